This design comes from an exercise in tuning for small area on the open sky130 flow, not from production work.
Function was checked by simulation only, so behaviour that the tests miss may differ from the original.
Order is by start time. A run may have started before the one above it ended, and the first run may already hold edits.
Some runs may be left out. An edit can pass the tests and still lose a function that they never use.
In runs 11 to 24 the design's own scripts or RTL, not TritonCTS, make the clock network.
No driver is modelled on the clock port, so clock power and skew are understated where the tree is cut down; a real chip needs a root buffer or a tree.

File: design.v
module hub75_bcm_ctl #(
  parameter int COLOR_COUNT = 3,
  parameter int COLOR_BITS = 4,
  parameter int COL_ADDR_BITS = 6,
  parameter int ROW_ADDR_BITS = 4,
  parameter int SECTIONS = 2,
  parameter int BLANK_CYCLES = 4,
  parameter int ON_UNIT = 8
) (
  input  logic clk,
  input  logic rst,
  input  logic enable,
  input  logic [7:0] brightness,
  input  logic [SECTIONS*COLOR_COUNT*(2**COL_ADDR_BITS)*COLOR_BITS-1:0] row_in,
  input  logic row_valid,
  output logic row_req,
  output logic [ROW_ADDR_BITS-1:0] next_row,
  output logic hub_clk,
  output logic hub_lat,
  output logic hub_noe,
  output logic [ROW_ADDR_BITS-1:0] hub_mux,
  output logic [SECTIONS*COLOR_COUNT-1:0] s_out,
  output logic frame_done
);
  localparam int C = 2**COL_ADDR_BITS;
  localparam int SC = SECTIONS*COLOR_COUNT;
  localparam int L = 255;
  localparam logic [1:0] P_IDLE = 2'd0, P_SHIFT = 2'd1, P_BLANK = 2'd2, P_DISP = 2'd3;
  logic [1:0] ph, ph_n;            
  logic [6:0] cnt, cnt_n;          
  logic [1:0] plane, plane_n;
  logic [6:0] br, br_n;            
  logic nreq;                      
  logic load, nload;
  logic sh, bl, dp, cin, e, req_n, done_n, lat_n;
  logic [5:0] up;
  logic [6:0] mask;
  assign load = row_req & row_valid;
  assign nload = nreq | ~row_valid;
  always_comb begin
    sh = ph == P_SHIFT;
    bl = ph == P_BLANK;
    dp = ph == P_DISP;
    cin = cnt[0] | ~sh;
    {e, up} = {1'b0, cnt[6:1]} + 7'(cin);
    ph_n = ph;
    plane_n = plane;
    req_n = row_req;
    done_n = 1'b0;
    case (ph)
      P_IDLE: begin
        req_n = row_req ? !row_valid : enable;
        if (load) ph_n = P_SHIFT;
      end
      P_SHIFT: if (e) ph_n = P_BLANK;
      P_BLANK: if (e) ph_n = P_DISP;
      default: if (e) begin
        plane_n = plane + 1'b1;
        if (plane == 2'd3) begin
          ph_n = P_IDLE;
          req_n = enable;
          done_n = &next_row;
        end else begin
          ph_n = P_SHIFT;
        end
      end
    endcase
    case (plane)
      2'd0: mask = 7'b0001110;
      2'd1: mask = 7'b0000110;
      2'd2: mask = 7'b0000010;
      default: mask = 7'b0000000;
    endcase
    if (ph == P_IDLE) cnt_n = '0;
    else cnt_n = {up, sh & ~cnt[0]}
                 | (sh & e ? 7'b1101110 : 7'b0)
                 | (bl & e || dp & !e ? mask : 7'b0);
    lat_n = ph_n == P_BLANK && cnt_n == 7'b1110110;
    br_n = bl & e ? {brightness[7:2], &brightness[1:0]} : br;
  end
  always_ff @(posedge clk) br <= br_n;
  logic [SC-1:0][L-1:0] ring, rin;
  localparam int H0 = 63, H1 = 126, H2 = 190, H3 = 254;
  for (genvar b = 0; b < 4; b++) begin : g_pl
    for (genvar kk = (b == 0 ? 1 : 0); kk < C; kk++) begin : g_col
      localparam int HB = b == 0 ? H0 : b == 1 ? H1 : b == 2 ? H2 : H3;
      localparam int J = (2*(HB - kk)) % L;
      for (genvar i = 0; i < SC; i++) begin : g_ln
        assign rin[i][J] = row_in[(i*C + C-1 - kk)*COLOR_BITS + b];
      end
    end
  end
  always_ff @(posedge clk) begin
    for (int i = 0; i < SC; i++)
      for (int k = 0; k < L; k++)
        ring[i][k] <= ~((load | ring[i][(k+L-1)%L]) & (nload | rin[i][k]));
  end
  logic [SC-1:0] tap, s_n;
  always_comb
    for (int i = 0; i < SC; i++) begin
      case (plane_n)
        2'd0: tap[i] = ring[i][125];
        2'd1: tap[i] = ~ring[i][141];
        2'd2: tap[i] = ring[i][167];
        default: tap[i] = ~ring[i][209];
      endcase
      s_n[i] = load ? row_in[(i*C + C-1)*COLOR_BITS] :
               ph_n == P_SHIFT && (cnt_n[0] ? s_out[i] : tap[i]);
    end
  always_ff @(posedge clk or posedge rst) begin
    if (rst) begin
      ph <= P_IDLE;
      cnt <= '0;
      plane <= '0;
      next_row <= '0;
      hub_lat <= 1'b0;
      hub_noe <= 1'b1;
      hub_mux <= '0;
      s_out <= '0;
      row_req <= 1'b0;
      nreq <= 1'b1;
      frame_done <= 1'b0;
    end else begin
      ph <= ph_n;
      cnt <= cnt_n;
      plane <= plane_n;
      if (dp && e && plane == 2'd3) next_row <= next_row + 1'b1;
      hub_lat <= lat_n;
      hub_noe <= !(ph_n == P_DISP && {cnt_n[6:1], 1'b1} <= br_n);
      if (lat_n) hub_mux <= next_row;
      s_out <= s_n;
      row_req <= req_n;
      nreq <= !req_n;
      frame_done <= done_n;
    end
  end
  assign hub_clk = cnt[0];
endmodule
File: run.sh
#!/bin/bash
# synth_recipe.tcl (not shown) runs the flow's synth.tcl, then flattens the netlist and writes it again
# the make line also repeats each setting of config.mk as NAME=value (left out here)
make -C /OpenROAD-flow-scripts/flow DESIGN_CONFIG=/design/flow/config.mk WORK_HOME=/design/flow/orfs CLKGATE_MAP_FILE= SYNTH_SCRIPT=/design/flow/synth_recipe.tcl finish
File: config.mk
export PLATFORM = sky130hd
export DESIGN_NAME = hub75_bcm_ctl
export DESIGN_NICKNAME = hub75_bcm_ctl
export VERILOG_FILES = /design/flow/design.v
export SDC_FILE = /design/flow/constraint.sdc
export NUM_CORES = 4
export LEC_CHECK = 0
export CAP_MARGIN = 20
export CORE_AREA = 10 10 530 530
export DIE_AREA = 0 0 540 540
export SLEW_MARGIN = 20
File: constraint.sdc
create_clock -name core_clock -period 10.0 [get_ports {clk}]
set_input_delay 2.0000 -clock core_clock [delete_from_list [all_inputs] [get_ports {clk}]]
set_output_delay 2.0000 -clock core_clock [all_outputs]
set_load 0.01 [all_outputs]
==> results of run 1 <==
## cells by family after synthesis
kind of cell	synth area share, %
buffers and inverters	3.23
multiplexers	0.583
flip-flops	72.0
AND/OR/NAND/NOR	0.788
XOR/XNOR	0.120
adder cells (fa/ha/maj)	0.486
AO/OA/AOI/OAI	22.8
## state kept, by name, indices dropped and copies added, names as in the netlist
| signal | cells |
|---|---|
| next_row | 4 |
| ring | 1530 |
| hub_mux | 4 |
| plane | 2 |
| br | 7 |
| nreq | 1 |
| hub_lat | 1 |
| s_out | 6 |
| row_req | 1 |
| cnt | 7 |
| ph | 2 |
| frame_done | 1 |
| hub_noe | 1 |
## cell type report
type | count | area [sq um] | area share [%]
clock inverter | 62 | 746 | 1.08
clock buffer | 240 | 4990 | 7.25
antenna | 24 | 60.1 | 0.0872
sequential | 1567 | 31500 | 45.8
tap | 3552 | 4440 | 6.46
multi-input combinational | 1694 | 10900 | 15.8
inverter | 18 | 67.6 | 0.0982
timing repair buffer | 1611 | 16100 | 23.4
## per-layer routing
layer | vias to the layer above | global-route usage [%] | share of wire (%) | routed length (um)
met5 | - | 0 | 0.14 | 281
li1 | 17000 | - | - | -
met3 | 316 | 4.52 | 8.5 | 16900
met4 | 40 | 4.00 | 2.9 | 5820
met1 | 17300 | 13.3 | 36 | 72400
met2 | 1460 | 23.6 | 52 | 103000
## how the worst min path moves through the flow
stage,startpoint,end,slack (ps),cells after the start
floorplan,ring[254],ring[0],410,1
global placement,ring[1497],ring[1498],410,1
detailed placement,ring[1238],ring[1239],410,1
CTS,ring[564],ring[565],390,1
global route,ring[564],ring[565],410,1
finish,ring[534],ring[535],400,1
## cell usage in the layout (no fill, tap or decap), drive strengths merged, types with 12 or more instances in the layout
master	netlist	layout
clkinv	0	37
inv	18	27
diode	0	24
dfrtp	28	28
clkbuf	328	240
nor2	21	21
o22ai	1530	1530
dfxtp	1537	1537
clkdlybuf4s50	0	1566
mux2	12	12
mux2i	12	12
buf	25	45
ha	17	17
## through the flow
stage                     std cells  setup slack [ps]
after global routing           8760              5570
after CTS                      8744              5810
after global placement         8442              5000
after detailed placement       8442              4890
final                          8768              5700
after floorplan                3632              6560
## critical path: stages
cell and delay [ps]:
clkdlybuf4s50_1 550, and2_4 630, buf_4 650, buf_4 760
o22ai_1 180
==> notes.md, run 1 <==
CTS sink cnt=1567; Hold/Removal Path Class=reg2reg; leading cell types by count after synthesis=1537 x dfxtp_1, 1530 x o22ai_1, 328 x clkbuf_1; unrepaired setup endpoints after global routing=no; Mapped Area=0.0438 sq mm; final critical-path required period=about 4300 ps; syn_nets=5197; flop-to-flop setup slack=5990 ps; number of synthesized register bits=1567; count of final setup violators=0; Horiz. Die Dim=540 um; CTS root buf=clkbuf_16; Maximum Capacitance Violations=0; f_max=0.232 GHz; Overall Global Routing Usage=12.7%; Syn. warnings=1; postcts setup bufs=0; drt first-iter violations=2136; critical path endpoint=ring[621]; most frequent cell after synthesis=dfxtp_1; RD Place Congestion=0.878; Clock Path Buffers=4; Post-synth EDFFs=0; Rel. slew slack=approximately a quarter; Post-route DRC=0; Worst-Margin Slew=1120 ps; CTS tree=built; CP endpoint kind=flip-flop; Netlist cell types=50; WP data required=approximately 11000 ps; vias in the first global route=36900; CTS H-tree lvls=4; I/O pins=1567; Max Transition Viols Final=0; hpwl dp=154000 um; status=timing/DRC/antenna clean; worst clock skew=54.0 ps; Avg Vias per Cell=4.12; Synth area leader=dfxtp_1; R2R depth=11; area grow syn2layout=57.1%; drt first pass iters=5; Vert. Die Dim=540 um; buffers added on ports=1566; NumNets Final=6627; Avg Cell Area, Syn=~12 sq um; Main synth FF type=dfxtp_1; vias post-DR=about 36000; die area=a little under 0.3 sq mm; reg2reg start=ph[1]; Final Cell Area=0.0688 sq mm; final worst path period share=between 40% and 50%; first-pass GRT wire length=about 270000 um; cells after synthesis=3632; # fillers=about 28000; Synth async-reset ratio=1.91%; crit path from=row_valid; largest net degree at the start of global routing=about 210; Setup Total Neg Slack=0 ps; Site Rows=between 150 and 200; Fin. Hold Viols=0; initial core utilization=16.3%; Startpoint Class=input pin; layout cell share with drive strength beyond 1=6.72%; Worst EP arrival=4920 ps; final WL=199000 um; post-synth top area share=70.2%; CTS clk-pin slew, worst paths=60 ps; sequential fraction of the synthesis area=72.0%; top cells by area, synth=dfxtp_1 70%, o22ai_1 22%, clkbuf_1 2.8%, dfrtp_1 1.6%, ha_1 0.49%; total gr overflow=0; cts repair resizes=0; worst-path maximum fanout=85; antenna violations before repair=70; # hold bufs at CTS=0; worst skew pair latency=830 ps; Placed Area=between 0.06 and 0.07 sq mm; core area=0.269 sq mm; CTS Buf Count=170; Crit Path Class=in2reg; post-layout util=25.6%; worst flop-to-flop path endpoint=s_out[2]; DR WL/cell=22.7 um; minimum hold slack=401 ps; Final ANT Viol Nets=0
Power of run 1 is not shown: the default activity estimate is doubtful for this run.
==> inputs of run 2 (changes only) <==
==> flow/run.sh (new file) <==
#!/bin/bash
set -euo pipefail
bash standard.sh \
  'BUFFER_PORTS_ARGS=-buffer_cell sky130_fd_sc_hd__buf_1' \
  'CTS_ARGS=-sink_clustering_enable -repair_clock_nets -dont_use_dummy_load -sink_clustering_size 20 -sink_clustering_max_diameter 40 -buf_list {sky130_fd_sc_hd__clkbuf_8}' \
  finish > flow.log 2>&1
==> standard.sh (new file) <==
#!/bin/bash
# synth_recipe.tcl (not shown) runs the flow's synth.tcl, then flattens the netlist and writes it again
# the make line also repeats each setting of config.mk as NAME=value (left out here)
make -C /OpenROAD-flow-scripts/flow DESIGN_CONFIG=/design/flow/config.mk WORK_HOME=/design/flow/orfs CLKGATE_MAP_FILE= SYNTH_SCRIPT=/design/flow/synth_recipe.tcl "${@:-finish}"
--- a/config.mk
+++ b/config.mk
@@ -6,6 +6,6 @@
 export NUM_CORES = 4
 export LEC_CHECK = 0
 export CAP_MARGIN = 20
-export CORE_AREA = 10 10 530 530
-export DIE_AREA = 0 0 540 540
+export CORE_MARGIN = 2
+export CORE_UTILIZATION = 55
 export SLEW_MARGIN = 20
removed: run.sh
==> run 2 against run 1 <==
Compared with the run above:
- synthesized cell count unchanged
- the run now fails in I/O pin placement
- area after synthesis unchanged
==> notes.md, run 2 <==
status=did not finish; Halt Stage=I/O pin placement; Error=[ERROR PPL-0024] Number of IO pins (1567) exceeds maximum number of available positions (1032). Increase the die perimeter from 1144.86um to 2131.12um.; syn_nets=between 5000 and 6000; Horiz. Die Dim=286 um; initial core utilization=55.5%; sequential fraction of the synthesis area=a little under three quarters; Main synth FF type=dfxtp_1; leading cell types by count after synthesis=1537 x dfxtp_1, 1530 x o22ai_1, 328 x clkbuf_1; Mapped Area=0.0438 sq mm; cells after synthesis=3632; number of synthesized register bits=1567; Syn. warnings=1; Synth area leader=dfxtp_1; most frequent cell after synthesis=dfxtp_1; Site Rows=103; Avg Cell Area, Syn=12.1 sq um; Post-synth EDFFs=0; Synth async-reset ratio=1.91%; Netlist cell types=50; Vert. Die Dim=286 um; post-synth top area share=70.2%; top cells by area, synth=dfxtp_1 70%, o22ai_1 22%, clkbuf_1 2.8%, dfrtp_1 1.6%, ha_1 0.49%
-- run 2: kinds of logic after synthesis --
group                      Yosys count  synth area share, %
AOI/OAI and AO/OA                 1581                 22.8
and+or+nand+nor                     66                0.788
adders and majority gates           17                0.486
DFF                               1567                 72.0
xor gates and xnor gates             6                0.120
buffers and inverters              371                 3.23
muxes                               24                0.583
==> inputs of run 3 (changes only) <==
==> flow/run.sh (replaced) <==
#!/bin/bash
set -euo pipefail
bash standard.sh \
  'BUFFER_PORTS_ARGS=-buffer_cell sky130_fd_sc_hd__buf_1' \
  'CTS_ARGS=-sink_clustering_enable -repair_clock_nets -dont_use_dummy_load -sink_clustering_size 30 -sink_clustering_max_diameter 60 -buf_list {sky130_fd_sc_hd__clkbuf_4 sky130_fd_sc_hd__clkbuf_8}' \
  finish > flow.log 2>&1
==> run 3 against run 2 <==
Compared with the run above:
- the run again fails in I/O pin placement
- synthesized cell count is the same
- area after synthesis is the same
==> notes.md, run 3 <==
Post-synth EDFFs=0; sequential fraction of the synthesis area=between 70% and 80%; post-synth top area share=approximately 70%; simple logic cell fraction of the synthesized area=less than 1%; post-synthesis compound-gate area fraction=roughly 23%; largest family of logic cells by synthesized area=compound AO/OA/AOI/OAI gates; Synth async-reset ratio=1.91%; Netlist cell types=50; Avg Cell Area, Syn=12.1 sq um; Synth area leader=dfxtp_1; Halt Stage=I/O pin placement; Horiz. Die Dim=286 um; adder-cell area share of the yosys netlist=less than 1%; syn_nets=5197; post-synthesis xor/xnor area fraction=less than 1%; Main synth FF type=dfxtp_1; Vert. Die Dim=286 um; status=did not finish; Mapped Area=~0.044 sq mm; multiplexer share of the synthesized area=0.583%; cells after synthesis=3632; Site Rows=103; most frequent cell after synthesis=dfxtp_1; leading cell types by count after synthesis=1537 x dfxtp_1, 1530 x o22ai_1, 328 x clkbuf_1; top cells by area, synth=dfxtp_1 70%, o22ai_1 22%, clkbuf_1 2.8%, dfrtp_1 1.6%, ha_1 0.49%; Error=[ERROR PPL-0024] Number of IO pins (1567) exceeds maximum number of available positions (1032). Increase the die perimeter from 1144.86um to 2131.12um.; initial core utilization=between 50% and 60%; number of synthesized register bits=1567; Syn. warnings=1
## run 3: cell counts after synthesis
No cell type changed its count.
## run 3: cell families after synthesis
logic type,count (synthesis)
simple gates,66
flops,1567
xor+xnor,6
fa+ha+maj,17
compound gates,1581
buf+inv,371
mux,24
==> inputs of run 4 (changes only) <==
==> flow/run.sh (replaced) <==
#!/bin/bash
set -euo pipefail
bash standard.sh \
  'BUFFER_PORTS_ARGS=-buffer_cell sky130_fd_sc_hd__buf_1' \
  'CTS_ARGS=-sink_clustering_enable -repair_clock_nets -dont_use_dummy_load -sink_clustering_size 30 -sink_clustering_max_diameter 60 -buf_list {sky130_fd_sc_hd__clkbuf_8}' \
  'PLACE_PINS_ARGS=-min_distance 1 -min_distance_in_tracks' \
  finish > flow.log 2>&1
--- a/config.mk
+++ b/config.mk
@@ -7,5 +7,5 @@
 export LEC_CHECK = 0
 export CAP_MARGIN = 20
 export CORE_MARGIN = 2
-export CORE_UTILIZATION = 55
-export SLEW_MARGIN = 20
+export CORE_UTILIZATION = 50
+export SLEW_MARGIN = 35
==> run 4 against run 3 <==
Compared with the run above:
- the flow stops in global routing
- synthesized cell count unchanged
- area after synthesis unchanged
==> notes.md, run 4 <==
sequential fraction of the synthesis area=around 72%; CTS root buf=clkbuf_8; Avg Cell Area, Syn=around 12 sq um; Netlist cell types=50; Main synth FF type=dfxtp_1; syn_nets=approximately 5200; number of synthesized register bits=about 1600; post-synthesis compound-gate area fraction=22.8%; Vert. Die Dim=300 um; total gr overflow=2; cells after synthesis=3632; Post-synth EDFFs=0; Syn. warnings=1; Horiz. Die Dim=300 um; top cells by area, synth=dfxtp_1 70%, o22ai_1 22%, clkbuf_1 2.8%, dfrtp_1 1.6%, ha_1 0.49%; Synth async-reset ratio=under 10%; simple logic cell fraction of the synthesized area=less than 1%; buffers added on ports=1566; largest net degree at the start of global routing=about 230; I/O pins=around 1600; Halt Stage=global routing; largest family of logic cells by synthesized area=compound AO/OA/AOI/OAI gates; post-synthesis xor/xnor area fraction=0.120%; RD Place Congestion=0.956; multiplexer share of the synthesized area=less than 1%; Overall Global Routing Usage=36.0%; # hold bufs at CTS=0; cts repair resizes=0; post-synth top area share=70.2%; CTS Buf Count=87; initial core utilization=between 50% and 60%; adder-cell area share of the yosys netlist=0.486%; first-pass GRT wire length=232000 um; CTS H-tree lvls=3; status=did not finish; Error=[ERROR GRT-0116] Global routing finished with congestion. Check the congestion regions in the DRC Viewer.; hpwl dp=121000 um; vias in the first global route=35500; postcts setup bufs=0; most frequent cell after synthesis=dfxtp_1; Mapped Area=0.0438 sq mm; Synth area leader=dfxtp_1; Clock Path Buffers=3; CTS sink cnt=1567; Site Rows=108; leading cell types by count after synthesis=1537 x dfxtp_1, 1530 x o22ai_1, 328 x clkbuf_1
-- run 4: cell counts after synthesis --
Identical to the previous run, type by type.
-- run 4: how the worst max path moves through the flow --
stage	start	end	slack, ps
detailed placement	row_valid	ring[365]	5040
global placement	row_valid	ring[583]	5050
floorplan	row_valid	hub_mux[0]	6560
CTS	row_valid	ring[779]	5840
-- run 4: stage by stage --
stage	cell area (sq um)	util (%)	hold WS, ps	setup WS, ps	cells
detailed placement	50200	57.8	412	5040	6023
CTS	51400	59.2	341	5840	6110
floorplan	43800	-	408	6560	3632
global placement	50100	57.7	408	5050	6020
-- run 4: kinds of logic after synthesis --
group | count (synthesis)
xor gates and xnor gates | 6
DFF | 1567
and+or+nand+nor | 66
adders and majority gates | 17
AOI/OAI and AO/OA | 1581
buffers and inverters | 371
muxes | 24
-- run 4: layer usage --
| layer | track usage (%) | GRT overflow |
|---|---|---|
| met1 | 38.6 | 0 |
| met2 | 51.2 | 2 |
| met3 | 20.9 | 0 |
| met4 | 28.9 | 0 |
| met5 | 2.38 | 0 |
==> inputs of run 5 (changes only) <==
==> flow/run.sh (replaced) <==
#!/bin/bash
# Standard ORFS layout, with minimum-size port buffers and a clock tree
# built from small buffers without dummy loads.
set -euo pipefail
bash standard.sh \
  'BUFFER_PORTS_ARGS=-buffer_cell sky130_fd_sc_hd__buf_1' \
  'CTS_ARGS=-sink_clustering_enable -repair_clock_nets -dont_use_dummy_load -buf_list {sky130_fd_sc_hd__clkbuf_4 sky130_fd_sc_hd__clkbuf_8}' \
  finish > flow.log 2>&1
--- a/config.mk
+++ b/config.mk
@@ -6,6 +6,6 @@
 export NUM_CORES = 4
 export LEC_CHECK = 0
 export CAP_MARGIN = 20
-export CORE_MARGIN = 2
-export CORE_UTILIZATION = 50
-export SLEW_MARGIN = 35
+export CORE_AREA = 10 10 530 530
+export DIE_AREA = 0 0 540 540
+export SLEW_MARGIN = 20
==> run 5 against run 4 <==
Compared with the run above:
- now clean on timing, DRC and antenna
- synthesized cell count did not move
- area after synthesis unchanged
==> notes.md, run 5 <==
Clock Path Buffers=4; NumNets Final=around 6700; WP data required=10770 ps; minimum hold slack=around 340 ps; hold path cells=1; Synth async-reset ratio=between 1.5 and 2%; number of synthesized register bits=1567; CTS Buf Count=about 270; Maximum Capacitance Violations=0; post-synth top area share=70.2%; CP endpoint kind=flip-flop; R2R depth=12; core area=0.269 sq mm; hold path endpoint=ring[36]; syn_nets=5197; Worst EP arrival=roughly 4900 ps; Final ANT Viol Nets=0; most frequent cell after synthesis=dfxtp_1; flop-to-flop setup slack=5880 ps; Largest regs=ring: 1530 flops, br: 7 flops, cnt: 7 flops; number of flip-flops in the largest register=around 1500; worst clock skew=between 100 and 150 ps; CTS root buf=clkbuf_8; reg2reg start=ph[1]; vias post-DR=36600; Syn. warnings=1; top cells by area, synth=dfxtp_1 70%, o22ai_1 22%, clkbuf_1 2.8%, dfrtp_1 1.6%, ha_1 0.49%; worst skew pair latency=a little over 900 ps; total gr overflow=0; largest net degree at the start of global routing=235; drt first pass iters=5; CTS clk-pin slew, worst paths=60 ps; Synth area leader=dfxtp_1; RD Place Congestion=0.961; f_max=0.243 GHz; Hold/Removal Path Class=reg2reg; Hold Crit Start=ring[35]; count of final setup violators=0; CTS tree=built; unrepaired setup endpoints after global routing=no; Post-synth EDFFs=0; buffers added on ports=approximately 1600; Mapped Area=0.0438 sq mm; Avg Vias per Cell=4.19; cells after synthesis=3632; Site Rows=190; die area=0.292 sq mm; Horiz. Die Dim=540 um; layout cell share with drive strength beyond 1=6.47%; final worst path period share=41.2%; Post-route DRC=0; Startpoint Class=flip-flop; commonest non-fill, non-tap cells in the layout=1566 x buf_1, 1537 x dfxtp_1, 1528 x o22ai_1; status=timing/DRC/antenna clean; CTS H-tree lvls=5; # hold bufs at CTS=0; leading cell types by count after synthesis=1537 x dfxtp_1, 1530 x o22ai_1, 328 x clkbuf_1; worst-path maximum fanout=16; vias in the first global route=37500; I/O pins=around 1600; worst flop-to-flop path endpoint=hub_mux[0]; commonest non-fill, non-tap cell in the layout=buf_1; first-pass GRT wire length=261000 um; final WL=~190000 um; Max Transition Viols Final=0; sequential fraction of the synthesis area=72.0%; initial core utilization=16.3%; Rel. slew slack=18.1%; drt first-iter violations=2124; antenna violations before repair=58; CTS sink cnt=1567; Worst-Margin Slew=approximately 1200 ps; Crit Path Class=reg2reg; Overall Global Routing Usage=12.0%; Setup Total Neg Slack=0 ps; final critical-path required period=4120 ps; Main synth FF type=dfxtp_1; area grow syn2layout=30.0%; hpwl dp=~150000 um; largest register by flop count=ring; Vert. Die Dim=between 500 and 600 um; postcts setup bufs=0; Fin. Hold Viols=0; Avg Cell Area, Syn=12.1 sq um; cts repair resizes=0; Netlist cell types=50; DR WL/cell=21.7 um
-- run 5: how the worst max path moves through the flow --
stage                     slack [ps]      start    endpoint  depth (start not counted)
after detailed placement        5040  row_valid   ring[318]                          6
final                           5880      ph[1]  hub_mux[0]                         12
after CTS                       5810      ph[1]  hub_mux[0]                         12
after global placement          5100  row_valid   ring[418]                          6
after floorplan                 6560  row_valid  hub_mux[0]                          6
after global routing            5540      ph[1]  hub_mux[0]                         12
-- run 5: per-stage QoR --
stage | instance area, sq um | cells | util (%) | setup slack [ps]
after global placement | 53200 | 8436 | 19.8 | 5100
after floorplan | 43800 | 3632 | - | 6560
after global routing | 56900 | 8727 | 21.2 | 5540
final | 56900 | 8737 | 21.2 | 5880
after CTS | 56900 | 8701 | 21.2 | 5810
after detailed placement | 53200 | 8436 | 19.8 | 5040
-- run 5: critical path, stage by stage, from the launching register on --
cell	delay, ps
dfrtp_1	390
inv_1	110
ha_1	290
nor2b_1	210
inv_1	70
ha_1	210
ha_1	530
nand2_1	110
nor3_1	770
a31o_2	230
a31oi_2	90
nor4_4	570
mux2_2	390
-- run 5: area by class of cell --
type                    count  area [sq um]
repair buffers           1605          6280
flip-flops and latches   1567         31500
diodes                     36          90.1
fillers                 29400        212000
inverters                  18          67.6
multi-input cells        1694         10900
clock buffers             265          3650
well taps                3552          4440
-- run 5: cells by family after synthesis --
| family | after synthesis | synth area share, % |
|---|---|---|
| AND/OR/NAND/NOR | 66 | 0.788 |
| adder cells (fa/ha/maj) | 17 | 0.486 |
| multiplexers | 24 | 0.583 |
| flip-flops | 1567 | 72.0 |
| XOR/XNOR | 6 | 0.120 |
| AO/OA/AOI/OAI | 1581 | 22.8 |
| buffers and inverters | 371 | 3.23 |
-- run 5: metal layers --
layer / track usage [%] / vias up / wire length [um]
met5: 0 / - / 106
met4: 5.56 / 16 / 8750
met3: 4.09 / 390 / 16800
met2: 21.8 / 1753 / 96600
met1: 12.4 / 17400 / 67600
li1: - / 17100 / -
Power of run 5 is not shown: the default activity estimate is doubtful for this run.
==> inputs of run 6 (changes only) <==
==> flow/run.sh (replaced) <==
#!/bin/bash
set -euo pipefail
bash standard.sh \
  'BUFFER_PORTS_ARGS=-buffer_cell sky130_fd_sc_hd__buf_1' \
  'CTS_ARGS=-sink_clustering_enable -repair_clock_nets -dont_use_dummy_load -sink_clustering_size 20 -sink_clustering_max_diameter 50 -buf_list {sky130_fd_sc_hd__clkbuf_8}' \
  finish > flow.log 2>&1
--- a/config.mk
+++ b/config.mk
@@ -8,4 +8,4 @@
 export CAP_MARGIN = 20
 export CORE_AREA = 10 10 530 530
 export DIE_AREA = 0 0 540 540
-export SLEW_MARGIN = 20
+export SLEW_MARGIN = 35
==> run 6 against run 5 <==
Compared with the run above:
- count of clock-buffer cells in the layout is 110 lower
- routed wire length shrank 1.1%
- critical endpoint is now ring[810]
- global-route usage shrank 0.13 points
- die area unchanged
- setup slack improved by 18 ps
- largest cell class unchanged
- hold slack improved by 24 ps
==> notes.md, run 6 <==
DR WL/cell=around 22 um; Hold/Removal Path Class=reg2reg; largest family of logic cells by synthesized area=compound AO/OA/AOI/OAI gates; vias post-DR=35900; minimum hold slack=361 ps; Worst EP arrival=4780 ps; Post-synth EDFFs=0; syn_nets=approximately 5200; Synth area leader=dfxtp_1; worst clock skew=approximately 87 ps; Fin. Hold Viols=0; Crit Path Class=in2reg; CTS sink cnt=1567; leading cell types by count after synthesis=1537 x dfxtp_1, 1530 x o22ai_1, 328 x clkbuf_1; NumNets Final=6608; CP endpoint kind=flip-flop; Vert. Die Dim=540 um; Avg Vias per Cell=4.17; post-synthesis xor/xnor area fraction=0.120%; Setup Total Neg Slack=0 ps; drt first-iter violations=2234; R2R depth=11; core area=0.269 sq mm; adder-cell area share of the yosys netlist=0.486%; Placed Area=0.0532 sq mm; I/O pins=around 1600; multiplexer share of the synthesized area=0.583%; hold path cells=1; Site Rows=190; Maximum Capacitance Violations=0; final critical-path required period=between 4000 and 5000 ps; CP max stage cell=nand2b_4; Largest regs=ring: 1530 flops, br: 7 flops, cnt: 7 flops; hpwl dp=147000 um; Most common cell on crit path=buf_12; Startpoint Class=input pin; number of flip-flops in the largest register=1530; Final ANT Viol Nets=0; post-synthesis compound-gate area fraction=22.8%; sequential fraction of the synthesis area=just over 70%; Netlist cell types=50; crit path setup slack, layout=a little under 6000 ps; Overall Global Routing Usage=11.9%; Final Cell Area=0.0555 sq mm; CTS root buf=clkbuf_8; buffers added on ports=1566; Max Transition Viols Final=0; most frequent cell after synthesis=dfxtp_1; CP delay by family, top=buffers and inverters; total gr overflow=0; first-pass GRT wire length=roughly 260000 um; simple logic cell fraction of the synthesized area=0.788%; commonest non-fill, non-tap cells in the layout=1566 x buf_1, 1535 x dfxtp_1, 1528 x o22ai_1; Rel. slew slack=between 30% and 40%; Avg Cell Area, Syn=12.1 sq um; post-synth top area share=70.2%; Syn. warnings=1; # hold bufs at CTS=0; f_max=0.244 GHz; antenna violations before repair=48; count of final setup violators=0; Setup WS pre-CTS=5040 ps; final worst path period share=41.0%; CTS H-tree lvls=4; largest net degree at the start of global routing=roughly 220; worst-path maximum fanout=~190; Post-route DRC=0; area grow syn2layout=26.7%; RD Place Congestion=0.961; CTS Buf Count=155; reg2reg start=ph[1]; Synth async-reset ratio=1.91%; CTS clk-pin slew, worst paths=about 120 ps; commonest non-fill, non-tap cell in the layout=buf_1; unrepaired setup endpoints after global routing=no; largest register by flop count=ring; initial core utilization=16.3%; worst flop-to-flop path endpoint=s_out[2]; Hold Crit Start=ring[936]; die area=0.292 sq mm; status=timing/DRC/antenna clean; postcts setup bufs=0; Horiz. Die Dim=540 um; number of synthesized register bits=~1600; layout cell share with drive strength beyond 1=4.52%; WP data required=roughly 11000 ps; cts repair resizes=0; Worst-Margin Slew=between 1000 and 1500 ps; WP buf/inv=4; CTS tree=built; top cells by area, synth=dfxtp_1 70%, o22ai_1 22%, clkbuf_1 2.8%, dfrtp_1 1.6%, ha_1 0.49%; drt first pass iters=7; hold path endpoint=ring[937]; Main synth FF type=dfxtp_1; cells after synthesis=3632; crit-path cells=buf_1, nand2b_4, buf_12, buf_12, buf_16, o22ai_1; final WL=188000 um; flop-to-flop setup slack=6060 ps; vias in the first global route=36300; Clock Path Buffers=4; worst skew pair latency=approximately 900 ps; # fillers=29400; CP max stage delay=540 ps; Mapped Area=0.0438 sq mm
## run 6: worst reg2reg max path, cell delays in order (launching register included)
cell	delay [ps]
dfrtp_1	400
inv_1	150
ha_1	330
nor2b_1	320
inv_1	80
ha_1	230
ha_1	390
and3_2	410
and3_1	240
a31oi_1	560
o221ai_1	380
a32o_1	330
## run 6: worst max path at each step
stage | cells past startpoint | startpoint | endpoint | slack [ps]
2_1_floorplan | 6 | row_valid | hub_mux[0] | 6560
3_5_place_dp | 6 | row_valid | ring[318] | 5040
6_report | 6 | row_valid | ring[810] | 5900
3_3_place_gp | 6 | row_valid | ring[418] | 5100
5_1_grt | 6 | row_valid | ring[416] | 5820
4_1_cts | 6 | row_valid | ring[429] | 6050
## run 6: cell families after synthesis
logic type	count (synthesis)
compound gates	1581
flops	1567
buf+inv	371
simple gates	66
mux	24
fa+ha+maj	17
xor+xnor	6
## run 6: layer usage
metal	vias to the layer above	global-route usage (%)	routed length, um
met1	17100	12.4	67900
li1	16800	-	-
met3	330	3.97	16300
met4	6	4.79	7270
met2	1619	21.8	96300
met5	-	0	32
## run 6: per-stage QoR
| step | util (%) | std cells |
|---|---|---|
| final | 20.7 | 8624 |
| after global placement | 19.8 | 8436 |
| after global routing | 20.6 | 8612 |
| after CTS | 20.6 | 8592 |
| after detailed placement | 19.8 | 8437 |
| after floorplan | - | 3632 |
## run 6: layout make-up
class	instances	area [sq um]	share of cell area (%)
Multi-Input combinational cell	1694	10900	19.6
Tap cell	3552	4440	8.01
Inverter	18	67.6	0.122
Sequential cell	1567	31500	56.8
Clock buffer	155	2130	3.84
Timing Repair Buffer	1607	6350	11.4
Antenna cell	31	77.6	0.140
Power of run 6 is not shown: the default activity estimate is doubtful for this run.
==> inputs of run 7 (changes only) <==
==> flow/run.sh (replaced) <==
#!/bin/bash
set -euo pipefail
bash standard.sh \
  'BUFFER_PORTS_ARGS=-buffer_cell sky130_fd_sc_hd__buf_1' \
  'CTS_ARGS=-sink_clustering_enable -repair_clock_nets -dont_use_dummy_load -sink_clustering_size 36 -sink_clustering_max_diameter 60 -buf_list {sky130_fd_sc_hd__clkbuf_16}' \
  finish > flow.log 2>&1
==> run 7 against run 6 <==
Compared with the run above:
- final cell count down 0.60%
- hold slack worse by 14 ps
- count of clock-buffer cells in the layout fell by 48
- fmax shrank 2.9%
- area after synthesis unchanged
- flip-flop and latch count did not move
- register-to-register slack hardly changed
- still clean on timing, DRC and antenna
- setup slack worse by 120 ps
- sequential share of layout area down 0.54 points
==> notes.md, run 7 <==
Worst-Margin Slew=988 ps; Synth async-reset ratio=under 10%; largest net degree at the start of global routing=219; post-synth top area share=70.2%; CP max stage delay=around 530 ps; Synth area leader=dfxtp_1; Final ANT Viol Nets=0; WP data required=about 11000 ps; buffers added on ports=1566; syn_nets=5197; Netlist cell types=50; final WL=186000 um; vias in the first global route=35900; post-layout util=approximately a fifth; worst skew pair latency=820 ps; Avg Vias per Cell=4.16; Worst EP arrival=4810 ps; most frequent cell after synthesis=dfxtp_1; # fillers=roughly 29000; Hold/Removal Path Class=reg2reg; antenna violations before repair=45; Vert. Die Dim=540 um; count of final setup violators=0; commonest non-fill, non-tap cell in the layout=buf_1; Setup Total Neg Slack=0 ps; CTS clk-pin slew, worst paths=approximately 110 ps; adder-cell area share of the yosys netlist=0.486%; crit-path cells=buf_1, nand2b_4, buf_12, buf_12, buf_16, o22ai_1; # hold bufs at CTS=0; initial core utilization=16.3%; final worst path period share=about 42%; top cells by area, synth=dfxtp_1 70%, o22ai_1 22%, clkbuf_1 2.8%, dfrtp_1 1.6%, ha_1 0.49%; cts repair resizes=0; leading cell types by count after synthesis=1537 x dfxtp_1, 1530 x o22ai_1, 328 x clkbuf_1; Max Transition Viols Final=0; Largest regs=ring: 1530 flops, br: 7 flops, cnt: 7 flops; Avg Cell Area, Syn=12.1 sq um; multiplexer share of the synthesized area=0.583%; post-synthesis xor/xnor area fraction=0.120%; postcts setup bufs=0; worst clock skew=84.4 ps; status=timing/DRC/antenna clean; number of synthesized register bits=1567; final critical-path required period=roughly 4200 ps; Overall Global Routing Usage=about an eighth; hpwl dp=147000 um; CTS H-tree lvls=3; Most common cell on crit path=buf_12; CP max stage cell=nand2b_4; DR WL/cell=21.7 um; post-synthesis compound-gate area fraction=22.8%; Rel. slew slack=between 30% and 40%; Startpoint Class=input pin; simple logic cell fraction of the synthesized area=0.788%; unrepaired setup endpoints after global routing=no; NumNets Final=6560; CTS sink cnt=1567; Clock Path Buffers=4; layout cell share with drive strength beyond 1=3.61%; die area=between 0.2 and 0.3 sq mm; Post-route DRC=0; f_max=0.237 GHz; CTS root buf=clkbuf_16; Fin. Hold Viols=0; Post-synth EDFFs=0; CTS Buf Count=107; Mapped Area=~0.044 sq mm; Maximum Capacitance Violations=0; commonest non-fill, non-tap cells in the layout=1566 x buf_1, 1535 x dfxtp_1, 1528 x o22ai_1; number of flip-flops in the largest register=between 1500 and 2000; worst-path maximum fanout=between 150 and 200; RD Place Congestion=0.961; Crit Path Class=in2reg; area grow syn2layout=27.9%; Site Rows=190; Syn. warnings=1; drt first-iter violations=2435; Horiz. Die Dim=540 um; sequential fraction of the synthesis area=just over 70%; minimum hold slack=347 ps; largest register by flop count=ring; largest family of logic cells by synthesized area=compound AO/OA/AOI/OAI gates; drt first pass iters=5; core area=0.269 sq mm; first-pass GRT wire length=257000 um; Main synth FF type=dfxtp_1; CTS tree=built; CP endpoint kind=flip-flop; vias post-DR=35600; total gr overflow=0; cells after synthesis=~3600; I/O pins=1567
==> run 7: worst max-delay path: cells and delay by family <==
kind	cells	cell delay [ps]
AO/OA/AOI/OAI	1	210
buffers and inverters	4	1400
AND/OR/NAND/NOR	1	530
==> run 7: final cells by class <==
class	count	area (sq um)	area share, %
flip-flops and latches	1567	31500	56.3
inverters	18	67.6	0.121
multi-input cells	1694	10900	19.4
well taps	3552	4440	7.93
clock buffers	107	2680	4.78
diodes	27	67.6	0.121
repair buffers	1607	6350	11.3
==> run 7: cell families after synthesis <==
logic type / Yosys count
mux: 24
buf+inv: 371
simple gates: 66
xor+xnor: 6
flops: 1567
fa+ha+maj: 17
compound gates: 1581
==> run 7: through the flow <==
stage          area [sq um]  worst slack (ps)  instances
2_1_floorplan         43800              6560       3632
5_1_grt               56000              5710       8562
3_3_place_gp          53200              5100       8436
4_1_cts               55900              5960       8544
6_report              56000              5770       8572
3_5_place_dp          53200              5040       8437
==> run 7: final timing paths <==
check | endpoint | cells past startpoint | slack [ps] | startpoint
setup / recovery | ring[810] | 6 | 5770 | row_valid
hold / removal | ring[1168] | 1 | 350 | ring[1167]
setup reg to reg | hub_mux[2] | 12 | 6070 | ph[1]
hold reg to reg | ring[1168] | 1 | 350 | ring[1167]
max in group asynchronous | hub_noe | 3 | 8330 | rst
min in group asynchronous | cnt[5] | 3 | 1290 | rst
==> run 7: layer usage <==
layer / global-route usage, % / wire length, um / vias up
li1: - / - / 16700
met1: 12.5 / 67600 / 17000
met2: 21.9 / 96300 / 1532
met3: 3.65 / 15600 / 294
met4: 4.12 / 6580 / 6
met5: 0 / 34 / -
Power of run 7 is not shown: the default activity estimate is doubtful for this run.
==> inputs of run 8 (changes only) <==
--- a/design.v
+++ b/design.v
@@ -28,6 +28,8 @@
   localparam logic [1:0] P_IDLE = 2'd0, P_SHIFT = 2'd1, P_BLANK = 2'd2, P_DISP = 2'd3;
   logic [1:0] ph, ph_n;            
   logic [6:0] cnt, cnt_n;          
+  logic [5:0] cnt_hi;
+  assign cnt = {cnt_hi, hub_clk};
   logic [1:0] plane, plane_n;
   logic [6:0] br, br_n;            
   logic nreq;                      
@@ -78,7 +80,10 @@
     lat_n = ph_n == P_BLANK && cnt_n == 7'b1110110;
     br_n = bl & e ? {brightness[7:2], &brightness[1:0]} : br;
   end
-  always_ff @(posedge clk) br <= br_n;
+  always_ff @(posedge clk) begin
+    br <= br_n;
+    cnt_hi <= cnt_n[6:1];
+  end
   logic [SC-1:0][L-1:0] ring, rin;
   localparam int H0 = 63, H1 = 126, H2 = 190, H3 = 254;
   for (genvar b = 0; b < 4; b++) begin : g_pl
@@ -110,7 +115,7 @@
   always_ff @(posedge clk or posedge rst) begin
     if (rst) begin
       ph <= P_IDLE;
-      cnt <= '0;
+      hub_clk <= 1'b0;
       plane <= '0;
       next_row <= '0;
       hub_lat <= 1'b0;
@@ -122,7 +127,7 @@
       frame_done <= 1'b0;
     end else begin
       ph <= ph_n;
-      cnt <= cnt_n;
+      hub_clk <= cnt_n[0];
       plane <= plane_n;
       if (dp && e && plane == 2'd3) next_row <= next_row + 1'b1;
       hub_lat <= lat_n;
@@ -134,5 +139,4 @@
       frame_done <= done_n;
     end
   end
-  assign hub_clk = cnt[0];
 endmodule
==> flow/run.sh (replaced) <==
#!/bin/bash
set -euo pipefail
bash standard.sh \
  'BUFFER_PORTS_ARGS=-buffer_cell sky130_fd_sc_hd__buf_1' \
  'CTS_ARGS=-sink_clustering_enable -repair_clock_nets -dont_use_dummy_load -sink_clustering_size 20 -sink_clustering_max_diameter 50 -buf_list {sky130_fd_sc_hd__clkbuf_8}' \
  finish > flow.log 2>&1
--- a/config.mk
+++ b/config.mk
@@ -8,4 +8,5 @@
 export CAP_MARGIN = 20
 export CORE_AREA = 10 10 530 530
 export DIE_AREA = 0 0 540 540
+export PLACE_DENSITY = 0.7
 export SLEW_MARGIN = 35
==> run 8 against run 7 <==
Compared with the run above:
- fmax is 3.3% higher
- synthesized cell count stayed put
- first-iteration DRC count is 2.3% higher
- critical path depth stayed put
- non-clock buffer count is 3 lower
- setup slack better by 130 ps
- routed wire length is 0.41% lower
- area after synthesis hardly changed
- register-to-register slack better by 130 ps
- global-route usage is 0.12 points lower
- critical endpoint is now ring[16]
==> notes.md, run 8 <==
status=timing/DRC/antenna clean; final critical-path required period=4090 ps; Overall Global Routing Usage=11.7%; vias in the first global route=35500; # hold bufs at CTS=0; reg2reg start=ph[0]; critical path endpoint=ring[16]; hpwl dp=145000 um; vias post-DR=35800; RD Place Congestion=0.921; area grow syn2layout=26.2%; worst flop-to-flop path endpoint=hub_noe; largest register by flop count=ring; Hold/Removal Path Class=reg2reg; sequential fraction of the synthesis area=71.9%; layout cell share with drive strength beyond 1=4.32%; minimum hold slack=307 ps; Rel. slew slack=31.0%; post-synth top area share=between 70 and 80%; I/O pins=~1600; worst skew pair latency=930 ps; worst-path maximum fanout=around 160; Netlist cell types=50; worst clock skew=152 ps; Maximum Capacitance Violations=0; most frequent cell after synthesis=dfxtp_1; leading cell types by count after synthesis=1543 x dfxtp_1, 1530 x o22ai_1, 343 x clkbuf_1; Main synth FF type=dfxtp_1; Max Transition Viols Final=0; Clock Path Buffers=4; commonest non-fill, non-tap cell in the layout=buf_1; Avg Vias per Cell=4.16; syn_nets=approximately 5200; Placed Area=0.0532 sq mm; cts repair resizes=0; CTS sink cnt=1567; Crit Path Class=in2reg; CP endpoint kind=flip-flop; Startpoint Class=input pin; largest net degree at the start of global routing=~220; final WL=roughly 190000 um; total gr overflow=0; number of synthesized register bits=around 1600; commonest non-fill, non-tap cells in the layout=1566 x buf_1, 1542 x dfxtp_1, 1525 x o22ai_1; number of flip-flops in the largest register=~1500; postcts setup bufs=0; Final ANT Viol Nets=0; buffers added on ports=1566; core area=0.269 sq mm; NumNets Final=roughly 6600; final worst path period share=40.9%; count of final setup violators=0; Post-synth EDFFs=0; CTS Buf Count=144; top cells by area, synth=dfxtp_1 71%, o22ai_1 22%, clkbuf_1 2.9%, dfrtp_1 1.3%, ha_1 0.49%; Vert. Die Dim=540 um; Worst EP arrival=4790 ps; die area=about 0.3 sq mm; f_max=0.244 GHz; flop-to-flop setup slack=between 6000 and 7000 ps; Worst-Margin Slew=1040 ps; CTS root buf=clkbuf_8; Final Cell Area=0.0553 sq mm; initial core utilization=around 16%; Mapped Area=between 0.04 and 0.05 sq mm; R2R depth=15; unrepaired setup endpoints after global routing=no; Avg Cell Area, Syn=roughly 12 sq um; Setup Total Neg Slack=0 ps; crit path from=row_valid; CTS H-tree lvls=4; drt first-iter violations=2491; hold path cells=1; antenna violations before repair=between 40 and 50; CTS tree=built; WP data required=~11000 ps; Synth area leader=dfxtp_1; cells after synthesis=approximately 3600; Syn. warnings=1; Site Rows=190; Fin. Hold Viols=0; Largest regs=ring: 1530 flops, br: 7 flops; Synth async-reset ratio=1.53%; CTS clk-pin slew, worst paths=100 ps; Post-route DRC=0; Horiz. Die Dim=about 540 um; DR WL/cell=around 22 um; drt first pass iters=5; first-pass GRT wire length=252000 um
-- run 8: cell type report --
class,count,area [sq um]
Clock buffer,144,1980
Sequential cell,1567,31500
Timing Repair Buffer,1604,6310
Antenna cell,21,52.6
Multi-Input combinational cell,1694,10900
Tap cell,3552,4440
Fill cell,29500,213000
Inverter,18,67.6
-- run 8: stage by stage --
step | util (%) | instances | worst slack [ps]
floorplan | - | 3632 | 6560
global placement | 19.8 | 8433 | 5410
detailed placement | 19.8 | 8434 | 5240
CTS | 20.5 | 8578 | 6080
global route | 20.6 | 8593 | 6010
finish | 20.6 | 8600 | 5910
-- run 8: worst max-delay path, stage by stage --
cell and delay (ps):
buf_1 220, and2_4 560, buf_12 300, buf_12 400, buf_16 460, o22ai_1 160
-- run 8: cells by family (layout without fill, tap and decap cells) --
| family | count (synthesis) | after routing | share of synthesized area [%] |
|---|---|---|---|
| muxes | 24 | 24 | 0.583 |
| xor gates and xnor gates | 6 | 6 | 0.120 |
| AOI/OAI and AO/OA | 1581 | 1581 | 22.8 |
| and+or+nand+nor | 66 | 66 | 0.789 |
| DFF | 1567 | 1567 | 71.9 |
| buffers and inverters | 371 | 1766 | 3.23 |
| adders and majority gates | 17 | 17 | 0.486 |
| other | 0 | 21 | 0 |
-- run 8: how the worst min path moves through the flow --
stage,to,start,slack [ps]
floorplan,ring[0],ring[254],410
detailed placement,ring[1181],ring[1180],410
finish,ring[721],ring[720],310
global route,ring[721],ring[720],350
CTS,ring[721],ring[720],330
global placement,ring[904],ring[903],410
-- run 8: metal layers --
layer	up-vias	global-route usage, %	part of all wire, %
met4	8	4.66	4.2
li1	16800	-	-
met5	-	0	0.029
met2	1608	20.6	49
met1	17100	12.8	37
met3	300	3.96	9.2
Power of run 8 is not shown: the default activity estimate is doubtful for this run.
==> inputs of run 9 (changes only) <==
==> flow/run.sh (replaced) <==
#!/bin/bash
set -euo pipefail
bash standard.sh \
  'BUFFER_PORTS_ARGS=-buffer_cell sky130_fd_sc_hd__buf_1' \
  'CTS_ARGS=-sink_clustering_enable -repair_clock_nets -dont_use_dummy_load -sink_clustering_size 32 -sink_clustering_max_diameter 60 -buf_list {sky130_fd_sc_hd__clkbuf_16}' \
  finish > flow.log 2>&1
==> run 9 against run 8 <==
Compared with the run above:
- highest routed layer unchanged
- synthesized cell count unchanged
- cell area rose by 0.90%
- clock skew shrank 27 ps
- routed wire length decreased by 0.40%
- register-to-register slack improved by 20 ps
- hold slack gained 39 ps
- flip-flop and latch count unchanged
- sequential share of layout area shrank 0.51 points
- non-clock buffer count unchanged
- critical path depth unchanged
==> notes.md, run 9 <==
postcts setup bufs=0; CTS H-tree lvls=3; layout cell share with drive strength beyond 1=between 3 and 4%; cts repair resizes=0; I/O pins=roughly 1600; CTS Buf Count=approximately 100; # fillers=29400; worst-path maximum fanout=155; RD Place Congestion=0.921; first-pass GRT wire length=251000 um; R2R depth=16; worst clock skew=125 ps; status=timing/DRC/antenna clean; area grow syn2layout=27.4%; WP data required=10550 ps; buffers added on ports=1566; post-layout util=about a fifth; vias post-DR=about 36000; total gr overflow=0; final critical-path required period=4250 ps; Fin. Hold Viols=0; f_max=about 0.24 GHz; Vert. Die Dim=540 um; Startpoint Class=input pin; Crit Path Class=in2reg; flop-to-flop setup slack=between 6000 and 7000 ps; CTS sink cnt=around 1600; largest net degree at the start of global routing=219; final worst path period share=42.5%; largest register by flop count=ring; leading cell types by count after synthesis=1543 x dfxtp_1, 1530 x o22ai_1, 343 x clkbuf_1; Worst EP arrival=4800 ps; Synth area leader=dfxtp_1; Avg Cell Area, Syn=around 12 sq um; Main synth FF type=dfxtp_1; number of flip-flops in the largest register=1530; Rel. slew slack=between 20% and 30%; CP endpoint kind=flip-flop; Largest regs=ring: 1530 flops, br: 7 flops; final WL=185000 um; Hold/Removal Path Class=reg2reg; crit path from=row_valid; most frequent cell after synthesis=dfxtp_1; syn_nets=5197; die area=0.292 sq mm; commonest non-fill, non-tap cell in the layout=buf_1; reg2reg start=ph[1]; Horiz. Die Dim=540 um; unrepaired setup endpoints after global routing=no; Syn. warnings=1; # hold bufs at CTS=0; hpwl dp=145000 um; vias in the first global route=35200; Maximum Capacitance Violations=0; sequential fraction of the synthesis area=71.9%; Avg Vias per Cell=4.16; NumNets Final=6549; Sequential cell area=around 0.031 sq mm; critical path endpoint=ring[488]; Final ANT Viol Nets=0; CTS clk-pin slew, worst paths=about 110 ps; Worst-Margin Slew=1070 ps; worst skew pair latency=820 ps; CTS tree=built; count of final setup violators=0; Post-route DRC=0; Setup Total Neg Slack=0 ps; worst flop-to-flop path endpoint=hub_noe; cells after synthesis=roughly 3600; multi-input logic area=between 0.01 and 0.015 sq mm; drt first pass iters=5; drt first-iter violations=2500; DR WL/cell=21.6 um; Synth async-reset ratio=1.53%; antenna violations before repair=41; initial core utilization=between 15 and 20%; commonest non-fill, non-tap cells in the layout=1566 x buf_1, 1542 x dfxtp_1, 1525 x o22ai_1; top cells by area, synth=dfxtp_1 71%, o22ai_1 22%, clkbuf_1 2.9%, dfrtp_1 1.3%, ha_1 0.49%; Overall Global Routing Usage=11.6%; Site Rows=190; CTS root buf=clkbuf_16; post-synth top area share=between 70% and 80%; Post-synth EDFFs=0; Netlist cell types=50; Max Transition Viols Final=0; Clock Path Buffers=4; core area=0.269 sq mm; Mapped Area=0.0438 sq mm; number of synthesized register bits=1567
-- run 9: critical path: stages --
cell and delay [ps]:
buf_1 220, and2_4 550, buf_12 290, buf_12 410, buf_16 460, o22ai_1 150
-- run 9: logic make-up (layout without fill, tap and decap cells) --
family,count (synthesis),after routing,synth area share (%)
AO/OA/AOI/OAI,1581,1581,22.8
multiplexers,24,24,0.583
AND/OR/NAND/NOR,66,66,0.789
other,0,21,0
adder cells (fa/ha/maj),17,17,0.486
flip-flops,1567,1567,71.9
buffers and inverters,371,1721,3.23
XOR/XNOR,6,6,0.120
-- run 9: routing by layer --
metal | global-route usage, % | vias up | routed length [um]
met5 | 0 | - | 40
met4 | 4.71 | 6 | 8050
met3 | 3.45 | 309 | 15500
met2 | 20.6 | 1584 | 91400
met1 | 12.9 | 17000 | 69700
li1 | - | 16700 | -
-- run 9: how the worst min path moves through the flow --
stage	slack, ps	depth (start not counted)	from	end
floorplan	410	1	ring[254]	ring[0]
global placement	410	1	ring[903]	ring[904]
detailed placement	410	1	ring[1180]	ring[1181]
CTS	350	1	ring[674]	ring[675]
global route	360	1	ring[674]	ring[675]
finish	350	1	ring[674]	ring[675]
-- run 9: through the flow --
stage / hold WS, ps / setup slack (ps) / area, sq um / std cells
6_report: 346 / 5750 / 55800 / 8555
2_1_floorplan: 408 / 6560 / 43800 / 3632
4_1_cts: 353 / 6080 / 55700 / 8533
3_3_place_gp: 409 / 5410 / 53100 / 8433
5_1_grt: 359 / 5810 / 55700 / 8550
3_5_place_dp: 412 / 5240 / 53200 / 8434
-- run 9: layout make-up --
type / count / share of cell area, %
clock buffer: 99 / 4.44
multi-input combinational: 1694 / 19.6
tap: 3552 / 7.97
sequential: 1567 / 56.5
inverter: 18 / 0.121
antenna: 21 / 0.0942
timing repair buffer: 1604 / 11.3
Power of run 9 is not shown: the default activity estimate is doubtful for this run.
==> inputs of run 10 (changes only) <==
==> flow/run.sh (replaced) <==
#!/bin/bash
set -euo pipefail
bash standard.sh \
  'BUFFER_PORTS_ARGS=-buffer_cell sky130_fd_sc_hd__buf_1' \
  'CTS_ARGS=-sink_clustering_enable -repair_clock_nets -dont_use_dummy_load -sink_clustering_size 22 -sink_clustering_max_diameter 40 -buf_list {sky130_fd_sc_hd__clkbuf_8}' \
  finish > flow.log 2>&1
--- a/config.mk
+++ b/config.mk
@@ -8,5 +8,5 @@
 export CAP_MARGIN = 20
 export CORE_AREA = 10 10 530 530
 export DIE_AREA = 0 0 540 540
-export PLACE_DENSITY = 0.7
+export PLACE_DENSITY = 0.8
 export SLEW_MARGIN = 35
==> run 10 against run 9 <==
Compared with the run above:
- core utilization grew 0.096 points
- register-to-register slack lost 230 ps
- cell area grew 0.46%
- first-iteration DRC count grew 12%
- final cell count grew 1.3%
- sequential share of layout area shrank 0.26 points
- flip-flop and latch count is the same
==> notes.md, run 10 <==
final WL=198000 um; antenna violations before repair=67; Synth area leader=dfxtp_1; Worst EP arrival=4730 ps; initial core utilization=16.3%; Placed Area=0.0532 sq mm; CTS tree=built; Netlist cell types=50; Synth async-reset ratio=1.53%; worst-path maximum fanout=148; drt first pass iters=5; CTS H-tree lvls=4; commonest non-fill, non-tap cells in the layout=1566 x buf_1, 1542 x dfxtp_1, 1528 x o22ai_1; CTS root buf=clkbuf_8; hpwl dp=157000 um; unrepaired setup endpoints after global routing=no; Startpoint Class=input pin; number of flip-flops in the largest register=around 1500; core area=about 0.27 sq mm; largest net degree at the start of global routing=236; Overall Global Routing Usage=12.5%; Sequential cell area=about 0.031 sq mm; Rel. slew slack=approximately 24%; post-layout util=between 20% and 30%; I/O pins=~1600; multi-input logic area=0.0109 sq mm; Final ANT Viol Nets=0; Post-route DRC=0; syn_nets=5197; layout cell share with drive strength beyond 1=under 10%; largest register by flop count=ring; CP endpoint kind=flip-flop; Site Rows=190; cts repair resizes=0; vias in the first global route=36000; buffers added on ports=1566; Vert. Die Dim=540 um; top cells by area, synth=dfxtp_1 71%, o22ai_1 22%, clkbuf_1 2.9%, dfrtp_1 1.3%, ha_1 0.49%; WL met1=between 70000 and 80000 um; Final Cell Area=0.0560 sq mm; final critical-path required period=around 4000 ps; Largest regs=ring: 1530 flops, br: 7 flops; Avg Vias per Cell=4.23; DR WL/cell=22.8 um; # hold bufs at CTS=0; Worst-Margin Slew=roughly 1100 ps; Mapped Area=about 0.044 sq mm; top layer used by detailed routing=met5; WL met2=~96000 um; RD Place Congestion=1.00; post-synth top area share=70.6%; die area=0.292 sq mm; most frequent cell after synthesis=dfxtp_1; Main synth FF type=dfxtp_1; CTS sink cnt=1567; # fillers=between 20000 and 30000; worst clock skew=152 ps; Fin. Hold Viols=0; CTS clk-pin slew, worst paths=70 ps; NumNets Final=6648; Crit Path Class=in2reg; first-pass GRT wire length=266000 um; Maximum Capacitance Violations=0; vias post-DR=36600; Horiz. Die Dim=540 um; Syn. warnings=1; leading cell types by count after synthesis=1543 x dfxtp_1, 1530 x o22ai_1, 343 x clkbuf_1; area grow syn2layout=28.0%; number of synthesized register bits=1567; status=timing/DRC/antenna clean; f_max=0.247 GHz; Setup Total Neg Slack=0 ps; Max Transition Viols Final=0; cells after synthesis=about 3600; routed length on met3=between 15000 and 20000 um; postcts setup bufs=0; drt first-iter violations=2807; CTS Buf Count=190; Post-synth EDFFs=0; sequential fraction of the synthesis area=71.9%; Avg Cell Area, Syn=~12 sq um; total gr overflow=0; Clock Path Buffers=4; Hold/Removal Path Class=reg2reg; final worst path period share=between 40% and 50%; count of final setup violators=0; commonest non-fill, non-tap cell in the layout=buf_1; worst skew pair latency=940 ps; WP data required=between 10000 and 15000 ps
-- run 10: changes by cell type in the layout (fill, tap and decap cells not counted), sizes merged --
cell | before | now
buf | 1604 | 1612
clkbuf | 99 | 190
diode | 21 | 36
-- run 10: cells by family (layout without fill, tap and decap cells) --
group	count (synthesis)	in the layout	share of synthesized area, %
fa+ha+maj	17	17	0.486
simple gates	66	66	0.789
other cells	0	36	0
compound gates	1581	1581	22.8
buf+inv	371	1820	3.23
mux	24	24	0.583
flops	1567	1567	71.9
xor+xnor	6	6	0.120
-- run 10: worst paths after layout --
check,from,to,slack (ps),cells after the start
setup / recovery,row_valid,ring[263],5960,6
hold / removal,ring[441],ring[442],300,1
setup reg to reg,ph[1],s_out[1],5990,11
hold reg to reg,ring[441],ring[442],300,1
max in group asynchronous,rst,s_out[1],8320,2
min in group asynchronous,rst,ph[1],1140,2
-- run 10: worst max-delay path, cell delays in order --
cell,delay (ps)
buf_1,200
and2_4,630
buf_12,460
buf_12,390
buf_16,420
o22ai_1,160
-- run 10: final cells by class --
| type | instances | share of cell area, % |
|---|---|---|
| Tap cell | 3552 | 7.93 |
| Timing Repair Buffer | 1612 | 11.4 |
| Antenna cell | 36 | 0.161 |
| Clock buffer | 190 | 4.67 |
| Sequential cell | 1567 | 56.2 |
| Multi-Input combinational cell | 1694 | 19.5 |
| Inverter | 18 | 0.121 |
-- run 10: per-stage QoR --
step | std cells | hold WS [ps] | worst slack, ps
after floorplan | 3632 | 408 | 6560
after global placement | 8440 | 408 | 5230
after detailed placement | 8440 | 413 | 5200
after CTS | 8630 | 262 | 5990
after global routing | 8658 | 307 | 5760
final | 8669 | 302 | 5960
-- run 10: per-layer routing --
layer	vias to the layer above	global-route usage, %
met5	-	0
met4	18	6.01
met3	413	4.18
met2	1908	21.3
met1	17400	13.9
li1	16900	-
Power of run 10 is not shown: the default activity estimate is doubtful for this run.
==> inputs of run 11 (changes only) <==
==> flow/run.sh (replaced) <==
#!/bin/bash
# Standard ORFS layout, with minimum-size port buffers and the clock tree
# built by cts_tree.tcl (recursive-bisection clusters) in place of TritonCTS.
set -euo pipefail
export CT_LEAF_SINKS=${CT_LEAF_SINKS:-20}
export CT_SLEW_TARGET=${CT_SLEW_TARGET:-1.0}
export CT_LEAF_SINKS=36 CT_LEAF_BUF=sky130_fd_sc_hd__inv_16 CT_UP_BUF=sky130_fd_sc_hd__clkinv_16 CT_ROOT_BUF=sky130_fd_sc_hd__clkinv_16 CT_FANOUTS="6 4"
bash standard.sh \
  'BUFFER_PORTS_ARGS=-buffer_cell sky130_fd_sc_hd__buf_1' \
  "PRE_CTS_TCL=$PWD/flow/cts_tree.tcl" \
  finish > flow.log 2>&1
==> flow/cts_tree.tcl (new file) <==
# Clock tree built by recursive bisection: the flip-flops are split into
# compact clusters of about CT_LEAF_SINKS sinks, each driven by one leaf
# buffer at its centre; the leaf buffers are split the same way into groups
# driven by mid buffers, which the root buffer drives. The clock port drives
# only the root buffer. Replaces clock_tree_synthesis in ORFS's cts.tcl.

proc ct_env {name default} {
  if {[info exists ::env($name)] && $::env($name) ne ""} { return $::env($name) }
  return $default
}

# items: list of {x y payload}; k: number of groups. Returns a list of groups.
proc ct_split {items k} {
  if {$k <= 1 || [llength $items] <= 1} { return [list $items] }
  set xs [lmap i $items {lindex $i 0}]
  set ys [lmap i $items {lindex $i 1}]
  set dx [expr {[tcl::mathfunc::max {*}$xs] - [tcl::mathfunc::min {*}$xs]}]
  set dy [expr {[tcl::mathfunc::max {*}$ys] - [tcl::mathfunc::min {*}$ys]}]
  set sorted [lsort -integer -index [expr {$dx >= $dy ? 0 : 1}] $items]
  set k1 [expr {$k / 2}]
  set k2 [expr {$k - $k1}]
  set n [llength $items]
  set n1 [expr {int(round(double($n) * $k1 / $k))}]
  return [concat [ct_split [lrange $sorted 0 [expr {$n1 - 1}]] $k1] \
                 [ct_split [lrange $sorted $n1 end] $k2]]
}

proc ct_centre {items} {
  set sx 0.0; set sy 0.0
  foreach i $items { set sx [expr {$sx + [lindex $i 0]}]; set sy [expr {$sy + [lindex $i 1]}] }
  set n [llength $items]
  return [list [expr {int($sx / $n)}] [expr {int($sy / $n)}]]
}

proc ct_add_buffer {block master name xy in_net out_net} {
  set inst [odb::dbInst_create $block $master $name]
  set w [$master getWidth]; set h [$master getHeight]
  $inst setLocation [expr {[lindex $xy 0] - $w / 2}] [expr {[lindex $xy 1] - $h / 2}]
  $inst setPlacementStatus PLACED
  [$inst findITerm A] connect $in_net
  foreach it [$inst getITerms] {
    if {[$it isOutputSignal]} { $it connect $out_net }
  }
  return $inst
}

proc ct_build {args} {
  set db [ord::get_db]
  set block [ord::get_db_block]
  set leaf_sinks [ct_env CT_LEAF_SINKS 20]
  set fanouts [ct_env CT_FANOUTS {8 4}]
  set leaf_master [$db findMaster [ct_env CT_LEAF_BUF sky130_fd_sc_hd__clkbuf_8]]
  set up_master [$db findMaster [ct_env CT_UP_BUF sky130_fd_sc_hd__clkbuf_16]]
  set root_master [$db findMaster [ct_env CT_ROOT_BUF sky130_fd_sc_hd__clkbuf_16]]
  set clk [$block findNet [ct_env CT_CLOCK_NET clk]]
  set sinks {}
  foreach it [$clk getITerms] {
    set b [[$it getInst] getBBox]
    lappend sinks [list [expr {([$b xMin] + [$b xMax]) / 2}] [expr {([$b yMin] + [$b yMax]) / 2}] $it]
  }
  # Level 0: the sinks grouped into leaf clusters. Each level's nodes are
  # {x y net} where net is the net the node's buffer will drive.
  set n [expr {int(ceil(double([llength $sinks]) / $leaf_sinks))}]
  set nodes {}
  set i 0
  foreach grp [ct_split $sinks $n] {
    set net [odb::dbNet_create $block ctnet_0_$i]
    $net setSigType CLOCK
    foreach s $grp {
      set it [lindex $s 2]
      $it disconnect
      $it connect $net
    }
    lappend nodes [list {*}[ct_centre $grp] $net]
    incr i
  }
  puts "ct_build: [llength $sinks] sinks, $n leaf buffers"
  set level 0
  set master $leaf_master
  # Each pass places the buffers for the current nodes, grouping them under
  # new parent nets, until a single node (the root) remains.
  while {1} {
    set fo [lindex $fanouts [expr {min($level, [llength $fanouts] - 1)}]]
    set np [expr {int(ceil(double([llength $nodes]) / $fo))}]
    if {[llength $nodes] == 1} { set np 0 }
    if {$np == 0} {
      set nd [lindex $nodes 0]
      set rm [expr {$level == 0 ? $master : $root_master}]
      ct_add_buffer $block $rm ctbuf_${level}_0 [lrange $nd 0 1] $clk [lindex $nd 2]
      break
    }
    set parents {}
    set j 0
    foreach grp [ct_split $nodes $np] {
      set pnet [odb::dbNet_create $block ctnet_[expr {$level + 1}]_$j]
      $pnet setSigType CLOCK
      set k 0
      foreach nd $grp {
        ct_add_buffer $block $master ctbuf_${level}_${j}_$k [lrange $nd 0 1] $pnet [lindex $nd 2]
        incr k
      }
      lappend parents [list {*}[ct_centre $grp] $pnet]
      incr j
    }
    puts "ct_build: level [expr {$level + 1}]: $np buffers"
    set nodes $parents
    set master $up_master
    incr level
  }
  set_propagated_clock [all_clocks]
  ct_upsize_leaves $block
  puts "ct_build: done"
}

# Swap each leaf buffer whose flip-flops see a clock slew above CT_SLEW_TARGET
# (ns, with placement parasitics) for CT_LEAF_BIG.
proc ct_upsize_leaves {block} {
  set big [[ord::get_db] findMaster [ct_env CT_LEAF_BIG sky130_fd_sc_hd__clkbuf_16]]
  set target [ct_env CT_SLEW_TARGET 0.105]
  estimate_parasitics -placement
  set swapped 0
  foreach inst [$block getInsts] {
    if {![string match ctbuf_0_* [$inst getName]]} { continue }
    set worst 0
    foreach it [$inst getITerms] {
      if {![$it isOutputSignal]} { continue }
      foreach sink [[$it getNet] getITerms] {
        if {![$sink isInputSignal]} { continue }
        set pin [get_pins [$sink getName]]
        foreach e {rise fall} { set worst [expr {max($worst, [get_property $pin slew_max_$e])}] }
      }
    }
    if {$worst > $target} {
      $inst swapMaster $big
      incr swapped
    }
  }
  puts "ct_build: $swapped leaf buffers upsized"
}

rename clock_tree_synthesis ct_orig_clock_tree_synthesis
proc clock_tree_synthesis {args} { ct_build }
--- a/config.mk
+++ b/config.mk
@@ -8,5 +8,5 @@
 export CAP_MARGIN = 20
 export CORE_AREA = 10 10 530 530
 export DIE_AREA = 0 0 540 540
-export PLACE_DENSITY = 0.8
+export PLACE_DENSITY = 0.7
 export SLEW_MARGIN = 35
==> run 11 against run 10 <==
Compared with the run above:
- largest cell class unchanged
- still clean
- sequential share of layout area grew 1.6 points
- register-to-register slack gained 180 ps
- highest routed layer unchanged
- area after synthesis is the same
==> notes.md, run 11 <==
status=timing/DRC/antenna clean; Overall Global Routing Usage=11.4%; Site Rows=190; commonest non-fill, non-tap cell in the layout=buf_1; layout cell share with drive strength beyond 1=2.59%; CP endpoint kind=flip-flop; Vert. Die Dim=540 um; Worst EP arrival=4780 ps; drt first pass iters=6; Fin. Hold Viols=0; Worst-Margin Slew=1080 ps; Netlist cell types=50; total gr overflow=0; Main synth FF type=dfxtp_1; number of flip-flops in the largest register=between 1500 and 2000; top cells by area, synth=dfxtp_1 71%, o22ai_1 22%, clkbuf_1 2.9%, dfrtp_1 1.3%, ha_1 0.49%; vias in the first global route=34500; Maximum Capacitance Violations=0; NumNets Final=6505; CTS clk-pin slew, worst paths=about 120 ps; die area=between 0.2 and 0.3 sq mm; f_max=0.229 GHz; hpwl dp=145000 um; buffers added on ports=approximately 1600; Most common cell on crit path=buf_12; sequential fraction of the synthesis area=a little under three quarters; post-synth top area share=between 70% and 80%; Syn. warnings=1; largest register by flop count=ring; Setup Total Neg Slack=0 ps; final critical-path required period=4370 ps; Avg Cell Area, Syn=12.1 sq um; Startpoint Class=input pin; I/O pins=1567; CP max stage cell=and2_4; Post-route DRC=0; area grow syn2layout=24.5%; Mapped Area=between 0.04 and 0.05 sq mm; crit-path cells=buf_1, and2_4, buf_12, buf_12, buf_16, o22ai_1; initial core utilization=between 15 and 20%; # hold bufs at CTS=0; leading cell types by count after synthesis=1543 x dfxtp_1, 1530 x o22ai_1, 343 x clkbuf_1; vias post-DR=around 35000; drt first-iter violations=2513; antenna violations before repair=40; flop-to-flop setup slack=6170 ps; cells after synthesis=3632; Avg Vias per Cell=about 4.2; Crit Path Class=in2reg; worst skew pair latency=between 600 and 700 ps; most frequent cell after synthesis=dfxtp_1; final worst path period share=about 44%; largest net degree at the start of global routing=219; cts repair resizes=0; WP data required=10410 ps; syn_nets=5197; count of final setup violators=0; Hold/Removal Path Class=reg2reg; Largest regs=ring: 1530 flops, br: 7 flops; Post-synth EDFFs=0; commonest non-fill, non-tap cells in the layout=1566 x buf_1, 1542 x dfxtp_1, 1525 x o22ai_1; final WL=between 150000 and 200000 um; unrepaired setup endpoints after global routing=no; CP max stage delay=550 ps; Rel. slew slack=approximately 28%; core area=0.269 sq mm; number of synthesized register bits=1567; worst clock skew=55.1 ps; Max Transition Viols Final=0; RD Place Congestion=0.921; Synth area leader=dfxtp_1; Synth async-reset ratio=1.53%; first-pass GRT wire length=249000 um; Final ANT Viol Nets=0; Horiz. Die Dim=540 um; # fillers=~30000; worst-path maximum fanout=155; DR WL/cell=approximately 22 um; postcts setup bufs=0
## run 11: cell families after synthesis
group           synth area share, %
compound gates                 22.8
xor+xnor                      0.120
fa+ha+maj                     0.486
buf+inv                        3.23
flops                          71.9
mux                           0.583
simple gates                  0.789
## run 11: per-layer routing
| layer | part of all wire [%] | wire length (um) | GRT usage [%] | vias to the layer above |
|---|---|---|---|---|
| met4 | 4.0 | 7270 | 3.55 | 8 |
| li1 | - | - | - | 16700 |
| met3 | 8.4 | 15500 | 2.99 | 226 |
| met1 | 38 | 70000 | 13.0 | 16900 |
| met5 | 0.027 | 49 | 0 | - |
| met2 | 50 | 91000 | 20.6 | 1513 |
## run 11: final cells by class
type | count | area [sq um] | share of cell area [%]
timing repair buffer | 1604 | 6310 | 11.6
tap | 3552 | 4440 | 8.16
antenna | 20 | 50.0 | 0.0918
inverter | 73 | 1280 | 2.35
multi-input combinational | 1694 | 10900 | 20.0
sequential | 1567 | 31500 | 57.8
## run 11: final timing paths
path	cells after the start	from	end
hold / removal	1	ring[118]	ring[119]
hold reg to reg	1	ring[118]	ring[119]
max in group asynchronous	2	rst	hub_mux[0]
setup / recovery	6	row_valid	ring[16]
setup reg to reg	16	ph[1]	hub_noe
min in group asynchronous	2	rst	ph[1]
## run 11: per-stage QoR
| step | utilization, % | hold WS, ps | instances | setup WS (ps) | cell area, sq um |
|---|---|---|---|---|---|
| floorplan | - | 408 | 3632 | 6560 | 43800 |
| global placement | 19.8 | 409 | 8433 | 5410 | 53100 |
| detailed placement | 19.8 | 412 | 8434 | 5240 | 53200 |
| CTS | 20.3 | 389 | 8489 | 5910 | 54400 |
| global route | 20.3 | 411 | 8503 | 5690 | 54500 |
| finish | 20.3 | 393 | 8510 | 5630 | 54500 |
## run 11: worst max-delay path: cells and delay by family
kind                   cells  cell delay (ps)
AOI/OAI and AO/OA          1              160
buffers and inverters      4             1400
and+or+nand+nor            1              550
Power of run 11 is not shown: the default activity estimate is doubtful for this run.
==> inputs of run 12 (changes only) <==
==> flow/run.sh (replaced) <==
#!/bin/bash
# Standard ORFS layout, with minimum-size port buffers and the clock tree
# built by cts_tree.tcl (recursive-bisection clusters) in place of TritonCTS.
set -euo pipefail
# Leaves: inv_16 driving about 36 flip-flops; two levels of clkbuf_16 with
# fanout 4; a clkinv_16 root on the clock port (two inversions in all).
export CT_LEAF_SINKS=${CT_LEAF_SINKS:-36}
export CT_LEAF_BUF=${CT_LEAF_BUF:-sky130_fd_sc_hd__inv_16}
export CT_UP_BUFS=${CT_UP_BUFS:-"sky130_fd_sc_hd__clkbuf_16 sky130_fd_sc_hd__clkbuf_16"}
export CT_ROOT_BUF=${CT_ROOT_BUF:-sky130_fd_sc_hd__clkinv_16}
export CT_FANOUTS=${CT_FANOUTS:-"4 4"}
export CT_SLEW_TARGET=${CT_SLEW_TARGET:-0.112}
bash standard.sh \
  'BUFFER_PORTS_ARGS=-buffer_cell sky130_fd_sc_hd__buf_1' \
  "PRE_CTS_TCL=$PWD/flow/cts_tree.tcl" \
  finish > flow.log 2>&1
--- a/flow/cts_tree.tcl
+++ b/flow/cts_tree.tcl
@@ -91,6 +91,12 @@
     }
     set parents {}
     set j 0
+    if {$level > 0} {
+      set ups [ct_env CT_UP_BUFS ""]
+      if {[llength $ups]} {
+        set master [$db findMaster [lindex $ups [expr {min($level - 1, [llength $ups] - 1)}]]]
+      }
+    }
     foreach grp [ct_split $nodes $np] {
       set pnet [odb::dbNet_create $block ctnet_[expr {$level + 1}]_$j]
       $pnet setSigType CLOCK
@@ -108,34 +114,83 @@
     incr level
   }
   set_propagated_clock [all_clocks]
-  ct_upsize_leaves $block
+  ct_check_polarity $block $clk
+  ct_split_leaves $block
   puts "ct_build: done"
 }
 
-# Swap each leaf buffer whose flip-flops see a clock slew above CT_SLEW_TARGET
-# (ns, with placement parasitics) for CT_LEAF_BIG.
-proc ct_upsize_leaves {block} {
-  set big [[ord::get_db] findMaster [ct_env CT_LEAF_BIG sky130_fd_sc_hd__clkbuf_16]]
-  set target [ct_env CT_SLEW_TARGET 0.105]
-  estimate_parasitics -placement
-  set swapped 0
-  foreach inst [$block getInsts] {
-    if {![string match ctbuf_0_* [$inst getName]]} { continue }
-    set worst 0
-    foreach it [$inst getITerms] {
-      if {![$it isOutputSignal]} { continue }
-      foreach sink [[$it getNet] getITerms] {
-        if {![$sink isInputSignal]} { continue }
-        set pin [get_pins [$sink getName]]
-        foreach e {rise fall} { set worst [expr {max($worst, [get_property $pin slew_max_$e])}] }
+# Every path from the clock port to a flip-flop must pass an even number of
+# inverters; follow one path down and stop the flow if not.
+proc ct_check_polarity {block clk} {
+  set inv 0
+  set net $clk
+  while {1} {
+    set next {}
+    foreach it [$net getITerms] {
+      if {[$it isInputSignal]} { set next [$it getInst]; break }
+    }
+    if {$next eq "" || ![string match ctbuf_* [$next getName]]} { break }
+    if {[string match *inv* [[$next getMaster] getName]]} { incr inv }
+    foreach it [$next getITerms] { if {[$it isOutputSignal]} { set net [$it getNet] } }
+  }
+  puts "ct_build: $inv inverting levels"
+  if {$inv % 2} { error "ct_build: odd number of inverting levels in the clock tree" }
+}
+
+# Split each leaf cluster whose flip-flops see a clock slew above
+# CT_SLEW_TARGET (ns, with placement parasitics) in two, the new half driven
+# by a new leaf cell on the same parent net. Repeated CT_SPLIT_PASSES times.
+proc ct_pin_xy {it} {
+  set b [[$it getInst] getBBox]
+  return [list [expr {([$b xMin] + [$b xMax]) / 2}] [expr {([$b yMin] + [$b yMax]) / 2}]]
+}
+
+proc ct_split_leaves {block} {
+  set target [ct_env CT_SLEW_TARGET 0.115]
+  set passes [ct_env CT_SPLIT_PASSES 3]
+  set added 0
+  for {set pass 0} {$pass < $passes} {incr pass} {
+    estimate_parasitics -placement
+    set bad {}
+    foreach inst [$block getInsts] {
+      if {![string match ctbuf_0_* [$inst getName]]} { continue }
+      set worst 0
+      foreach it [$inst getITerms] {
+        if {![$it isOutputSignal]} { continue }
+        foreach sink [[$it getNet] getITerms] {
+          if {![$sink isInputSignal]} { continue }
+          set pin [get_pins [$sink getName]]
+          foreach e {rise fall} { set worst [expr {max($worst, [get_property $pin slew_max_$e])}] }
+        }
       }
+      if {$worst > $target} { lappend bad $inst }
     }
-    if {$worst > $target} {
-      $inst swapMaster $big
-      incr swapped
+    if {![llength $bad]} { break }
+    foreach inst $bad {
+      set in_net [[$inst findITerm A] getNet]
+      foreach it [$inst getITerms] { if {[$it isOutputSignal]} { set out_net [$it getNet] } }
+      set sinks {}
+      foreach sink [$out_net getITerms] {
+        if {[$sink isInputSignal]} { lappend sinks [list {*}[ct_pin_xy $sink] $sink] }
+      }
+      if {[llength $sinks] < 2} { continue }
+      lassign [ct_split $sinks 2] g1 g2
+      set name [$inst getName]_s$pass
+      set net [odb::dbNet_create $block ctnet_$name]
+      $net setSigType CLOCK
+      foreach s $g2 {
+        set it [lindex $s 2]
+        $it disconnect
+        $it connect $net
+      }
+      ct_add_buffer $block [$inst getMaster] $name [ct_centre $g2] $in_net $net
+      set xy [ct_centre $g1]
+      set m [$inst getMaster]
+      $inst setLocation [expr {[lindex $xy 0] - [$m getWidth] / 2}] [expr {[lindex $xy 1] - [$m getHeight] / 2}]
+      incr added
     }
   }
-  puts "ct_build: $swapped leaf buffers upsized"
+  puts "ct_build: $added leaf clusters split"
 }
 
 rename clock_tree_synthesis ct_orig_clock_tree_synthesis
==> run 12 against run 11 <==
Compared with the run above:
- largest cell class unchanged
- sequential share of layout area fell by 0.16 points
- critical path type unchanged
- cell area rose by 0.27%
- fmax increased by 1.1%
- routed wire length is 0.19% higher
- setup slack improved by 47 ps
- via count rose by 0.40%
- first-iteration DRC count increased by 6.1%
==> notes.md, run 12 <==
CP max stage cell=and2_4; Startpoint Class=input pin; area grow syn2layout=24.8%; minimum hold slack=380 ps; total gr overflow=0; Hold/Removal Path Class=reg2reg; Synth async-reset ratio=about 1.5%; buffers added on ports=roughly 1600; Avg Cell Area, Syn=12.1 sq um; Rel. slew slack=29.6%; number of synthesized register bits=1567; CP max stage delay=around 550 ps; worst skew pair latency=700 ps; unrepaired setup endpoints after global routing=no; Worst EP arrival=4790 ps; Maximum Capacitance Violations=0; CP endpoint kind=flip-flop; layout cell share with drive strength beyond 1=approximately 2.8%; final worst path period share=43.2%; postcts setup bufs=0; Post-route DRC=0; I/O pins=between 1500 and 2000; Netlist cell types=50; final WL=about 180000 um; Fin. Hold Viols=0; Site Rows=190; initial core utilization=between 10% and 20%; crit path setup slack, layout=5680 ps; Synth area leader=dfxtp_1; CTS clk-pin slew, worst paths=around 110 ps; Setup WS pre-CTS=5240 ps; status=timing/DRC/antenna clean; Vert. Die Dim=540 um; cts repair resizes=0; drt first pass iters=5; Setup Total Neg Slack=0 ps; Syn. warnings=1; worst flop-to-flop path endpoint=hub_mux[1]; Max Transition Viols Final=0; leading cell types by count after synthesis=1543 x dfxtp_1, 1530 x o22ai_1, 343 x clkbuf_1; flop-to-flop setup slack=6220 ps; Most common cell on crit path=buf_12; commonest non-fill, non-tap cells in the layout=1566 x buf_1, 1542 x dfxtp_1, 1525 x o22ai_1; syn_nets=slightly above 5000; number of flip-flops in the largest register=1530; DR WL/cell=21.6 um; largest register by flop count=ring; Mapped Area=~0.044 sq mm; Hold Crit Start=ring[1478]; f_max=0.231 GHz; worst-path maximum fanout=155; Post-synth EDFFs=0; vias post-DR=~35000; commonest non-fill, non-tap cell in the layout=buf_1; top cells by area, synth=dfxtp_1 71%, o22ai_1 22%, clkbuf_1 2.9%, dfrtp_1 1.3%, ha_1 0.49%; WP data required=10470 ps; Worst-Margin Slew=1060 ps; first-pass GRT wire length=250000 um; drt first-iter violations=2666; cells after synthesis=3632; reg2reg start=ph[1]; hold path endpoint=ring[1479]; hold path cells=1; Largest regs=ring: 1530 flops, br: 7 flops; most frequent cell after synthesis=dfxtp_1; Horiz. Die Dim=540 um; Final ANT Viol Nets=0; vias in the first global route=around 35000; largest net degree at the start of global routing=approximately 220; sequential fraction of the synthesis area=71.9%; worst clock skew=about 56 ps; Overall Global Routing Usage=11.4%; Avg Vias per Cell=approximately 4.2; # hold bufs at CTS=0; die area=0.292 sq mm; NumNets Final=between 6000 and 7000; post-synth top area share=70.6%; core area=0.269 sq mm; final critical-path required period=4320 ps; RD Place Congestion=0.921; antenna violations before repair=42; count of final setup violators=0; R2R depth=11; crit-path cells=buf_1, and2_4, buf_12, buf_12, buf_16, o22ai_1; Crit Path Class=in2reg; Main synth FF type=dfxtp_1; hpwl dp=around 150000 um
-- run 12: cell counts after synthesis --
Identical to the previous run, type by type.
-- run 12: how the worst max path moves through the flow --
stage | cells past startpoint | end | from
floorplan | 6 | hub_mux[0] | row_valid
global placement | 5 | ring[27] | row_valid
detailed placement | 6 | ring[1456] | row_valid
CTS | 6 | ring[1456] | row_valid
global route | 6 | ring[1463] | row_valid
finish | 6 | ring[1456] | row_valid
-- run 12: per-stage QoR --
step	cells	instance area, sq um	util, %
after floorplan	3632	43800	-
after global placement	8433	53100	19.8
after detailed placement	8434	53200	19.8
after CTS	8498	54600	20.3
after global routing	8513	54600	20.3
final	8518	54600	20.3
-- run 12: metal layers --
layer	routed length, um	GRT usage, %	vias up
met5	69	0	-
met4	7060	3.59	10
met3	15400	2.95	244
met2	92000	20.7	1531
met1	69700	13.0	17000
li1	-	-	16700
-- run 12: worst max-delay path, delay by kind of cell --
kind	cells	cell delay [ps]
AO/OA/AOI/OAI	1	180
buffers and inverters	4	1390
AND/OR/NAND/NOR	1	550
-- run 12: final cells by class --
type,count,area (sq um)
well taps,3552,4440
multi-input cells,1694,10900
repair buffers,1604,6310
flip-flops and latches,1567,31500
diodes,19,47.5
inverters,68,1080
fillers,29600,214000
plain buffers,14,350
-- run 12: kinds of logic after synthesis --
| group | Yosys count | synth area share [%] |
|---|---|---|
| AO/OA/AOI/OAI | 1581 | 22.8 |
| XOR/XNOR | 6 | 0.120 |
| adder cells (fa/ha/maj) | 17 | 0.486 |
| buffers and inverters | 371 | 3.23 |
| flip-flops | 1567 | 71.9 |
| multiplexers | 24 | 0.583 |
| AND/OR/NAND/NOR | 66 | 0.789 |
Power of run 12 is not shown: the default activity estimate is doubtful for this run.
==> inputs of run 13 (changes only) <==
--- a/flow/run.sh
+++ b/flow/run.sh
@@ -4,7 +4,7 @@
 set -euo pipefail
 # Leaves: inv_16 driving about 36 flip-flops; two levels of clkbuf_16 with
 # fanout 4; a clkinv_16 root on the clock port (two inversions in all).
-export CT_LEAF_SINKS=${CT_LEAF_SINKS:-36}
+export CT_LEAF_SINKS=${CT_LEAF_SINKS:-34}
 export CT_LEAF_BUF=${CT_LEAF_BUF:-sky130_fd_sc_hd__inv_16}
 export CT_UP_BUFS=${CT_UP_BUFS:-"sky130_fd_sc_hd__clkbuf_16 sky130_fd_sc_hd__clkbuf_16"}
 export CT_ROOT_BUF=${CT_ROOT_BUF:-sky130_fd_sc_hd__clkinv_16}
==> run 13 against run 12 <==
Compared with the run above:
- still clean
- die area is the same
- area after synthesis unchanged
- first-iteration DRC count is 7.4% lower
- global-route usage is essentially flat
- register-to-register slack worse by 70 ps
- core utilization is essentially flat
- synthesized cell count unchanged
- hold slack better by 11 ps
- fmax is 0.29% lower
- critical path type unchanged
==> notes.md, run 13 <==
crit-path cells=buf_1, and2_4, buf_12, buf_12, buf_16, o22ai_1; die area=just under 0.3 sq mm; cts repair resizes=0; largest net degree at the start of global routing=219; number of synthesized register bits=1567; Rel. slew slack=30.7%; worst skew pair latency=~680 ps; Main synth FF type=dfxtp_1; WP buf/inv=4; worst clock skew=53.4 ps; drt first-iter violations=between 2000 and 2500; Fin. Hold Viols=0; Crit Path Class=in2reg; total gr overflow=0; worst-path maximum fanout=roughly 160; final worst path period share=43.3%; Largest regs=ring: 1530 flops, br: 7 flops; Setup Total Neg Slack=0 ps; vias in the first global route=34700; Synth area leader=dfxtp_1; Final ANT Viol Nets=0; CP max stage cell=and2_4; status=timing/DRC/antenna clean; # hold bufs at CTS=0; Post-route DRC=0; post-synth top area share=70.6%; Netlist cell types=50; Mapped Area=roughly 0.044 sq mm; final critical-path required period=4330 ps; buffers added on ports=about 1600; Post-synth EDFFs=0; Worst-Margin Slew=approximately 1000 ps; DR WL/cell=approximately 22 um; Most common cell on crit path=buf_12; antenna violations before repair=42; CP max stage delay=~550 ps; I/O pins=1567; Startpoint Class=input pin; unrepaired setup endpoints after global routing=no; Horiz. Die Dim=540 um; Overall Global Routing Usage=11.4%; cells after synthesis=roughly 3600; Vert. Die Dim=540 um; Sequential cell area=0.0315 sq mm; commonest non-fill, non-tap cells in the layout=1566 x buf_1, 1542 x dfxtp_1, 1525 x o22ai_1; WP data required=10490 ps; Maximum Capacitance Violations=0; CTS clk-pin slew, worst paths=between 100 and 150 ps; core area=0.269 sq mm; hpwl dp=about 150000 um; Final Cell Area=0.0547 sq mm; crit path setup slack, layout=5670 ps; drt first pass iters=5; Avg Cell Area, Syn=12.1 sq um; Site Rows=190; Synth async-reset ratio=~1.5%; # fillers=around 30000; Hold/Removal Path Class=reg2reg; vias post-DR=35500; CP endpoint kind=flip-flop; Layout Cells excl Fill=between 8000 and 9000; Avg Vias per Cell=4.17; leading cell types by count after synthesis=1543 x dfxtp_1, 1530 x o22ai_1, 343 x clkbuf_1; sequential fraction of the synthesis area=71.9%; RD Place Congestion=between 0.9 and 1; largest register by flop count=ring; f_max=about 0.23 GHz; postcts setup bufs=0; count of final setup violators=0; flop-to-flop setup slack=6150 ps; area grow syn2layout=24.9%; Syn. warnings=1; commonest non-fill, non-tap cell in the layout=buf_1; multi-input logic area=between 0.01 and 0.015 sq mm; initial core utilization=16.3%; top cells by area, synth=dfxtp_1 71%, o22ai_1 22%, clkbuf_1 2.9%, dfrtp_1 1.3%, ha_1 0.49%; first-pass GRT wire length=250000 um; final WL=184000 um; number of flip-flops in the largest register=1530; most frequent cell after synthesis=dfxtp_1; Placed Area=0.0532 sq mm; Max Transition Viols Final=0; NumNets Final=6516; layout cell share with drive strength beyond 1=2.81%; syn_nets=5197; Inst Count DP=8434; Worst EP arrival=~4800 ps; CP delay by family, top=buffers and inverters; Setup WS pre-CTS=5240 ps
==> run 13: routing by layer <==
layer	GRT usage [%]	part of all wire, %
met5	0	0.037
met4	3.53	3.6
met3	3.14	8.5
met2	20.7	50
met1	12.9	38
==> run 13: final cells by class <==
type	count	area share [%]
Tap cell	3552	8.13
Buffer	15	0.686
Timing Repair Buffer	1604	11.5
Sequential cell	1567	57.6
Multi-Input combinational cell	1694	20.0
Inverter	69	2.01
Antenna cell	18	0.0824
==> run 13: path summary, 6_finish.rpt <==
kind,from,to,cells after the start
max in group asynchronous,rst,plane[1],2
setup reg to reg,ph[1],hub_noe,16
setup / recovery,row_valid,ring[508],6
min in group asynchronous,rst,s_out[2],2
hold / removal,ring[1397],ring[1398],1
hold reg to reg,ring[1397],ring[1398],1
==> run 13: logic make-up after synthesis <==
family	Yosys count	synth area share, %
buf+inv	371	3.23
simple gates	66	0.789
fa+ha+maj	17	0.486
compound gates	1581	22.8
xor+xnor	6	0.120
flops	1567	71.9
mux	24	0.583
==> run 13: per-stage QoR <==
| step | hold WS (ps) | utilization [%] |
|---|---|---|
| 5_1_grt | 400 | 20.4 |
| 6_report | 390 | 20.4 |
| 3_3_place_gp | 409 | 19.8 |
| 3_5_place_dp | 412 | 19.8 |
| 2_1_floorplan | 408 | - |
| 4_1_cts | 389 | 20.3 |
Power of run 13 is not shown: the default activity estimate is doubtful for this run.
==> inputs of run 14 (changes only) <==
--- a/flow/run.sh
+++ b/flow/run.sh
@@ -13,4 +13,5 @@
 bash standard.sh \
   'BUFFER_PORTS_ARGS=-buffer_cell sky130_fd_sc_hd__buf_1' \
   "PRE_CTS_TCL=$PWD/flow/cts_tree.tcl" \
+  'PLACE_PINS_ARGS=-min_distance 1 -min_distance_in_tracks' \
   finish > flow.log 2>&1
--- a/config.mk
+++ b/config.mk
@@ -6,7 +6,7 @@
 export NUM_CORES = 4
 export LEC_CHECK = 0
 export CAP_MARGIN = 20
-export CORE_AREA = 10 10 530 530
-export DIE_AREA = 0 0 540 540
+export CORE_AREA = 10 10 410 410
+export DIE_AREA = 0 0 420 420
 export PLACE_DENSITY = 0.7
 export SLEW_MARGIN = 35
==> run 14 against run 13 <==
Compared with the run above:
- clock skew grew 31 ps
- setup slack worse by 300 ps
- fmax fell by 6.5%
- register-to-register slack worse by 120 ps
- via count is 5.9% higher
- sequential share of layout area is 1.4 points higher
- synthesized cell count is the same
- final cell count is 15% lower
- flip-flop and latch count unchanged
- cell area is 2.4% lower
- critical endpoint is now ring[54]
==> notes.md, run 14 <==
Syn. warnings=1; final WL=182000 um; buffers added on ports=1566; Rel. slew slack=34.9%; f_max=0.216 GHz; Maximum Capacitance Violations=0; Netlist cell types=50; area grow syn2layout=21.9%; vias post-DR=approximately 38000; postcts setup bufs=0; antenna violations before repair=251; hpwl dp=between 100000 and 150000 um; vias in the first global route=around 36000; sequential fraction of the synthesis area=between 70% and 80%; largest family of logic cells by synthesized area=compound AO/OA/AOI/OAI gates; worst-path maximum fanout=151; Site Rows=146; initial core utilization=27.6%; core area=0.159 sq mm; top cells by area, synth=dfxtp_1 71%, o22ai_1 22%, clkbuf_1 2.9%, dfrtp_1 1.3%, ha_1 0.49%; Vert. Die Dim=~420 um; WL met1=slightly above 60000 um; Post-synth EDFFs=0; Worst-Margin Slew=976 ps; first-pass GRT wire length=roughly 250000 um; Final ANT Viol Nets=0; Avg Cell Area, Syn=12.1 sq um; post-synthesis compound-gate area fraction=22.8%; Mapped Area=about 0.044 sq mm; Crit Path Class=in2reg; post-synth top area share=roughly 71%; leading cell types by count after synthesis=1543 x dfxtp_1, 1530 x o22ai_1, 343 x clkbuf_1; multiplexer share of the synthesized area=less than 1%; number of flip-flops in the largest register=1530; RD Place Congestion=0.976; worst skew pair latency=670 ps; routed length on met3=18600 um; CTS clk-pin slew, worst paths=100 ps; most frequent cell after synthesis=dfxtp_1; drt first pass iters=5; # hold bufs at CTS=0; number of synthesized register bits=1567; Startpoint Class=input pin; minimum hold slack=386 ps; Horiz. Die Dim=between 400 and 500 um; Post-route DRC=0; final critical-path required period=roughly 4600 ps; Setup Total Neg Slack=0 ps; layout cell share with drive strength beyond 1=2.57%; adder-cell area share of the yosys netlist=0.486%; die area=0.176 sq mm; simple logic cell fraction of the synthesized area=0.789%; cts repair resizes=0; Worst EP arrival=5120 ps; commonest non-fill, non-tap cell in the layout=buf_1; syn_nets=5197; WP data required=10480 ps; Overall Global Routing Usage=19.0%; post-synthesis xor/xnor area fraction=less than 1%; WL met2=81900 um; largest register by flop count=ring; NumNets Final=6508; total gr overflow=0; worst clock skew=roughly 84 ps; largest net degree at the start of global routing=207; DR WL/cell=25.1 um; top layer used by detailed routing=met5; count of final setup violators=0; Largest regs=ring: 1530 flops, br: 7 flops; Main synth FF type=dfxtp_1; Hold/Removal Path Class=reg2reg; Avg Vias per Cell=between 5 and 6; unrepaired setup endpoints after global routing=no; final worst path period share=46.4%; commonest non-fill, non-tap cells in the layout=1565 x buf_1, 1543 x dfxtp_1, 1529 x o22ai_1; Max Transition Viols Final=0; # fillers=between 15000 and 20000; CP endpoint kind=flip-flop; Fin. Hold Viols=0; cells after synthesis=between 3000 and 4000; I/O pins=1567; status=timing/DRC/antenna clean; Synth area leader=dfxtp_1; drt first-iter violations=3358; Synth async-reset ratio=about 1.5%
-- run 14: cell count changes in the layout (fill, tap and decap cells not counted), sizes merged --
cell    before   now
buf       1604  1593
clkbuf      15    16
diode       18   230
inv         68    70
-- run 14: critical path, stage by stage --
cell and delay (ps):
buf_1 180, and2_4 630, buf_12 350, buf_16 370, buf_12 450, buf_16 430
o22ai_1 200
-- run 14: final timing paths --
check                                 from          to  slack, ps  cells past startpoint
worst max-delay path             row_valid    ring[54]       5360                      7
worst max register to register       ph[1]    s_out[5]       6030                     11
worst min-delay path            ring[1122]  ring[1123]        390                      1
worst min register to register  ring[1122]  ring[1123]        390                      1
min in group asynchronous              rst     hub_lat       1380                      2
max in group asynchronous              rst     row_req       8200                      2
-- run 14: logic make-up (layout without fill, tap and decap cells) --
family / count (synthesis) / count (layout)
DFF: 1567 / 1567
muxes: 24 / 24
other: 0 / 230
xor gates and xnor gates: 6 / 6
buffers and inverters: 371 / 1680
AOI/OAI and AO/OA: 1581 / 1581
adders and majority gates: 17 / 17
and+or+nand+nor: 66 / 66
-- run 14: final cells by class --
type | count | area, sq um | share of cell area (%)
sequential | 1567 | 31500 | 59.0
multi-input combinational | 1694 | 10900 | 20.4
timing repair buffer | 1594 | 6300 | 11.8
tap | 2072 | 2590 | 4.86
inverter | 71 | 1140 | 2.13
antenna | 230 | 576 | 1.08
buffer | 15 | 375 | 0.703
-- run 14: metal layers --
metal,GRT usage (%),vias up
met2,27.9,2067
met1,19.4,17600
met5,1.07,-
li1,-,16900
met4,19.2,70
met3,8.85,983
-- run 14: through the flow --
step / cells / worst slack [ps] / utilization, % / area, sq um
after CTS: 7011 / 5760 / 33.2 / 52700
after global placement: 6941 / 5150 / 32.2 / 51200
after floorplan: 3632 / 6560 / - / 43800
after global routing: 7211 / 5290 / 33.6 / 53300
final: 7243 / 5360 / 33.6 / 53400
after detailed placement: 6943 / 5100 / 32.3 / 51300
Power of run 14 is not shown: the default activity estimate is doubtful for this run.
==> inputs of run 15 (changes only) <==
--- a/config.mk
+++ b/config.mk
@@ -6,7 +6,7 @@
 export NUM_CORES = 4
 export LEC_CHECK = 0
 export CAP_MARGIN = 20
-export CORE_AREA = 10 10 410 410
-export DIE_AREA = 0 0 420 420
+export CORE_AREA = 10 10 350 350
+export DIE_AREA = 0 0 360 360
 export PLACE_DENSITY = 0.7
 export SLEW_MARGIN = 35
==> run 15 against run 14 <==
Compared with the run above:
- still clean on timing, DRC and antenna
- flip-flop and latch count stayed put
- setup slack gained 470 ps
- hold slack improved by 9.1 ps
- critical path depth fell by 1
- sequential share of layout area increased by 0.81 points
- clock skew fell by 28 ps
- final cell count down 8.1%
- area after synthesis unchanged
- cell area fell by 1.4%
- first-iteration DRC count increased by 3.7%
- fmax rose by 11%
- critical path type unchanged
- highest routed layer unchanged
==> notes.md, run 15 <==
status=timing/DRC/antenna clean; postcts setup bufs=0; Vert. Die Dim=approximately 360 um; DR WL/cell=about 26 um; hold path endpoint=ring[566]; RD Place Congestion=0.985; CTS clk-pin slew, worst paths=100 ps; unrepaired setup endpoints after global routing=no; initial core utilization=38.2%; worst-path maximum fanout=182; R2R depth=11; Global Route met1 Usage=27.5%; Crit Path Class=in2reg; GRT busiest layer=met2; M3 GR Usage=roughly 12%; Startpoint Class=input pin; Layout Cells excl Fill=6657; CP delay by family, top=buffers and inverters; sequential fraction of the synthesis area=71.9%; NumNets Final=6507; worst flop-to-flop path endpoint=s_out[4]; Final ANT Viol Nets=0; syn_nets=approximately 5200; Hold Crit Start=ring[565]; Placed Area=0.0506 sq mm; post-synth top area share=70.6%; antenna violations before repair=248; die area=approximately 0.13 sq mm; Rel. slew slack=39.1%; crit-path cells=buf_1, and2_4, buf_12, buf_12, buf_12, o22ai_1; Avg Cell Area, Syn=roughly 12 sq um; CP endpoint kind=flip-flop; WP buf/inv=4; cells after synthesis=roughly 3600; final worst path period share=between 40% and 50%; Site Rows=124; hpwl dp=around 120000 um; commonest non-fill, non-tap cell in the layout=buf_1; Netlist cell types=50; number of synthesized register bits=1567; # fillers=around 11000; Avg Vias per Cell=5.58; vias in the first global route=~35000; total gr overflow=0; first-pass GRT wire length=239000 um; count of final setup violators=0; CP max stage cell=buf_12; Largest regs=ring: 1530 flops, br: 7 flops; Final Cell Area=0.0526 sq mm; largest net degree at the start of global routing=238; Mapped Area=about 0.044 sq mm; Worst-Margin Slew=909 ps; hold path cells=1; final critical-path required period=4160 ps; vias post-DR=37100; reg2reg start=ph[1]; largest register by flop count=ring; area grow syn2layout=20.3%; Synth area leader=dfxtp_1; flop-to-flop setup slack=6280 ps; f_max=0.240 GHz; Inst Count DP=6381; Horiz. Die Dim=~360 um; Syn. warnings=1; minimum hold slack=~400 ps; WP data required=10480 ps; Worst EP arrival=between 4000 and 5000 ps; I/O pins=1567; Overall Global Routing Usage=24.6%; number of flip-flops in the largest register=about 1500; Post-route DRC=0; cts repair resizes=0; Maximum Capacitance Violations=0; final WL=172000 um; Most common cell on crit path=buf_12; # hold bufs at CTS=0; top cells by area, synth=dfxtp_1 71%, o22ai_1 22%, clkbuf_1 2.9%, dfrtp_1 1.3%, ha_1 0.49%; most frequent cell after synthesis=dfxtp_1; commonest non-fill, non-tap cells in the layout=1566 x buf_1, 1543 x dfxtp_1, 1529 x o22ai_1; drt first pass iters=8; Setup Total Neg Slack=0 ps; buffers added on ports=1566; worst skew pair latency=about 640 ps; Post-synth EDFFs=0; worst clock skew=56.2 ps; leading cell types by count after synthesis=1543 x dfxtp_1, 1530 x o22ai_1, 343 x clkbuf_1; Max Transition Viols Final=0; Main synth FF type=dfxtp_1; CP max stage delay=approximately 520 ps; core area=0.115 sq mm; Hold/Removal Path Class=reg2reg; layout cell share with drive strength beyond 1=under 10%; GR Util met2=33.9%; Synth async-reset ratio=around 1.5%; drt first-iter violations=between 3000 and 4000; Fin. Hold Viols=0
[run 15: cell counts after synthesis]
Identical to the previous run, type by type.
[run 15: per-stage QoR]
| stage | util, % | setup WS, ps |
|---|---|---|
| floorplan | - | 6560 |
| global placement | 44.1 | 5080 |
| detailed placement | 44.2 | 5020 |
| CTS | 45.4 | 5690 |
| global route | 45.9 | 5730 |
| finish | 46.0 | 5840 |
[run 15: final cells by class]
type                       instances  area (sq um)  area share (%)
sequential                      1567         31500            59.8
inverter                          68          1080            2.05
multi-input combinational       1694         10900            20.7
tap                             1512          1890            3.59
buffer                            15           375           0.713
timing repair buffer            1596          6400            12.2
antenna                          205           513           0.975
[run 15: how the worst max path moves through the flow]
stage                         start    endpoint  depth (start not counted)
after detailed placement  row_valid   ring[426]                          5
after floorplan           row_valid  hub_mux[0]                          6
after global placement    row_valid  ring[1521]                          5
final                     row_valid    ring[22]                          6
after global routing      row_valid  ring[1513]                          7
after CTS                 row_valid   ring[429]                          5
[run 15: cell families after synthesis]
kind of cell | count (synthesis) | share of synthesized area [%]
AOI/OAI and AO/OA | 1581 | 22.8
xor gates and xnor gates | 6 | 0.120
adders and majority gates | 17 | 0.486
buffers and inverters | 371 | 3.23
DFF | 1567 | 71.9
muxes | 24 | 0.583
and+or+nand+nor | 66 | 0.789
[run 15: layer usage]
metal | vias to the layer above | routed length [um]
li1 | 16900 | -
met3 | 813 | 19100
met5 | - | 785
met4 | 114 | 17100
met2 | 2036 | 71400
met1 | 17200 | 63300
Power of run 15 is not shown: the default activity estimate is doubtful for this run.
==> inputs of run 16 (changes only) <==
--- a/design.v
+++ b/design.v
@@ -54,11 +54,13 @@
         req_n = row_req ? !row_valid : enable;
         if (load) ph_n = P_SHIFT;
       end
-      P_SHIFT: if (e) ph_n = P_BLANK;
+      P_SHIFT: if (e) begin
+        ph_n = P_BLANK;
+        plane_n = plane + 1'b1;
+      end
       P_BLANK: if (e) ph_n = P_DISP;
       default: if (e) begin
-        plane_n = plane + 1'b1;
-        if (plane == 2'd3) begin
+        if (plane == 2'd0) begin
           ph_n = P_IDLE;
           req_n = enable;
           done_n = &next_row;
@@ -68,16 +70,16 @@
       end
     endcase
     case (plane)
-      2'd0: mask = 7'b0001110;
-      2'd1: mask = 7'b0000110;
-      2'd2: mask = 7'b0000010;
+      2'd1: mask = 7'b0001110;
+      2'd2: mask = 7'b0000110;
+      2'd3: mask = 7'b0000010;
       default: mask = 7'b0000000;
     endcase
     if (ph == P_IDLE) cnt_n = '0;
     else cnt_n = {up, sh & ~cnt[0]}
                  | (sh & e ? 7'b1101110 : 7'b0)
                  | (bl & e || dp & !e ? mask : 7'b0);
-    lat_n = ph_n == P_BLANK && cnt_n == 7'b1110110;
+    lat_n = bl && cnt[4:1] == 4'b1010;
     br_n = bl & e ? {brightness[7:2], &brightness[1:0]} : br;
   end
   always_ff @(posedge clk) begin
@@ -103,7 +105,7 @@
   logic [SC-1:0] tap, s_n;
   always_comb
     for (int i = 0; i < SC; i++) begin
-      case (plane_n)
+      case (plane)
         2'd0: tap[i] = ring[i][125];
         2'd1: tap[i] = ~ring[i][141];
         2'd2: tap[i] = ring[i][167];
@@ -129,7 +131,7 @@
       ph <= ph_n;
       hub_clk <= cnt_n[0];
       plane <= plane_n;
-      if (dp && e && plane == 2'd3) next_row <= next_row + 1'b1;
+      if (dp && e && plane == 2'd0) next_row <= next_row + 1'b1;
       hub_lat <= lat_n;
       hub_noe <= !(ph_n == P_DISP && {cnt_n[6:1], 1'b1} <= br_n);
       if (lat_n) hub_mux <= next_row;
--- a/flow/run.sh
+++ b/flow/run.sh
@@ -13,5 +13,4 @@
 bash standard.sh \
   'BUFFER_PORTS_ARGS=-buffer_cell sky130_fd_sc_hd__buf_1' \
   "PRE_CTS_TCL=$PWD/flow/cts_tree.tcl" \
-  'PLACE_PINS_ARGS=-min_distance 1 -min_distance_in_tracks' \
   finish > flow.log 2>&1
--- a/config.mk
+++ b/config.mk
@@ -6,7 +6,7 @@
 export NUM_CORES = 4
 export LEC_CHECK = 0
 export CAP_MARGIN = 20
-export CORE_AREA = 10 10 350 350
-export DIE_AREA = 0 0 360 360
+export CORE_AREA = 10 10 530 530
+export DIE_AREA = 0 0 540 540
 export PLACE_DENSITY = 0.7
 export SLEW_MARGIN = 35
==> run 16 against run 15 <==
Compared with the run above:
- still clean on timing, DRC and antenna
- global-route usage fell by 14 points
- core utilization shrank 26 points
- cell area rose by 3.7%
- setup slack worse by 36 ps
- area after synthesis fell by 0.38%
- largest cell class unchanged
==> notes.md, run 16 <==
WP data required=10500 ps; cts repair resizes=0; worst skew pair latency=730 ps; Post-route DRC=0; Mapped Area=0.0436 sq mm; Synth async-reset ratio=1.53%; critical path depth=6; Vert. Die Dim=540 um; Netlist cell types=48; flop-to-flop setup slack=6390 ps; Synth area leader=dfxtp_1; Inst Count DP=8420; worst clock skew=roughly 120 ps; crit path from=row_valid; post-synth top area share=70.8%; core area=approximately 0.27 sq mm; CTS clk-pin slew, worst paths=110 ps; Sequential cell area=0.0315 sq mm; largest net degree at the start of global routing=232; unrepaired setup endpoints after global routing=no; Rel. slew slack=between 20% and 30%; Hold/Removal Path Class=reg2reg; Most common cell on crit path=buf_12; Worst-Margin Slew=around 1100 ps; Worst EP arrival=4700 ps; Avg Vias per Cell=4.07; # hold bufs at CTS=0; Final ANT Viol Nets=0; R2R depth=15; final critical-path required period=~4200 ps; Crit Path Class=in2reg; Post-synth EDFFs=0; crit-path cells=buf_1, nand2b_4, buf_12, buf_12, buf_16, o22ai_1; Overall Global Routing Usage=10.7%; hold path cells=1; final worst path period share=42.0%; count of final setup violators=0; Max Transition Viols Final=0; number of flip-flops in the largest register=1530; Syn. warnings=1; area grow syn2layout=25.2%; largest register by flop count=ring; first-pass GRT wire length=237000 um; WP buf/inv=4; leading cell types by count after synthesis=1543 x dfxtp_1, 1530 x o22ai_1, 246 x clkbuf_1; drt first-iter violations=2084; Horiz. Die Dim=540 um; CP max stage delay=480 ps; Final Cell Area=0.0546 sq mm; worst flop-to-flop path endpoint=hub_noe; Layout Cells excl Fill=8515; status=timing/DRC/antenna clean; commonest non-fill, non-tap cells in the layout=1566 x buf_1, 1543 x dfxtp_1, 1529 x o22ai_1; post-layout util=20.3%; Maximum Capacitance Violations=0; Fin. Hold Viols=0; CP max stage cell=buf_12; Main synth FF type=dfxtp_1; Site Rows=190; DR WL/cell=between 20 and 25 um; antenna violations before repair=31; postcts setup bufs=0; sequential fraction of the synthesis area=72.2%; final WL=approximately 170000 um; hpwl dp=~130000 um; buffers added on ports=around 1600; NumNets Final=6510; vias in the first global route=34300; worst-path maximum fanout=193; commonest non-fill, non-tap cell in the layout=buf_1; Avg Cell Area, Syn=12.1 sq um; number of synthesized register bits=between 1500 and 2000; reg2reg start=ph[1]; Setup Total Neg Slack=0 ps; f_max=0.238 GHz; CP endpoint kind=flip-flop; I/O pins=1567; Startpoint Class=input pin; initial core utilization=between 15 and 20%; multi-input logic area=0.0107 sq mm; cells after synthesis=3614; layout cell share with drive strength beyond 1=under 10%; die area=between 0.2 and 0.3 sq mm; drt first pass iters=5; syn_nets=5179; Placed Area=0.0529 sq mm; critical path endpoint=ring[4]; vias post-DR=34600; top cells by area, synth=dfxtp_1 71%, o22ai_1 22%, clkbuf_1 2.1%, dfrtp_1 1.3%, buf_2 0.90%; Largest regs=ring: 1530 flops, br: 7 flops; # fillers=29400; CP delay by family, top=buffers and inverters; RD Place Congestion=0.922; most frequent cell after synthesis=dfxtp_1; total gr overflow=0
-- run 16: cell count changes after synthesis, sizes merged, moves of 7 or more --
cell    change
a221oi      +8
nand2      +16
clkbuf     -96
buf        +90
a211oi      +8
a311oi      -7
mux2        -9
-- run 16: layout make-up --
| type | instances | area share [%] |
|---|---|---|
| multi-input cells | 1680 | 19.5 |
| repair buffers | 1606 | 11.7 |
| inverters | 75 | 2.17 |
| flip-flops and latches | 1567 | 57.7 |
| well taps | 3552 | 8.14 |
| diodes | 20 | 0.0916 |
| plain buffers | 15 | 0.687 |
-- run 16: cell families (layout without fill, tap and decap cells) --
logic type | count (synthesis) | after routing | synth area share, %
flip-flops | 1567 | 1567 | 72.2
AO/OA/AOI/OAI | 1580 | 1580 | 22.8
adder cells (fa/ha/maj) | 17 | 17 | 0.488
AND/OR/NAND/NOR | 67 | 67 | 0.746
XOR/XNOR | 7 | 7 | 0.141
other | 0 | 20 | 0
multiplexers | 9 | 9 | 0.215
buffers and inverters | 367 | 1696 | 3.39
-- run 16: per-stage QoR --
step	setup WS [ps]	hold WS [ps]
floorplan	6790	408
global placement	5080	409
detailed placement	5090	412
CTS	5820	333
global route	5740	343
finish	5800	340
-- run 16: worst min-delay path by stage --
stage / from / endpoint / slack, ps
2_1_floorplan: ring[254] / ring[0] / 410
3_3_place_gp: ring[1345] / ring[1346] / 410
3_5_place_dp: ring[1097] / ring[1098] / 410
4_1_cts: ring[1193] / ring[1194] / 330
5_1_grt: ring[1193] / ring[1194] / 340
6_report: ring[1193] / ring[1194] / 340
-- run 16: metal layers --
layer  vias up  routed length, um  track usage (%)
met4         8               8080             4.33
met5         -                 49                0
met1     16400              65100             12.0
met2      1412              85700             19.1
met3       252              13700             2.81
li1      16600                  -                -
Power of run 16 is not shown: the default activity estimate is doubtful for this run.
==> inputs of run 17 (changes only) <==
==> flow/run.sh (replaced) <==
#!/bin/bash
# Standard ORFS layout, with minimum-size port buffers and the clock tree
# built by cts_tree.tcl (recursive-bisection clusters) in place of TritonCTS.
set -euo pipefail
# Leaves: inv_16 driving about 36 flip-flops; two levels of clkbuf_16 with
# fanout 3 and 4 (clkbuf_8, then clkbuf_16); a clkinv_16 root on the clock port (two inversions in all).
export CT_LEAF_SINKS=${CT_LEAF_SINKS:-34}
export CT_LEAF_BUF=${CT_LEAF_BUF:-sky130_fd_sc_hd__inv_16}
export CT_UP_BUFS=${CT_UP_BUFS:-"sky130_fd_sc_hd__clkbuf_8 sky130_fd_sc_hd__clkbuf_16"}
export CT_ROOT_BUF=${CT_ROOT_BUF:-sky130_fd_sc_hd__clkinv_16}
export CT_FANOUTS=${CT_FANOUTS:-"3 4"}
export CT_SLEW_TARGET=${CT_SLEW_TARGET:-0.112}
bash standard.sh \
  'BUFFER_PORTS_ARGS=-buffer_cell sky130_fd_sc_hd__buf_1' \
  "PRE_CTS_TCL=$PWD/flow/cts_tree.tcl" \
  finish > flow.log 2>&1
==> run 17 against run 16 <==
Compared with the run above:
- still clean
- routed wire length about the same
- flip-flop and latch count unchanged
- final cell count is 0.13% higher
- cell area is essentially flat
- area after synthesis unchanged
- clock skew rose by 85 ps
- critical path depth is the same
- core utilization barely moved
- first-iteration DRC count is 0.48% higher
- sequential share of layout area barely moved
- global-route usage about the same
- die area stayed put
==> notes.md, run 17 <==
Rel. slew slack=between 30% and 40%; Site Rows=190; drt first pass iters=5; Post-route DRC=0; commonest non-fill, non-tap cells in the layout=1566 x buf_1, 1543 x dfxtp_1, 1529 x o22ai_1; NumNets Final=about 6500; Most common cell on crit path=buf_12; commonest non-fill, non-tap cell in the layout=buf_1; number of synthesized register bits=1567; area grow syn2layout=25.3%; worst flop-to-flop path endpoint=hub_noe; worst-path maximum fanout=193; initial core utilization=16.2%; Synth async-reset ratio=between 1.5 and 2%; cells after synthesis=around 3600; crit-path cells=buf_1, nand2b_4, buf_12, buf_12, buf_16, o22ai_1; critical path endpoint=ring[227]; first-pass GRT wire length=238000 um; Horiz. Die Dim=roughly 540 um; final worst path period share=41.3%; count of final setup violators=0; reg2reg start=ph[1]; DR WL/cell=around 20 um; drt first-iter violations=2094; final WL=173000 um; flop-to-flop setup slack=approximately 6400 ps; Largest regs=ring: 1530 flops, br: 7 flops; layout cell share with drive strength beyond 1=2.79%; critical path depth=6; top cells by area, synth=dfxtp_1 71%, o22ai_1 22%, clkbuf_1 2.1%, dfrtp_1 1.3%, buf_2 0.90%; Syn. warnings=1; CP delay by family, top=buffers and inverters; hpwl dp=134000 um; worst clock skew=202 ps; R2R depth=15; WP data required=10530 ps; crit path from=row_valid; Startpoint Class=input pin; Post-synth EDFFs=0; leading cell types by count after synthesis=1543 x dfxtp_1, 1530 x o22ai_1, 246 x clkbuf_1; Netlist cell types=48; Max Transition Viols Final=0; RD Place Congestion=~0.92; f_max=0.242 GHz; antenna violations before repair=36; Maximum Capacitance Violations=0; Vert. Die Dim=540 um; Overall Global Routing Usage=a little over a tenth; I/O pins=about 1600; CP max stage delay=520 ps; largest net degree at the start of global routing=roughly 230; WP buf/inv=4; Mapped Area=0.0436 sq mm; unrepaired setup endpoints after global routing=no; Final Cell Area=approximately 0.055 sq mm; hold path cells=1; Synth area leader=dfxtp_1; most frequent cell after synthesis=dfxtp_1; Crit Path Class=in2reg; Hold/Removal Path Class=reg2reg; core area=0.269 sq mm; Main synth FF type=dfxtp_1; Worst-Margin Slew=1010 ps; largest register by flop count=ring; CTS clk-pin slew, worst paths=120 ps; number of flip-flops in the largest register=1530; Avg Vias per Cell=just over 4; Avg Cell Area, Syn=12.1 sq um; total gr overflow=0; Final ANT Viol Nets=0; # hold bufs at CTS=0; buffers added on ports=1566; vias in the first global route=34300; sequential fraction of the synthesis area=72.2%; Fin. Hold Viols=0; postcts setup bufs=0; worst skew pair latency=820 ps; Placed Area=0.0529 sq mm; cts repair resizes=0; Worst EP arrival=4660 ps; post-synth top area share=70.8%; vias post-DR=34700; final critical-path required period=4130 ps; Setup Total Neg Slack=0 ps; post-layout util=slightly above 20%; status=timing/DRC/antenna clean; die area=0.292 sq mm; syn_nets=5179; CP endpoint kind=flip-flop; CP max stage cell=buf_12
-- run 17: cell counts after synthesis --
Identical to the previous run, type by type.
-- run 17: layout make-up --
class	instances	area (sq um)
sequential	1567	31500
fill	29400	214000
buffer	20	320
tap	3552	4440
antenna	22	55.1
inverter	79	1270
multi-input combinational	1680	10700
timing repair buffer	1606	6400
-- run 17: worst reg2reg max path: stages (launching register included) --
cell and delay (ps):
dfrtp_1 460, inv_1 100, ha_1 280, nand2b_1 180
ha_1 210, ha_1 240, nand4_1 180, nor2_2 510
a21o_2 200, nand2_1 60, a31oi_1 260, ha_1 270
nand4_1 110, nor2_1 60, a211oi_1 270, o211ai_1 160
-- run 17: layer usage --
metal,track usage [%],up-vias,wire length [um]
met1,12.1,16300,65400
met2,19.2,1469,85900
met4,3.94,8,7330
met5,0,-,49
li1,-,16700,-
met3,2.93,257,14100
-- run 17: how the worst min path moves through the flow --
stage	start	endpoint	slack [ps]
global route	ring[1512]	ring[1513]	320
detailed placement	ring[1097]	ring[1098]	410
CTS	ring[1512]	ring[1513]	290
floorplan	ring[254]	ring[0]	410
global placement	ring[1345]	ring[1346]	410
finish	ring[287]	ring[288]	310
-- run 17: cells by family (layout without fill, tap and decap cells) --
kind of cell / Yosys count / after routing / share of synthesized area [%]
other: 0 / 22 / 0
buffers and inverters: 367 / 1705 / 3.39
muxes: 9 / 9 / 0.215
DFF: 1567 / 1567 / 72.2
xor gates and xnor gates: 7 / 7 / 0.141
adders and majority gates: 17 / 17 / 0.488
AOI/OAI and AO/OA: 1580 / 1580 / 22.8
and+or+nand+nor: 67 / 67 / 0.746
-- run 17: through the flow --
step / worst slack [ps] / cells / hold slack (ps)
after global placement: 5080 / 8420 / 409
after global routing: 5780 / 8514 / 324
after floorplan: 6790 / 3614 / 408
after detailed placement: 5090 / 8420 / 412
after CTS: 5860 / 8499 / 287
final: 5870 / 8526 / 312
Power of run 17 is not shown: the default activity estimate is doubtful for this run.
==> inputs of run 18 (changes only) <==
==> flow/run.sh (replaced) <==
#!/bin/bash
# Standard ORFS layout, with minimum-size port buffers and the clock tree
# built by cts_tree.tcl (recursive-bisection clusters) in place of TritonCTS.
set -euo pipefail
# Leaves: inv_16 driving about 36 flip-flops; two levels of clkbuf_16 with
# fanout 4; a clkinv_16 root on the clock port (two inversions in all).
export CT_LEAF_SINKS=${CT_LEAF_SINKS:-34}
export CT_LEAF_BUF=${CT_LEAF_BUF:-sky130_fd_sc_hd__inv_16}
export CT_UP_BUFS=${CT_UP_BUFS:-"sky130_fd_sc_hd__clkbuf_16 sky130_fd_sc_hd__clkbuf_16"}
export CT_ROOT_BUF=${CT_ROOT_BUF:-sky130_fd_sc_hd__clkinv_16}
export CT_FANOUTS=${CT_FANOUTS:-"4 4"}
export CT_SLEW_TARGET=${CT_SLEW_TARGET:-0.112}
bash standard.sh \
  'BUFFER_PORTS_ARGS=-buffer_cell sky130_fd_sc_hd__buf_1' \
  "PRE_CTS_TCL=$PWD/flow/cts_tree.tcl" \
  finish > flow.log 2>&1
--- a/config.mk
+++ b/config.mk
@@ -5,8 +5,8 @@
 export SDC_FILE = /design/flow/constraint.sdc
 export NUM_CORES = 4
 export LEC_CHECK = 0
-export CAP_MARGIN = 20
+export CAP_MARGIN = 5
 export CORE_AREA = 10 10 530 530
 export DIE_AREA = 0 0 540 540
 export PLACE_DENSITY = 0.7
-export SLEW_MARGIN = 35
+export SLEW_MARGIN = 30
==> run 18 against run 17 <==
Compared with the run above:
- still clean
- via count down 0.47%
- core utilization is essentially flat
- synthesized cell count unchanged
==> notes.md, run 18 <==
Post-synth EDFFs=0; post-layout util=20.3%; status=timing/DRC/antenna clean; Largest regs=ring: 1530 flops, br: 7 flops; Avg Cell Area, Syn=12.1 sq um; largest net degree at the start of global routing=232; unrepaired setup endpoints after global routing=no; buffers added on ports=1566; Synth area leader=dfxtp_1; number of flip-flops in the largest register=1530; hold path endpoint=ring[1194]; postcts setup bufs=0; Setup WS pre-CTS=5090 ps; Worst-Margin Slew=between 1000 and 1500 ps; DR WL/cell=20.3 um; sequential fraction of the synthesis area=72.2%; Startpoint Class=input pin; # fillers=29400; worst-path maximum fanout=211; final WL=173000 um; drt first-iter violations=2063; Crit Path Class=in2reg; hpwl dp=~130000 um; WP data required=10520 ps; WP buf/inv=4; R2R depth=15; Rel. slew slack=28.1%; Hold Crit Start=ring[1193]; CP delay by family, top=buffers and inverters; Syn. warnings=1; die area=0.292 sq mm; RD Place Congestion=0.922; total gr overflow=0; multi-input logic area=roughly 0.011 sq mm; Main synth FF type=dfxtp_1; largest register by flop count=ring; drt first pass iters=5; leading cell types by count after synthesis=1543 x dfxtp_1, 1530 x o22ai_1, 246 x clkbuf_1; Inst Count DP=8420; I/O pins=around 1600; Setup Total Neg Slack=0 ps; area grow syn2layout=25.1%; Max Transition Viols Final=0; final worst path period share=43.7%; core area=0.269 sq mm; Vert. Die Dim=between 500 and 600 um; Worst EP arrival=4890 ps; layout cell share with drive strength beyond 1=2.57%; Post-route DRC=0; Mapped Area=0.0436 sq mm; top cells by area, synth=dfxtp_1 71%, o22ai_1 22%, clkbuf_1 2.1%, dfrtp_1 1.3%, buf_2 0.90%; antenna violations before repair=31; Sequential cell area=approximately 0.031 sq mm; flop-to-flop setup slack=6400 ps; Netlist cell types=48; # hold bufs at CTS=0; worst clock skew=114 ps; worst flop-to-flop path endpoint=hub_noe; hold path cells=1; vias post-DR=34600; CP endpoint kind=flip-flop; NumNets Final=6508; Fin. Hold Viols=0; Site Rows=190; crit-path cells=buf_1, and2_4, buf_12, buf_12, buf_4, o22ai_1; Overall Global Routing Usage=10.7%; CP max stage cell=and2_4; final critical-path required period=about 4400 ps; Layout Cells excl Fill=roughly 8500; post-synth top area share=between 70% and 80%; CP max stage delay=about 760 ps; most frequent cell after synthesis=dfxtp_1; syn_nets=5179; first-pass GRT wire length=237000 um; Maximum Capacitance Violations=0; cts repair resizes=0; worst skew pair latency=730 ps; CTS clk-pin slew, worst paths=between 100 and 150 ps; commonest non-fill, non-tap cells in the layout=1566 x buf_1, 1543 x dfxtp_1, 1529 x o22ai_1; Final ANT Viol Nets=0; initial core utilization=16.2%; vias in the first global route=34300; Synth async-reset ratio=1.53%; Hold/Removal Path Class=reg2reg; reg2reg start=ph[1]; f_max=0.229 GHz; commonest non-fill, non-tap cell in the layout=buf_1; count of final setup violators=0; Horiz. Die Dim=540 um; cells after synthesis=3614; number of synthesized register bits=around 1600; Most common cell on crit path=buf_12; crit path setup slack, layout=5630 ps; Avg Vias per Cell=4.06
-- run 18: metal layers --
layer	share of wire (%)	wire length [um]	GRT usage, %
met1	38	65100	12.0
met2	50	85700	19.1
met3	8.0	13800	2.81
met4	4.6	7980	4.33
met5	0.022	38	0
-- run 18: through the flow --
stage                     hold WS, ps  instance area [sq um]
after CTS                         333                  54400
after detailed placement          412                  52900
after floorplan                   408                  43600
after global placement            409                  52900
final                             342                  54600
after global routing              343                  54500
-- run 18: cell type report --
type / instances / area share, %
flip-flops and latches: 1567 / 57.7
multi-input cells: 1680 / 19.5
repair buffers: 1604 / 11.6
well taps: 3552 / 8.15
inverters: 75 / 2.17
plain buffers: 15 / 0.688
diodes: 20 / 0.0917
-- run 18: how the worst max path moves through the flow --
stage              start        end  slack [ps]  cells after the start
6_report       row_valid  ring[704]        5630                      6
3_5_place_dp   row_valid  ring[727]        5090                      6
4_1_cts        row_valid  ring[741]        5820                      6
2_1_floorplan  row_valid  ring[110]        6790                      6
5_1_grt        row_valid  ring[773]        5540                      6
3_3_place_gp   row_valid  ring[738]        5080                      6
-- run 18: logic make-up (layout without fill, tap and decap cells) --
| logic type | count (synthesis) | after routing | synth area share, % |
|---|---|---|---|
| XOR/XNOR | 7 | 7 | 0.141 |
| AO/OA/AOI/OAI | 1580 | 1580 | 22.8 |
| other | 0 | 20 | 0 |
| buffers and inverters | 367 | 1694 | 3.39 |
| AND/OR/NAND/NOR | 67 | 67 | 0.746 |
| adder cells (fa/ha/maj) | 17 | 17 | 0.488 |
| multiplexers | 9 | 9 | 0.215 |
| flip-flops | 1567 | 1567 | 72.2 |
-- run 18: worst register-to-register path: stages (launching register included) --
cell and delay (ps):
dfrtp_1 450, inv_1 100, ha_1 280, nand2b_1 180, ha_1 210, ha_1 240, nand4_1 170, nor2_2 510
a21o_2 190, nand2_1 50, a31oi_1 260, ha_1 270, nand4_1 110, nor2_1 60, a211oi_1 270, o211ai_1 160
Power of run 18 is not shown: the default activity estimate is doubtful for this run.
==> inputs of run 19 (changes only) <==
--- a/config.mk
+++ b/config.mk
@@ -5,8 +5,8 @@
 export SDC_FILE = /design/flow/constraint.sdc
 export NUM_CORES = 4
 export LEC_CHECK = 0
-export CAP_MARGIN = 5
+export CAP_MARGIN = 20
 export CORE_AREA = 10 10 530 530
 export DIE_AREA = 0 0 540 540
 export PLACE_DENSITY = 0.7
-export SLEW_MARGIN = 30
+export SLEW_MARGIN = 25
==> run 19 against run 18 <==
Compared with the run above:
- still clean
- via count barely moved
- cell area barely moved
- clock skew rose by 27 ps
- flip-flop and latch count did not move
- die area did not move
- first-iteration DRC count rose by 1.8%
- global-route usage barely moved
- sequential share of layout area barely moved
- routed wire length fell by 0.15%
- fmax rose by 0.40%
- critical endpoint unchanged
- highest routed layer unchanged
==> notes.md, run 19 <==
count of final setup violators=0; drt first-iter violations=2101; core area=0.269 sq mm; final WL=172000 um; Syn. warnings=1; DR WL/cell=20.2 um; Crit Path Class=in2reg; Avg Cell Area, Syn=12.1 sq um; Vert. Die Dim=about 540 um; Horiz. Die Dim=540 um; CP max stage cell=and2_4; unrepaired setup endpoints after global routing=no; syn_nets=between 5000 and 6000; Post-route DRC=0; Overall Global Routing Usage=10.7%; worst flop-to-flop path endpoint=hub_noe; worst-path maximum fanout=211; post-synth top area share=70.8%; vias in the first global route=34400; buffers added on ports=1566; Netlist cell types=48; Avg Vias per Cell=4.06; Largest regs=ring: 1530 flops, br: 7 flops; Synth area leader=dfxtp_1; cells after synthesis=3614; cts repair resizes=0; leading cell types by count after synthesis=1543 x dfxtp_1, 1530 x o22ai_1, 246 x clkbuf_1; Setup WS pre-CTS=5060 ps; Maximum Capacitance Violations=0; most frequent cell after synthesis=dfxtp_1; number of flip-flops in the largest register=1530; Synth async-reset ratio=1.53%; vias post-DR=34600; f_max=0.230 GHz; reg2reg start=ph[1]; sequential fraction of the synthesis area=between 70% and 80%; NumNets Final=6507; total gr overflow=0; worst clock skew=approximately 140 ps; commonest non-fill, non-tap cell in the layout=buf_1; status=timing/DRC/antenna clean; I/O pins=1567; Post-synth EDFFs=0; largest register by flop count=ring; area grow syn2layout=25.0%; antenna violations before repair=38; hold path cells=1; R2R depth=15; flop-to-flop setup slack=roughly 6400 ps; Worst EP arrival=a little under 5000 ps; CP max stage delay=between 700 and 800 ps; Hold/Removal Path Class=reg2reg; layout cell share with drive strength beyond 1=2.55%; Inst Count DP=8420; top cells by area, synth=dfxtp_1 71%, o22ai_1 22%, clkbuf_1 2.1%, dfrtp_1 1.3%, buf_2 0.90%; crit-path cells=buf_1, and2_4, buf_12, buf_12, buf_4, o22ai_1; CTS clk-pin slew, worst paths=between 100 and 150 ps; RD Place Congestion=0.922; Main synth FF type=dfxtp_1; Most common cell on crit path=buf_12; WP buf/inv=4; Setup Total Neg Slack=0 ps; crit path setup slack, layout=5640 ps; minimum hold slack=313 ps; Startpoint Class=input pin; Max Transition Viols Final=0; crit path from=row_valid; WP data required=around 11000 ps; drt first pass iters=5; Worst-Margin Slew=1160 ps; first-pass GRT wire length=238000 um; Site Rows=190; # hold bufs at CTS=0; number of synthesized register bits=1567; initial core utilization=between 10% and 20%; hold path endpoint=ring[1194]; hpwl dp=134000 um; die area=~0.3 sq mm; final worst path period share=a little over two fifths; Layout Cells excl Fill=8518; Hold Crit Start=ring[1193]; Fin. Hold Viols=0; final critical-path required period=4360 ps; Rel. slew slack=22.9%; Mapped Area=roughly 0.044 sq mm; CP endpoint kind=flip-flop; CP delay by family, top=buffers and inverters; postcts setup bufs=0; Final ANT Viol Nets=0; worst skew pair latency=760 ps; largest net degree at the start of global routing=232; commonest non-fill, non-tap cells in the layout=1566 x buf_1, 1543 x dfxtp_1, 1529 x o22ai_1
## run 19: layout make-up
class / instances / area [sq um]
diodes: 26 / 65.1
multi-input cells: 1680 / 10700
repair buffers: 1602 / 6290
flip-flops and latches: 1567 / 31500
well taps: 3552 / 4440
fillers: 29400 / 214000
inverters: 76 / 1210
plain buffers: 15 / 375
## run 19: cell families after synthesis
| group | after synthesis | share of synthesized area, % |
|---|---|---|
| adders and majority gates | 17 | 0.488 |
| and+or+nand+nor | 67 | 0.746 |
| DFF | 1567 | 72.2 |
| buffers and inverters | 367 | 3.39 |
| xor gates and xnor gates | 7 | 0.141 |
| AOI/OAI and AO/OA | 1580 | 22.8 |
| muxes | 9 | 0.215 |
## run 19: per-stage QoR
stage                     cell area, sq um  utilization [%]
after floorplan                      43600                -
after global placement               52900             19.7
after detailed placement             52900             19.7
after CTS                            54400             20.3
after global routing                 54500             20.3
final                                54500             20.3
## run 19: worst reg2reg max path, cell delays in order, from the launching register on
cell and delay [ps]:
dfrtp_1 450, inv_1 90, ha_1 270, nand2b_1 150, ha_1 190, ha_1 240
nand4_1 180, nor2_2 500, a21o_2 190, nand2_1 60, a31oi_1 280, ha_1 280
nand4_1 110, nor2_1 60, a211oi_1 270, o211ai_1 160
## run 19: worst max-delay path by stage
stage	endpoint	slack (ps)	depth (start not counted)
global placement	ring[738]	5080	6
CTS	ring[737]	5810	6
detailed placement	ring[741]	5060	6
finish	ring[704]	5640	6
floorplan	ring[110]	6790	6
global route	ring[729]	5510	6
## run 19: layer usage
layer	share of wire (%)	wire length (um)	GRT usage [%]	vias to the layer above
met4	5.1	8810	4.42	6
met5	0.019	32	0	-
li1	-	-	-	16600
met1	38	65000	11.9	16300
met3	7.9	13600	2.94	257
met2	49	84900	19.1	1402
Power of run 19 is not shown: the default activity estimate is doubtful for this run.
==> inputs of run 20 (changes only) <==
--- a/config.mk
+++ b/config.mk
@@ -8,5 +8,5 @@
 export CAP_MARGIN = 20
 export CORE_AREA = 10 10 530 530
 export DIE_AREA = 0 0 540 540
-export PLACE_DENSITY = 0.7
+export PLACE_DENSITY = 0.5
 export SLEW_MARGIN = 25
==> run 20 against run 19 <==
Compared with the run above:
- sequential share of layout area down 0.24 points
- first-iteration DRC count up 4.4%
- fmax increased by 2.5%
- via count rose by 1.1%
- core utilization is 0.084 points higher
- routed wire length up 6.4%
- critical endpoint is now ring[780]
==> notes.md, run 20 <==
Mapped Area=approximately 0.044 sq mm; number of synthesized register bits=1567; area grow syn2layout=25.6%; Fin. Hold Viols=0; Main synth FF type=dfxtp_1; vias post-DR=34900; Netlist cell types=48; hpwl dp=143000 um; # fillers=29700; Maximum Capacitance Violations=0; Avg Vias per Cell=4.08; WP buf/inv=3; f_max=0.235 GHz; critical path depth=5; unrepaired setup endpoints after global routing=no; die area=0.292 sq mm; antenna violations before repair=80; largest net degree at the start of global routing=238; CP max stage cell=and2_4; largest register by flop count=ring; Rel. slew slack=15.4%; Crit Path Class=in2reg; CTS clk-pin slew, worst paths=100 ps; commonest non-fill, non-tap cells in the layout=1566 x buf_1, 1543 x dfxtp_1, 1530 x o22ai_1; syn_nets=just over 5000; drt first pass iters=5; worst-path maximum fanout=236; CP max stage delay=750 ps; Max Transition Viols Final=0; vias in the first global route=35200; count of final setup violators=0; buffers added on ports=1566; top cells by area, synth=dfxtp_1 71%, o22ai_1 22%, clkbuf_1 2.1%, dfrtp_1 1.3%, buf_2 0.90%; Startpoint Class=input pin; first-pass GRT wire length=251000 um; Horiz. Die Dim=540 um; Synth area leader=dfxtp_1; Site Rows=190; postcts setup bufs=0; cts repair resizes=0; core area=roughly 0.27 sq mm; final WL=183000 um; total gr overflow=0; Largest regs=ring: 1530 flops, br: 7 flops; Setup Total Neg Slack=0 ps; worst clock skew=115 ps; Hold/Removal Path Class=reg2reg; Worst EP arrival=4730 ps; final worst path period share=42.5%; hold path cells=1; Syn. warnings=1; leading cell types by count after synthesis=1543 x dfxtp_1, 1530 x o22ai_1, 246 x clkbuf_1; status=timing/DRC/antenna clean; Most common cell on crit path=buf_12; Final ANT Viol Nets=0; Vert. Die Dim=540 um; CP endpoint kind=flip-flop; Post-synth EDFFs=0; number of flip-flops in the largest register=1530; Avg Cell Area, Syn=12.1 sq um; layout cell share with drive strength beyond 1=2.69%; crit-path cells=buf_1, and2_4, buf_12, buf_12, o22ai_1; I/O pins=1567; drt first-iter violations=approximately 2200; RD Place Congestion=approximately 0.86; final critical-path required period=4250 ps; CP delay by family, top=buffers and inverters; Worst-Margin Slew=~1300 ps; worst skew pair latency=between 700 and 800 ps; cells after synthesis=between 3000 and 4000; Post-route DRC=0; DR WL/cell=approximately 21 um; # hold bufs at CTS=0; NumNets Final=6515; sequential fraction of the synthesis area=72.2%; WP data required=10480 ps; post-synth top area share=70.8%; R2R depth=15; commonest non-fill, non-tap cell in the layout=buf_1; initial core utilization=16.2%; Overall Global Routing Usage=11.4%; most frequent cell after synthesis=dfxtp_1; Synth async-reset ratio=1.53%
## run 20: cell types whose count changed in the layout (fill, tap and decap cells not counted)
cell	delta
inv_16	+5
diode_2	+39
buf_12	+1
o22ai_2	-1
buf_4	+2
o22ai_1	+1
## run 20: path summary, 6_finish.rpt
| check | from | end | slack (ps) |
|---|---|---|---|
| max in group asynchronous | rst | hub_noe | 8250 |
| hold / removal | ring[47] | ring[48] | 360 |
| setup reg to reg | ph[1] | hub_noe | 6300 |
| min in group asynchronous | rst | row_req | 1390 |
| setup / recovery | row_valid | ring[780] | 5750 |
| hold reg to reg | ring[47] | ring[48] | 360 |
## run 20: final cells by class
cell class	count	area, sq um	share of cell area, %
Antenna cell	65	163	0.297
Buffer	15	375	0.685
Inverter	81	1310	2.39
Multi-Input combinational cell	1680	10600	19.4
Sequential cell	1567	31500	57.5
Tap cell	3552	4440	8.12
Timing Repair Buffer	1605	6330	11.6
## run 20: kinds of logic after synthesis
kind of cell               share of synthesized area, %
muxes                                             0.215
xor gates and xnor gates                          0.141
AOI/OAI and AO/OA                                  22.8
and+or+nand+nor                                   0.746
buffers and inverters                              3.39
adders and majority gates                         0.488
DFF                                                72.2
## run 20: stage by stage
| stage | util [%] | area (sq um) | cells | hold WS [ps] | setup slack, ps |
|---|---|---|---|---|---|
| global placement | 19.7 | 53000 | 8423 | 409 | 5360 |
| finish | 20.4 | 54800 | 8565 | 361 | 5750 |
| CTS | 20.3 | 54600 | 8499 | 340 | 5990 |
| floorplan | - | 43600 | 3614 | 408 | 6790 |
| global route | 20.4 | 54700 | 8551 | 369 | 5690 |
| detailed placement | 19.7 | 53000 | 8423 | 412 | 5240 |
## run 20: routing by layer
metal  up-vias  global-route usage, %  wire [um]
met5         -                      0        103
met4        14                   4.74       7690
met3       225                   3.73      16000
met2      1366                   20.3      91800
met1     16600                   12.5      67800
li1      16700                      -          -
Power of run 20 is not shown: the default activity estimate is doubtful for this run.
==> inputs of run 21 (changes only) <==
--- a/config.mk
+++ b/config.mk
@@ -8,5 +8,5 @@
 export CAP_MARGIN = 20
 export CORE_AREA = 10 10 530 530
 export DIE_AREA = 0 0 540 540
-export PLACE_DENSITY = 0.5
+export PLACE_DENSITY = 0.9
 export SLEW_MARGIN = 25
==> run 21 against run 20 <==
Compared with the run above:
- still clean on timing, DRC and antenna
- register-to-register slack is essentially flat
- synthesized cell count is the same
- setup slack lost 43 ps
- global-route usage shrank 0.12 points
- critical endpoint is now ring[1209]
==> notes.md, run 21 <==
sequential fraction of the synthesis area=72.2%; CP max stage delay=900 ps; # hold bufs at CTS=0; final worst path period share=between 40 and 50%; Horiz. Die Dim=540 um; final critical-path required period=between 4000 and 5000 ps; worst clock skew=129 ps; Syn. warnings=1; Final ANT Viol Nets=0; WP data required=10500 ps; drt first-iter violations=2348; largest net degree at the start of global routing=~190; Worst EP arrival=between 4000 and 5000 ps; Maximum Capacitance Violations=0; Synth area leader=dfxtp_1; commonest non-fill, non-tap cell in the layout=buf_1; I/O pins=~1600; area grow syn2layout=25.2%; Crit Path Class=in2reg; commonest non-fill, non-tap cells in the layout=1566 x buf_1, 1543 x dfxtp_1, 1529 x o22ai_1; Rel. slew slack=30.3%; Synth async-reset ratio=~1.5%; # fillers=29000; Max Transition Viols Final=0; leading cell types by count after synthesis=1543 x dfxtp_1, 1530 x o22ai_1, 246 x clkbuf_1; Post-route DRC=0; RD Place Congestion=0.952; Mapped Area=0.0436 sq mm; drt first pass iters=7; vias in the first global route=35500; number of flip-flops in the largest register=1530; CP max stage cell=buf_4; cells after synthesis=3614; postcts setup bufs=0; Hold/Removal Path Class=reg2reg; R2R depth=4; unrepaired setup endpoints after global routing=no; CTS clk-pin slew, worst paths=100 ps; WP buf/inv=3; most frequent cell after synthesis=dfxtp_1; NumNets Final=roughly 6500; DR WL/cell=roughly 21 um; vias post-DR=35200; Worst-Margin Slew=1050 ps; Fin. Hold Viols=0; antenna violations before repair=between 40 and 50; cts repair resizes=0; die area=0.292 sq mm; largest register by flop count=ring; total gr overflow=0; post-synth top area share=70.8%; core area=0.269 sq mm; worst skew pair latency=770 ps; hpwl dp=143000 um; Largest regs=ring: 1530 flops, br: 7 flops; top cells by area, synth=dfxtp_1 71%, o22ai_1 22%, clkbuf_1 2.1%, dfrtp_1 1.3%, buf_2 0.90%; Post-synth EDFFs=0; hold path cells=1; f_max=0.233 GHz; count of final setup violators=0; Site Rows=190; final WL=182000 um; Main synth FF type=dfxtp_1; Avg Vias per Cell=4.13; minimum hold slack=between 300 and 400 ps; buffers added on ports=between 1500 and 2000; crit-path cells=buf_1, and2_4, buf_12, buf_4, o22ai_1; CP delay by family, top=buffers and inverters; layout cell share with drive strength beyond 1=2.69%; number of synthesized register bits=1567; worst-path maximum fanout=175; initial core utilization=16.2%; Setup Total Neg Slack=0 ps; status=timing/DRC/antenna clean; Overall Global Routing Usage=11.3%; first-pass GRT wire length=248000 um; critical path depth=5; Vert. Die Dim=540 um; Avg Cell Area, Syn=12.1 sq um; Netlist cell types=48; syn_nets=just over 5000; Startpoint Class=input pin; CP endpoint kind=flip-flop
==> run 21: cell counts after synthesis <==
Identical to the previous run, type by type.
==> run 21: stage by stage <==
step	setup slack (ps)	area, sq um	utilization, %	cells
finish	5710	54600	20.3	8531
CTS	5900	54500	20.3	8499
floorplan	6790	43600	-	3614
detailed placement	5130	53000	19.7	8428
global placement	5200	53000	19.7	8426
global route	5640	54600	20.3	8519
==> run 21: cell families after synthesis <==
group | Yosys count | share of synthesized area (%)
buf+inv | 367 | 3.39
fa+ha+maj | 17 | 0.488
flops | 1567 | 72.2
xor+xnor | 7 | 0.141
compound gates | 1580 | 22.8
mux | 9 | 0.215
simple gates | 67 | 0.746
==> run 21: per-layer routing <==
| layer | routed length (um) | vias up | global-route usage (%) | share of wire (%) |
|---|---|---|---|---|
| met3 | 14800 | 293 | 2.97 | 8.1 |
| met2 | 93300 | 1605 | 21.2 | 51 |
| met1 | 64700 | 16700 | 12.0 | 36 |
| met4 | 8760 | 10 | 4.34 | 4.8 |
| met5 | 67 | - | 0 | 0.037 |
| li1 | - | 16600 | - | - |
==> run 21: final cells by class <==
class / instances / area [sq um] / share of cell area, %
Sequential cell: 1567 / 31500 / 57.7
Multi-Input combinational cell: 1680 / 10700 / 19.5
Timing Repair Buffer: 1609 / 6330 / 11.6
Tap cell: 3552 / 4440 / 8.14
Inverter: 76 / 1210 / 2.21
Buffer: 15 / 375 / 0.688
Antenna cell: 32 / 80.1 / 0.147
==> run 21: final timing paths <==
kind,from,end,slack [ps]
min reg2reg,ring[81],ring[82],330
min in group asynchronous,rst,s_out[3],1430
max reg2reg,row_req,ring[1209],6300
max in group asynchronous,rst,hub_noe,8140
max,row_valid,ring[1209],5710
min,ring[81],ring[82],330
==> run 21: worst register-to-register path: cells and delay by family (launching register included) <==
kind | cells | cell delay (ps)
flops | 1 | 790
compound gates | 1 | 200
simple gates | 1 | 780
buf+inv | 2 | 1730
Power of run 21 is not shown: the default activity estimate is doubtful for this run.
==> inputs of run 22 (changes only) <==
--- a/flow/run.sh
+++ b/flow/run.sh
@@ -6,8 +6,8 @@
 # fanout 4; a clkinv_16 root on the clock port (two inversions in all).
 export CT_LEAF_SINKS=${CT_LEAF_SINKS:-34}
 export CT_LEAF_BUF=${CT_LEAF_BUF:-sky130_fd_sc_hd__inv_16}
-export CT_UP_BUFS=${CT_UP_BUFS:-"sky130_fd_sc_hd__clkbuf_16 sky130_fd_sc_hd__clkbuf_16"}
-export CT_ROOT_BUF=${CT_ROOT_BUF:-sky130_fd_sc_hd__clkinv_16}
+export CT_UP_BUFS=${CT_UP_BUFS:-"sky130_fd_sc_hd__clkbuf_16 sky130_fd_sc_hd__clkbuf_8"}
+export CT_ROOT_BUF=${CT_ROOT_BUF:-sky130_fd_sc_hd__clkinv_8}
 export CT_FANOUTS=${CT_FANOUTS:-"4 4"}
 export CT_SLEW_TARGET=${CT_SLEW_TARGET:-0.112}
 bash standard.sh \
--- a/config.mk
+++ b/config.mk
@@ -8,5 +8,5 @@
 export CAP_MARGIN = 20
 export CORE_AREA = 10 10 530 530
 export DIE_AREA = 0 0 540 540
-export PLACE_DENSITY = 0.9
-export SLEW_MARGIN = 25
+export PLACE_DENSITY = 0.7
+export SLEW_MARGIN = 20
==> run 22 against run 21 <==
Compared with the run above:
- fmax is 1.9% lower
- flip-flop and latch count did not move
- still clean on timing, DRC and antenna
- synthesized cell count stayed put
- cell area down 0.25%
- global-route usage down 0.63 points
- critical path depth increased by 1
- via count is 1.9% lower
==> notes.md, run 22 <==
commonest non-fill, non-tap cell in the layout=buf_1; syn_nets=5179; # hold bufs at CTS=0; Post-route DRC=0; Site Rows=190; vias post-DR=34600; critical path depth=6; f_max=0.229 GHz; minimum hold slack=317 ps; Maximum Capacitance Violations=0; largest net degree at the start of global routing=approximately 230; number of flip-flops in the largest register=1530; hold path cells=1; Mapped Area=0.0436 sq mm; Largest regs=ring: 1530 flops, br: 7 flops; core area=approximately 0.27 sq mm; WP buf/inv=4; CP delay by family, top=buffers and inverters; drt first pass iters=5; initial core utilization=16.2%; CP endpoint kind=flip-flop; Max Transition Viols Final=0; leading cell types by count after synthesis=1543 x dfxtp_1, 1530 x o22ai_1, 246 x clkbuf_1; antenna violations before repair=39; Most common cell on crit path=buf_12; final worst path period share=43.7%; Post-synth EDFFs=0; worst skew pair latency=830 ps; post-synth top area share=70.8%; final critical-path required period=~4400 ps; commonest non-fill, non-tap cells in the layout=1566 x buf_1, 1543 x dfxtp_1, 1529 x o22ai_1; final WL=172000 um; worst-path maximum fanout=211; RD Place Congestion=0.922; Synth area leader=dfxtp_1; Main synth FF type=dfxtp_1; NumNets Final=between 6000 and 7000; Fin. Hold Viols=0; Hold/Removal Path Class=reg2reg; Avg Vias per Cell=between 4 and 5; top cells by area, synth=dfxtp_1 71%, o22ai_1 22%, clkbuf_1 2.1%, dfrtp_1 1.3%, buf_2 0.90%; # fillers=29400; Vert. Die Dim=540 um; Worst-Margin Slew=1280 ps; count of final setup violators=0; crit-path cells=buf_1, and2_4, buf_12, buf_12, buf_4, o22ai_1; cts repair resizes=0; total gr overflow=0; Startpoint Class=input pin; largest register by flop count=ring; postcts setup bufs=0; WP data required=10560 ps; vias in the first global route=34400; CTS clk-pin slew, worst paths=120 ps; Avg Cell Area, Syn=between 10 and 15 sq um; drt first-iter violations=between 2000 and 2500; sequential fraction of the synthesis area=between 70 and 80%; Overall Global Routing Usage=a little over a tenth; die area=0.292 sq mm; status=timing/DRC/antenna clean; Final ANT Viol Nets=0; Synth async-reset ratio=1.53%; unrepaired setup endpoints after global routing=no; worst clock skew=149 ps; Crit Path Class=in2reg; cells after synthesis=3614; I/O pins=approximately 1600; R2R depth=15; CP max stage delay=between 700 and 800 ps; Horiz. Die Dim=540 um; Rel. slew slack=around 15%; first-pass GRT wire length=238000 um; area grow syn2layout=24.9%; most frequent cell after synthesis=dfxtp_1; hpwl dp=134000 um; Worst EP arrival=4940 ps; Netlist cell types=48; CP max stage cell=and2_4; Setup Total Neg Slack=0 ps; layout cell share with drive strength beyond 1=2.53%; buffers added on ports=1566; DR WL/cell=20.2 um; number of synthesized register bits=1567; Syn. warnings=1
-- run 22: cell count changes in the layout (fill, tap and decap cells not counted) --
cell | previous run | this run
buf_4 | 32 | 25
buf_8 | 1 | 0
clkbuf_16 | 15 | 12
clkbuf_8 | 0 | 3
clkinv_1 | 1 | 0
clkinv_16 | 1 | 0
clkinv_8 | 0 | 1
diode_2 | 32 | 25
ha_1 | 16 | 17
ha_2 | 1 | 0
inv_2 | 0 | 1
-- run 22: logic make-up (layout without fill, tap and decap cells) --
logic type	count (synthesis)	after routing	share of synthesized area, %
AOI/OAI and AO/OA	1580	1580	22.8
xor gates and xnor gates	7	7	0.141
adders and majority gates	17	17	0.488
buffers and inverters	367	1692	3.39
DFF	1567	1567	72.2
muxes	9	9	0.215
other	0	25	0
and+or+nand+nor	67	67	0.746
-- run 22: final cells by class --
cell class / instances / area [sq um] / area share, %
Antenna cell: 25 / 62.6 / 0.115
Tap cell: 3552 / 4440 / 8.16
Multi-Input combinational cell: 1680 / 10700 / 19.6
Inverter: 76 / 1190 / 2.19
Sequential cell: 1567 / 31500 / 57.8
Timing Repair Buffer: 1601 / 6270 / 11.5
Buffer: 15 / 342 / 0.627
-- run 22: stage by stage --
stage | instance area, sq um | instances | util, % | setup WS, ps
6_report | 54500 | 8516 | 20.3 | 5630
5_1_grt | 54400 | 8506 | 20.3 | 5580
4_1_cts | 54400 | 8491 | 20.2 | 5920
3_5_place_dp | 52900 | 8420 | 19.7 | 5060
3_3_place_gp | 52900 | 8420 | 19.7 | 5080
2_1_floorplan | 43600 | 3614 | - | 6790
-- run 22: worst paths after layout --
path	start	to	slack [ps]
worst max-delay path	row_valid	ring[737]	5630
worst max register to register	ph[1]	hub_noe	6430
min in group asynchronous	rst	row_req	1340
worst min register to register	ring[1193]	ring[1194]	320
max in group asynchronous	rst	hub_lat	8100
worst min-delay path	ring[1193]	ring[1194]	320
-- run 22: layer usage --
metal,up-vias,part of all wire [%],track usage [%]
met5,-,0.023,0
met1,16300,38,11.9
met3,253,8.0,2.94
met2,1393,49,19.0
met4,8,5.0,4.42
li1,16600,-,-
Power of run 22 is not shown: the default activity estimate is doubtful for this run.
==> inputs of run 23 (changes only) <==
--- a/flow/run.sh
+++ b/flow/run.sh
@@ -6,8 +6,8 @@
 # fanout 4; a clkinv_16 root on the clock port (two inversions in all).
 export CT_LEAF_SINKS=${CT_LEAF_SINKS:-34}
 export CT_LEAF_BUF=${CT_LEAF_BUF:-sky130_fd_sc_hd__inv_16}
-export CT_UP_BUFS=${CT_UP_BUFS:-"sky130_fd_sc_hd__clkbuf_16 sky130_fd_sc_hd__clkbuf_8"}
-export CT_ROOT_BUF=${CT_ROOT_BUF:-sky130_fd_sc_hd__clkinv_8}
+export CT_UP_BUFS=${CT_UP_BUFS:-"sky130_fd_sc_hd__clkbuf_16 sky130_fd_sc_hd__clkbuf_16"}
+export CT_ROOT_BUF=${CT_ROOT_BUF:-sky130_fd_sc_hd__clkinv_16}
 export CT_FANOUTS=${CT_FANOUTS:-"4 4"}
 export CT_SLEW_TARGET=${CT_SLEW_TARGET:-0.112}
 bash standard.sh \
==> run 23 against run 22 <==
Compared with the run above:
- cell area is essentially flat
- clock skew fell by 9.6 ps
- routed wire length about the same
- largest cell class unchanged
==> notes.md, run 23 <==
core area=0.269 sq mm; cts repair resizes=0; cells after synthesis=between 3000 and 4000; Vert. Die Dim=around 540 um; area grow syn2layout=25.0%; Mapped Area=0.0436 sq mm; count of final setup violators=0; Crit Path Class=in2reg; post-synthesis xor/xnor area fraction=0.141%; GR Util met2=19.1%; GRT busiest layer=met2; f_max=0.226 GHz; initial core utilization=16.2%; worst flop-to-flop path endpoint=hub_noe; layout cell share with drive strength beyond 1=2.53%; buffers added on ports=between 1500 and 2000; Hold/Removal Path Class=reg2reg; DR WL/cell=20.2 um; vias post-DR=between 30000 and 40000; Horiz. Die Dim=540 um; Synth async-reset ratio=1.53%; Post-synth EDFFs=0; syn_nets=5179; simple logic cell fraction of the synthesized area=0.746%; Hold Crit Start=ring[1193]; Worst-Margin Slew=1290 ps; crit path from=row_valid; Synth area leader=dfxtp_1; Global Route met1 Usage=roughly an eighth; largest register by flop count=ring; status=timing/DRC/antenna clean; Startpoint Class=input pin; final WL=between 150000 and 200000 um; Syn. warnings=1; post-synthesis compound-gate area fraction=22.8%; # hold bufs at CTS=0; leading cell types by count after synthesis=1543 x dfxtp_1, 1530 x o22ai_1, 246 x clkbuf_1; antenna violations before repair=38; drt first-iter violations=between 2000 and 2500; Max Transition Viols Final=0; Avg Cell Area, Syn=12.1 sq um; R2R depth=15; WP buf/inv=4; Overall Global Routing Usage=10.7%; crit-path cells=buf_1, and2_4, buf_12, buf_12, buf_4, o22ai_1; Final ANT Viol Nets=0; Post-route DRC=0; hpwl dp=~130000 um; total gr overflow=0; # fillers=a little under 30000; number of flip-flops in the largest register=1530; Fin. Hold Viols=0; sequential fraction of the synthesis area=72.2%; I/O pins=1567; largest family of logic cells by synthesized area=compound AO/OA/AOI/OAI gates; most frequent cell after synthesis=dfxtp_1; adder-cell area share of the yosys netlist=0.488%; commonest non-fill, non-tap cell in the layout=buf_1; postcts setup bufs=0; final critical-path required period=4430 ps; post-synth top area share=around 70%; Setup Total Neg Slack=0 ps; CTS clk-pin slew, worst paths=120 ps; commonest non-fill, non-tap cells in the layout=1566 x buf_1, 1543 x dfxtp_1, 1529 x o22ai_1; CP delay by family, top=buffers and inverters; NumNets Final=~6500; top cells by area, synth=dfxtp_1 71%, o22ai_1 22%, clkbuf_1 2.1%, dfrtp_1 1.3%, buf_2 0.90%; Avg Vias per Cell=4.06; hold path cells=1; Worst EP arrival=4930 ps; Maximum Capacitance Violations=0; Netlist cell types=48; flop-to-flop setup slack=6440 ps; worst clock skew=140 ps; unrepaired setup endpoints after global routing=no; CP max stage cell=and2_4; first-pass GRT wire length=238000 um; Largest regs=ring: 1530 flops, br: 7 flops; die area=0.292 sq mm; vias in the first global route=34400; Rel. slew slack=14.0%; multiplexer share of the synthesized area=0.215%; Most common cell on crit path=buf_12; Site Rows=between 150 and 200; hold path endpoint=ring[1194]; CP endpoint kind=flip-flop; worst skew pair latency=760 ps; post-layout util=20.3%; critical path depth=6; number of synthesized register bits=1567; final worst path period share=between 40 and 50%; largest net degree at the start of global routing=232; drt first pass iters=5; WP data required=10490 ps; RD Place Congestion=0.922; Main synth FF type=dfxtp_1; CP max stage delay=750 ps; M3 GR Usage=approximately 2.9%; worst-path maximum fanout=211; reg2reg start=ph[1]
-- run 23: cell counts after synthesis --
No cell type changed its count.
-- run 23: metrics by stage --
| step | worst slack, ps | cell area (sq um) | instances | hold WS [ps] |
|---|---|---|---|---|
| final | 5570 | 54500 | 8515 | 317 |
| after detailed placement | 5060 | 52900 | 8420 | 412 |
| after global routing | 5490 | 54500 | 8506 | 317 |
| after CTS | 5810 | 54400 | 8491 | 305 |
| after global placement | 5080 | 52900 | 8420 | 409 |
| after floorplan | 6790 | 43600 | 3614 | 408 |
-- run 23: how the worst max path moves through the flow --
stage | to | slack (ps)
2_1_floorplan | ring[110] | 6790
3_3_place_gp | ring[738] | 5080
3_5_place_dp | ring[741] | 5060
4_1_cts | ring[737] | 5810
5_1_grt | ring[729] | 5490
6_report | ring[737] | 5570
-- run 23: area by class of cell --
type | instances | area (sq um) | area share (%)
flip-flops and latches | 1567 | 31500 | 57.8
multi-input cells | 1680 | 10700 | 19.6
repair buffers | 1601 | 6270 | 11.5
well taps | 3552 | 4440 | 8.15
inverters | 76 | 1210 | 2.21
plain buffers | 15 | 375 | 0.689
diodes | 24 | 60.1 | 0.110
-- run 23: kinds of logic after synthesis --
kind of cell    Yosys count
flops                  1567
xor+xnor                  7
compound gates         1580
buf+inv                 367
mux                       9
simple gates             67
fa+ha+maj                17
-- run 23: layer usage --
layer  up-vias  wire length (um)
met5         -                32
met4         6              8590
met3       257             13800
met2      1418             85200
met1     16300             64700
li1      16600                 -
Power of run 23 is not shown: the default activity estimate is doubtful for this run.
==> inputs of run 24 (changes only) <==
==> flow/run.sh (replaced) <==
#!/bin/bash
# Standard ORFS layout, with minimum-size port buffers and the clock tree
# built by cts_tree.tcl (recursive-bisection clusters) in place of TritonCTS.
set -euo pipefail
# Leaves: inv_16 driving about 34 flip-flops (a leaf whose flip-flops would see
# a clock slew over CT_SLEW_TARGET is split in two); then a level of clkbuf_16
# and a level of clkbuf_8, fanout 4 each; a clkinv_8 root on the clock port
# (two inversions in all).
export CT_LEAF_SINKS=${CT_LEAF_SINKS:-34}
export CT_LEAF_BUF=${CT_LEAF_BUF:-sky130_fd_sc_hd__inv_16}
export CT_UP_BUFS=${CT_UP_BUFS:-"sky130_fd_sc_hd__clkbuf_16 sky130_fd_sc_hd__clkbuf_8"}
export CT_ROOT_BUF=${CT_ROOT_BUF:-sky130_fd_sc_hd__clkinv_8}
export CT_FANOUTS=${CT_FANOUTS:-"4 4"}
export CT_SLEW_TARGET=${CT_SLEW_TARGET:-0.112}
bash standard.sh \
  'BUFFER_PORTS_ARGS=-buffer_cell sky130_fd_sc_hd__buf_1' \
  "PRE_CTS_TCL=$PWD/flow/cts_tree.tcl" \
  finish > flow.log 2>&1
--- a/flow/cts_tree.tcl
+++ b/flow/cts_tree.tcl
@@ -1,8 +1,12 @@
 # Clock tree built by recursive bisection: the flip-flops are split into
-# compact clusters of about CT_LEAF_SINKS sinks, each driven by one leaf
-# buffer at its centre; the leaf buffers are split the same way into groups
-# driven by mid buffers, which the root buffer drives. The clock port drives
-# only the root buffer. Replaces clock_tree_synthesis in ORFS's cts.tcl.
+# compact clusters of about CT_LEAF_SINKS sinks, each driven by one leaf cell
+# (CT_LEAF_BUF) at its centre; the leaf cells are split the same way into
+# groups of CT_FANOUTS each, driven by the next level's cells (CT_UP_BUFS),
+# and so on until one root cell (CT_ROOT_BUF) remains, which is the only cell
+# the clock port drives. Leaf clusters whose flip-flops would see a clock
+# slew over CT_SLEW_TARGET are split in two. The number of inverting levels
+# must be even. Replaces clock_tree_synthesis in ORFS's cts.tcl (sourced as
+# its PRE_CTS_TCL hook); ORFS's own legalisation and hold repair then follow.
 
 proc ct_env {name default} {
   if {[info exists ::env($name)] && $::env($name) ne ""} { return $::env($name) }
==> run 24 against run 23 <==
Compared with the run above:
- fmax increased by 1.3%
- sequential share of layout area about the same
- final cell count about the same
- flip-flop and latch count unchanged
- area after synthesis unchanged
- hold slack about the same
- largest cell class unchanged
- routed wire length about the same
- register-to-register slack about the same
==> notes.md, run 24 <==
worst skew pair latency=830 ps; number of flip-flops in the largest register=between 1500 and 2000; largest register by flop count=ring; Setup Total Neg Slack=0 ps; crit-path cells=buf_1, and2_4, buf_12, buf_12, buf_4, o22ai_1; vias in the first global route=34400; Post-synth EDFFs=0; Mapped Area=between 0.04 and 0.05 sq mm; Horiz. Die Dim=540 um; initial core utilization=16.2%; crit path setup slack, layout=about 5600 ps; first-pass GRT wire length=238000 um; buffers added on ports=1566; CP max stage delay=750 ps; WP data required=10560 ps; CP endpoint kind=flip-flop; worst clock skew=149 ps; NumNets Final=6506; Post-route DRC=0; syn_nets=5179; largest net degree at the start of global routing=around 230; Synth area leader=dfxtp_1; cts repair resizes=0; Avg Cell Area, Syn=12.1 sq um; Main synth FF type=dfxtp_1; most frequent cell after synthesis=dfxtp_1; DR WL/cell=approximately 20 um; die area=0.292 sq mm; layout cell share with drive strength beyond 1=2.53%; Overall Global Routing Usage=10.7%; Most common cell on crit path=buf_12; CTS clk-pin slew, worst paths=120 ps; number of synthesized register bits=1567; Avg Vias per Cell=4.06; hpwl dp=~130000 um; Rel. slew slack=14.8%; Syn. warnings=1; Hold/Removal Path Class=reg2reg; commonest non-fill, non-tap cells in the layout=1566 x buf_1, 1543 x dfxtp_1, 1529 x o22ai_1; post-synth top area share=70.8%; antenna violations before repair=39; leading cell types by count after synthesis=1543 x dfxtp_1, 1530 x o22ai_1, 246 x clkbuf_1; # hold bufs at CTS=0; f_max=between 0.2 and 0.25 GHz; Placed Area=0.0529 sq mm; Synth async-reset ratio=about 1.5%; Startpoint Class=input pin; Worst-Margin Slew=1280 ps; I/O pins=1567; count of final setup violators=0; total gr overflow=0; core area=0.269 sq mm; RD Place Congestion=0.922; Fin. Hold Viols=0; Setup WS pre-CTS=between 5000 and 6000 ps; Crit Path Class=in2reg; Vert. Die Dim=between 500 and 600 um; postcts setup bufs=0; CP max stage cell=and2_4; # fillers=29400; final critical-path required period=4370 ps; commonest non-fill, non-tap cell in the layout=buf_1; drt first-iter violations=2105; Site Rows=190; top cells by area, synth=dfxtp_1 71%, o22ai_1 22%, clkbuf_1 2.1%, dfrtp_1 1.3%, buf_2 0.90%; unrepaired setup endpoints after global routing=no; sequential fraction of the synthesis area=between 70% and 80%; worst-path maximum fanout=211; Final Cell Area=0.0545 sq mm; Netlist cell types=48; final worst path period share=43.7%; Final ANT Viol Nets=0; final WL=172000 um; status=timing/DRC/antenna clean; Max Transition Viols Final=0; Largest regs=ring: 1530 flops, br: 7 flops; Worst EP arrival=4940 ps; Maximum Capacitance Violations=0; area grow syn2layout=24.9%; vias post-DR=34600; cells after synthesis=3614; drt first pass iters=5
==> run 24: metal layers <==
metal	GRT usage, %	routed length (um)	vias up
met1	11.9	64700	16300
met3	2.94	13700	253
met5	0	39	-
met4	4.42	8570	8
li1	-	-	16600
met2	19.0	85100	1393
==> run 24: logic make-up (layout without fill, tap and decap cells) <==
group	count (synthesis)	count (layout)	share of synthesized area [%]
and+or+nand+nor	67	67	0.746
muxes	9	9	0.215
adders and majority gates	17	17	0.488
xor gates and xnor gates	7	7	0.141
AOI/OAI and AO/OA	1580	1580	22.8
other	0	25	0
buffers and inverters	367	1692	3.39
DFF	1567	1567	72.2
==> run 24: critical path: cells and delay by family <==
| kind | cells | cell delay, ps |
|---|---|---|
| compound gates | 1 | 120 |
| buf+inv | 4 | 1450 |
| simple gates | 1 | 750 |
==> run 24: worst paths after layout <==
check                            from          to  slack (ps)  cells after the start
min                        ring[1193]  ring[1194]         320                      1
max reg2reg                     ph[1]     hub_noe        6430                     15
max                         row_valid   ring[737]        5630                      6
min in group asynchronous         rst     row_req        1340                      2
min reg2reg                ring[1193]  ring[1194]         320                      1
max in group asynchronous         rst     hub_lat        8100                      2
==> run 24: final cells by class <==
| type | instances | area (sq um) | area share (%) |
|---|---|---|---|
| diodes | 25 | 62.6 | 0.115 |
| plain buffers | 15 | 342 | 0.627 |
| inverters | 76 | 1190 | 2.19 |
| multi-input cells | 1680 | 10700 | 19.6 |
| flip-flops and latches | 1567 | 31500 | 57.8 |
| well taps | 3552 | 4440 | 8.16 |
| repair buffers | 1601 | 6270 | 11.5 |
==> run 24: through the flow <==
| step | utilization (%) | hold slack [ps] | instances |
|---|---|---|---|
| floorplan | - | 408 | 3614 |
| global placement | 19.7 | 409 | 8420 |
| detailed placement | 19.7 | 412 | 8420 |
| CTS | 20.2 | 305 | 8491 |
| global route | 20.3 | 317 | 8506 |
| finish | 20.3 | 317 | 8516 |
Power of run 24 is not shown: the default activity estimate is doubtful for this run.

[afterwards: timing with drivers on the ports]
The results above use ideal ports. As a check the final layouts listed here were re-extracted and re-timed, cells and wires unchanged. Step 1 (the two cells are an assumption about what drives the block):
set clk [get_ports {clk}]
set_driving_cell -lib_cell sky130_fd_sc_hd__clkbuf_16 $clk
set_driving_cell -lib_cell sky130_fd_sc_hd__buf_2 [delete_from_list [all_inputs] $clk]
Step 2 also shifts input and output timing later by t, the mid clock arrival at the registers, as if the neighbouring blocks saw the same clock. a / b / c = ideal ports / drivers / drivers and shift; a / b = the first two.
run | t (ns) | setup WS [ns] | worst setup path at the end | latest minus earliest clock arrival (ns)
run 1 | 0.893 | 5.698 / 5.728 / 4.834 | input to register | 0.064 / 0.063
run 5 | 0.975 | 5.879 / 5.879 / 4.951 | input to register | 0.129 / 0.130
run 6 | 0.964 | 5.897 / 5.948 / 4.984 | input to register | 0.124 / 0.124
run 7 | 0.890 | 5.773 / 5.825 / 4.935 | input to register | 0.104 / 0.104
run 8 | 0.951 | 5.907 / 5.950 / 4.999 | input to register | 0.162 / 0.162
run 9 | 0.869 | 5.745 / 5.790 / 4.922 | input to register | 0.156 / 0.157
run 10 | 0.961 | 5.956 / 5.951 / 4.991 | input to register | 0.183 / 0.183
run 11 | 0.703 | 5.632 / 5.703 / 5.000 | input to register | 0.058 / 0.058
run 12 | 0.791 | 5.679 / 5.752 / 4.961 | input to register | 0.075 / 0.074
run 13 | 0.785 | 5.667 / 5.740 / 4.955 | input to register | 0.064 / 0.064
run 14 | 0.724 | 5.364 / 5.378 / 4.654 | input to register | 0.093 / 0.092
run 15 | 0.726 | 5.838 / 5.909 / 5.183 | input to register | 0.065 / 0.065
run 16 | 0.794 | 5.802 / 5.866 / 5.072 | input to register | 0.141 / 0.142
run 17 | 0.832 | 5.869 / 5.934 / 5.102 | input to register | 0.204 / 0.203
run 18 | 0.793 | 5.627 / 5.680 / 4.886 | input to register | 0.139 / 0.139
run 19 | 0.816 | 5.644 / 5.704 / 4.888 | input to register | 0.162 / 0.162
run 20 | 0.780 | 5.752 / 5.824 / 5.044 | input to register | 0.117 / 0.116
run 21 | 0.796 | 5.708 / 5.723 / 4.927 | input to register | 0.160 / 0.160
run 22 | 0.867 | 5.626 / 5.668 / 4.801 | input to register | 0.170 / 0.170
run 23 | 0.816 | 5.567 / 5.627 / 4.811 | input to register | 0.161 / 0.161
run 24 | 0.867 | 5.626 / 5.668 / 4.801 | input to register | 0.170 / 0.170
After both steps setup and hold are still met in every run listed. The setup slack of run 10, which loses most, moves by -0.005 ns with the drivers and by -0.965 ns with both steps.
